Context: an optimization exercise on an open-source flow, tuned for small area. The choices shown serve that exercise and are no tape-out recipe.
Where RTL was checked, it was by simulation tests only, not by an equivalence proof against the original.
Order is by start time. A run may have started before the one above it ended, and the first run may already hold edits.
Not every run is shown, and edits may drop behaviour that the tests do not exercise.
For runs 2 and 3, only the layout was checked, not whether the RTL still works.

`design/flow/run.sh`:
```
#!/bin/bash
# synth_recipe.tcl (not shown) runs the flow's synth.tcl, then flattens the netlist and writes it again
# the make line also repeats each setting of config.mk as NAME=value (left out here)
make -C /OpenROAD-flow-scripts/flow DESIGN_CONFIG=/design/flow/config.mk WORK_HOME=/design/flow/orfs CLKGATE_MAP_FILE= SYNTH_SCRIPT=/design/flow/synth_recipe.tcl finish
```
`design/flow/config.mk`:
```
export PLATFORM = sky130hd
export DESIGN_NAME = ex_stage
export DESIGN_NICKNAME = ex_stage
export VERILOG_FILES = /design/flow/design.v
export SDC_FILE = /design/flow/constraint.sdc
export NUM_CORES = 4
export LEC_CHECK = 0
export CAP_MARGIN = 20
export CORE_MARGIN = 2
export CORE_UTILIZATION = 40
export SLEW_MARGIN = 20
```
`design/flow/constraint.sdc`:
```
create_clock -name core_clock -period 22.0 [get_ports {clk}]
set_input_delay 4.4000 -clock core_clock [delete_from_list [all_inputs] [get_ports {clk}]]
set_output_delay 4.4000 -clock core_clock [all_outputs]
set_load 0.01 [all_outputs]
```
`design/flow/design.v`:
```
`timescale 1ns/1ps
package ex_pkg;
  localparam int unsigned xlen       = 32;
  localparam int unsigned reg_addr_w = 6;    
  typedef enum logic [3:0] {
    ALU_ADD  = 4'd0,
    ALU_SUB  = 4'd1,
    ALU_AND  = 4'd2,
    ALU_OR   = 4'd3,
    ALU_XOR  = 4'd4,
    ALU_SLL  = 4'd5,
    ALU_SRL  = 4'd6,
    ALU_SRA  = 4'd7,
    ALU_SLT  = 4'd8,
    ALU_SLTU = 4'd9,
    ALU_EQ   = 4'd10,    
    ALU_NE   = 4'd11,
    ALU_LT   = 4'd12,
    ALU_GE   = 4'd13
  } alu_op_e;
  typedef enum logic [1:0] {
    MULT_MUL   = 2'd0,
    MULT_MAC   = 2'd1,
    MULT_DOT8  = 2'd2,   
    MULT_DOT16 = 2'd3    
  } mult_op_e;
endpackage
`timescale 1ns/1ps
package rnn_pkg;
  localparam int unsigned n_wspr = 4;    
  localparam int unsigned n_aspr = 2;    
  localparam int unsigned wspr_sel_w = 2;
  localparam int unsigned aspr_sel_w = 1;
  localparam int unsigned tosprw_w = 3;
  localparam int unsigned tospra_w = 2;
endpackage
`timescale 1ns/1ps
import ex_pkg::*;
module ex_alu (
  input  ex_pkg::alu_op_e            operator_i,
  input  logic [ex_pkg::xlen-1:0]    operand_a_i,
  input  logic [ex_pkg::xlen-1:0]    operand_b_i,
  output logic [ex_pkg::xlen-1:0]    result_o,
  output logic                       comparison_result_o
);
  logic [4:0] shamt;
  logic       is_equal;
  logic       lt_signed;
  logic       lt_unsigned;
  assign shamt       = operand_b_i[4:0];
  assign is_equal    = (operand_a_i == operand_b_i);
  assign lt_signed   = ($signed(operand_a_i) < $signed(operand_b_i));
  assign lt_unsigned = (operand_a_i < operand_b_i);
  always_comb begin
    case (operator_i)
      ALU_EQ:  comparison_result_o = is_equal;
      ALU_NE:  comparison_result_o = ~is_equal;
      ALU_LT:  comparison_result_o = lt_signed;
      ALU_GE:  comparison_result_o = ~lt_signed;
      default: comparison_result_o = 1'b0;
    endcase
  end
  always_comb begin
    case (operator_i)
      ALU_ADD:  result_o = operand_a_i + operand_b_i;
      ALU_SUB:  result_o = operand_a_i - operand_b_i;
      ALU_AND:  result_o = operand_a_i & operand_b_i;
      ALU_OR:   result_o = operand_a_i | operand_b_i;
      ALU_XOR:  result_o = operand_a_i ^ operand_b_i;
      ALU_SLL:  result_o = operand_a_i << shamt;
      ALU_SRL:  result_o = operand_a_i >> shamt;
      ALU_SRA:  result_o = $unsigned($signed(operand_a_i) >>> shamt);
      ALU_SLT:  result_o = {{(xlen-1){1'b0}}, lt_signed};
      ALU_SLTU: result_o = {{(xlen-1){1'b0}}, lt_unsigned};
      ALU_EQ, ALU_NE, ALU_LT, ALU_GE: begin
        result_o = {{(xlen-1){1'b0}}, comparison_result_o};
      end
      default:  result_o = '0;
    endcase
  end
endmodule
`timescale 1ns/1ps
import ex_pkg::*;
module ex_mult (
  input  ex_pkg::mult_op_e           operator_i,
  input  logic [ex_pkg::xlen-1:0]    op_a_i,
  input  logic [ex_pkg::xlen-1:0]    op_b_i,
  input  logic [ex_pkg::xlen-1:0]    op_c_i,
  input  logic [ex_pkg::xlen-1:0]    dot_op_a_i,
  input  logic [ex_pkg::xlen-1:0]    dot_op_b_i,
  input  logic                       dot_spr_operand_i,
  input  logic [ex_pkg::xlen-1:0]    wspr_i,
  input  logic [ex_pkg::xlen-1:0]    aspr_i,
  output logic [ex_pkg::xlen-1:0]    result_o
);
  logic        [xlen-1:0] dot_a;
  logic        [xlen-1:0] dot_b;
  logic        [xlen-1:0] mul_low;
  logic signed [xlen-1:0] dot8_sum;
  logic signed [xlen-1:0] dot16_sum;
  assign dot_a = dot_spr_operand_i ? aspr_i : dot_op_a_i;
  assign dot_b = dot_spr_operand_i ? wspr_i : dot_op_b_i;
  assign mul_low = op_a_i * op_b_i;    
  always_comb begin : dot8_lanes
    logic signed [15:0] lane_prod;
    dot8_sum = $signed(op_c_i);
    for (int i = 0; i < 4; i++) begin
      lane_prod = $signed(dot_a[8*i +: 8]) * $signed(dot_b[8*i +: 8]);
      dot8_sum  = dot8_sum + lane_prod;    
    end
  end
  always_comb begin : dot16_lanes
    logic signed [31:0] lane_prod;
    dot16_sum = $signed(op_c_i);
    for (int i = 0; i < 2; i++) begin
      lane_prod = $signed(dot_a[16*i +: 16]) * $signed(dot_b[16*i +: 16]);
      dot16_sum = dot16_sum + lane_prod;
    end
  end
  always_comb begin
    case (operator_i)
      MULT_MUL:   result_o = mul_low;
      MULT_MAC:   result_o = mul_low + op_c_i;
      MULT_DOT8:  result_o = $unsigned(dot8_sum);
      MULT_DOT16: result_o = $unsigned(dot16_sum);
      default:    result_o = '0;
    endcase
  end
endmodule
`timescale 1ns/1ps
import ex_pkg::*;
import rnn_pkg::*;
module rnn_spr_file (
  input  logic                             clk,
  input  logic                             rst_n,
  input  logic [ex_pkg::xlen-1:0]          wdata_i,
  input  logic                             wspr_we_i,
  input  logic [rnn_pkg::wspr_sel_w-1:0]   wspr_waddr_i,
  input  logic                             aspr_we_i,
  input  logic [rnn_pkg::aspr_sel_w-1:0]   aspr_waddr_i,
  input  logic [rnn_pkg::wspr_sel_w-1:0]   wspr_raddr_i,
  input  logic [rnn_pkg::aspr_sel_w-1:0]   aspr_raddr_i,
  output logic [ex_pkg::xlen-1:0]          wspr_o,
  output logic [ex_pkg::xlen-1:0]          aspr_o
);
  logic [xlen-1:0] wspr_q [n_wspr];
  logic [xlen-1:0] aspr_q [n_aspr];
  always_ff @(posedge clk or negedge rst_n) begin
    if (!rst_n) begin
      for (int i = 0; i < n_wspr; i++) begin
        wspr_q[i] <= '0;
      end
      for (int i = 0; i < n_aspr; i++) begin
        aspr_q[i] <= '0;
      end
    end else begin
      if (wspr_we_i) wspr_q[wspr_waddr_i] <= wdata_i;    
      if (aspr_we_i) aspr_q[aspr_waddr_i] <= wdata_i;    
    end
  end
  assign wspr_o = wspr_q[wspr_raddr_i];
  assign aspr_o = aspr_q[aspr_raddr_i];
endmodule
`timescale 1ns/1ps
import ex_pkg::*;
import rnn_pkg::*;
module ex_writeback (
  input  logic                             clk,
  input  logic                             rst_n,
  input  logic                             alu_en_i,
  input  logic                             mult_en_i,
  input  logic                             csr_access_i,
  input  logic                             lsu_en_i,
  input  logic                             dot_spr_operand_i,
  input  logic [ex_pkg::xlen-1:0]          alu_result_i,
  input  logic [ex_pkg::xlen-1:0]          mult_result_i,
  input  logic [ex_pkg::xlen-1:0]          csr_rdata_i,
  input  logic                             regfile_alu_we_i,
  input  logic [ex_pkg::reg_addr_w-1:0]    regfile_alu_waddr_i,
  input  logic                             regfile_we_i,
  input  logic [ex_pkg::reg_addr_w-1:0]    regfile_waddr_i,
  input  logic [rnn_pkg::tosprw_w-1:0]     lsu_tosprw_ex_i,
  input  logic [rnn_pkg::tospra_w-1:0]     lsu_tospra_ex_i,
  input  logic [ex_pkg::xlen-1:0]          lsu_rdata_i,
  input  logic                             lsu_err_i,
  input  logic                             lsu_ready_ex_i,
  input  logic                             wb_ready_i,
  input  logic                             branch_in_ex_i,
  output logic                             regfile_alu_we_fw_o,
  output logic [ex_pkg::reg_addr_w-1:0]    regfile_alu_waddr_fw_o,
  output logic [ex_pkg::xlen-1:0]          regfile_alu_wdata_fw_o,
  output logic                             regfile_we_wb_o,
  output logic [ex_pkg::reg_addr_w-1:0]    regfile_waddr_wb_o,
  output logic [ex_pkg::xlen-1:0]          regfile_wdata_wb_o,
  output logic                             wspr_we_o,
  output logic [rnn_pkg::wspr_sel_w-1:0]   wspr_waddr_o,
  output logic                             aspr_we_o,
  output logic [rnn_pkg::aspr_sel_w-1:0]   aspr_waddr_o,
  output logic                             compute_load_vliw_o,
  output logic                             ex_ready_o,
  output logic                             ex_valid_o
);
  logic                  load_compute;
  logic                  regfile_we_lsu;
  logic [reg_addr_w-1:0] regfile_waddr_lsu;
  logic [tosprw_w-1:0]   tosprw_wb;
  logic [tospra_w-1:0]   tospra_wb;
  logic                  dot_spr_operand_wb;
  logic [xlen-1:0]       mult_result_q;
  assign load_compute        = dot_spr_operand_i & mult_en_i;
  assign compute_load_vliw_o = load_compute;
  assign regfile_alu_we_fw_o    = regfile_alu_we_i;
  assign regfile_alu_waddr_fw_o = regfile_alu_waddr_i;
  always_comb begin
    regfile_alu_wdata_fw_o = '0;
    if (load_compute) begin
      regfile_alu_wdata_fw_o = alu_result_i;    
    end else if (csr_access_i) begin
      regfile_alu_wdata_fw_o = csr_rdata_i;
    end else if (mult_en_i) begin
      regfile_alu_wdata_fw_o = mult_result_i;
    end else if (alu_en_i) begin
      regfile_alu_wdata_fw_o = alu_result_i;
    end
  end
  always_ff @(posedge clk or negedge rst_n) begin
    if (!rst_n) begin
      regfile_we_lsu     <= 1'b0;
      regfile_waddr_lsu  <= '0;
      tosprw_wb          <= '0;
      tospra_wb          <= '0;
      dot_spr_operand_wb <= 1'b0;
      mult_result_q      <= '0;
    end else if (ex_valid_o) begin
      regfile_we_lsu     <= regfile_we_i & ~lsu_err_i;
      tosprw_wb          <= lsu_tosprw_ex_i;
      tospra_wb          <= lsu_tospra_ex_i;
      dot_spr_operand_wb <= dot_spr_operand_i;
      mult_result_q      <= mult_result_i;
      if (regfile_we_i && !lsu_err_i) begin
        regfile_waddr_lsu <= regfile_waddr_i;    
      end
    end else if (wb_ready_i) begin
      regfile_we_lsu <= 1'b0;    
    end
  end
  assign regfile_we_wb_o    = regfile_we_lsu;
  assign regfile_waddr_wb_o = regfile_waddr_lsu;
  assign regfile_wdata_wb_o = dot_spr_operand_wb ? mult_result_q : lsu_rdata_i;
  assign wspr_we_o    = regfile_we_lsu & tosprw_wb[0];
  assign wspr_waddr_o = tosprw_wb[tosprw_w-1:1];
  assign aspr_we_o    = regfile_we_lsu & tospra_wb[0];
  assign aspr_waddr_o = tospra_wb[tospra_w-1:1];
  assign ex_ready_o = (lsu_ready_ex_i & wb_ready_i) | branch_in_ex_i;
  assign ex_valid_o = (alu_en_i | mult_en_i | csr_access_i | lsu_en_i)
                      & lsu_ready_ex_i & wb_ready_i;
endmodule
`timescale 1ns/1ps
import ex_pkg::*;
import rnn_pkg::*;
module ex_stage (
  input  logic                             clk,
  input  logic                             rst_n,
  input  logic [3:0]                       alu_operator_i,
  input  logic [ex_pkg::xlen-1:0]          alu_operand_a_i,
  input  logic [ex_pkg::xlen-1:0]          alu_operand_b_i,
  input  logic [ex_pkg::xlen-1:0]          alu_operand_c_i,
  input  logic                             alu_en_i,
  input  logic [1:0]                       mult_operator_i,
  input  logic [ex_pkg::xlen-1:0]          mult_operand_a_i,
  input  logic [ex_pkg::xlen-1:0]          mult_operand_b_i,
  input  logic [ex_pkg::xlen-1:0]          mult_operand_c_i,
  input  logic                             mult_en_i,
  input  logic [ex_pkg::xlen-1:0]          mult_dot_op_a_i,
  input  logic [ex_pkg::xlen-1:0]          mult_dot_op_b_i,
  input  logic                             dot_spr_operand_i,
  input  logic                             lsu_en_i,
  input  logic [ex_pkg::xlen-1:0]          lsu_rdata_i,
  input  logic [rnn_pkg::tosprw_w-1:0]     lsu_tosprw_ex_i,
  input  logic [rnn_pkg::tospra_w-1:0]     lsu_tospra_ex_i,
  input  logic                             lsu_ready_ex_i,
  input  logic                             lsu_err_i,
  output logic                             compute_load_vliw_o,
  input  logic                             branch_in_ex_i,
  input  logic [ex_pkg::reg_addr_w-1:0]    regfile_alu_waddr_i,
  input  logic                             regfile_alu_we_i,
  input  logic                             regfile_we_i,
  input  logic [ex_pkg::reg_addr_w-1:0]    regfile_waddr_i,
  input  logic                             csr_access_i,
  input  logic [ex_pkg::xlen-1:0]          csr_rdata_i,
  output logic [ex_pkg::reg_addr_w-1:0]    regfile_waddr_wb_o,
  output logic                             regfile_we_wb_o,
  output logic [ex_pkg::xlen-1:0]          regfile_wdata_wb_o,
  output logic [ex_pkg::reg_addr_w-1:0]    regfile_alu_waddr_fw_o,
  output logic                             regfile_alu_we_fw_o,
  output logic [ex_pkg::xlen-1:0]          regfile_alu_wdata_fw_o,
  output logic [ex_pkg::xlen-1:0]          jump_target_o,
  output logic                             branch_decision_o,
  output logic                             ex_ready_o,
  output logic                             ex_valid_o,
  input  logic                             wb_ready_i
);
  logic [xlen-1:0]       alu_result;
  logic                  alu_cmp_result;
  logic [xlen-1:0]       mult_result;
  logic [xlen-1:0]       wspr;
  logic [xlen-1:0]       aspr;
  logic                  wspr_we;
  logic [wspr_sel_w-1:0] wspr_waddr;
  logic                  aspr_we;
  logic [aspr_sel_w-1:0] aspr_waddr;
  assign branch_decision_o = alu_cmp_result;
  assign jump_target_o     = alu_operand_c_i;
  ex_alu u_alu (
    .operator_i          (alu_operator_i),
    .operand_a_i         (alu_operand_a_i),
    .operand_b_i         (alu_operand_b_i),
    .result_o            (alu_result),
    .comparison_result_o (alu_cmp_result)
  );
  ex_mult u_mult (
    .operator_i        (mult_operator_i),
    .op_a_i            (mult_operand_a_i),
    .op_b_i            (mult_operand_b_i),
    .op_c_i            (mult_operand_c_i),
    .dot_op_a_i        (mult_dot_op_a_i),
    .dot_op_b_i        (mult_dot_op_b_i),
    .dot_spr_operand_i (dot_spr_operand_i),
    .wspr_i            (wspr),
    .aspr_i            (aspr),
    .result_o          (mult_result)
  );
  rnn_spr_file u_spr (
    .clk          (clk),
    .rst_n        (rst_n),
    .wdata_i      (lsu_rdata_i),
    .wspr_we_i    (wspr_we),
    .wspr_waddr_i (wspr_waddr),
    .aspr_we_i    (aspr_we),
    .aspr_waddr_i (aspr_waddr),
    .wspr_raddr_i (lsu_tosprw_ex_i[tosprw_w-1:1]),
    .aspr_raddr_i (lsu_tospra_ex_i[tospra_w-1:1]),
    .wspr_o       (wspr),
    .aspr_o       (aspr)
  );
  ex_writeback u_wb (
    .clk                    (clk),
    .rst_n                  (rst_n),
    .alu_en_i               (alu_en_i),
    .mult_en_i              (mult_en_i),
    .csr_access_i           (csr_access_i),
    .lsu_en_i               (lsu_en_i),
    .dot_spr_operand_i      (dot_spr_operand_i),
    .alu_result_i           (alu_result),
    .mult_result_i          (mult_result),
    .csr_rdata_i            (csr_rdata_i),
    .regfile_alu_we_i       (regfile_alu_we_i),
    .regfile_alu_waddr_i    (regfile_alu_waddr_i),
    .regfile_we_i           (regfile_we_i),
    .regfile_waddr_i        (regfile_waddr_i),
    .lsu_tosprw_ex_i        (lsu_tosprw_ex_i),
    .lsu_tospra_ex_i        (lsu_tospra_ex_i),
    .lsu_rdata_i            (lsu_rdata_i),
    .lsu_err_i              (lsu_err_i),
    .lsu_ready_ex_i         (lsu_ready_ex_i),
    .wb_ready_i             (wb_ready_i),
    .branch_in_ex_i         (branch_in_ex_i),
    .regfile_alu_we_fw_o    (regfile_alu_we_fw_o),
    .regfile_alu_waddr_fw_o (regfile_alu_waddr_fw_o),
    .regfile_alu_wdata_fw_o (regfile_alu_wdata_fw_o),
    .regfile_we_wb_o        (regfile_we_wb_o),
    .regfile_waddr_wb_o     (regfile_waddr_wb_o),
    .regfile_wdata_wb_o     (regfile_wdata_wb_o),
    .wspr_we_o              (wspr_we),
    .wspr_waddr_o           (wspr_waddr),
    .aspr_we_o              (aspr_we),
    .aspr_waddr_o           (aspr_waddr),
    .compute_load_vliw_o    (compute_load_vliw_o),
    .ex_ready_o             (ex_ready_o),
    .ex_valid_o             (ex_valid_o)
  );
endmodule
```
==> impl_metrics.yaml, run 1 <==
critical_path:
  cp_data_required_time_ps: 17600
  slowest_stage: "mux2i_1"
  r2r_slack_ps: 10940
  end_kind: "primary output"
  cp_max_fo: 19
  crit_arrival_ps: 16210
  cp-endpoint: "regfile_alu_wdata_fw_o[31]"
  critPathLaunchType: "primary input"
  crit_start: "lsu_tosprw_ex_i[1]"
  timing.rr.start: "u_spr.wspr_q[3][16]"
  rr_worst_depth: 26
  cp_slowest_stage_delay_ps: 890
  path_class: "primary input to primary output"
  crit_top_cell: "fa_1"
  r2r-end: "u_wb.mult_result_q[31]"
grt:
  met3_usage: 0.0554
  antenna_found_initial: 26
  grt_pass1_vias: 60800
  grt_start_max_net_pins: 92
  grt_pass1_wl_um: 428000
  gr-usage-met2: 0.498
  overflow: 0
  top_usage_layer: "met2"
  use_met1: 0.423
  grt_usage: 0.319
drt:
  vias_per_cell: 5.55
  route.detailed.wl_per_inst_um: 28.2
  drt_wl_total_um: 296000
  drc: 0
  first_pass_iters: 6
  drt-initial-drc-count: 5776
  vias: 58300
  ant_nets: 0
die:
  core_area_um2: 181000
  die_y_um: 432
  pin_count: 470
  die_w_um: 432
  floorplan.initialDensity: 0.404
  die-area_um2: 186000
  fp-row-count: 156
timing:
  setup_tns_ps: 0
  max_freq_ghz: 0.0485
  grt_setup_unrepaired: "no"
  slew_viol_final: 0
  tightest_slew_ps: 1170
  final_hold_viol_count: 0
  fin_skew_ps: 48.2
  finalCriticalPeriod_ps: 20610
  fin_crit_sh: 0.937
  finalSetupViolations: 0
  relSlewSlack: 0.213
final_layout:
  areaGrowthSynthToFinish_pct: 10.0
  nFillCells: 17700
  fin_area_um2: 80500
  layout_commonest_cell: "inv_1"
  layout_common_cells: "inv_1 (1871), fa_1 (1492), nand2_1 (886), ha_1 (509), nor2_1 (460)"
  fin_nets: 10500
  drive_gt1_frac: 0.0797
run_status:
  run_status: "finished clean"
logic_synthesis:
  syn_area_um2: 73200
  synthArstFlopShare: 1.00
  synthFlopType: "dfrtp_1"
  synth.ff_latch_count: 237
  yosys_warnings: 6
  yosysSeqAreaShare: 0.0810
  synth_edf_count: 0
  syn_inst: 7901
  synth_cell_types: 100
  syn_area_per_cell_um2: 9.26
place:
  place_area_um2: 79600
  gp_congestion: 1.08
  portBuffers: 391
  hpwl_um: 253000
clocking:
  numCtsBuffers: 26
  htreeDepth: 1
  path_clk_slew_ps: 60
  cts_buffer_depth: 3
  cts_root_buf: "clkbuf_16"
  cts-resized-gates: 0
  post_cts_buffers: 0
  clkLatencyLatePin_ps: 590
  cts_tree: "done"
  cts.sinks: 237
  cts-hold-fix-buffers: 0
run:
  cap_violations: 0
min_path:
  hold_class: "flop to flop"
-- Yosys cell counts, drive strengths merged, types with 39 or more instances --
cell type  count  area [µm²]
a211oi        39         303
a21o          96         722
a21oi        252        1290
and2         202        1260
buf          118         679
clkbuf       237         890
dfrtp        237        5930
fa          1493       29900
ha           509        6370
inv         1873        7030
mux2         275        3100
mux2i        101        1010
mux4          97        2180
nand2        886        3330
nand3         44         220
nor2         463        1740
nor3          59         305
o21ai        197         997
xnor2        175        1530
xor2          48         420
-- per-stage QoR --
stage,std cells,setup slack (ps),hold slack (ps),util
6_report,10500,1390,478,0.444
5_1_grt,10500,1130,504,0.444
4_1_cts,10500,1280,479,0.444
3_5_place_dp,10400,1280,462,0.439
3_3_place_gp,10400,1370,458,0.439
2_1_floorplan,7901,3140,438,-
-- per-layer routing --
metal | vias up | routed length (µm)
li1 | 24800 | -
met5 | - | 43
met1 | 30400 | 120000
met2 | 2546 | 134000
met3 | 553 | 22600
met4 | 8 | 19800
-- registers in the layout (all words and copies together), names as in the netlist --
name	flops
u_spr.aspr_q	64
u_spr.wspr_q	128
u_wb.dot_spr_operand_wb	1
u_wb.mult_result_q	32
u_wb.regfile_waddr_lsu	6
u_wb.regfile_we_lsu	1
u_wb.tospra_wb	2
u_wb.tosprw_wb	3
-- critical path, delay by kind of cell --
| family | cells | cell delay, ps |
|---|---|---|
| buf+inv | 8 | 1800 |
| simple gates | 2 | 620 |
| xor+xnor | 1 | 230 |
| mux | 2 | 1540 |
| fa+ha+maj | 9 | 5380 |
| compound gates | 6 | 2190 |
-- final cells by class --
| class | count | area, µm² | area share |
|---|---|---|---|
| Antenna cell | 19 | 47.5 | 0.000590 |
| Multi-Input combinational cell | 5433 | 58800 | 0.730 |
| Tap cell | 2370 | 2970 | 0.0368 |
| Timing Repair Buffer | 525 | 4880 | 0.0606 |
| Inverter | 1876 | 7040 | 0.0875 |
| Clock inverter | 9 | 126 | 0.00157 |
| Clock buffer | 38 | 776 | 0.00963 |
| Sequential cell | 237 | 5930 | 0.0737 |
-- how the worst min path moves through the flow --
stage / start / to / slack (ps) / cells after the start
CTS: u_wb.dot_spr_operand_wb / u_wb.dot_spr_operand_wb / 480 / 2
floorplan: u_wb.mult_result_q[20] / u_wb.mult_result_q[20] / 440 / 2
global placement: u_wb.mult_result_q[1] / u_wb.mult_result_q[1] / 460 / 2
detailed placement: u_wb.mult_result_q[7] / u_wb.mult_result_q[7] / 460 / 2
global route: u_wb.mult_result_q[14] / u_wb.mult_result_q[14] / 500 / 2
finish: u_wb.dot_spr_operand_wb / u_wb.dot_spr_operand_wb / 480 / 2
-- cell families after synthesis --
family	count (synthesis)	synth area share
simple gates	1801	0.107
mux	473	0.0860
buf+inv	2231	0.118
fa+ha+maj	2002	0.495
xor+xnor	223	0.0267
flops	237	0.0810
compound gates	934	0.0865
Power of run 1 is left out: the tool's default activity adds up to more than one toggle a clock period on the data nets, which glitch-free logic cannot reach.
--- run 2: outline of the changes from run 1 ---
design/flow/design.v: 382 -> 3212 lines; modules unchanged: 0
  ex_alu: edited, 43 -> 79 lines
  ex_mult: edited, 46 -> 2813 lines, shown in part
  ex_fa: new, 10 lines
  rnn_spr_file: edited, 31 -> 41 lines
  ex_writeback: edited, 91 -> 92 lines
  ex_stage: edited, 122 -> 128 lines
==> module ex_alu as of run 2 <==
module ex_alu (
  input  ex_pkg::alu_op_e            operator_i,
  input  logic [ex_pkg::xlen-1:0]    operand_a_i,
  input  logic [ex_pkg::xlen-1:0]    operand_b_i,
  output logic [ex_pkg::xlen-1:0]    result_o,
  output logic                       comparison_result_o
);
  localparam int unsigned Blk1 = 12;
  localparam int unsigned Blk2 = 22;
  logic [xlen-1:0] a, b, bx, sum;
  logic            sub;
  logic [4:0]      shamt;
  logic            is_equal, lt_signed, lt_unsigned, cout;
  assign a     = operand_a_i;
  assign b     = operand_b_i;
  assign shamt = b[4:0];
  assign sub = (operator_i != ALU_ADD);
  assign bx  = b ^ {xlen{sub}};
  logic [Blk1:0]      cl;
  logic [Blk2:Blk1]   c10, c11;
  logic [xlen:Blk2]   c20, c21;
  logic [xlen-1:0]    s0, s1;
  logic               cm;
  assign cl[0] = sub;
  for (genvar i = 0; i < Blk1; i++) begin : g_lo
    ex_fa u_fa (.a(a[i]), .b(bx[i]), .c(cl[i]), .s(sum[i]), .co(cl[i+1]));
  end
  assign c10[Blk1] = 1'b0;
  assign c11[Blk1] = 1'b1;
  for (genvar i = Blk1; i < Blk2; i++) begin : g_b1
    ex_fa u_fa0 (.a(a[i]), .b(bx[i]), .c(c10[i]), .s(s0[i]), .co(c10[i+1]));
    ex_fa u_fa1 (.a(a[i]), .b(bx[i]), .c(c11[i]), .s(s1[i]), .co(c11[i+1]));
    assign sum[i] = cl[Blk1] ? s1[i] : s0[i];
  end
  assign cm = cl[Blk1] ? c11[Blk2] : c10[Blk2];
  assign c20[Blk2] = 1'b0;
  assign c21[Blk2] = 1'b1;
  for (genvar i = Blk2; i < xlen; i++) begin : g_b2
    ex_fa u_fa0 (.a(a[i]), .b(bx[i]), .c(c20[i]), .s(s0[i]), .co(c20[i+1]));
    ex_fa u_fa1 (.a(a[i]), .b(bx[i]), .c(c21[i]), .s(s1[i]), .co(c21[i+1]));
    assign sum[i] = cm ? s1[i] : s0[i];
  end
  assign cout = cm ? c21[xlen] : c20[xlen];
  assign is_equal    = ~|(a ^ b);
  assign lt_unsigned = ~cout;
  assign lt_signed   = (a[xlen-1] ^ b[xlen-1]) ? a[xlen-1] : ~cout;
  logic            left;
  logic [xlen-1:0] sh_in, sh_out, sh_res;
  assign left = (operator_i == ALU_SLL);
  for (genvar i = 0; i < xlen; i++) begin : g_rev
    assign sh_in[i]  = left ? a[xlen-1-i] : a[i];
    assign sh_res[i] = left ? sh_out[xlen-1-i] : sh_out[i];
  end
  assign sh_out = $unsigned($signed({(operator_i == ALU_SRA) & a[xlen-1], sh_in}) >>> shamt);
  always_comb begin
    case (operator_i)
      ALU_EQ:  comparison_result_o = is_equal;
      ALU_NE:  comparison_result_o = ~is_equal;
      ALU_LT:  comparison_result_o = lt_signed;
      ALU_GE:  comparison_result_o = ~lt_signed;
      default: comparison_result_o = 1'b0;
    endcase
  end
  always_comb begin
    case (operator_i)
      ALU_ADD, ALU_SUB:          result_o = sum;
      ALU_AND:                   result_o = a & b;
      ALU_OR:                    result_o = a | b;
      ALU_XOR:                   result_o = a ^ b;
      ALU_SLL, ALU_SRL, ALU_SRA: result_o = sh_res;
      ALU_SLT:  result_o = {{(xlen-1){1'b0}}, lt_signed};
      ALU_SLTU: result_o = {{(xlen-1){1'b0}}, lt_unsigned};
      ALU_EQ, ALU_NE, ALU_LT, ALU_GE: begin
        result_o = {{(xlen-1){1'b0}}, comparison_result_o};
      end
      default:  result_o = '0;
    endcase
  end
endmodule
==> module ex_mult, changes in run 2, first 45 of 2840 lines <==
@@ -8,39 +8,2806 @@
   input  logic                       dot_spr_operand_i,
-  input  logic [ex_pkg::xlen-1:0]    wspr_i,
-  input  logic [ex_pkg::xlen-1:0]    aspr_i,
+  input  logic [4*ex_pkg::xlen-1:0]  wspr_i,       
+  input  logic [2*ex_pkg::xlen-1:0]  aspr_i,       
+  input  logic [3:0]                 wspr_rd_i,    
+  input  logic [1:0]                 aspr_rd_i,    
   output logic [ex_pkg::xlen-1:0]    result_o
 );
-  logic        [xlen-1:0] dot_a;
-  logic        [xlen-1:0] dot_b;
-  logic        [xlen-1:0] mul_low;
-  logic signed [xlen-1:0] dot8_sum;
-  logic signed [xlen-1:0] dot16_sum;
-  assign dot_a = dot_spr_operand_i ? aspr_i : dot_op_a_i;
-  assign dot_b = dot_spr_operand_i ? wspr_i : dot_op_b_i;
-  assign mul_low = op_a_i * op_b_i;    
-  always_comb begin : dot8_lanes
-    logic signed [15:0] lane_prod;
-    dot8_sum = $signed(op_c_i);
-    for (int i = 0; i < 4; i++) begin
-      lane_prod = $signed(dot_a[8*i +: 8]) * $signed(dot_b[8*i +: 8]);
-      dot8_sum  = dot8_sum + lane_prod;    
-    end
-  end
-  always_comb begin : dot16_lanes
-    logic signed [31:0] lane_prod;
-    dot16_sum = $signed(op_c_i);
-    for (int i = 0; i < 2; i++) begin
-      lane_prod = $signed(dot_a[16*i +: 16]) * $signed(dot_b[16*i +: 16]);
-      dot16_sum = dot16_sum + lane_prod;
-    end
-  end
+  logic        mM, m16, m8, cen;
+  logic [31:0] A, B, C;
+  assign mM  = ~operator_i[1];                     
+  assign m16 = (operator_i == MULT_DOT16);
+  assign m8  = (operator_i == MULT_DOT8);
+  assign cen = (operator_i != MULT_MUL);           
+  logic       sel_op, sel_dot;
+  logic [3:0] sel_w;
+  logic [1:0] sel_a;
+  assign sel_op  = ~operator_i[1];
+  assign sel_dot = operator_i[1] & ~dot_spr_operand_i;
==> module ex_fa as of run 2 <==
module ex_fa (
  input  logic a,
  input  logic b,
  input  logic c,
  output logic s,
  output logic co
);
  assign s  = a ^ b ^ c;
  assign co = (a & b) | (a & c) | (b & c);
endmodule
==> module rnn_spr_file as of run 2 <==
module rnn_spr_file (
  input  logic                             clk,
  input  logic                             rst_n,
  input  logic [ex_pkg::xlen-1:0]          wdata_i,
  input  logic                             wspr_we_i,
  input  logic [rnn_pkg::wspr_sel_w-1:0]   wspr_waddr_i,
  input  logic                             aspr_we_i,
  input  logic [rnn_pkg::aspr_sel_w-1:0]   aspr_waddr_i,
  input  logic [rnn_pkg::wspr_sel_w-1:0]   wspr_raddr_i,
  input  logic [rnn_pkg::aspr_sel_w-1:0]   aspr_raddr_i,
  output logic [rnn_pkg::n_wspr*ex_pkg::xlen-1:0] wspr_o,
  output logic [rnn_pkg::n_aspr*ex_pkg::xlen-1:0] aspr_o,
  output logic [rnn_pkg::n_wspr-1:0]       wspr_rd_o,
  output logic [rnn_pkg::n_aspr-1:0]       aspr_rd_o
);
  logic [n_wspr-1:0] wspr_vld, wspr_we;
  logic [n_aspr-1:0] aspr_vld, aspr_we;
  for (genvar i = 0; i < n_wspr; i++) begin : g_w
    assign wspr_we[i]   = wspr_we_i && (wspr_waddr_i == i);
    assign wspr_rd_o[i] = wspr_vld[i] && (wspr_raddr_i == i);
    always_ff @(posedge clk) begin
      if (wspr_we[i]) wspr_o[i*xlen +: xlen] <= wdata_i;    
    end
  end
  for (genvar i = 0; i < n_aspr; i++) begin : g_a
    assign aspr_we[i]   = aspr_we_i && (aspr_waddr_i == i);
    assign aspr_rd_o[i] = aspr_vld[i] && (aspr_raddr_i == i);
    always_ff @(posedge clk) begin
      if (aspr_we[i]) aspr_o[i*xlen +: xlen] <= wdata_i;    
    end
  end
  always_ff @(posedge clk or negedge rst_n) begin
    if (!rst_n) begin
      wspr_vld <= '0;
      aspr_vld <= '0;
    end else begin
      wspr_vld <= wspr_vld | wspr_we;
      aspr_vld <= aspr_vld | aspr_we;
    end
  end
endmodule
==> module ex_writeback, changes in run 2 <==
@@ -63,12 +63,6 @@
       regfile_waddr_lsu  <= '0;
-      tosprw_wb          <= '0;
-      tospra_wb          <= '0;
       dot_spr_operand_wb <= 1'b0;
-      mult_result_q      <= '0;
     end else if (ex_valid_o) begin
       regfile_we_lsu     <= regfile_we_i & ~lsu_err_i;
-      tosprw_wb          <= lsu_tosprw_ex_i;
-      tospra_wb          <= lsu_tospra_ex_i;
       dot_spr_operand_wb <= dot_spr_operand_i;
-      mult_result_q      <= mult_result_i;
       if (regfile_we_i && !lsu_err_i) begin
@@ -78,2 +72,9 @@
       regfile_we_lsu <= 1'b0;    
+    end
+  end
+  always_ff @(posedge clk) begin
+    if (ex_valid_o) begin
+      tosprw_wb     <= lsu_tosprw_ex_i;
+      tospra_wb     <= lsu_tospra_ex_i;
+      mult_result_q <= mult_result_i;
     end
==> module ex_stage, changes in run 2 <==
@@ -45,4 +45,6 @@
   logic [xlen-1:0]       mult_result;
-  logic [xlen-1:0]       wspr;
-  logic [xlen-1:0]       aspr;
+  logic [n_wspr*xlen-1:0] wspr;
+  logic [n_aspr*xlen-1:0] aspr;
+  logic [n_wspr-1:0]     wspr_rd;
+  logic [n_aspr-1:0]     aspr_rd;
   logic                  wspr_we;
@@ -70,2 +72,4 @@
     .aspr_i            (aspr),
+    .wspr_rd_i         (wspr_rd),
+    .aspr_rd_i         (aspr_rd),
     .result_o          (mult_result)
@@ -83,3 +87,5 @@
     .wspr_o       (wspr),
-    .aspr_o       (aspr)
+    .aspr_o       (aspr),
+    .wspr_rd_o    (wspr_rd),
+    .aspr_rd_o    (aspr_rd)
   );
removed: design/flow/run.sh
==> design/flow/flow/run.sh (new file) <==
#!/bin/bash
# Standard ORFS layout, with the port buffers made from the smallest buffer
# cell instead of the cell buffer_ports picks by default. Each step's output
# goes to its own log in the work folder.
set -euo pipefail
bash standard.sh synth > synth.log 2>&1
bash standard.sh "BUFFER_PORTS_ARGS=-buffer_cell sky130_fd_sc_hd__buf_1" finish > layout.log 2>&1
==> design/flow/standard.sh (new file) <==
#!/bin/bash
# synth_recipe.tcl (not shown) runs the flow's synth.tcl, then flattens the netlist and writes it again
# the make line also repeats each setting of config.mk as NAME=value (left out here)
make -C /OpenROAD-flow-scripts/flow DESIGN_CONFIG=/design/flow/config.mk WORK_HOME=/design/flow/orfs CLKGATE_MAP_FILE= SYNTH_SCRIPT=/design/flow/synth_recipe.tcl "${@:-finish}"
--- a/design/flow/config.mk
+++ b/design/flow/config.mk
@@ -11 +11,3 @@
 export SLEW_MARGIN = 20
+export SYNTH_HIERARCHICAL = 1
+export SYNTH_MINIMUM_KEEP_SIZE = 0
==> impl_metrics.yaml, run 2 <==
die:
  die_w_um: 310
  floorplan.initialDensity: 0.403
  die-area_um2: 96100
  die_y_um: 310
  core_area_um2: 93000
  fp-row-count: 112
  pin_count: 470
final_layout:
  fin_util: 0.449
  largestRegisters: "u_spr.wspr_o x128, u_spr.aspr_o x64, u_wb.mult_result_q x32"
  regMostFlops: "u_spr.wspr_o"
  nFillCells: 8952
  drive_gt1_frac: 0.115
  layout_common_cells: "fa_1 (520), a22oi_1 (452), xnor2_1 (446), buf_1 (388), edfxtp_1 (229)"
  largest_register_ffs: 128
  layout_commonest_cell: "fa_1"
  areaGrowthSynthToFinish_pct: 11.5
  post_layout_nonfiller_instances: 5127
  fin_nets: 4836
drt:
  drt-initial-drc-count: 4824
  first_pass_iters: 9
  vias: 32800
  vias_per_cell: 6.39
  route.detailed.wl_per_inst_um: 32.1
  drt_wl_total_um: 165000
  ant_nets: 0
  drc: 0
timing:
  grt_setup_unrepaired: "no"
  fin_crit_sh: 0.988
  max_freq_ghz: 0.0460
  final_hold_viol_count: 0
  fin_skew_ps: 18.7
  relSlewSlack: 0.218
  finalCriticalPeriod_ps: 21730
  setup_ws_ps: 265
  tightest_slew_ps: 1170
  finalSetupViolations: 0
  slew_viol_final: 0
logic_synthesis:
  synth-simple-area-share: 0.0701
  synthFlopType: "edfxtp_1"
  synth_edf_count: 229
  synthTopCellsByArea: "fa_1 (28%), edfxtp_1 (18%), xnor2_1 (10%)"
  synth_top_area_cell: "fa_1"
  yosysMostFrequentCell: "fa_1"
  synth-compound-area-share: 0.194
  syn_area_per_cell_um2: 10.6
  synthArstFlopShare: 0.0576
  synth_xor_area_frac: 0.118
  synth_top_area_share: 0.278
  yosys_warnings: 10
  yosysSeqAreaShare: 0.193
  synth_comb_area_leader: "adder cells"
  synthMuxAreaShare: 0.0536
  syn_area_um2: 37500
  synth.ff_latch_count: 243
  syn_inst: 3537
  synth_cell_types: 95
  synth_common_cells: "fa_1 (520), a22oi_1 (452), xnor2_1 (446)"
  synth_fa_ha_area_frac: 0.315
clocking:
  cts-hold-fix-buffers: 0
  cts_buffer_depth: 3
  path_clk_slew_ps: 60
  cts.sinks: 243
  htreeDepth: 1
  cts_root_buf: "clkbuf_16"
  numCtsBuffers: 27
  cts_tree: "done"
  clkLatencyLatePin_ps: 530
min_path:
  hold_class: "flop to flop"
critical_path:
  cp_data_required_time_ps: 17600
  path_class: "primary input to primary output"
  cp_max_fo: 22
  slowest_stage: "o41ai_4"
  end_kind: "primary output"
  r2r_slack_ps: 9090
  critPathLaunchType: "primary input"
  crit_top_cell: "fa_1"
  crit_arrival_ps: 17330
  cp_slowest_stage_delay_ps: 640
grt:
  grt_start_max_net_pins: 65
  grt_usage: 0.336
  grt_pass1_wl_um: 232000
  grt_pass1_vias: 32000
  antenna_found_initial: 8
  overflow: 0
place:
  dp_cells: 5063
  portBuffers: 391
  hpwl_um: 133000
  pre_cts_slack_ps: -68.9
  gp_congestion: 1.03
run_status:
  run_status: "finished clean"
run:
  cap_violations: 0
## run 2: logic make-up (layout without fill, tap and decap cells)
group           after synthesis  in the layout
mux                         142            142
flops                       243            243
buf+inv                     448            775
compound gates             1000           1000
other cells                   4             13
fa+ha+maj                   632            632
xor+xnor                    490            490
simple gates                578            578
## run 2: layout make-up
| class | instances | area (µm²) | area share |
|---|---|---|---|
| timing repair buffer | 601 | 3190 | 0.0764 |
| inverter | 124 | 468 | 0.0112 |
| clock buffer | 32 | 694 | 0.0166 |
| clock inverter | 18 | 93.8 | 0.00225 |
| sequential | 243 | 7230 | 0.173 |
| antenna | 4 | 10.0 | 0.000240 |
| tap | 1254 | 1570 | 0.0376 |
| multi-input combinational | 2851 | 28500 | 0.683 |
## run 2: worst max-delay path, delay by kind of cell
family	cells	cell delay (ps)
xor+xnor	8	2140
buf+inv	7	1490
mux	2	460
compound gates	6	1640
simple gates	2	610
fa+ha+maj	15	6570
## run 2: worst paths after layout
path | depth (start not counted) | from | end
min in group asynchronous | 1 | rst_n | u_wb.regfile_waddr_lsu[3]
max reg2reg | 36 | u_spr.wspr_vld[3] | u_wb.mult_result_q[31]
max | 40 | lsu_tosprw_ex_i[2] | regfile_alu_wdata_fw_o[31]
max in group asynchronous | 1 | rst_n | u_wb.dot_spr_operand_wb
min reg2reg | 1 | u_spr.aspr_vld[1] | u_spr.aspr_vld[1]
min | 1 | u_spr.aspr_vld[1] | u_spr.aspr_vld[1]
## run 2: repair_timing
item	4_1_cts	5_1_grt
endpoints found under the setup margin	1	1
resized for setup	1	25
pin swaps	0	4
hold endpoints to repair	0	0
cloned	0	0
setup buffers	0	10
## run 2: per-layer routing
metal  global-route usage  vias up  wire length (µm)
li1                     -    13400                 -
met1                0.455    16600             64000
met2                0.509     2363             71700
met3               0.0835      376             19700
met4                0.151        6              9170
met5                    0        -                38
## run 2: per-module statistics from Yosys (local to each module, per instance)
module	cells	flops+latches	cell area, µm²
ex_mult	1966	0	13300
rnn_spr_file	218	198	6040
ex_alu	617	0	4930
ex_writeback	184	45	2510
ex_stage	32	0	240
ex_fa	1	0	20.0
## run 2: per-stage QoR
stage | area (µm²) | hold WS, ps | setup TNS [ps]
floorplan | 37500 | 424 | 0
global placement | 40700 | 449 | 0
detailed placement | 40700 | 454 | -68.9
CTS | 41500 | 467 | 0
global route | 41800 | 479 | 0
finish | 41800 | 462 | 0
Power of run 2 is left out for the same reason.
==> inputs of run 3 (changes only) <==
--- a/design/flow/config.mk
+++ b/design/flow/config.mk
@@ -10,2 +10,3 @@
 export CORE_UTILIZATION = 40
+export GPL_TIMING_DRIVEN = 0
 export SLEW_MARGIN = 20
==> impl_metrics.yaml, run 3 <==
drt:
  drt_wl_total_um: 184000
  route.detailed.wl_per_inst_um: 34.5
  drc: 0
  drt-initial-drc-count: 5034
  vias: 34300
  vias_per_cell: 6.42
  ant_nets: 0
  first_pass_iters: 9
min_path:
  min_to: "u_spr.wspr_vld[3]"
  hold_class: "flop to flop"
  min_from: "u_spr.wspr_vld[3]"
  hold_depth: 1
critical_path:
  path_class: "primary input to primary output"
  rr_worst_depth: 35
  crit_arrival_ps: 17400
  r2r-end: "u_wb.mult_result_q[31]"
  crit_top_cell: "fa_1"
  slowest_stage: "fa_1"
  r2r_slack_ps: 8980
  cp_max_fo: 10
  timing.rr.start: "u_spr.aspr_vld[0]"
  cp_data_required_time_ps: 17600
  cp_slowest_stage_delay_ps: 520
  end_kind: "primary output"
  cp_num_buf_inv: 6
  critPathLaunchType: "primary input"
  crit_family: "adder cells"
grt:
  gr-usage-met2: 0.563
  met3_usage: 0.0831
  overflow: 0
  grt_pass1_vias: 32800
  top_usage_layer: "met2"
  grt_start_max_net_pins: 34
  grt_usage: 0.375
  antenna_found_initial: 7
  use_met1: 0.516
  grt_pass1_wl_um: 253000
logic_synthesis:
  synth_common_cells: "fa_1 (520), a22oi_1 (452), xnor2_1 (446)"
  synthArstFlopShare: 0.0576
  synth.ff_latch_count: 243
  yosysSeqAreaShare: 0.193
  synth_top_area_cell: "fa_1"
  synth_edf_count: 229
  yosysMostFrequentCell: "fa_1"
  synthFlopType: "edfxtp_1"
  synthTopCellsByArea: "fa_1 (28%), edfxtp_1 (18%), xnor2_1 (10%)"
  syn_inst: 3537
  synth_cell_types: 95
  syn_area_per_cell_um2: 10.6
  yosys_warnings: 10
  synth_top_area_share: 0.278
  syn_area_um2: 37500
clocking:
  cts_tree: "done"
  path_clk_slew_ps: 60
  htreeDepth: 1
  cts.sinks: 243
  cts_buffer_depth: 3
  clkLatencyLatePin_ps: 540
  cts-hold-fix-buffers: 0
  numCtsBuffers: 26
  cts_root_buf: "clkbuf_16"
timing:
  final_hold_viol_count: 0
  setup_ws_ps: 201
  fin_crit_sh: 0.991
  tightest_slew_ps: 1080
  worst_hold_slack_ps: 466
  finalSetupViolations: 0
  finalCriticalPeriod_ps: 21800
  fin_skew_ps: 18.7
  max_freq_ghz: 0.0459
  slew_viol_final: 0
  relSlewSlack: 0.275
final_layout:
  seq_area_um2: 7230
  layout_commonest_cell: "fa_1"
  largestRegisters: "u_spr.wspr_o x128, u_spr.aspr_o x64, u_wb.mult_result_q x32"
  post_layout_nonfiller_instances: 5339
  layout_common_cells: "fa_1 (508), a22oi_1 (443), xnor2_1 (440), buf_1 (429), edfxtp_1 (229)"
  areaGrowthSynthToFinish_pct: 17.5
  fin_area_um2: 44000
  largest_register_ffs: 128
  fin_nets: 5043
  multi_input_area_um2: 29500
  drive_gt1_frac: 0.171
  regMostFlops: "u_spr.wspr_o"
  nFillCells: 8984
place:
  pre_cts_slack_ps: -2550
  portBuffers: 427
  place_area_um2: 41000
  gp_congestion: 1.05
  hpwl_um: 150000
  dp_cells: 5244
die:
  pin_count: 470
  die-area_um2: 96100
  die_y_um: 310
  fp-row-count: 112
  die_w_um: 310
  core_area_um2: 93000
  floorplan.initialDensity: 0.403
run_status:
  run_status: "finished clean"
run:
  cap_violations: 0
[run 3: per-layer routing]
metal  wire [µm]  share of wire  vias up
met1       72600           0.39    17600
met2       80000           0.43     2496
met4       10500          0.057        2
li1            -              -    13800
met5           9       0.000049        -
met3       21300           0.12      379
[run 3: area by class of cell]
| class | count | share of cell area |
|---|---|---|
| Clock inverter | 15 | 0.00262 |
| Clock buffer | 32 | 0.0158 |
| Buffer | 299 | 0.0469 |
| Multi-Input combinational cell | 2851 | 0.670 |
| Inverter | 124 | 0.0112 |
| Sequential cell | 243 | 0.164 |
| Timing Repair Buffer | 510 | 0.0533 |
| Tap cell | 1254 | 0.0357 |
| Antenna cell | 11 | 0.000625 |
[run 3: through the flow]
step | TNS (ps) | utilization
3_3_place_gp | -15120 | 0.437
3_5_place_dp | -12590 | 0.441
6_report | 0 | 0.473
4_1_cts | 0 | 0.460
5_1_grt | -15.5 | 0.473
2_1_floorplan | 0 | -
[run 3: what timing repair did]
action | CTS | global route
gates resized for setup | 305 | 307
setup endpoints to repair | 11 | 1
pin swaps | 16 | 31
setup buffers | 21 | 41
[run 3: worst max-delay path by stage]
stage	start	to	slack, ps	cells past startpoint
detailed placement	lsu_tosprw_ex_i[1]	regfile_alu_wdata_fw_o[31]	-2550	41
CTS	lsu_tospra_ex_i[1]	regfile_alu_wdata_fw_o[31]	2	40
floorplan	lsu_tosprw_ex_i[1]	regfile_alu_wdata_fw_o[31]	1480	39
global placement	dot_spr_operand_i	regfile_alu_wdata_fw_o[31]	-2800	40
finish	lsu_tosprw_ex_i[1]	regfile_alu_wdata_fw_o[31]	200	40
global route	dot_spr_operand_i	regfile_alu_wdata_fw_o[31]	-20	44
[run 3: cells by family after synthesis]
family,Yosys count,share of synthesized area
AOI/OAI and AO/OA,1000,0.194
adders and majority gates,632,0.315
and+or+nand+nor,578,0.0701
xor gates and xnor gates,490,0.118
buffers and inverters,448,0.0553
DFF,243,0.193
muxes,142,0.0536
other,4,0.000401
[run 3: per-module statistics from Yosys, one instance, submodules excluded]
module / area [µm²] / cells
ex_mult: 13300 / 1966
rnn_spr_file: 6040 / 218
ex_alu: 4930 / 617
ex_writeback: 2510 / 184
ex_stage: 240 / 32
ex_fa: 20.0 / 1
Power of run 3 is left out for the same reason.
==> inputs of run 4 (changes only) <==
--- a/design/flow/design.v
+++ b/design/flow/design.v
@@ -81,13 +81,25 @@
   assign cout = cm ? c21[xlen] : c20[xlen];
-  assign is_equal    = ~|(a ^ b);
+  assign is_equal    = ~|p;
   assign lt_unsigned = ~cout;
   assign lt_signed   = (a[xlen-1] ^ b[xlen-1]) ? a[xlen-1] : ~cout;
-  logic            left;
-  logic [xlen-1:0] sh_in, sh_out, sh_res;
-  assign left = (operator_i == ALU_SLL);
+  logic            left, arith, fill;
+  logic [xlen-1:0] sh_in, sh_out;
+  logic [xlen-1:0] st [6];
+  assign left  = (operator_i == ALU_SLL);
+  assign arith = (operator_i == ALU_SRA);
+  assign fill  = arith & a[xlen-1];
   for (genvar i = 0; i < xlen; i++) begin : g_rev
-    assign sh_in[i]  = left ? a[xlen-1-i] : a[i];
-    assign sh_res[i] = left ? sh_out[xlen-1-i] : sh_out[i];
+    assign sh_in[i] = left ? a[xlen-1-i] : a[i];
   end
-  assign sh_out = $unsigned($signed({(operator_i == ALU_SRA) & a[xlen-1], sh_in}) >>> shamt);
+  assign st[0] = sh_in;
+  for (genvar k = 0; k < 5; k++) begin : g_st
+    for (genvar i = 0; i < xlen; i++) begin : g_b
+      if (i + (1 << k) < xlen) begin : g_m
+        assign st[k+1][i] = shamt[k] ? st[k][i + (1 << k)] : st[k][i];
+      end else begin : g_f
+        assign st[k+1][i] = shamt[k] ? fill : st[k][i];
+      end
+    end
+  end
+  assign sh_out = st[5];
   always_comb begin
@@ -101,17 +113,17 @@
   end
-  always_comb begin
-    case (operator_i)
-      ALU_ADD, ALU_SUB:          result_o = sum;
-      ALU_AND:                   result_o = a & b;
-      ALU_OR:                    result_o = a | b;
-      ALU_XOR:                   result_o = a ^ b;
-      ALU_SLL, ALU_SRL, ALU_SRA: result_o = sh_res;
-      ALU_SLT:  result_o = {{(xlen-1){1'b0}}, lt_signed};
-      ALU_SLTU: result_o = {{(xlen-1){1'b0}}, lt_unsigned};
-      ALU_EQ, ALU_NE, ALU_LT, ALU_GE: begin
-        result_o = {{(xlen-1){1'b0}}, comparison_result_o};
-      end
-      default:  result_o = '0;
-    endcase
+  logic            s_sum, s_g, s_p, s_shr, s_bit0;
+  logic [xlen-1:0] g, p, lu, res;
+  assign g      = a & b;
+  assign p      = a ^ b;
+  assign s_sum  = (operator_i == ALU_ADD) | (operator_i == ALU_SUB);
+  assign s_g    = (operator_i == ALU_AND) | (operator_i == ALU_OR);
+  assign s_p    = (operator_i == ALU_OR)  | (operator_i == ALU_XOR);
+  assign s_shr  = (operator_i == ALU_SRL) | (operator_i == ALU_SRA);
+  assign s_bit0 = (operator_i == ALU_SLT) ? lt_signed :
+                  (operator_i == ALU_SLTU) ? lt_unsigned : comparison_result_o;
+  for (genvar i = 0; i < xlen; i++) begin : g_res
+    assign res[i] = (s_sum & sum[i]) | (s_g & g[i]) | (s_p & p[i])
+                  | (s_shr & sh_out[i]) | (left & sh_out[xlen-1-i]);
   end
+  assign result_o = {res[xlen-1:1], res[0] | s_bit0};
 endmodule
--- a/design/flow/config.mk
+++ b/design/flow/config.mk
@@ -10,3 +10,2 @@
 export CORE_UTILIZATION = 40
-export GPL_TIMING_DRIVEN = 0
 export SLEW_MARGIN = 20
==> impl_metrics.yaml, run 4 <==
run:
  cap_violations: 0
grt:
  grt_start_max_net_pins: 52
  gr-usage-met2: 0.532
  grt_pass1_wl_um: 233000
  overflow: 0
  top_usage_layer: "met2"
  grt_pass1_vias: 32000
  antenna_found_initial: 4
  use_met1: 0.456
  grt_usage: 0.342
  met3_usage: 0.0703
timing:
  setup_tns_ps: 0
  final_hold_viol_count: 0
  fin_skew_ps: 27.9
  max_freq_ghz: 0.0461
  slew_viol_final: 0
  worst_hold_slack_ps: 457
  setup_ws_ps: 330
  relSlewSlack: 0.180
  finalSetupViolations: 0
  fin_crit_sh: 0.985
  finalCriticalPeriod_ps: 21670
  tightest_slew_ps: 1220
die:
  die-area_um2: 94900
  die_w_um: 308
  floorplan.initialDensity: 0.403
  pin_count: 470
  fp-row-count: 111
  die_y_um: 308
  core_area_um2: 91700
critical_path:
  timing.rr.start: "u_spr.wspr_vld[1]"
  crit_start: "lsu_tosprw_ex_i[1]"
  critPathLaunchType: "primary input"
  cp_max_fo: 21
  cp_data_required_time_ps: 17600
  crit_arrival_ps: 17270
  crit_top_cell: "fa_1"
  slowest_stage: "fa_1"
  end_kind: "primary output"
  cp_slowest_stage_delay_ps: 620
  path_class: "primary input to primary output"
logic_synthesis:
  yosysMostFrequentCell: "fa_1"
  synth_comb_area_leader: "adder cells"
  syn_area_per_cell_um2: 10.7
  synth_fa_ha_area_frac: 0.309
  yosys_warnings: 11
  synth_xor_area_frac: 0.119
  synth_edf_count: 229
  synthArstFlopShare: 0.0576
  synth.ff_latch_count: 243
  synth_common_cells: "fa_1 (520), a22oi_1 (453), xnor2_1 (446)"
  synthFlopType: "edfxtp_1"
  synthMuxAreaShare: 0.0589
  synth_cell_types: 97
  synth-compound-area-share: 0.195
  synth_top_area_cell: "fa_1"
  syn_area_um2: 37000
  synthTopCellsByArea: "fa_1 (28%), edfxtp_1 (19%), xnor2_1 (11%)"
  syn_inst: 3450
  synth-simple-area-share: 0.0717
  yosysSeqAreaShare: 0.195
  synth_top_area_share: 0.282
final_layout:
  largest_register_ffs: 128
  seq_area_um2: 7230
  largestRegisters: "u_spr.wspr_o x128, u_spr.aspr_o x64, u_wb.mult_result_q x32"
  layout_common_cells: "fa_1 (518), a22oi_1 (453), xnor2_1 (446), buf_1 (387), buf_4 (230)"
  nFillCells: 8786
  post_layout_nonfiller_instances: 4984
  fin_nets: 4734
  areaGrowthSynthToFinish_pct: 11.8
  layout_commonest_cell: "fa_1"
  regMostFlops: "u_spr.wspr_o"
  multi_input_area_um2: 28300
  drive_gt1_frac: 0.134
place:
  gp_congestion: 1.03
  hpwl_um: 133000
  dp_cells: 4925
  pre_cts_slack_ps: -205
  portBuffers: 391
clocking:
  clkLatencyLatePin_ps: 530
  htreeDepth: 1
  cts_tree: "done"
  numCtsBuffers: 24
  path_clk_slew_ps: 60
  cts.sinks: 243
  cts-hold-fix-buffers: 0
  cts_buffer_depth: 3
  cts_root_buf: "clkbuf_16"
drt:
  drt_wl_total_um: 165000
  first_pass_iters: 10
  vias_per_cell: 6.49
  drt-initial-drc-count: 4663
  ant_nets: 0
  route.detailed.wl_per_inst_um: 33.0
  drc: 0
  vias: 32300
run_status:
  run_status: "finished clean"
min_path:
  hold_class: "flop to flop"
  min_from: "u_spr.aspr_vld[1]"
==> run 4: what timing repair did <==
| item | in CTS | in global routing |
|---|---|---|
| setup buffers | 5 | 8 |
| pin swaps | 0 | 4 |
| endpoints found under the setup margin | 1 | 1 |
| hold endpoints to repair | 0 | 0 |
| resized for setup | 6 | 37 |
==> run 4: logic make-up (layout without fill, tap and decap cells) <==
logic type | after synthesis | count (layout)
multiplexers | 156 | 156
buffers and inverters | 396 | 737
XOR/XNOR | 489 | 489
flip-flops | 243 | 243
other | 4 | 11
AO/OA/AOI/OAI | 987 | 987
adder cells (fa/ha/maj) | 600 | 600
AND/OR/NAND/NOR | 575 | 575
==> run 4: worst paths after layout <==
check / end / slack (ps) / cells past startpoint
hold reg to reg: u_spr.aspr_vld[1] / 460 / 1
max in group asynchronous: u_wb.dot_spr_operand_wb / 17450 / 1
setup / recovery: regfile_alu_wdata_fw_o[31] / 330 / 39
setup reg to reg: u_wb.mult_result_q[31] / 9160 / 38
min in group asynchronous: u_spr.wspr_vld[2] / 3980 / 1
hold / removal: u_spr.aspr_vld[1] / 460 / 1
==> run 4: worst max-delay path, delay by kind of cell <==
kind	cells	cell delay, ps
buffers and inverters	6	1360
AND/OR/NAND/NOR	2	480
AO/OA/AOI/OAI	5	1350
XOR/XNOR	8	2160
adder cells (fa/ha/maj)	17	7220
multiplexers	1	230
==> run 4: layout make-up <==
class	instances	area share
Antenna cell	2	0.000121
Clock buffer	26	0.0147
Clock inverter	18	0.00415
Inverter	67	0.00614
Multi-Input combinational cell	2816	0.685
Sequential cell	243	0.175
Tap cell	1186	0.0359
Timing Repair Buffer	626	0.0795
==> run 4: metrics by stage <==
| step | instance area [µm²] | util |
|---|---|---|
| after detailed placement | 40300 | 0.439 |
| final | 41300 | 0.451 |
| after CTS | 41100 | 0.449 |
| after global placement | 40300 | 0.439 |
| after floorplan | 37000 | - |
| after global routing | 41300 | 0.451 |
==> run 4: layer usage <==
metal | up-vias | routed length (µm)
li1 | 13200 | -
met1 | 16500 | 63700
met2 | 2223 | 73500
met3 | 393 | 17600
met4 | 4 | 9850
met5 | - | 23
==> run 4: modules after synthesis, one instance, submodules excluded <==
module | area, µm² | flops+latches | cells
ex_mult | 13300 | 0 | 1966
rnn_spr_file | 6040 | 198 | 218
ex_alu | 4440 | 0 | 530
ex_writeback | 2510 | 45 | 184
ex_stage | 240 | 0 | 32
ex_fa | 20.0 | 0 | 1
Power of run 4 is left out for the same reason.
==> inputs of run 5 (changes only) <==
--- a/design/flow/design.v
+++ b/design/flow/design.v
@@ -42,7 +42,12 @@
   input  logic [ex_pkg::xlen-1:0]    operand_b_i,
-  output logic [ex_pkg::xlen-1:0]    result_o,
-  output logic                       comparison_result_o
+  output logic                       comparison_result_o,
+  input  logic                       alu_en_i,
+  input  logic                       mult_en_i,
+  input  logic                       csr_access_i,
+  input  logic                       dot_spr_operand_i,
+  input  logic [ex_pkg::xlen-1:0]    csr_rdata_i,
+  input  logic [ex_pkg::xlen-1:0]    mult_result_i,
+  output logic [ex_pkg::xlen-1:0]    fw_wdata_o
 );
-  localparam int unsigned Blk1 = 12;
-  localparam int unsigned Blk2 = 22;
+  localparam int unsigned Blk = 20;
   logic [xlen-1:0] a, b, bx, sum;
@@ -56,27 +61,17 @@
   assign bx  = b ^ {xlen{sub}};
-  logic [Blk1:0]      cl;
-  logic [Blk2:Blk1]   c10, c11;
-  logic [xlen:Blk2]   c20, c21;
-  logic [xlen-1:0]    s0, s1;
-  logic               cm;
+  logic [Blk:0]       cl;
+  logic [xlen:Blk]    c0, c1;
+  logic [xlen-1:Blk]  s0, s1;
   assign cl[0] = sub;
-  for (genvar i = 0; i < Blk1; i++) begin : g_lo
+  for (genvar i = 0; i < Blk; i++) begin : g_lo
     ex_fa u_fa (.a(a[i]), .b(bx[i]), .c(cl[i]), .s(sum[i]), .co(cl[i+1]));
   end
-  assign c10[Blk1] = 1'b0;
-  assign c11[Blk1] = 1'b1;
-  for (genvar i = Blk1; i < Blk2; i++) begin : g_b1
-    ex_fa u_fa0 (.a(a[i]), .b(bx[i]), .c(c10[i]), .s(s0[i]), .co(c10[i+1]));
-    ex_fa u_fa1 (.a(a[i]), .b(bx[i]), .c(c11[i]), .s(s1[i]), .co(c11[i+1]));
-    assign sum[i] = cl[Blk1] ? s1[i] : s0[i];
-  end
-  assign cm = cl[Blk1] ? c11[Blk2] : c10[Blk2];
-  assign c20[Blk2] = 1'b0;
-  assign c21[Blk2] = 1'b1;
-  for (genvar i = Blk2; i < xlen; i++) begin : g_b2
-    ex_fa u_fa0 (.a(a[i]), .b(bx[i]), .c(c20[i]), .s(s0[i]), .co(c20[i+1]));
-    ex_fa u_fa1 (.a(a[i]), .b(bx[i]), .c(c21[i]), .s(s1[i]), .co(c21[i+1]));
-    assign sum[i] = cm ? s1[i] : s0[i];
+  assign c0[Blk] = 1'b0;
+  assign c1[Blk] = 1'b1;
+  for (genvar i = Blk; i < xlen; i++) begin : g_hi
+    ex_fa u_fa0 (.a(a[i]), .b(bx[i]), .c(c0[i]), .s(s0[i]), .co(c0[i+1]));
+    ex_fa u_fa1 (.a(a[i]), .b(bx[i]), .c(c1[i]), .s(s1[i]), .co(c1[i+1]));
+    assign sum[i] = cl[Blk] ? s1[i] : s0[i];
   end
-  assign cout = cm ? c21[xlen] : c20[xlen];
+  assign cout = cl[Blk] ? c1[xlen] : c0[xlen];
   assign is_equal    = ~|p;
@@ -113,17 +108,24 @@
   end
-  logic            s_sum, s_g, s_p, s_shr, s_bit0;
-  logic [xlen-1:0] g, p, lu, res;
+  logic            fw_alu, fw_csr, fw_mult;
+  logic            s_sum, s_g, s_p, s_shr, s_shl, s_bit0;
+  logic [xlen-1:0] g, p, res;
+  assign fw_alu  = (dot_spr_operand_i & mult_en_i)
+                 | (~csr_access_i & ~mult_en_i & alu_en_i);
+  assign fw_csr  = ~(dot_spr_operand_i & mult_en_i) & csr_access_i;
+  assign fw_mult = ~dot_spr_operand_i & ~csr_access_i & mult_en_i;
   assign g      = a & b;
   assign p      = a ^ b;
-  assign s_sum  = (operator_i == ALU_ADD) | (operator_i == ALU_SUB);
-  assign s_g    = (operator_i == ALU_AND) | (operator_i == ALU_OR);
-  assign s_p    = (operator_i == ALU_OR)  | (operator_i == ALU_XOR);
-  assign s_shr  = (operator_i == ALU_SRL) | (operator_i == ALU_SRA);
-  assign s_bit0 = (operator_i == ALU_SLT) ? lt_signed :
-                  (operator_i == ALU_SLTU) ? lt_unsigned : comparison_result_o;
+  assign s_sum  = fw_alu & ((operator_i == ALU_ADD) | (operator_i == ALU_SUB));
+  assign s_g    = fw_alu & ((operator_i == ALU_AND) | (operator_i == ALU_OR));
+  assign s_p    = fw_alu & ((operator_i == ALU_OR)  | (operator_i == ALU_XOR));
+  assign s_shr  = fw_alu & ((operator_i == ALU_SRL) | (operator_i == ALU_SRA));
+  assign s_shl  = fw_alu & left;
+  assign s_bit0 = fw_alu & ((operator_i == ALU_SLT) ? lt_signed :
+                            (operator_i == ALU_SLTU) ? lt_unsigned : comparison_result_o);
   for (genvar i = 0; i < xlen; i++) begin : g_res
     assign res[i] = (s_sum & sum[i]) | (s_g & g[i]) | (s_p & p[i])
-                  | (s_shr & sh_out[i]) | (left & sh_out[xlen-1-i]);
+                  | (s_shr & sh_out[i]) | (s_shl & sh_out[xlen-1-i])
+                  | (fw_csr & csr_rdata_i[i]) | (fw_mult & mult_result_i[i]);
   end
-  assign result_o = {res[xlen-1:1], res[0] | s_bit0};
+  assign fw_wdata_o = {res[xlen-1:1], res[0] | s_bit0};
 endmodule
@@ -1686,2 +1688,3 @@
   logic cy1500;
+  logic x1501;
   assign bl0 = 1'b0;
@@ -2941,5 +2944,13 @@
   assign cy1500 = cy1459 ? c1499 : c1479;
-  assign R[31] = cc496 ^ pp116 ^ pp148 ^ pp178 ^ pp206 ^ pp232 ^ pp264 ^ pp294 ^ pp32 ^ pp322 ^ pp348 ^ pp380 ^ pp410 ^ pp438 ^ pp464 ^ pp62 ^ pp90 ^ c752 ^ c744 ^ c746 ^ c748 ^ c750 ^ c966 ^ c968 ^ c970 ^ c1146 ^ c972 ^ c1148 ^ c1150 ^ c1270 ^ c1272 ^ c1334 ^ c1396 ^ cy1500;
+  assign x1501 = cc496 ^ pp116 ^ pp148 ^ pp178 ^ pp206 ^ pp232 ^ pp264 ^ pp294 ^ pp32 ^ pp322 ^ pp348 ^ pp380 ^ pp410 ^ pp438 ^ pp464 ^ pp62 ^ pp90 ^ c752 ^ c744 ^ c746 ^ c748 ^ c750 ^ c966 ^ c968 ^ c970 ^ c1146 ^ c972 ^ c1148 ^ c1150 ^ c1270 ^ c1272 ^ c1334 ^ c1396;
+  ex_xor2 u_r31 (.a(x1501), .b(cy1500), .y(R[31]));
   assign result_o = R;
 endmodule
+module ex_xor2 (
+  input  logic a,
+  input  logic b,
+  output logic y
+);
+  assign y = a ^ b;
+endmodule
 module ex_fa (
@@ -3009,5 +3020,3 @@
   input  logic                             dot_spr_operand_i,
-  input  logic [ex_pkg::xlen-1:0]          alu_result_i,
   input  logic [ex_pkg::xlen-1:0]          mult_result_i,
-  input  logic [ex_pkg::xlen-1:0]          csr_rdata_i,
   input  logic                             regfile_alu_we_i,
@@ -3025,3 +3034,2 @@
   output logic [ex_pkg::reg_addr_w-1:0]    regfile_alu_waddr_fw_o,
-  output logic [ex_pkg::xlen-1:0]          regfile_alu_wdata_fw_o,
   output logic                             regfile_we_wb_o,
@@ -3048,14 +3056,2 @@
   assign regfile_alu_waddr_fw_o = regfile_alu_waddr_i;
-  always_comb begin
-    regfile_alu_wdata_fw_o = '0;
-    if (load_compute) begin
-      regfile_alu_wdata_fw_o = alu_result_i;    
-    end else if (csr_access_i) begin
-      regfile_alu_wdata_fw_o = csr_rdata_i;
-    end else if (mult_en_i) begin
-      regfile_alu_wdata_fw_o = mult_result_i;
-    end else if (alu_en_i) begin
-      regfile_alu_wdata_fw_o = alu_result_i;
-    end
-  end
   always_ff @(posedge clk or negedge rst_n) begin
@@ -3138,3 +3134,2 @@
 );
-  logic [xlen-1:0]       alu_result;
   logic                  alu_cmp_result;
@@ -3155,4 +3150,10 @@
     .operand_b_i         (alu_operand_b_i),
-    .result_o            (alu_result),
-    .comparison_result_o (alu_cmp_result)
+    .comparison_result_o (alu_cmp_result),
+    .alu_en_i            (alu_en_i),
+    .mult_en_i           (mult_en_i),
+    .csr_access_i        (csr_access_i),
+    .dot_spr_operand_i   (dot_spr_operand_i),
+    .csr_rdata_i         (csr_rdata_i),
+    .mult_result_i       (mult_result),
+    .fw_wdata_o          (regfile_alu_wdata_fw_o)
   );
@@ -3195,5 +3196,3 @@
     .dot_spr_operand_i      (dot_spr_operand_i),
-    .alu_result_i           (alu_result),
     .mult_result_i          (mult_result),
-    .csr_rdata_i            (csr_rdata_i),
     .regfile_alu_we_i       (regfile_alu_we_i),
@@ -3211,3 +3210,2 @@
     .regfile_alu_waddr_fw_o (regfile_alu_waddr_fw_o),
-    .regfile_alu_wdata_fw_o (regfile_alu_wdata_fw_o),
     .regfile_we_wb_o        (regfile_we_wb_o),
==> impl_metrics.yaml, run 5 <==
drt:
  drt_wl_total_um: 166000
  vias: 32000
  drc: 0
  ant_nets: 0
  route.detailed.wl_per_inst_um: 34.6
  vias_per_cell: 6.70
  drt-initial-drc-count: 5181
  first_pass_iters: 9
clocking:
  path_clk_slew_ps: 60
  cts.sinks: 243
  cts_tree: "done"
  numCtsBuffers: 27
  cts-hold-fix-buffers: 0
  clkLatencyLatePin_ps: 560
  cts_root_buf: "clkbuf_16"
  htreeDepth: 1
  cts-resized-gates: 0
  post_cts_buffers: 0
  cts_buffer_depth: 3
critical_path:
  crit_arrival_ps: 16570
  path_class: "primary input to primary output"
  crit_family: "adder cells"
  cp_data_required_time_ps: 17600
  cp_slowest_stage_delay_ps: 560
  cp_num_buf_inv: 5
  critPathLaunchType: "primary input"
  end_kind: "primary output"
  crit_top_cell: "fa_1"
  cp_max_fo: 27
  slowest_stage: "fa_1"
final_layout:
  regMostFlops: "u_spr.wspr_o"
  layout_common_cells: "fa_1 (512), a22oi_1 (483), xnor2_1 (455), buf_1 (388), edfxtp_1 (229)"
  drive_gt1_frac: 0.113
  areaGrowthSynthToFinish_pct: 9.77
  fin_nets: 4529
  largestRegisters: "u_spr.wspr_o x128, u_spr.aspr_o x64, u_wb.mult_result_q x32"
  layout_commonest_cell: "fa_1"
  largest_register_ffs: 128
logic_synthesis:
  yosysSeqAreaShare: 0.199
  yosys_warnings: 11
  synth_common_cells: "fa_1 (512), a22oi_1 (483), xnor2_1 (455)"
  synth_top_area_cell: "fa_1"
  synthArstFlopShare: 0.0576
  synth.ff_latch_count: 243
  synthTopCellsByArea: "fa_1 (28%), edfxtp_1 (19%), xnor2_1 (11%)"
  synth_edf_count: 229
  syn_area_per_cell_um2: 10.9
  synth_top_area_share: 0.282
  syn_area_um2: 36300
  synthFlopType: "edfxtp_1"
  syn_inst: 3334
  synth_cell_types: 105
  yosysMostFrequentCell: "fa_1"
timing:
  max_freq_ghz: 0.0477
  finalSetupViolations: 0
  fin_crit_sh: 0.953
  relSlewSlack: 0.157
  slew_viol_final: 0
  tightest_slew_ps: 1260
  grt_setup_unrepaired: "no"
  final_hold_viol_count: 0
  setup_tns_ps: 0
  fin_skew_ps: 19.9
  finalCriticalPeriod_ps: 20970
die:
  die_w_um: 305
  pin_count: 470
  fp-row-count: 110
  die_y_um: 305
  core_area_um2: 90000
  die-area_um2: 93200
  floorplan.initialDensity: 0.403
grt:
  grt_pass1_wl_um: 233000
  antenna_found_initial: 17
  grt_start_max_net_pins: 55
  grt_usage: 0.347
  grt_pass1_vias: 31400
  overflow: 0
place:
  portBuffers: 391
  gp_congestion: 1.04
  hpwl_um: 132000
run:
  cap_violations: 0
run_status:
  run_status: "finished clean"
min_path:
  hold_class: "flop to flop"
## run 5: changes by cell type in the layout (fill, tap and decap cells not counted), moves of 10 or more
cell	change
buf_4	-88
a21o_1	-36
nor2_1	-34
a22oi_1	+30
a22o_1	-25
a21oi_1	-24
nand2_1	+22
o21ai_1	-17
inv_1	-12
a222oi_1	+11
o22ai_1	-11
and3_1	+10
nor3_1	-10
## run 5: per-stage QoR
step	utilization	hold WS, ps	worst slack, ps	instances	area (µm²)
2_1_floorplan	-	424	2190	3337	36300
3_3_place_gp	0.432	442	1320	4723	38900
3_5_place_dp	0.433	445	1190	4724	39000
4_1_cts	0.442	460	1220	4774	39800
5_1_grt	0.443	465	721	4778	39800
6_report	0.443	459	1030	4782	39900
## run 5: worst paths after layout
path	end	slack, ps	depth (start not counted)	from
worst max-delay path	regfile_alu_wdata_fw_o[31]	1030	35	lsu_tosprw_ex_i[2]
worst min-delay path	u_spr.aspr_vld[1]	460	1	u_spr.aspr_vld[1]
worst max register to register	u_wb.mult_result_q[31]	10220	30	u_spr.wspr_vld[0]
worst min register to register	u_spr.aspr_vld[1]	460	1	u_spr.aspr_vld[1]
max in group asynchronous	u_spr.wspr_vld[1]	17550	1	rst_n
min in group asynchronous	u_spr.wspr_vld[0]	3920	1	rst_n
## run 5: Yosys stat by module (local to each module, per instance)
module	cells	copies in the design	cell area (µm²)	flip-flops and latches
ex_alu	564	1	4650	0
ex_fa	1	512	20.0	0
ex_mult	1900	1	13200	0
ex_stage	32	1	240	0
ex_writeback	107	1	1930	45
ex_xor2	1	1	8.76	0
rnn_spr_file	218	1	6040	198
## run 5: layer usage
layer / vias to the layer above / track usage / share of wire
met5: - / 0 / 0.0012
met4: 32 / 0.147 / 0.056
met3: 530 / 0.115 / 0.14
met2: 2705 / 0.541 / 0.44
met1: 16100 / 0.443 / 0.36
li1: 12700 / - / -
## run 5: layout make-up
| cell class | instances | area (µm²) |
|---|---|---|
| Timing Repair Buffer | 537 | 2580 |
| Clock inverter | 19 | 160 |
| Clock buffer | 31 | 691 |
| Inverter | 55 | 206 |
| Fill cell | 8634 | 50200 |
| Tap cell | 1176 | 1470 |
| Antenna cell | 4 | 10.0 |
| Sequential cell | 243 | 7230 |
| Multi-Input combinational cell | 2717 | 27500 |
## run 5: cells by family after synthesis
kind of cell | Yosys count | synth area share
AOI/OAI and AO/OA | 907 | 0.185
adders and majority gates | 592 | 0.310
and+or+nand+nor | 566 | 0.0735
xor gates and xnor gates | 490 | 0.122
buffers and inverters | 377 | 0.0499
DFF | 243 | 0.199
muxes | 155 | 0.0606
other | 4 | 0.000413
## run 5: worst reg2reg max path: cells and delay by family (launching register included)
kind                     cells  cell delay [ps]
buffers and inverters        3             1070
AO/OA/AOI/OAI                2              330
XOR/XNOR                     2              690
adder cells (fa/ha/maj)     16             6850
flip-flops                   1              360
multiplexers                 2              560
AND/OR/NAND/NOR              5             1640
Power of run 5 is left out for the same reason.
==> inputs of run 6 (changes only) <==
--- a/design/flow/config.mk
+++ b/design/flow/config.mk
@@ -7,6 +7,6 @@
 export LEC_CHECK = 0
-export CAP_MARGIN = 20
+export CAP_MARGIN = 5
 export CORE_MARGIN = 2
 export CORE_UTILIZATION = 40
-export SLEW_MARGIN = 20
+export SLEW_MARGIN = 5
 export SYNTH_HIERARCHICAL = 1
==> impl_metrics.yaml, run 6 <==
drt:
  first_pass_iters: 8
  drc: 0
  vias_per_cell: 6.65
  ant_nets: 0
  vias: 31800
  route.detailed.wl_per_inst_um: 34.7
  drt-initial-drc-count: 5228
  drt_wl_total_um: 166000
die:
  die-area_um2: 93200
  core_area_um2: 90000
  floorplan.initialDensity: 0.403
  die_w_um: 305
  fp-row-count: 110
  pin_count: 470
  die_y_um: 305
clocking:
  cts-resized-gates: 0
  clkLatencyLatePin_ps: 570
  cts.sinks: 243
  numCtsBuffers: 27
  cts_root_buf: "clkbuf_16"
  cts-hold-fix-buffers: 0
  path_clk_slew_ps: 60
  cts_buffer_depth: 3
  htreeDepth: 1
  cts_tree: "done"
  post_cts_buffers: 0
logic_synthesis:
  yosysMostFrequentCell: "fa_1"
  synth_top_area_share: 0.282
  syn_area_um2: 36300
  synth_top_area_cell: "fa_1"
  synth_edf_count: 229
  syn_inst: 3334
  synth.ff_latch_count: 243
  synth_common_cells: "fa_1 (512), a22oi_1 (483), xnor2_1 (455)"
  synthTopCellsByArea: "fa_1 (28%), edfxtp_1 (19%), xnor2_1 (11%)"
  synthArstFlopShare: 0.0576
  synth_cell_types: 105
  yosys_warnings: 11
  synthFlopType: "edfxtp_1"
  yosysSeqAreaShare: 0.199
  syn_area_per_cell_um2: 10.9
critical_path:
  cp_max_fo: 17
  cp_num_buf_inv: 5
  crit_top_cell: "fa_1"
  slowest_stage: "and3_1"
  end_kind: "primary output"
  crit_arrival_ps: 16640
  crit_family: "adder cells"
  critPathLaunchType: "primary input"
  cp_slowest_stage_delay_ps: 810
  path_class: "primary input to primary output"
  cp_data_required_time_ps: 17600
place:
  gp_congestion: 1.04
  portBuffers: 391
  place_area_um2: 38900
  hpwl_um: 132000
final_layout:
  layout_commonest_cell: "fa_1"
  fin_nets: 4524
  fin_area_um2: 39900
  areaGrowthSynthToFinish_pct: 9.95
  drive_gt1_frac: 0.111
  largestRegisters: "u_spr.wspr_o x128, u_spr.aspr_o x64, u_wb.mult_result_q x32"
  layout_common_cells: "fa_1 (512), a22oi_1 (483), xnor2_1 (455), buf_1 (388), edfxtp_1 (229)"
  regMostFlops: "u_spr.wspr_o"
  largest_register_ffs: 128
  fin_util: 0.443
grt:
  grt_usage: 0.347
  grt_pass1_vias: 31300
  grt_pass1_wl_um: 233000
  grt_start_max_net_pins: 55
  antenna_found_initial: 20
  overflow: 0
timing:
  fin_crit_sh: 0.956
  grt_setup_unrepaired: "no"
  setup_tns_ps: 0
  slew_viol_final: 0
  max_freq_ghz: 0.0475
  fin_skew_ps: 17.7
  relSlewSlack: 0.103
  finalSetupViolations: 0
  finalCriticalPeriod_ps: 21040
  tightest_slew_ps: 1350
  final_hold_viol_count: 0
run_status:
  run_status: "finished clean"
run:
  cap_violations: 0
min_path:
  hold_class: "flop to flop"
==> run 6: changes by cell type in the layout (fill, tap and decap cells not counted), moves of 2 or more <==
cell       delta
clkbuf_8      +2
a21oi_1       +3
diode_2       +3
bufinv_16     +4
clkinv_2      -5
buf_2         -2
clkinv_1      -3
clkbuf_1      +2
a21oi_2       -3
==> run 6: layer usage <==
layer / global-route usage / share of wire / up-vias
li1: - / - / 12700
met1: 0.439 / 0.36 / 16000
met3: 0.114 / 0.14 / 472
met4: 0.151 / 0.054 / 26
met2: 0.543 / 0.45 / 2618
met5: 0 / 0.0011 / -
==> run 6: worst paths after layout <==
| kind | from | end | slack (ps) | depth (start not counted) |
|---|---|---|---|---|
| worst min register to register | u_spr.aspr_vld[1] | u_spr.aspr_vld[1] | 460 | 1 |
| worst min-delay path | u_spr.aspr_vld[1] | u_spr.aspr_vld[1] | 460 | 1 |
| worst max-delay path | lsu_tosprw_ex_i[1] | regfile_alu_wdata_fw_o[31] | 960 | 35 |
| min in group asynchronous | rst_n | u_spr.wspr_vld[0] | 3920 | 1 |
| worst max register to register | u_spr.wspr_vld[3] | u_wb.mult_result_q[31] | 10170 | 30 |
| max in group asynchronous | rst_n | u_wb.dot_spr_operand_wb | 17550 | 1 |
==> run 6: logic make-up after synthesis <==
kind of cell             after synthesis  share of synthesized area
XOR/XNOR                             490                      0.122
buffers and inverters                377                     0.0499
AND/OR/NAND/NOR                      566                     0.0735
flip-flops                           243                      0.199
AO/OA/AOI/OAI                        907                      0.185
other                                  4                   0.000413
adder cells (fa/ha/maj)              592                      0.310
multiplexers                         155                     0.0606
==> run 6: Yosys stat by module, one instance, submodules excluded <==
module        times used  flops+latches  cell area [µm²]
ex_alu                 1              0             4650
ex_fa                512              0             20.0
ex_mult                1              0            13200
ex_stage               1              0              240
ex_writeback           1             45             1930
ex_xor2                1              0             8.76
rnn_spr_file           1            198             6040
==> run 6: metrics by stage <==
stage / setup slack (ps) / hold slack (ps) / cells
3_5_place_dp: 1180 / 444 / 4723
5_1_grt: 700 / 465 / 4773
6_report: 963 / 457 / 4780
3_3_place_gp: 1320 / 442 / 4723
4_1_cts: 1190 / 460 / 4773
2_1_floorplan: 2190 / 424 / 3337
==> run 6: area by class of cell <==
class | instances | area, µm²
Tap cell | 1176 | 1470
Clock inverter | 15 | 244
Multi-Input combinational cell | 2717 | 27500
Inverter | 55 | 206
Clock buffer | 35 | 726
Sequential cell | 243 | 7230
Timing Repair Buffer | 532 | 2530
Antenna cell | 7 | 17.5
Fill cell | 8672 | 50100
Power of run 6 is left out for the same reason.
==> inputs of run 7 (changes only) <==
==> design/flow/flow/run.sh (replaced) <==
#!/bin/bash
# Standard ORFS layout with two changes: the port buffers are the smallest
# buffer cell, and clock tree synthesis adds no dummy loads. Each step's
# output goes to its own log in the work folder.
set -euo pipefail
bash standard.sh synth > synth.log 2>&1
bash standard.sh "BUFFER_PORTS_ARGS=-buffer_cell sky130_fd_sc_hd__buf_1" \
  "CTS_ARGS=-sink_clustering_enable -repair_clock_nets -dont_use_dummy_load" \
  finish > layout.log 2>&1
==> impl_metrics.yaml, run 7 <==
clocking:
  cts-hold-fix-buffers: 0
  cts.sinks: 243
  cts_buffer_depth: 3
  clkLatencyLatePin_ps: 560
  numCtsBuffers: 27
  post_cts_buffers: 0
  cts-resized-gates: 0
  htreeDepth: 1
  cts_tree: "done"
  path_clk_slew_ps: 50
  cts_root_buf: "clkbuf_16"
die:
  die_y_um: 305
  die_w_um: 305
  floorplan.initialDensity: 0.403
  pin_count: 470
  core_area_um2: 90000
  fp-row-count: 110
  die-area_um2: 93200
drt:
  m1WireLength_um: 59200
  first_pass_iters: 10
  drt-initial-drc-count: 5067
  vias_per_cell: 6.66
  ant_nets: 0
  dr_wl_met2_um: 73400
  dr_wl_met3_um: 22800
  vias: 31700
  route.detailed.wl_per_inst_um: 34.8
  drc: 0
  top_layer_used: "met5"
  drt_wl_total_um: 165000
final_layout:
  drive_gt1_frac: 0.107
  areaGrowthSynthToFinish_pct: 9.12
  layout_common_cells: "fa_1 (512), a22oi_1 (483), xnor2_1 (455), buf_1 (388), edfxtp_1 (229)"
  largest_register_ffs: 128
  regMostFlops: "u_spr.wspr_o"
  fin_nets: 4524
  layout_commonest_cell: "fa_1"
  largestRegisters: "u_spr.wspr_o x128, u_spr.aspr_o x64, u_wb.mult_result_q x32"
timing:
  finalSetupViolations: 0
  finalCriticalPeriod_ps: 20950
  relSlewSlack: 0.0979
  setup_tns_ps: 0
  fin_skew_ps: 33.1
  fin_crit_sh: 0.952
  max_freq_ghz: 0.0477
  tightest_slew_ps: 1350
  final_hold_viol_count: 0
  grt_setup_unrepaired: "no"
  slew_viol_final: 0
grt:
  grt_pass1_vias: 31300
  grt_pass1_wl_um: 233000
  grt_usage: 0.347
  grt_start_max_net_pins: 55
  overflow: 0
  antenna_found_initial: 21
logic_synthesis:
  synthArstFlopShare: 0.0576
  synth_top_area_share: 0.282
  synth_cell_types: 105
  syn_inst: 3334
  yosys_warnings: 11
  synthFlopType: "edfxtp_1"
  syn_area_per_cell_um2: 10.9
  yosysMostFrequentCell: "fa_1"
  synth_top_area_cell: "fa_1"
  synth_common_cells: "fa_1 (512), a22oi_1 (483), xnor2_1 (455)"
  yosysSeqAreaShare: 0.199
  syn_area_um2: 36300
  synthTopCellsByArea: "fa_1 (28%), edfxtp_1 (19%), xnor2_1 (11%)"
  synth_edf_count: 229
  synth.ff_latch_count: 243
critical_path:
  cp_num_buf_inv: 5
  crit_top_cell: "fa_1"
  cp_max_fo: 17
  critPathLaunchType: "primary input"
  cp_data_required_time_ps: 17600
  end_kind: "primary output"
  slowest_stage: "and3_1"
  path_class: "primary input to primary output"
  crit_arrival_ps: 16550
  crit_family: "adder cells"
  cp_slowest_stage_delay_ps: 810
place:
  portBuffers: 391
  gp_congestion: 1.04
  hpwl_um: 132000
run:
  cap_violations: 0
min_path:
  hold_class: "flop to flop"
run_status:
  run_status: "finished clean"
==> run 7: cell count changes in the layout (fill, tap and decap cells not counted), moves of 2 or more <==
cell / previous run / this run
clkinv_2: 2 / 0
clkbuf_1: 6 / 0
diode_2: 7 / 4
bufinv_16: 6 / 0
clkinv_4: 3 / 0
clkinvlp_4: 2 / 0
clkbuf_8: 2 / 0
==> run 7: worst paths after layout <==
path,cells past startpoint,slack (ps),end,start
max,35,1050,regfile_alu_wdata_fw_o[31],lsu_tosprw_ex_i[1]
min,1,450,u_spr.aspr_vld[1],u_spr.aspr_vld[1]
max reg2reg,30,10270,u_wb.mult_result_q[31],u_spr.wspr_vld[0]
min reg2reg,1,450,u_spr.aspr_vld[1],u_spr.aspr_vld[1]
max in group asynchronous,1,17540,u_wb.dot_spr_operand_wb,rst_n
min in group asynchronous,1,3920,u_spr.wspr_vld[0],rst_n
==> run 7: cell type report <==
cell class                 count  area (µm²)
fill                        8693       50400
multi-input combinational   2717       27500
sequential                   243        7230
timing repair buffer         532        2530
tap                         1176        1470
clock buffer                  27         676
inverter                      55         206
antenna                        4        10.0
==> run 7: worst register-to-register path, delay by kind of cell (launching register included) <==
kind            cells  cell delay (ps)
simple gates        5             1600
xor+xnor            2              710
buf+inv             3             1070
fa+ha+maj          16             6850
mux                 2              570
compound gates      2              330
flops               1              350
==> run 7: per-module statistics from Yosys (local to each module, per instance), excerpt <==
module / cells / copies in the design / flip-flops and latches
ex_fa: 1 / 512 / 0
ex_mult: 1900 / 1 / 0
ex_stage: 32 / 1 / 0
ex_writeback: 107 / 1 / 45
ex_xor2: 1 / 1 / 0
rnn_spr_file: 218 / 1 / 198
==> run 7: routing by layer <==
| layer | global-route usage | vias to the layer above |
|---|---|---|
| met2 | 0.537 | 2454 |
| met5 | 0 | - |
| li1 | - | 12600 |
| met1 | 0.434 | 16000 |
| met3 | 0.122 | 533 |
| met4 | 0.163 | 32 |
==> run 7: kinds of logic after synthesis <==
kind of cell               after synthesis  synth area share
DFF                                    243             0.199
other                                    4          0.000413
xor gates and xnor gates               490             0.122
and+or+nand+nor                        566            0.0735
AOI/OAI and AO/OA                      907             0.185
buffers and inverters                  377            0.0499
adders and majority gates              592             0.310
muxes                                  155            0.0606
==> run 7: per-stage QoR <==
stage               setup WS [ps]  area [µm²]  utilization  hold WS [ps]  instances
floorplan                    2190       36300            -           424       3337
global placement             1320       38900        0.432           442       4723
detailed placement           1180       38900        0.432           444       4723
CTS                          1220       39600        0.440           459       4750
global route                  709       39600        0.440           463       4750
finish                       1050       39600        0.440           455       4754
Power of run 7 is left out for the same reason.
==> inputs of run 8 (changes only) <==
==> design/flow/flow/run.sh (replaced) <==
#!/bin/bash
# Standard ORFS layout with two changes: the port buffers are the smallest
# buffer cell, and clock tree synthesis adds no dummy loads and builds the
# tree from small clock buffers. Each step's output goes to its own log in
# the work folder.
set -euo pipefail
bash standard.sh synth > synth.log 2>&1
bash standard.sh "BUFFER_PORTS_ARGS=-buffer_cell sky130_fd_sc_hd__buf_1" \
  "CTS_ARGS=-sink_clustering_enable -repair_clock_nets -dont_use_dummy_load -buf_list {sky130_fd_sc_hd__clkbuf_4 sky130_fd_sc_hd__clkbuf_8}" \
  finish > layout.log 2>&1
==> impl_metrics.yaml, run 8 <==
run_status:
  run_status: "finished clean"
final_layout:
  post_layout_nonfiller_instances: 4772
  layout_common_cells: "fa_1 (512), a22oi_1 (483), xnor2_1 (455), buf_1 (388), edfxtp_1 (229)"
  regMostFlops: "u_spr.wspr_o"
  largest_register_ffs: 128
  layout_commonest_cell: "fa_1"
  areaGrowthSynthToFinish_pct: 8.91
  largestRegisters: "u_spr.wspr_o x128, u_spr.aspr_o x64, u_wb.mult_result_q x32"
  fin_nets: 4540
  drive_gt1_frac: 0.111
  fin_util: 0.439
timing:
  slew_viol_final: 0
  max_freq_ghz: 0.0476
  relSlewSlack: 0.0430
  finalCriticalPeriod_ps: 21000
  final_hold_viol_count: 0
  finalSetupViolations: 0
  fin_crit_sh: 0.954
  tightest_slew_ps: 1440
  setup_tns_ps: 0
  grt_setup_unrepaired: "no"
  fin_skew_ps: 93.0
drt:
  route.detailed.wl_per_inst_um: 34.7
  drt-initial-drc-count: 5204
  drt_wl_total_um: 166000
  first_pass_iters: 10
  vias_per_cell: 6.68
  drc: 0
  vias: 31900
  ant_nets: 0
logic_synthesis:
  synth_edf_count: 229
  synth_common_cells: "fa_1 (512), a22oi_1 (483), xnor2_1 (455)"
  synthTopCellsByArea: "fa_1 (28%), edfxtp_1 (19%), xnor2_1 (11%)"
  synthFlopType: "edfxtp_1"
  synth_top_area_cell: "fa_1"
  synth.ff_latch_count: 243
  syn_area_per_cell_um2: 10.9
  synth_top_area_share: 0.282
  yosys_warnings: 11
  yosysSeqAreaShare: 0.199
  synthArstFlopShare: 0.0576
  syn_inst: 3334
  syn_area_um2: 36300
  yosysMostFrequentCell: "fa_1"
  synth_cell_types: 105
grt:
  antenna_found_initial: 18
  grt_usage: 0.348
  grt_start_max_net_pins: 55
  grt_pass1_wl_um: 233000
  grt_pass1_vias: 31400
  overflow: 0
critical_path:
  crit_top_cell: "fa_1"
  slowest_stage: "fa_1"
  crit_arrival_ps: 16600
  end_kind: "primary output"
  path_class: "primary input to primary output"
  cp_slowest_stage_delay_ps: 560
  cp_num_buf_inv: 5
  cp_max_fo: 27
  cp_data_required_time_ps: 17600
  critPathLaunchType: "primary input"
  crit_family: "adder cells"
die:
  pin_count: 470
  die_w_um: 305
  die_y_um: 305
  core_area_um2: 90000
  die-area_um2: 93200
  fp-row-count: 110
  floorplan.initialDensity: 0.403
run:
  cap_violations: 0
clocking:
  clkLatencyLatePin_ps: 620
  cts-hold-fix-buffers: 0
  post_cts_buffers: 0
  cts_tree: "done"
  path_clk_slew_ps: 50
  numCtsBuffers: 43
  cts-resized-gates: 0
  cts_root_buf: "clkbuf_8"
  htreeDepth: 2
  cts.sinks: 243
  cts_buffer_depth: 3
place:
  portBuffers: 391
  dp_cells: 4723
  hpwl_um: 132000
  gp_congestion: 1.04
min_path:
  hold_class: "flop to flop"
run 8: logic make-up (layout without fill, tap and decap cells):
kind of cell,count (synthesis),after routing,synth area share
buffers and inverters,377,630,0.0499
other,4,13,0.000413
xor gates and xnor gates,490,490,0.122
and+or+nand+nor,566,566,0.0735
muxes,155,155,0.0606
DFF,243,243,0.199
adders and majority gates,592,592,0.310
AOI/OAI and AO/OA,907,907,0.185
run 8: metal layers:
layer,up-vias,part of all wire,global-route usage
met5,-,0.00080,0
met4,22,0.057,0.157
met3,522,0.14,0.120
met2,2651,0.44,0.539
met1,16000,0.36,0.439
li1,12700,-,-
run 8: layout make-up:
cell class | instances | area, µm²
flip-flops and latches | 243 | 7230
inverters | 55 | 206
multi-input cells | 2717 | 27500
clock buffers | 43 | 592
fillers | 8704 | 50500
repair buffers | 532 | 2530
diodes | 6 | 15.0
well taps | 1176 | 1470
run 8: metrics by stage:
stage / setup WS [ps] / cell area (µm²) / hold WS [ps]
4_1_cts: 1220 / 39500 / 458
3_5_place_dp: 1180 / 38900 / 444
2_1_floorplan: 2190 / 36300 / 424
3_3_place_gp: 1320 / 38900 / 442
6_report: 1000 / 39500 / 455
5_1_grt: 706 / 39500 / 475
run 8: path summary, 6_finish.rpt:
kind / startpoint / cells past startpoint / slack (ps) / end
min in group asynchronous: rst_n / 1 / 3860 / u_spr.wspr_vld[0]
setup reg to reg: u_spr.wspr_vld[0] / 30 / 10180 / u_wb.mult_result_q[31]
setup / recovery: lsu_tosprw_ex_i[2] / 35 / 1000 / regfile_alu_wdata_fw_o[31]
max in group asynchronous: rst_n / 1 / 17600 / u_wb.dot_spr_operand_wb
hold reg to reg: u_spr.aspr_vld[1] / 1 / 450 / u_spr.aspr_vld[1]
hold / removal: u_spr.aspr_vld[1] / 1 / 450 / u_spr.aspr_vld[1]
run 8: Yosys stat by module (local to each module, per instance):
module / times used / cells inside
ex_alu: 1 / 564
ex_fa: 512 / 1
ex_mult: 1 / 1900
ex_stage: 1 / 32
ex_writeback: 1 / 107
ex_xor2: 1 / 1
rnn_spr_file: 1 / 218
Power of run 8 is left out for the same reason.
==> inputs of run 9 (changes only) <==
==> design/flow/flow/run.sh (replaced) <==
#!/bin/bash
# Standard ORFS layout with these changes: the port buffers are the smallest
# buffer cell; clock tree synthesis adds no dummy loads and builds the tree
# from small clock buffers; after synthesis, the resizer may not use data
# buffers larger than buf_2. Each step's output goes to its own log in the
# work folder.
set -euo pipefail
bash standard.sh synth > synth.log 2>&1
DU="sky130_fd_sc_hd__probe_p_8 sky130_fd_sc_hd__probec_p_8 sky130_fd_sc_hd__lpflow_bleeder_1 sky130_fd_sc_hd__lpflow_clkbufkapwr_1 sky130_fd_sc_hd__lpflow_clkbufkapwr_16 sky130_fd_sc_hd__lpflow_clkbufkapwr_2 sky130_fd_sc_hd__lpflow_clkbufkapwr_4 sky130_fd_sc_hd__lpflow_clkbufkapwr_8 sky130_fd_sc_hd__lpflow_clkinvkapwr_1 sky130_fd_sc_hd__lpflow_clkinvkapwr_16 sky130_fd_sc_hd__lpflow_clkinvkapwr_2 sky130_fd_sc_hd__lpflow_clkinvkapwr_4 sky130_fd_sc_hd__lpflow_clkinvkapwr_8 sky130_fd_sc_hd__lpflow_decapkapwr_12 sky130_fd_sc_hd__lpflow_decapkapwr_3 sky130_fd_sc_hd__lpflow_decapkapwr_4 sky130_fd_sc_hd__lpflow_decapkapwr_6 sky130_fd_sc_hd__lpflow_decapkapwr_8 sky130_fd_sc_hd__lpflow_inputiso0n_1 sky130_fd_sc_hd__lpflow_inputiso0p_1 sky130_fd_sc_hd__lpflow_inputiso1n_1 sky130_fd_sc_hd__lpflow_inputiso1p_1 sky130_fd_sc_hd__lpflow_inputisolatch_1 sky130_fd_sc_hd__lpflow_isobufsrc_1 sky130_fd_sc_hd__lpflow_isobufsrc_16 sky130_fd_sc_hd__lpflow_isobufsrc_2 sky130_fd_sc_hd__lpflow_isobufsrc_4 sky130_fd_sc_hd__lpflow_isobufsrc_8 sky130_fd_sc_hd__lpflow_isobufsrckapwr_16 sky130_fd_sc_hd__lpflow_lsbuf_lh_hl_isowell_tap_1 sky130_fd_sc_hd__lpflow_lsbuf_lh_hl_isowell_tap_2 sky130_fd_sc_hd__lpflow_lsbuf_lh_hl_isowell_tap_4 sky130_fd_sc_hd__lpflow_lsbuf_lh_isowell_4 sky130_fd_sc_hd__lpflow_lsbuf_lh_isowell_tap_1 sky130_fd_sc_hd__lpflow_lsbuf_lh_isowell_tap_2 sky130_fd_sc_hd__lpflow_lsbuf_lh_isowell_tap_4"
bash standard.sh "BUFFER_PORTS_ARGS=-buffer_cell sky130_fd_sc_hd__buf_1" \
  "CTS_ARGS=-sink_clustering_enable -repair_clock_nets -dont_use_dummy_load -buf_list {sky130_fd_sc_hd__clkbuf_4 sky130_fd_sc_hd__clkbuf_8}" \
  "DONT_USE_CELLS=$DU sky130_fd_sc_hd__buf_4 sky130_fd_sc_hd__buf_6 sky130_fd_sc_hd__buf_8 sky130_fd_sc_hd__buf_12 sky130_fd_sc_hd__buf_16" \
  finish > layout.log 2>&1
==> impl_metrics.yaml, run 9 <==
critical_path:
  crit_start: "mult_operator_i[1]"
  cp_slowest_stage_delay_ps: 660
  path_class: "primary input to primary output"
  cp_data_required_time_ps: 17600
  r2r-end: "u_wb.mult_result_q[31]"
  cp_max_fo: 36
  rr_worst_depth: 30
  critPathLaunchType: "primary input"
  timing.rr.start: "u_spr.wspr_vld[2]"
  end_kind: "primary output"
  r2r_slack_ps: 10160
  crit_family: "adder cells"
  crit_top_cell: "fa_1"
  cp_num_buf_inv: 7
  slowest_stage: "or3b_1"
  crit_arrival_ps: 16700
clocking:
  cts-hold-fix-buffers: 0
  numCtsBuffers: 42
  htreeDepth: 2
  cts_tree: "done"
  post_cts_buffers: 0
  clkLatencyLatePin_ps: 610
  cts.sinks: 243
  cts_root_buf: "clkbuf_8"
  path_clk_slew_ps: 50
  cts_buffer_depth: 3
  cts-resized-gates: 0
timing:
  max_freq_ghz: 0.0474
  setup_tns_ps: 0
  slew_viol_final: 0
  final_hold_viol_count: 0
  fin_skew_ps: 73.4
  fin_crit_sh: 0.959
  tightest_slew_ps: 1420
  finalCriticalPeriod_ps: 21100
  relSlewSlack: 0.0507
  grt_setup_unrepaired: "no"
  finalSetupViolations: 0
logic_synthesis:
  yosysMostFrequentCell: "fa_1"
  synth.ff_latch_count: 243
  synthTopCellsByArea: "fa_1 (28%), edfxtp_1 (19%), xnor2_1 (11%)"
  syn_area_per_cell_um2: 10.9
  synthArstFlopShare: 0.0576
  synth_common_cells: "fa_1 (512), a22oi_1 (483), xnor2_1 (455)"
  synth_top_area_cell: "fa_1"
  synth_edf_count: 229
  yosysSeqAreaShare: 0.199
  synth_top_area_share: 0.282
  synthFlopType: "edfxtp_1"
  syn_area_um2: 36300
  syn_inst: 3334
  yosys_warnings: 11
  synth_cell_types: 105
drt:
  first_pass_iters: 9
  vias_per_cell: 6.68
  drc: 0
  ant_nets: 0
  vias: 31900
  drt-initial-drc-count: 5190
  route.detailed.wl_per_inst_um: 35.6
  drt_wl_total_um: 170000
final_layout:
  layout_commonest_cell: "fa_1"
  largest_register_ffs: 128
  areaGrowthSynthToFinish_pct: 10.7
  layout_common_cells: "fa_1 (512), a22oi_1 (483), xnor2_1 (455), buf_1 (388), edfxtp_1 (229)"
  regMostFlops: "u_spr.wspr_o"
  fin_nets: 4546
  drive_gt1_frac: 0.0895
  largestRegisters: "u_spr.wspr_o x128, u_spr.aspr_o x64, u_wb.mult_result_q x32"
min_path:
  hold_class: "flop to flop"
  min_to: "u_spr.aspr_vld[1]"
  hold_depth: 1
  min_from: "u_spr.aspr_vld[1]"
die:
  die-area_um2: 93200
  core_area_um2: 90000
  fp-row-count: 110
  die_y_um: 305
  pin_count: 470
  die_w_um: 305
  floorplan.initialDensity: 0.403
place:
  gp_congestion: 1.08
  portBuffers: 391
  hpwl_um: 138000
grt:
  overflow: 0
  grt_start_max_net_pins: 55
  grt_pass1_wl_um: 238000
  antenna_found_initial: 18
  grt_usage: 0.359
  grt_pass1_vias: 32100
run_status:
  run_status: "finished clean"
run:
  cap_violations: 0
-- run 9: changes by cell type in the layout (fill, tap and decap cells not counted), sizes merged --
cell and delta:
buf -141, bufbuf +38, clkdlybuf4s18 +27, diode -3, clkbuf -1, dlygate4sd1 +83
-- run 9: per-module statistics from Yosys, one instance, submodules excluded --
module	times used	cells
rnn_spr_file	1	218
ex_mult	1	1900
ex_fa	512	1
ex_xor2	1	1
ex_writeback	1	107
ex_alu	1	564
ex_stage	1	32
-- run 9: kinds of logic (layout without fill, tap and decap cells) --
logic type,after synthesis,count (layout),share of synthesized area
compound gates,907,907,0.185
mux,155,155,0.0606
flops,243,243,0.199
xor+xnor,490,490,0.122
buf+inv,377,636,0.0499
simple gates,566,566,0.0735
other cells,4,10,0.000413
fa+ha+maj,592,592,0.310
-- run 9: area by class of cell --
cell class	instances	area [µm²]
diodes	3	7.51
clock buffers	42	578
fillers	8656	49800
inverters	55	206
multi-input cells	2717	27500
flip-flops and latches	243	7230
well taps	1176	1470
repair buffers	539	3180
-- run 9: worst max path at each step --
stage                                  to  cells past startpoint
3_3_place_gp   regfile_alu_wdata_fw_o[31]                     34
2_1_floorplan  regfile_alu_wdata_fw_o[21]                     37
3_5_place_dp   regfile_alu_wdata_fw_o[31]                     35
4_1_cts        regfile_alu_wdata_fw_o[31]                     35
6_report       regfile_alu_wdata_fw_o[31]                     34
5_1_grt        regfile_alu_wdata_fw_o[31]                     35
-- run 9: per-stage QoR --
| step | utilization | worst slack, ps | cell area (µm²) | hold slack (ps) | cells |
|---|---|---|---|---|---|
| 2_1_floorplan | - | 2190 | 36300 | 424 | 3337 |
| 3_3_place_gp | 0.440 | 1150 | 39600 | 445 | 4730 |
| 3_5_place_dp | 0.440 | 979 | 39600 | 444 | 4730 |
| 4_1_cts | 0.446 | 1020 | 40200 | 458 | 4772 |
| 5_1_grt | 0.446 | 534 | 40200 | 479 | 4774 |
| 6_report | 0.446 | 905 | 40200 | 455 | 4775 |
-- run 9: routing by layer --
metal / vias to the layer above / global-route usage / part of all wire
met2: 2487 / 0.570 / 0.46
met5: - / 0 / 0.00078
met1: 16200 / 0.461 / 0.37
li1: 12700 / - / -
met4: 24 / 0.162 / 0.056
met3: 456 / 0.0912 / 0.12
Power of run 9 is left out for the same reason.
==> inputs of run 10 (changes only) <==
==> design/flow/flow/run.sh (replaced) <==
#!/bin/bash
# Standard ORFS layout with these changes: the port buffers are the smallest
# buffer cell; clock tree synthesis adds no dummy loads, builds the tree from
# small clock buffers and uses larger sink clusters. Each step's output goes
# to its own log in the work folder.
set -euo pipefail
bash standard.sh synth > synth.log 2>&1
bash standard.sh "BUFFER_PORTS_ARGS=-buffer_cell sky130_fd_sc_hd__buf_1" \
  "CTS_ARGS=-sink_clustering_enable -repair_clock_nets -dont_use_dummy_load -buf_list {sky130_fd_sc_hd__clkbuf_4 sky130_fd_sc_hd__clkbuf_16} -sink_clustering_size 30 -sink_clustering_max_diameter 80" \
  finish > layout.log 2>&1
==> impl_metrics.yaml, run 10 <==
logic_synthesis:
  synth.ff_latch_count: 243
  syn_inst: 3334
  synthFlopType: "edfxtp_1"
  synth_cell_types: 105
  synthTopCellsByArea: "fa_1 (28%), edfxtp_1 (19%), xnor2_1 (11%)"
  yosys_warnings: 11
  synth_edf_count: 229
  syn_area_um2: 36300
  yosysMostFrequentCell: "fa_1"
  synth_common_cells: "fa_1 (512), a22oi_1 (483), xnor2_1 (455)"
  synthArstFlopShare: 0.0576
  yosysSeqAreaShare: 0.199
  synth_top_area_share: 0.282
  synth_top_area_cell: "fa_1"
  syn_area_per_cell_um2: 10.9
die:
  pin_count: 470
  fp-row-count: 110
  die_y_um: 305
  die_w_um: 305
  core_area_um2: 90000
  die-area_um2: 93200
  floorplan.initialDensity: 0.403
critical_path:
  cp_slowest_stage_delay_ps: 570
  crit_arrival_ps: 16590
  end_kind: "primary output"
  slowest_stage: "fa_1"
  path_class: "primary input to primary output"
  critPathLaunchType: "primary input"
  crit_top_cell: "fa_1"
  cp_max_fo: 27
  cp_data_required_time_ps: 17600
  r2r_slack_ps: 10220
grt:
  grt_pass1_vias: 31300
  overflow: 0
  use_met1: 0.438
  gr-usage-met2: 0.536
  antenna_found_initial: 16
  met3_usage: 0.116
  top_usage_layer: "met2"
  grt_usage: 0.346
  grt_pass1_wl_um: 232000
  grt_start_max_net_pins: 55
final_layout:
  post_layout_nonfiller_instances: 4745
  nFillCells: 8724
  largest_register_ffs: 128
  layout_commonest_cell: "fa_1"
  fin_nets: 4513
  drive_gt1_frac: 0.104
  regMostFlops: "u_spr.wspr_o"
  largestRegisters: "u_spr.wspr_o x128, u_spr.aspr_o x64, u_wb.mult_result_q x32"
  layout_common_cells: "fa_1 (512), a22oi_1 (483), xnor2_1 (455), buf_1 (388), edfxtp_1 (229)"
  areaGrowthSynthToFinish_pct: 8.38
drt:
  route.detailed.wl_per_inst_um: 34.8
  drt_wl_total_um: 165000
  drt-initial-drc-count: 5339
  drc: 0
  first_pass_iters: 10
  vias: 31800
  vias_per_cell: 6.69
  ant_nets: 0
place:
  portBuffers: 391
  hpwl_um: 132000
  gp_congestion: 1.04
  dp_cells: 4723
clocking:
  htreeDepth: 1
  cts_buffer_depth: 3
  cts_root_buf: "clkbuf_16"
  post_cts_buffers: 0
  cts-hold-fix-buffers: 0
  numCtsBuffers: 16
  cts.sinks: 243
  clkLatencyLatePin_ps: 530
  cts_tree: "done"
  path_clk_slew_ps: 40
  cts-resized-gates: 0
timing:
  tightest_slew_ps: 1350
  relSlewSlack: 0.0839
  grt_setup_unrepaired: "no"
  finalSetupViolations: 0
  setup_tns_ps: 0
  slew_viol_final: 0
  fin_skew_ps: 85.6
  finalCriticalPeriod_ps: 20990
  max_freq_ghz: 0.0477
  fin_crit_sh: 0.954
  final_hold_viol_count: 0
  worst_hold_slack_ps: 458
min_path:
  hold_class: "flop to flop"
run_status:
  run_status: "finished clean"
run:
  cap_violations: 0
run 10: cell types whose count changed in the layout (fill, tap and decap cells not counted), moves of 3 or more:
cell | previous run | this run
buf_4 | 0 | 141
bufbuf_8 | 38 | 0
dlygate4sd1_1 | 83 | 0
clkdlybuf4s18_2 | 27 | 0
diode_2 | 3 | 6
clkbuf_8 | 42 | 0
clkbuf_16 | 0 | 16
run 10: critical path, delay by kind of cell:
family / cells / cell delay, ps
compound gates: 4 / 780
mux: 2 / 560
simple gates: 6 / 1880
buf+inv: 5 / 1350
fa+ha+maj: 16 / 6870
xor+xnor: 2 / 740
run 10: worst paths after layout:
| path | from | endpoint | depth (start not counted) |
|---|---|---|---|
| max | lsu_tosprw_ex_i[2] | regfile_alu_wdata_fw_o[31] | 35 |
| min reg2reg | u_spr.aspr_vld[0] | u_spr.aspr_vld[0] | 1 |
| min | u_spr.aspr_vld[0] | u_spr.aspr_vld[0] | 1 |
| max reg2reg | u_spr.wspr_vld[0] | u_wb.mult_result_q[31] | 30 |
| min in group asynchronous | rst_n | u_spr.aspr_vld[1] | 1 |
| max in group asynchronous | rst_n | u_spr.aspr_vld[0] | 1 |
run 10: per-module statistics from Yosys (local to each module, per instance):
| module | cell area [µm²] | flops+latches | cells | times used |
|---|---|---|---|---|
| ex_fa | 20.0 | 0 | 1 | 512 |
| rnn_spr_file | 6040 | 198 | 218 | 1 |
| ex_alu | 4650 | 0 | 564 | 1 |
| ex_writeback | 1930 | 45 | 107 | 1 |
| ex_xor2 | 8.76 | 0 | 1 | 1 |
| ex_mult | 13200 | 0 | 1900 | 1 |
| ex_stage | 240 | 0 | 32 | 1 |
run 10: metal layers:
| metal | vias to the layer above | share of wire |
|---|---|---|
| li1 | 12600 | - |
| met1 | 16000 | 0.36 |
| met2 | 2621 | 0.44 |
| met3 | 499 | 0.14 |
| met4 | 22 | 0.059 |
| met5 | - | 0.00076 |
run 10: metrics by stage:
stage | util | cell area, µm² | setup WS, ps
floorplan | - | 36300 | 2190
global placement | 0.432 | 38900 | 1320
detailed placement | 0.432 | 38900 | 1180
CTS | 0.437 | 39300 | 1220
global route | 0.437 | 39300 | 708
finish | 0.437 | 39300 | 1010
run 10: logic make-up after synthesis:
kind of cell | after synthesis | synth area share
AO/OA/AOI/OAI | 907 | 0.185
XOR/XNOR | 490 | 0.122
adder cells (fa/ha/maj) | 592 | 0.310
buffers and inverters | 377 | 0.0499
flip-flops | 243 | 0.199
multiplexers | 155 | 0.0606
other | 4 | 0.000413
AND/OR/NAND/NOR | 566 | 0.0735
run 10: final cells by class:
cell class                 count  area, µm²  share of cell area
clock buffer                  16        400              0.0102
sequential                   243       7230               0.184
inverter                      55        206             0.00525
timing repair buffer         532       2530              0.0644
multi-input combinational   2717      27500               0.699
antenna                        6       15.0            0.000382
tap                         1176       1470              0.0374
Power of run 10 is left out for the same reason.
==> inputs of run 11 (changes only) <==
--- a/design/flow/flow/run.sh
+++ b/design/flow/flow/run.sh
@@ -8,3 +8,3 @@
 bash standard.sh "BUFFER_PORTS_ARGS=-buffer_cell sky130_fd_sc_hd__buf_1" \
-  "CTS_ARGS=-sink_clustering_enable -repair_clock_nets -dont_use_dummy_load -buf_list {sky130_fd_sc_hd__clkbuf_4 sky130_fd_sc_hd__clkbuf_16} -sink_clustering_size 30 -sink_clustering_max_diameter 80" \
+  "CTS_ARGS=-sink_clustering_enable -repair_clock_nets -dont_use_dummy_load -buf_list {sky130_fd_sc_hd__clkbuf_4 sky130_fd_sc_hd__clkbuf_8} -sink_clustering_size 16 -sink_clustering_max_diameter 80" \
   finish > layout.log 2>&1
==> impl_metrics.yaml, run 11 <==
critical_path:
  crit_family: "adder cells"
  crit_start: "lsu_tosprw_ex_i[2]"
  cp_max_fo: 27
  cp_num_buf_inv: 5
  cp_data_required_time_ps: 17600
  slowest_stage: "xnor2_1"
  crit_top_cell: "fa_1"
  cp_slowest_stage_delay_ps: 570
  path_class: "primary input to primary output"
  end_kind: "primary output"
  crit_arrival_ps: 16610
  timing.rr.start: "u_spr.wspr_vld[0]"
  critPathLaunchType: "primary input"
logic_synthesis:
  yosys_warnings: 11
  syn_area_um2: 36300
  synthFlopType: "edfxtp_1"
  synth_top_area_share: 0.282
  synth.ff_latch_count: 243
  synthArstFlopShare: 0.0576
  synthTopCellsByArea: "fa_1 (28%), edfxtp_1 (19%), xnor2_1 (11%)"
  synth_top_area_cell: "fa_1"
  yosysSeqAreaShare: 0.199
  syn_area_per_cell_um2: 10.9
  synth_common_cells: "fa_1 (512), a22oi_1 (483), xnor2_1 (455)"
  synth_cell_types: 105
  yosysMostFrequentCell: "fa_1"
  syn_inst: 3334
  synth_edf_count: 229
grt:
  grt_usage: 0.346
  grt_pass1_wl_um: 232000
  grt_start_max_net_pins: 55
  overflow: 0
  grt_pass1_vias: 31300
  antenna_found_initial: 18
timing:
  setup_tns_ps: 0
  relSlewSlack: 0.123
  fin_crit_sh: 0.955
  finalCriticalPeriod_ps: 21010
  grt_setup_unrepaired: "no"
  finalSetupViolations: 0
  final_hold_viol_count: 0
  fin_skew_ps: 59.4
  max_freq_ghz: 0.0476
  slew_viol_final: 0
  tightest_slew_ps: 1320
drt:
  route.detailed.wl_per_inst_um: 34.8
  vias_per_cell: 6.68
  drt_wl_total_um: 165000
  vias: 31700
  first_pass_iters: 9
  ant_nets: 0
  drc: 0
  drt-initial-drc-count: 5297
place:
  gp_congestion: 1.04
  portBuffers: 391
  hpwl_um: 132000
run:
  cap_violations: 0
final_layout:
  areaGrowthSynthToFinish_pct: 7.98
  layout_commonest_cell: "fa_1"
  layout_common_cells: "fa_1 (512), a22oi_1 (483), xnor2_1 (455), buf_1 (388), edfxtp_1 (229)"
  regMostFlops: "u_spr.wspr_o"
  largestRegisters: "u_spr.wspr_o x128, u_spr.aspr_o x64, u_wb.mult_result_q x32"
  largest_register_ffs: 128
  drive_gt1_frac: 0.105
  fin_nets: 4516
die:
  fp-row-count: 110
  floorplan.initialDensity: 0.403
  pin_count: 470
  die_y_um: 305
  die-area_um2: 93200
  die_w_um: 305
  core_area_um2: 90000
clocking:
  post_cts_buffers: 0
  cts.sinks: 243
  cts_tree: "done"
  cts-resized-gates: 0
  htreeDepth: 1
  cts_buffer_depth: 3
  cts_root_buf: "clkbuf_8"
  cts-hold-fix-buffers: 0
  path_clk_slew_ps: 90
  clkLatencyLatePin_ps: 580
  numCtsBuffers: 19
min_path:
  min_from: "u_spr.aspr_vld[1]"
  hold_class: "flop to flop"
run_status:
  run_status: "finished clean"
==> run 11: cell counts after synthesis <==
No cell type changed its count.
==> run 11: cell type report <==
cell class	instances	area, µm²
fill	8741	50800
multi-input combinational	2717	27500
sequential	243	7230
timing repair buffer	532	2530
tap	1176	1470
clock buffer	19	262
inverter	55	206
antenna	4	10.0
==> run 11: worst paths after layout <==
path	cells past startpoint	endpoint	slack [ps]
max	35	regfile_alu_wdata_fw_o[31]	990
min	1	u_spr.aspr_vld[1]	460
max reg2reg	30	u_wb.mult_result_q[31]	10230
min reg2reg	1	u_spr.aspr_vld[1]	460
max in group asynchronous	1	u_spr.aspr_vld[0]	17600
min in group asynchronous	1	u_spr.wspr_vld[0]	3880
==> run 11: per-stage QoR <==
stage          hold WS [ps]  setup slack, ps  utilization  area (µm²)  std cells
2_1_floorplan           424             2190            -       36300       3337
5_1_grt                 476              706        0.435       39200       4742
3_3_place_gp            442             1320        0.432       38900       4723
6_report                463              987        0.436       39200       4746
4_1_cts                 469             1220        0.435       39200       4742
3_5_place_dp            444             1180        0.432       38900       4723
==> run 11: layer usage <==
| metal | GRT usage | vias to the layer above | routed length, µm |
|---|---|---|---|
| met5 | 0 | - | 189 |
| met4 | 0.159 | 32 | 9540 |
| met3 | 0.110 | 497 | 22100 |
| met2 | 0.538 | 2542 | 73400 |
| li1 | - | 12600 | - |
| met1 | 0.442 | 16000 | 59800 |
==> run 11: modules after synthesis (local to each module, per instance) <==
module	area [µm²]	cells
ex_mult	13200	1900
rnn_spr_file	6040	218
ex_alu	4650	564
ex_writeback	1930	107
ex_stage	240	32
ex_fa	20.0	1
ex_xor2	8.76	1
==> run 11: cell families after synthesis <==
logic type	share of synthesized area
AO/OA/AOI/OAI	0.185
XOR/XNOR	0.122
adder cells (fa/ha/maj)	0.310
buffers and inverters	0.0499
flip-flops	0.199
multiplexers	0.0606
other	0.000413
AND/OR/NAND/NOR	0.0735
Power of run 11 is left out for the same reason.
==> inputs of run 12 (changes only) <==
--- a/design/flow/config.mk
+++ b/design/flow/config.mk
@@ -9,3 +9,3 @@
 export CORE_MARGIN = 2
-export CORE_UTILIZATION = 40
+export CORE_UTILIZATION = 50
 export SLEW_MARGIN = 5
==> impl_metrics.yaml, run 12 <==
place:
  portBuffers: 391
  gp_congestion: 1.09
  hpwl_um: 137000
drt:
  drc: 0
  drt_wl_total_um: 170000
  first_pass_iters: 10
  route.detailed.wl_per_inst_um: 37.6
  ant_nets: 0
  vias: 32200
  drt-initial-drc-count: 4469
  vias_per_cell: 7.13
clocking:
  post_cts_buffers: 0
  cts_root_buf: "clkbuf_8"
  htreeDepth: 1
  cts_tree: "done"
  cts.sinks: 243
  cts_buffer_depth: 3
  path_clk_slew_ps: 80
  clkLatencyLatePin_ps: 570
  numCtsBuffers: 19
  cts-hold-fix-buffers: 0
  cts-resized-gates: 0
critical_path:
  crit_start: "dot_spr_operand_i"
  cp_slowest_stage_delay_ps: 910
  end_kind: "primary output"
  critPathLaunchType: "primary input"
  cp_data_required_time_ps: 17600
  crit_top_cell: "fa_1"
  timing.rr.start: "u_spr.aspr_vld[0]"
  crit_arrival_ps: 16670
  path_class: "primary input to primary output"
  slowest_stage: "and3_1"
  cp_max_fo: 35
  cp_num_buf_inv: 3
  crit_family: "adder cells"
timing:
  slew_viol_final: 0
  finalCriticalPeriod_ps: 21070
  max_freq_ghz: 0.0475
  relSlewSlack: 0.140
  fin_skew_ps: 66.6
  tightest_slew_ps: 1290
  fin_crit_sh: 0.958
  setup_tns_ps: 0
  final_hold_viol_count: 0
  finalSetupViolations: 0
  grt_setup_unrepaired: "no"
logic_synthesis:
  synth_common_cells: "fa_1 (512), a22oi_1 (483), xnor2_1 (455)"
  syn_area_per_cell_um2: 10.9
  syn_inst: 3334
  synth_cell_types: 105
  synth_top_area_share: 0.282
  synth_top_area_cell: "fa_1"
  yosys_warnings: 11
  yosysSeqAreaShare: 0.199
  yosysMostFrequentCell: "fa_1"
  syn_area_um2: 36300
  synth.ff_latch_count: 243
  synthArstFlopShare: 0.0576
  synthTopCellsByArea: "fa_1 (28%), edfxtp_1 (19%), xnor2_1 (11%)"
  synthFlopType: "edfxtp_1"
  synth_edf_count: 229
die:
  die-area_um2: 74800
  die_w_um: 273
  core_area_um2: 71700
  fp-row-count: 98
  die_y_um: 273
  floorplan.initialDensity: 0.506
  pin_count: 470
final_layout:
  layout_commonest_cell: "fa_1"
  regMostFlops: "u_spr.wspr_o"
  seq_area_um2: 7230
  largestRegisters: "u_spr.wspr_o x128, u_spr.aspr_o x64, u_wb.mult_result_q x32"
  layout_common_cells: "fa_1 (512), a22oi_1 (483), xnor2_1 (455), buf_1 (387), edfxtp_1 (229)"
  nFillCells: 6362
  fin_util: 0.543
  largest_register_ffs: 128
  fin_nets: 4512
  areaGrowthSynthToFinish_pct: 7.24
  drive_gt1_frac: 0.104
  multi_input_area_um2: 27500
grt:
  antenna_found_initial: 13
  grt_start_max_net_pins: 40
  overflow: 0
  grt_usage: 0.453
  grt_pass1_wl_um: 241000
  grt_pass1_vias: 33200
run:
  cap_violations: 0
min_path:
  min_from: "u_spr.aspr_vld[1]"
  hold_class: "flop to flop"
run_status:
  run_status: "finished clean"
-- run 12: cell counts after synthesis --
No cell type changed its count.
-- run 12: layout make-up --
class	count	share of cell area
Timing Repair Buffer	528	0.0650
Tap cell	950	0.0305
Sequential cell	243	0.186
Clock buffer	19	0.00672
Multi-Input combinational cell	2717	0.707
Antenna cell	5	0.000321
Inverter	55	0.00530
-- run 12: path summary, 6_finish.rpt --
check | endpoint | slack (ps) | depth (start not counted)
worst min-delay path | u_spr.aspr_vld[1] | 470 | 1
worst max-delay path | regfile_alu_wdata_fw_o[31] | 930 | 33
worst max register to register | u_wb.mult_result_q[31] | 10210 | 29
max in group asynchronous | u_spr.aspr_vld[0] | 17600 | 1
worst min register to register | u_spr.aspr_vld[1] | 470 | 1
min in group asynchronous | u_wb.regfile_waddr_lsu[0] | 3880 | 1
-- run 12: metal layers --
metal  vias up  share of wire  global-route usage
met1     16400           0.35               0.548
met3       620           0.12               0.134
li1      12600              -                   -
met5         -        0.00061                   0
met2      2583           0.46               0.715
met4        16          0.076               0.275
-- run 12: stage by stage --
| stage | instance area, µm² | cells | hold WS [ps] | worst slack [ps] |
|---|---|---|---|---|
| final | 38900 | 4517 | 467 | 928 |
| after detailed placement | 38600 | 4493 | 443 | 1160 |
| after CTS | 38900 | 4512 | 470 | 1140 |
| after global placement | 38600 | 4493 | 439 | 1280 |
| after floorplan | 36300 | 3337 | 424 | 2190 |
| after global routing | 38900 | 4512 | 484 | 572 |
-- run 12: Yosys stat by module, one instance, submodules excluded --
| module | times used | flip-flops and latches | cells inside | cell area [µm²] |
|---|---|---|---|---|
| ex_mult | 1 | 0 | 1900 | 13200 |
| rnn_spr_file | 1 | 198 | 218 | 6040 |
| ex_alu | 1 | 0 | 564 | 4650 |
| ex_writeback | 1 | 45 | 107 | 1930 |
| ex_stage | 1 | 0 | 32 | 240 |
| ex_fa | 512 | 0 | 1 | 20.0 |
| ex_xor2 | 1 | 0 | 1 | 8.76 |
-- run 12: worst reg2reg max path: cells and delay by family (launching register included) --
| family | cells | cell delay (ps) |
|---|---|---|
| adder cells (fa/ha/maj) | 16 | 7010 |
| AO/OA/AOI/OAI | 5 | 1630 |
| buffers and inverters | 1 | 220 |
| AND/OR/NAND/NOR | 4 | 1660 |
| flip-flops | 1 | 340 |
| multiplexers | 2 | 490 |
| XOR/XNOR | 1 | 180 |
-- run 12: kinds of logic after synthesis --
| kind of cell | synth area share |
|---|---|
| buf+inv | 0.0499 |
| other cells | 0.000413 |
| compound gates | 0.185 |
| fa+ha+maj | 0.310 |
| xor+xnor | 0.122 |
| simple gates | 0.0735 |
| flops | 0.199 |
| mux | 0.0606 |
Power of run 12 is left out for the same reason.
==> inputs of run 13 (changes only) <==
--- a/design/flow/flow/run.sh
+++ b/design/flow/flow/run.sh
@@ -9,2 +9,2 @@
   "CTS_ARGS=-sink_clustering_enable -repair_clock_nets -dont_use_dummy_load -buf_list {sky130_fd_sc_hd__clkbuf_4 sky130_fd_sc_hd__clkbuf_8} -sink_clustering_size 16 -sink_clustering_max_diameter 80" \
-  finish > layout.log 2>&1
+  REMOVE_ABC_BUFFERS=1 finish > layout.log 2>&1
--- a/design/flow/config.mk
+++ b/design/flow/config.mk
@@ -9,3 +9,4 @@
 export CORE_MARGIN = 2
-export CORE_UTILIZATION = 50
+export CORE_UTILIZATION = 40
+export GPL_TIMING_DRIVEN = 0
 export SLEW_MARGIN = 5
==> impl_metrics.yaml, run 13 <==
timing:
  relSlewSlack: -0.0334
  grt_setup_unrepaired: "no"
  final_hold_viol_count: 0
  slew_viol_final: 3
  max_freq_ghz: 0.0460
  fin_skew_ps: 56.3
  finalCriticalPeriod_ps: 21750
  worst_hold_slack_ps: 467
  fin_crit_sh: 0.989
  finalSetupViolations: 0
  tightest_slew_ps: 1550
  setup_ws_ps: 250
logic_synthesis:
  synth_comb_area_leader: "adder cells"
  syn_area_per_cell_um2: 10.9
  synthArstFlopShare: 0.0576
  synth_top_area_cell: "fa_1"
  synth-compound-area-share: 0.185
  synthFlopType: "edfxtp_1"
  synth_edf_count: 229
  yosysSeqAreaShare: 0.199
  synth-simple-area-share: 0.0735
  synth_xor_area_frac: 0.122
  synth_common_cells: "fa_1 (512), a22oi_1 (483), xnor2_1 (455)"
  syn_inst: 3334
  syn_area_um2: 36300
  yosysMostFrequentCell: "fa_1"
  synth_top_area_share: 0.282
  synth_fa_ha_area_frac: 0.310
  synth.ff_latch_count: 243
  synth_cell_types: 105
  synthTopCellsByArea: "fa_1 (28%), edfxtp_1 (19%), xnor2_1 (11%)"
  synthMuxAreaShare: 0.0606
  yosys_warnings: 11
drt:
  route.detailed.wl_per_inst_um: 34.0
  vias: 31200
  ant_nets: 0
  first_pass_iters: 9
  drc: 0
  drt_wl_total_um: 159000
  drt-initial-drc-count: 4240
  vias_per_cell: 6.68
final_layout:
  fin_nets: 4432
  drive_gt1_frac: 0.0908
  nFillCells: 8653
  areaGrowthSynthToFinish_pct: 8.41
  layout_common_cells: "fa_1 (512), a22oi_1 (483), xnor2_1 (455), buf_1 (386), edfxtp_1 (229)"
  fin_util: 0.437
  regMostFlops: "u_spr.wspr_o"
  largestRegisters: "u_spr.wspr_o x128, u_spr.aspr_o x64, u_wb.mult_result_q x32"
  layout_commonest_cell: "fa_1"
  largest_register_ffs: 128
grt:
  grt_start_max_net_pins: 39
  antenna_found_initial: 28
  grt_pass1_wl_um: 225000
  overflow: 0
  grt_pass1_vias: 30700
  grt_usage: 0.333
critical_path:
  end_kind: "primary output"
  slowest_stage: "ha_2"
  r2r_slack_ps: 9520
  cp_max_fo: 33
  path_class: "primary input to primary output"
  crit_top_cell: "fa_1"
  critPathLaunchType: "primary input"
  crit_arrival_ps: 17350
  cp_data_required_time_ps: 17600
  cp_slowest_stage_delay_ps: 930
die:
  die_w_um: 305
  core_area_um2: 90000
  pin_count: 470
  floorplan.initialDensity: 0.403
  die_y_um: 305
  fp-row-count: 110
  die-area_um2: 93200
clocking:
  cts_buffer_depth: 3
  path_clk_slew_ps: 100
  cts_root_buf: "clkbuf_8"
  cts_tree: "done"
  numCtsBuffers: 19
  cts-hold-fix-buffers: 0
  clkLatencyLatePin_ps: 520
  cts.sinks: 243
  htreeDepth: 1
run_status:
  violatedChecks: "capacitance limit, slew limit"
  run_status: "finished with violations"
place:
  portBuffers: 391
  gp_congestion: 1.00
  pre_cts_slack_ps: 30.7
  hpwl_um: 126000
run:
  cap_violations: 1
min_path:
  hold_class: "flop to flop"
run 13: cell counts after synthesis:
Identical to the previous run, type by type.
run 13: timing repair:
item                                    in CTS  in global routing
gates resized for setup                      0                 12
setup buffers                                0                  2
endpoints found under the setup margin       0                 11
run 13: path summary, 6_finish.rpt:
kind	cells past startpoint	start	to
min reg2reg	1	u_spr.aspr_vld[1]	u_spr.aspr_vld[1]
max in group asynchronous	1	rst_n	u_spr.wspr_vld[3]
min	1	u_spr.aspr_vld[1]	u_spr.aspr_vld[1]
min in group asynchronous	1	rst_n	u_wb.regfile_waddr_lsu[3]
max	34	mult_operator_i[1]	regfile_alu_wdata_fw_o[31]
max reg2reg	31	u_spr.wspr_vld[0]	u_wb.mult_result_q[31]
run 13: cells by family after synthesis:
group	after synthesis
AOI/OAI and AO/OA	907
xor gates and xnor gates	490
adders and majority gates	592
buffers and inverters	377
DFF	243
muxes	155
other	4
and+or+nand+nor	566
run 13: metrics by stage:
step | TNS (ps) | instance area [µm²] | std cells
after CTS | 0 | 39300 | 4655
after global routing | 0 | 39300 | 4666
after global placement | -244810 | 37600 | 4582
final | 0 | 39400 | 4671
after detailed placement | 0 | 39000 | 4636
after floorplan | -6340 | 34700 | 3015
run 13: area by class of cell:
| class | count | area (µm²) | share of cell area |
|---|---|---|---|
| Tap cell | 1176 | 1470 | 0.0374 |
| Clock buffer | 19 | 262 | 0.00664 |
| Sequential cell | 243 | 7230 | 0.184 |
| Multi-Input combinational cell | 2717 | 27600 | 0.702 |
| Antenna cell | 13 | 32.5 | 0.000827 |
| Inverter | 55 | 213 | 0.00540 |
| Timing Repair Buffer | 448 | 2520 | 0.0641 |
run 13: critical path: cells and delay by family:
family	cells	cell delay (ps)
adders and majority gates	17	7930
buffers and inverters	7	2120
muxes	2	640
and+or+nand+nor	3	910
AOI/OAI and AO/OA	3	780
xor gates and xnor gates	2	450
run 13: per-module statistics from Yosys (local to each module, per instance):
| module | times used | area, µm² | flops+latches |
|---|---|---|---|
| rnn_spr_file | 1 | 6040 | 198 |
| ex_fa | 512 | 20.0 | 0 |
| ex_mult | 1 | 13200 | 0 |
| ex_writeback | 1 | 1930 | 45 |
| ex_alu | 1 | 4650 | 0 |
| ex_xor2 | 1 | 8.76 | 0 |
| ex_stage | 1 | 240 | 0 |
run 13: metal layers:
layer,part of all wire,global-route usage,routed length [µm],vias to the layer above
met3,0.13,0.0977,20000,365
li1,-,-,-,12500
met4,0.052,0.144,8190,22
met2,0.44,0.510,70600,2335
met5,0.00076,0,120,-
met1,0.38,0.440,60000,16000
Power of run 13 is left out for the same reason.
==> inputs of run 14 (changes only) <==
--- a/design/flow/design.v
+++ b/design/flow/design.v
@@ -51,4 +51,4 @@
 );
-  localparam int unsigned Blk = 20;
-  logic [xlen-1:0] a, b, bx, sum;
+  localparam int unsigned Blk = 22;
+  logic [xlen-1:0] a, b, bx, sum, g, p;
   logic            sub;
@@ -59,2 +59,4 @@
   assign shamt = b[4:0];
+  assign g     = a & b;
+  assign p     = a ^ b;
   assign sub = (operator_i != ALU_ADD);
@@ -110,3 +112,3 @@
   logic            s_sum, s_g, s_p, s_shr, s_shl, s_bit0;
-  logic [xlen-1:0] g, p, res;
+  logic [xlen-1:0] res;
   assign fw_alu  = (dot_spr_operand_i & mult_en_i)
@@ -115,4 +117,2 @@
   assign fw_mult = ~dot_spr_operand_i & ~csr_access_i & mult_en_i;
-  assign g      = a & b;
-  assign p      = a ^ b;
   assign s_sum  = fw_alu & ((operator_i == ALU_ADD) | (operator_i == ALU_SUB));
@@ -162,4 +162,4 @@
     A = ({32{sel_op}} & op_a_i) | ({32{sel_dot}} & dot_op_a_i);
-    B = ({32{sel_op}} & op_b_i) | ({32{sel_dot}} & dot_op_b_i);
     for (int i = 0; i < 2; i++) A = A | ({32{sel_a[i]}} & aspr_i[32*i +: 32]);
+    B = ({32{sel_op}} & op_b_i) | ({32{sel_dot}} & dot_op_b_i);
     for (int i = 0; i < 4; i++) B = B | ({32{sel_w[i]}} & wspr_i[32*i +: 32]);
@@ -1579,2 +1579,3 @@
   logic c1392;
+  logic [31:0] R;
   logic s1393;
@@ -1583,3 +1584,2 @@
   logic c1396;
-  logic [31:0] R;
   logic s1397;
@@ -1642,7 +1642,7 @@
   logic c1454;
-  logic s1455;
-  logic c1456;
-  logic s1457;
-  logic c1458;
-  logic cy1459;
+  logic cy1455;
+  logic s1456;
+  logic c1457;
+  logic s1458;
+  logic c1459;
   logic s1460;
@@ -1683,8 +1683,4 @@
   logic c1495;
-  logic s1496;
-  logic c1497;
-  logic s1498;
-  logic c1499;
-  logic cy1500;
-  logic x1501;
+  logic cy1496;
+  logic x1497;
   assign bl0 = 1'b0;
@@ -2384,4 +2380,3 @@
   ex_fa u_s509 (.a(pp239), .b(pp269), .c(pp297), .s(s509), .co(c510));
-  assign s511 = pp323 ^ pp355;
-  assign c512 = pp323 & pp355;
+  ex_fa u_s511 (.a(pp323), .b(pp355), .c(pp37), .s(s511), .co(c512));
   ex_fa u_s513 (.a(cc472), .b(c498), .c(pp124), .s(s513), .co(c514));
@@ -2390,4 +2385,3 @@
   ex_fa u_s519 (.a(pp324), .b(pp356), .c(pp38), .s(s519), .co(c520));
-  assign s521 = pp386 ^ pp414;
-  assign c522 = pp386 & pp414;
+  ex_fa u_s521 (.a(pp386), .b(pp414), .c(pp440), .s(s521), .co(c522));
   ex_fa u_s523 (.a(cc473), .b(pp125), .c(pp155), .s(s523), .co(c524));
@@ -2396,4 +2390,3 @@
   ex_fa u_s529 (.a(pp357), .b(pp387), .c(pp39), .s(s529), .co(c530));
-  assign s531 = pp415 ^ pp441;
-  assign c532 = pp415 & pp441;
+  ex_fa u_s531 (.a(pp415), .b(pp441), .c(pp67), .s(s531), .co(c532));
   ex_fa u_s533 (.a(cc474), .b(pp10), .c(pp126), .s(s533), .co(c534));
@@ -2402,4 +2395,3 @@
   ex_fa u_s539 (.a(pp326), .b(pp358), .c(pp388), .s(s539), .co(c540));
-  assign s541 = pp40 ^ pp416;
-  assign c542 = pp40 & pp416;
+  ex_fa u_s541 (.a(pp40), .b(pp416), .c(pp442), .s(s541), .co(c542));
   ex_fa u_s543 (.a(cc475), .b(pp11), .c(pp127), .s(s543), .co(c544));
@@ -2408,4 +2400,3 @@
   ex_fa u_s549 (.a(pp327), .b(pp359), .c(pp389), .s(s549), .co(c550));
-  assign s551 = pp41 ^ pp417;
-  assign c552 = pp41 & pp417;
+  ex_fa u_s551 (.a(pp41), .b(pp417), .c(pp443), .s(s551), .co(c552));
   ex_fa u_s553 (.a(cc476), .b(pp12), .c(pp128), .s(s553), .co(c554));
@@ -2414,4 +2405,3 @@
   ex_fa u_s559 (.a(pp328), .b(pp360), .c(pp390), .s(s559), .co(c560));
-  assign s561 = pp418 ^ pp42;
-  assign c562 = pp418 & pp42;
+  ex_fa u_s561 (.a(pp418), .b(pp42), .c(pp444), .s(s561), .co(c562));
   ex_fa u_s563 (.a(cc477), .b(pp129), .c(pp13), .s(s563), .co(c564));
@@ -2420,4 +2410,3 @@
   ex_fa u_s569 (.a(pp329), .b(pp361), .c(pp391), .s(s569), .co(c570));
-  assign s571 = pp419 ^ pp43;
-  assign c572 = pp419 & pp43;
+  ex_fa u_s571 (.a(pp419), .b(pp43), .c(pp445), .s(s571), .co(c572));
   ex_fa u_s573 (.a(cc478), .b(pp130), .c(pp14), .s(s573), .co(c574));
@@ -2426,4 +2415,3 @@
   ex_fa u_s579 (.a(pp330), .b(pp362), .c(pp392), .s(s579), .co(c580));
-  assign s581 = pp420 ^ pp44;
-  assign c582 = pp420 & pp44;
+  ex_fa u_s581 (.a(pp420), .b(pp44), .c(pp446), .s(s581), .co(c582));
   ex_fa u_s583 (.a(cc479), .b(pp131), .c(pp15), .s(s583), .co(c584));
@@ -2432,4 +2420,3 @@
   ex_fa u_s589 (.a(pp331), .b(pp363), .c(pp393), .s(s589), .co(c590));
-  assign s591 = pp421 ^ pp447;
-  assign c592 = pp421 & pp447;
+  ex_fa u_s591 (.a(pp421), .b(pp447), .c(pp45), .s(s591), .co(c592));
   ex_fa u_s593 (.a(cc480), .b(pp100), .c(pp132), .s(s593), .co(c594));
@@ -2438,4 +2425,3 @@
   ex_fa u_s599 (.a(pp306), .b(pp332), .c(pp364), .s(s599), .co(c600));
-  assign s601 = pp394 ^ pp422;
-  assign c602 = pp394 & pp422;
+  ex_fa u_s601 (.a(pp394), .b(pp422), .c(pp448), .s(s601), .co(c602));
   ex_fa u_s603 (.a(cc481), .b(pp101), .c(pp133), .s(s603), .co(c604));
@@ -2444,4 +2430,3 @@
   ex_fa u_s609 (.a(pp307), .b(pp333), .c(pp365), .s(s609), .co(c610));
-  assign s611 = pp395 ^ pp423;
-  assign c612 = pp395 & pp423;
+  ex_fa u_s611 (.a(pp395), .b(pp423), .c(pp449), .s(s611), .co(c612));
   ex_fa u_s613 (.a(cc482), .b(pp102), .c(pp134), .s(s613), .co(c614));
@@ -2450,4 +2435,3 @@
   ex_fa u_s619 (.a(pp308), .b(pp334), .c(pp366), .s(s619), .co(c620));
-  assign s621 = pp396 ^ pp424;
-  assign c622 = pp396 & pp424;
+  ex_fa u_s621 (.a(pp396), .b(pp424), .c(pp450), .s(s621), .co(c622));
   ex_fa u_s623 (.a(cc483), .b(pp103), .c(pp135), .s(s623), .co(c624));
@@ -2456,4 +2440,3 @@
   ex_fa u_s629 (.a(pp309), .b(pp335), .c(pp367), .s(s629), .co(c630));
-  assign s631 = pp397 ^ pp425;
-  assign c632 = pp397 & pp425;
+  ex_fa u_s631 (.a(pp397), .b(pp425), .c(pp451), .s(s631), .co(c632));
   ex_fa u_s633 (.a(cc484), .b(pp104), .c(pp136), .s(s633), .co(c634));
@@ -2462,4 +2445,3 @@
   ex_fa u_s639 (.a(pp310), .b(pp336), .c(pp368), .s(s639), .co(c640));
-  assign s641 = pp398 ^ pp426;
-  assign c642 = pp398 & pp426;
+  ex_fa u_s641 (.a(pp398), .b(pp426), .c(pp452), .s(s641), .co(c642));
   ex_fa u_s643 (.a(cc485), .b(pp105), .c(pp137), .s(s643), .co(c644));
@@ -2468,4 +2450,3 @@
   ex_fa u_s649 (.a(pp311), .b(pp337), .c(pp369), .s(s649), .co(c650));
-  assign s651 = pp399 ^ pp427;
-  assign c652 = pp399 & pp427;
+  ex_fa u_s651 (.a(pp399), .b(pp427), .c(pp453), .s(s651), .co(c652));
   ex_fa u_s653 (.a(cc486), .b(pp106), .c(pp138), .s(s653), .co(c654));
@@ -2474,4 +2455,3 @@
   ex_fa u_s659 (.a(pp312), .b(pp338), .c(pp370), .s(s659), .co(c660));
-  assign s661 = pp400 ^ pp428;
-  assign c662 = pp400 & pp428;
+  ex_fa u_s661 (.a(pp400), .b(pp428), .c(pp454), .s(s661), .co(c662));
   ex_fa u_s663 (.a(cc487), .b(pp107), .c(pp139), .s(s663), .co(c664));
@@ -2480,4 +2460,3 @@
   ex_fa u_s669 (.a(pp313), .b(pp339), .c(pp371), .s(s669), .co(c670));
-  assign s671 = pp401 ^ pp429;
-  assign c672 = pp401 & pp429;
+  ex_fa u_s671 (.a(pp401), .b(pp429), .c(pp455), .s(s671), .co(c672));
   ex_fa u_s673 (.a(cc488), .b(pp108), .c(pp140), .s(s673), .co(c674));
@@ -2486,4 +2465,3 @@
   ex_fa u_s679 (.a(pp314), .b(pp340), .c(pp372), .s(s679), .co(c680));
-  assign s681 = pp402 ^ pp430;
-  assign c682 = pp402 & pp430;
+  ex_fa u_s681 (.a(pp402), .b(pp430), .c(pp456), .s(s681), .co(c682));
   ex_fa u_s683 (.a(cc489), .b(pp109), .c(pp141), .s(s683), .co(c684));
@@ -2492,4 +2470,3 @@
   ex_fa u_s689 (.a(pp315), .b(pp341), .c(pp373), .s(s689), .co(c690));
-  assign s691 = pp403 ^ pp431;
-  assign c692 = pp403 & pp431;
+  ex_fa u_s691 (.a(pp403), .b(pp431), .c(pp457), .s(s691), .co(c692));
   ex_fa u_s693 (.a(cc490), .b(pp110), .c(pp142), .s(s693), .co(c694));
@@ -2498,4 +2475,3 @@
   ex_fa u_s699 (.a(pp316), .b(pp342), .c(pp374), .s(s699), .co(c700));
-  assign s701 = pp404 ^ pp432;
-  assign c702 = pp404 & pp432;
+  ex_fa u_s701 (.a(pp404), .b(pp432), .c(pp458), .s(s701), .co(c702));
   ex_fa u_s703 (.a(cc491), .b(pp111), .c(pp143), .s(s703), .co(c704));
@@ -2504,4 +2480,3 @@
   ex_fa u_s709 (.a(pp317), .b(pp343), .c(pp375), .s(s709), .co(c710));
-  assign s711 = pp405 ^ pp433;
-  assign c712 = pp405 & pp433;
+  ex_fa u_s711 (.a(pp405), .b(pp433), .c(pp459), .s(s711), .co(c712));
   ex_fa u_s713 (.a(cc492), .b(pp112), .c(pp144), .s(s713), .co(c714));
@@ -2510,4 +2485,3 @@
   ex_fa u_s719 (.a(pp318), .b(pp344), .c(pp376), .s(s719), .co(c720));
-  assign s721 = pp406 ^ pp434;
-  assign c722 = pp406 & pp434;
+  ex_fa u_s721 (.a(pp406), .b(pp434), .c(pp460), .s(s721), .co(c722));
   ex_fa u_s723 (.a(cc493), .b(pp113), .c(pp145), .s(s723), .co(c724));
@@ -2516,4 +2490,3 @@
   ex_fa u_s729 (.a(pp319), .b(pp345), .c(pp377), .s(s729), .co(c730));
-  assign s731 = pp407 ^ pp435;
-  assign c732 = pp407 & pp435;
+  ex_fa u_s731 (.a(pp407), .b(pp435), .c(pp461), .s(s731), .co(c732));
   ex_fa u_s733 (.a(cc494), .b(pp114), .c(pp146), .s(s733), .co(c734));
@@ -2522,4 +2495,3 @@
   ex_fa u_s739 (.a(pp320), .b(pp346), .c(pp378), .s(s739), .co(c740));
-  assign s741 = pp408 ^ pp436;
-  assign c742 = pp408 & pp436;
+  ex_fa u_s741 (.a(pp408), .b(pp436), .c(pp462), .s(s741), .co(c742));
   ex_fa u_s743 (.a(cc495), .b(pp115), .c(pp147), .s(s743), .co(c744));
@@ -2528,4 +2500,3 @@
   ex_fa u_s749 (.a(pp321), .b(pp347), .c(pp379), .s(s749), .co(c750));
-  assign s751 = pp409 ^ pp437;
-  assign c752 = pp409 & pp437;
+  ex_fa u_s751 (.a(pp409), .b(pp437), .c(pp463), .s(s751), .co(c752));
   ex_fa u_s753 (.a(cc467), .b(neg1), .c(neg13), .s(s753), .co(c754));
@@ -2535,4 +2506,3 @@
   ex_fa u_s761 (.a(pp267), .b(pp295), .c(pp35), .s(s761), .co(c762));
-  assign s763 = pp353 ^ pp383;
-  assign c764 = pp353 & pp383;
+  ex_fa u_s763 (.a(pp353), .b(pp383), .c(pp411), .s(s763), .co(c764));
   ex_fa u_s765 (.a(c500), .b(pp180), .c(pp238), .s(s765), .co(c766));
@@ -2540,109 +2510,106 @@
   ex_fa u_s769 (.a(pp36), .b(pp384), .c(pp412), .s(s769), .co(c770));
-  assign s771 = pp6 ^ pp64;
-  assign c772 = pp6 & pp64;
-  ex_fa u_s773 (.a(pp37), .b(pp385), .c(pp413), .s(s773), .co(c774));
-  ex_fa u_s775 (.a(pp439), .b(pp65), .c(pp7), .s(s775), .co(c776));
-  ex_fa u_s777 (.a(pp91), .b(s497), .c(s511), .s(s777), .co(c778));
-  ex_fa u_s779 (.a(c504), .b(s505), .c(s507), .s(s779), .co(c780));
-  ex_fa u_s781 (.a(pp440), .b(pp66), .c(pp8), .s(s781), .co(c782));
-  ex_fa u_s783 (.a(pp92), .b(c512), .c(s521), .s(s783), .co(c784));
-  ex_fa u_s785 (.a(c506), .b(c508), .c(c510), .s(s785), .co(c786));
-  ex_fa u_s787 (.a(s513), .b(s515), .c(s517), .s(s787), .co(c788));
-  ex_fa u_s789 (.a(pp67), .b(pp9), .c(pp93), .s(s789), .co(c790));
-  ex_fa u_s791 (.a(c522), .b(s531), .c(c514), .s(s791), .co(c792));
-  ex_fa u_s793 (.a(c516), .b(c518), .c(c520), .s(s793), .co(c794));
-  ex_fa u_s795 (.a(s523), .b(s525), .c(s527), .s(s795), .co(c796));
-  ex_fa u_s797 (.a(pp442), .b(pp68), .c(pp94), .s(s797), .co(c798));
-  ex_fa u_s799 (.a(c532), .b(s541), .c(c524), .s(s799), .co(c800));
-  ex_fa u_s801 (.a(c526), .b(c528), .c(c530), .s(s801), .co(c802));
-  ex_fa u_s803 (.a(s533), .b(s535), .c(s537), .s(s803), .co(c804));
-  ex_fa u_s805 (.a(pp443), .b(pp69), .c(pp95), .s(s805), .co(c806));
-  ex_fa u_s807 (.a(c542), .b(s551), .c(c534), .s(s807), .co(c808));
-  ex_fa u_s809 (.a(c536), .b(c538), .c(c540), .s(s809), .co(c810));
-  ex_fa u_s811 (.a(s543), .b(s545), .c(s547), .s(s811), .co(c812));
-  ex_fa u_s813 (.a(pp444), .b(pp70), .c(pp96), .s(s813), .co(c814));
-  ex_fa u_s815 (.a(c552), .b(s561), .c(c544), .s(s815), .co(c816));
-  ex_fa u_s817 (.a(c546), .b(c548), .c(c550), .s(s817), .co(c818));
-  ex_fa u_s819 (.a(s553), .b(s555), .c(s557), .s(s819), .co(c820));
-  ex_fa u_s821 (.a(pp445), .b(pp71), .c(pp97), .s(s821), .co(c822));
-  ex_fa u_s823 (.a(c562), .b(s571), .c(c554), .s(s823), .co(c824));
-  ex_fa u_s825 (.a(c556), .b(c558), .c(c560), .s(s825), .co(c826));
-  ex_fa u_s827 (.a(s563), .b(s565), .c(s567), .s(s827), .co(c828));
-  ex_fa u_s829 (.a(pp446), .b(pp72), .c(pp98), .s(s829), .co(c830));
-  ex_fa u_s831 (.a(c572), .b(s581), .c(c564), .s(s831), .co(c832));
-  ex_fa u_s833 (.a(c566), .b(c568), .c(c570), .s(s833), .co(c834));
-  ex_fa u_s835 (.a(s573), .b(s575), .c(s577), .s(s835), .co(c836));
-  ex_fa u_s837 (.a(pp45), .b(pp73), .c(pp99), .s(s837), .co(c838));
-  ex_fa u_s839 (.a(c582), .b(s591), .c(c574), .s(s839), .co(c840));
-  ex_fa u_s841 (.a(c576), .b(c578), .c(c580), .s(s841), .co(c842));
-  ex_fa u_s843 (.a(s583), .b(s585), .c(s587), .s(s843), .co(c844));
-  ex_fa u_s845 (.a(pp448), .b(pp46), .c(pp74), .s(s845), .co(c846));
-  ex_fa u_s847 (.a(c592), .b(s601), .c(c584), .s(s847), .co(c848));
-  ex_fa u_s849 (.a(c586), .b(c588), .c(c590), .s(s849), .co(c850));
-  ex_fa u_s851 (.a(s593), .b(s595), .c(s597), .s(s851), .co(c852));
-  ex_fa u_s853 (.a(pp449), .b(pp47), .c(pp75), .s(s853), .co(c854));
-  ex_fa u_s855 (.a(c602), .b(s611), .c(c594), .s(s855), .co(c856));
-  ex_fa u_s857 (.a(c596), .b(c598), .c(c600), .s(s857), .co(c858));
-  ex_fa u_s859 (.a(s603), .b(s605), .c(s607), .s(s859), .co(c860));
-  ex_fa u_s861 (.a(pp450), .b(pp48), .c(pp76), .s(s861), .co(c862));
-  ex_fa u_s863 (.a(c612), .b(s621), .c(c604), .s(s863), .co(c864));
-  ex_fa u_s865 (.a(c606), .b(c608), .c(c610), .s(s865), .co(c866));
-  ex_fa u_s867 (.a(s613), .b(s615), .c(s617), .s(s867), .co(c868));
-  ex_fa u_s869 (.a(pp451), .b(pp49), .c(pp77), .s(s869), .co(c870));
-  ex_fa u_s871 (.a(c622), .b(s631), .c(c614), .s(s871), .co(c872));
-  ex_fa u_s873 (.a(c616), .b(c618), .c(c620), .s(s873), .co(c874));
-  ex_fa u_s875 (.a(s623), .b(s625), .c(s627), .s(s875), .co(c876));
-  ex_fa u_s877 (.a(pp452), .b(pp50), .c(pp78), .s(s877), .co(c878));
-  ex_fa u_s879 (.a(c632), .b(s641), .c(c624), .s(s879), .co(c880));
-  ex_fa u_s881 (.a(c626), .b(c628), .c(c630), .s(s881), .co(c882));
-  ex_fa u_s883 (.a(s633), .b(s635), .c(s637), .s(s883), .co(c884));
-  ex_fa u_s885 (.a(pp453), .b(pp51), .c(pp79), .s(s885), .co(c886));
-  ex_fa u_s887 (.a(c642), .b(s651), .c(c634), .s(s887), .co(c888));
-  ex_fa u_s889 (.a(c636), .b(c638), .c(c640), .s(s889), .co(c890));
-  ex_fa u_s891 (.a(s643), .b(s645), .c(s647), .s(s891), .co(c892));
-  ex_fa u_s893 (.a(pp454), .b(pp52), .c(pp80), .s(s893), .co(c894));
-  ex_fa u_s895 (.a(c652), .b(s661), .c(c644), .s(s895), .co(c896));
-  ex_fa u_s897 (.a(c646), .b(c648), .c(c650), .s(s897), .co(c898));
-  ex_fa u_s899 (.a(s653), .b(s655), .c(s657), .s(s899), .co(c900));
-  ex_fa u_s901 (.a(pp455), .b(pp53), .c(pp81), .s(s901), .co(c902));
-  ex_fa u_s903 (.a(c662), .b(s671), .c(c654), .s(s903), .co(c904));
-  ex_fa u_s905 (.a(c656), .b(c658), .c(c660), .s(s905), .co(c906));
-  ex_fa u_s907 (.a(s663), .b(s665), .c(s667), .s(s907), .co(c908));
-  ex_fa u_s909 (.a(pp456), .b(pp54), .c(pp82), .s(s909), .co(c910));
-  ex_fa u_s911 (.a(c672), .b(s681), .c(c664), .s(s911), .co(c912));
-  ex_fa u_s913 (.a(c666), .b(c668), .c(c670), .s(s913), .co(c914));
-  ex_fa u_s915 (.a(s673), .b(s675), .c(s677), .s(s915), .co(c916));
-  ex_fa u_s917 (.a(pp457), .b(pp55), .c(pp83), .s(s917), .co(c918));
-  ex_fa u_s919 (.a(c682), .b(s691), .c(c674), .s(s919), .co(c920));
-  ex_fa u_s921 (.a(c676), .b(c678), .c(c680), .s(s921), .co(c922));
-  ex_fa u_s923 (.a(s683), .b(s685), .c(s687), .s(s923), .co(c924));
-  ex_fa u_s925 (.a(pp458), .b(pp56), .c(pp84), .s(s925), .co(c926));
-  ex_fa u_s927 (.a(c692), .b(s701), .c(c684), .s(s927), .co(c928));
-  ex_fa u_s929 (.a(c686), .b(c688), .c(c690), .s(s929), .co(c930));
-  ex_fa u_s931 (.a(s693), .b(s695), .c(s697), .s(s931), .co(c932));
-  ex_fa u_s933 (.a(pp459), .b(pp57), .c(pp85), .s(s933), .co(c934));
-  ex_fa u_s935 (.a(c702), .b(s711), .c(c694), .s(s935), .co(c936));
-  ex_fa u_s937 (.a(c696), .b(c698), .c(c700), .s(s937), .co(c938));
-  ex_fa u_s939 (.a(s703), .b(s705), .c(s707), .s(s939), .co(c940));
-  ex_fa u_s941 (.a(pp460), .b(pp58), .c(pp86), .s(s941), .co(c942));
-  ex_fa u_s943 (.a(c712), .b(s721), .c(c704), .s(s943), .co(c944));
-  ex_fa u_s945 (.a(c706), .b(c708), .c(c710), .s(s945), .co(c946));
-  ex_fa u_s947 (.a(s713), .b(s715), .c(s717), .s(s947), .co(c948));
-  ex_fa u_s949 (.a(pp461), .b(pp59), .c(pp87), .s(s949), .co(c950));
-  ex_fa u_s951 (.a(c722), .b(s731), .c(c714), .s(s951), .co(c952));
-  ex_fa u_s953 (.a(c716), .b(c718), .c(c720), .s(s953), .co(c954));
-  ex_fa u_s955 (.a(s723), .b(s725), .c(s727), .s(s955), .co(c956));
-  ex_fa u_s957 (.a(pp462), .b(pp60), .c(pp88), .s(s957), .co(c958));
-  ex_fa u_s959 (.a(c732), .b(s741), .c(c724), .s(s959), .co(c960));
-  ex_fa u_s961 (.a(c726), .b(c728), .c(c730), .s(s961), .co(c962));
-  ex_fa u_s963 (.a(s733), .b(s735), .c(s737), .s(s963), .co(c964));
-  ex_fa u_s965 (.a(pp463), .b(pp61), .c(pp89), .s(s965), .co(c966));
-  ex_fa u_s967 (.a(c742), .b(s751), .c(c734), .s(s967), .co(c968));
-  ex_fa u_s969 (.a(c736), .b(c738), .c(c740), .s(s969), .co(c970));
-  ex_fa u_s971 (.a(s743), .b(s745), .c(s747), .s(s971), .co(c972));
+  ex_fa u_s771 (.a(pp6), .b(pp64), .c(c502), .s(s771), .co(c772));
+  ex_fa u_s773 (.a(pp385), .b(pp413), .c(pp439), .s(s773), .co(c774));
+  ex_fa u_s775 (.a(pp65), .b(pp7), .c(pp91), .s(s775), .co(c776));
+  ex_fa u_s777 (.a(s497), .b(c504), .c(s505), .s(s777), .co(c778));
+  ex_fa u_s779 (.a(s507), .b(s509), .c(s511), .s(s779), .co(c780));
+  ex_fa u_s781 (.a(pp66), .b(pp8), .c(pp92), .s(s781), .co(c782));
+  ex_fa u_s783 (.a(c506), .b(c508), .c(c510), .s(s783), .co(c784));
+  ex_fa u_s785 (.a(c512), .b(s513), .c(s515), .s(s785), .co(c786));
+  ex_fa u_s787 (.a(s517), .b(s519), .c(s521), .s(s787), .co(c788));
+  ex_fa u_s789 (.a(pp9), .b(pp93), .c(c514), .s(s789), .co(c790));
+  ex_fa u_s791 (.a(c516), .b(c518), .c(c520), .s(s791), .co(c792));
+  ex_fa u_s793 (.a(c522), .b(s523), .c(s525), .s(s793), .co(c794));
+  ex_fa u_s795 (.a(s527), .b(s529), .c(s531), .s(s795), .co(c796));
+  ex_fa u_s797 (.a(pp68), .b(pp94), .c(c524), .s(s797), .co(c798));
+  ex_fa u_s799 (.a(c526), .b(c528), .c(c530), .s(s799), .co(c800));
+  ex_fa u_s801 (.a(c532), .b(s533), .c(s535), .s(s801), .co(c802));
+  ex_fa u_s803 (.a(s537), .b(s539), .c(s541), .s(s803), .co(c804));
+  ex_fa u_s805 (.a(pp69), .b(pp95), .c(c534), .s(s805), .co(c806));
+  ex_fa u_s807 (.a(c536), .b(c538), .c(c540), .s(s807), .co(c808));
+  ex_fa u_s809 (.a(c542), .b(s543), .c(s545), .s(s809), .co(c810));
+  ex_fa u_s811 (.a(s547), .b(s549), .c(s551), .s(s811), .co(c812));
+  ex_fa u_s813 (.a(pp70), .b(pp96), .c(c544), .s(s813), .co(c814));
+  ex_fa u_s815 (.a(c546), .b(c548), .c(c550), .s(s815), .co(c816));
+  ex_fa u_s817 (.a(c552), .b(s553), .c(s555), .s(s817), .co(c818));
+  ex_fa u_s819 (.a(s557), .b(s559), .c(s561), .s(s819), .co(c820));
+  ex_fa u_s821 (.a(pp71), .b(pp97), .c(c554), .s(s821), .co(c822));
+  ex_fa u_s823 (.a(c556), .b(c558), .c(c560), .s(s823), .co(c824));
+  ex_fa u_s825 (.a(c562), .b(s563), .c(s565), .s(s825), .co(c826));
+  ex_fa u_s827 (.a(s567), .b(s569), .c(s571), .s(s827), .co(c828));
+  ex_fa u_s829 (.a(pp72), .b(pp98), .c(c564), .s(s829), .co(c830));
+  ex_fa u_s831 (.a(c566), .b(c568), .c(c570), .s(s831), .co(c832));
+  ex_fa u_s833 (.a(c572), .b(s573), .c(s575), .s(s833), .co(c834));
+  ex_fa u_s835 (.a(s577), .b(s579), .c(s581), .s(s835), .co(c836));
+  ex_fa u_s837 (.a(pp73), .b(pp99), .c(c574), .s(s837), .co(c838));
+  ex_fa u_s839 (.a(c576), .b(c578), .c(c580), .s(s839), .co(c840));
+  ex_fa u_s841 (.a(c582), .b(s583), .c(s585), .s(s841), .co(c842));
+  ex_fa u_s843 (.a(s587), .b(s589), .c(s591), .s(s843), .co(c844));
+  ex_fa u_s845 (.a(pp46), .b(pp74), .c(c584), .s(s845), .co(c846));
+  ex_fa u_s847 (.a(c586), .b(c588), .c(c590), .s(s847), .co(c848));
+  ex_fa u_s849 (.a(c592), .b(s593), .c(s595), .s(s849), .co(c850));
+  ex_fa u_s851 (.a(s597), .b(s599), .c(s601), .s(s851), .co(c852));
+  ex_fa u_s853 (.a(pp47), .b(pp75), .c(c594), .s(s853), .co(c854));
+  ex_fa u_s855 (.a(c596), .b(c598), .c(c600), .s(s855), .co(c856));
+  ex_fa u_s857 (.a(c602), .b(s603), .c(s605), .s(s857), .co(c858));
+  ex_fa u_s859 (.a(s607), .b(s609), .c(s611), .s(s859), .co(c860));
+  ex_fa u_s861 (.a(pp48), .b(pp76), .c(c604), .s(s861), .co(c862));
+  ex_fa u_s863 (.a(c606), .b(c608), .c(c610), .s(s863), .co(c864));
+  ex_fa u_s865 (.a(c612), .b(s613), .c(s615), .s(s865), .co(c866));
+  ex_fa u_s867 (.a(s617), .b(s619), .c(s621), .s(s867), .co(c868));
+  ex_fa u_s869 (.a(pp49), .b(pp77), .c(c614), .s(s869), .co(c870));
+  ex_fa u_s871 (.a(c616), .b(c618), .c(c620), .s(s871), .co(c872));
+  ex_fa u_s873 (.a(c622), .b(s623), .c(s625), .s(s873), .co(c874));
+  ex_fa u_s875 (.a(s627), .b(s629), .c(s631), .s(s875), .co(c876));
+  ex_fa u_s877 (.a(pp50), .b(pp78), .c(c624), .s(s877), .co(c878));
+  ex_fa u_s879 (.a(c626), .b(c628), .c(c630), .s(s879), .co(c880));
+  ex_fa u_s881 (.a(c632), .b(s633), .c(s635), .s(s881), .co(c882));
+  ex_fa u_s883 (.a(s637), .b(s639), .c(s641), .s(s883), .co(c884));
+  ex_fa u_s885 (.a(pp51), .b(pp79), .c(c634), .s(s885), .co(c886));
+  ex_fa u_s887 (.a(c636), .b(c638), .c(c640), .s(s887), .co(c888));
+  ex_fa u_s889 (.a(c642), .b(s643), .c(s645), .s(s889), .co(c890));
+  ex_fa u_s891 (.a(s647), .b(s649), .c(s651), .s(s891), .co(c892));
+  ex_fa u_s893 (.a(pp52), .b(pp80), .c(c644), .s(s893), .co(c894));
+  ex_fa u_s895 (.a(c646), .b(c648), .c(c650), .s(s895), .co(c896));
+  ex_fa u_s897 (.a(c652), .b(s653), .c(s655), .s(s897), .co(c898));
+  ex_fa u_s899 (.a(s657), .b(s659), .c(s661), .s(s899), .co(c900));
+  ex_fa u_s901 (.a(pp53), .b(pp81), .c(c654), .s(s901), .co(c902));
+  ex_fa u_s903 (.a(c656), .b(c658), .c(c660), .s(s903), .co(c904));
+  ex_fa u_s905 (.a(c662), .b(s663), .c(s665), .s(s905), .co(c906));
+  ex_fa u_s907 (.a(s667), .b(s669), .c(s671), .s(s907), .co(c908));
+  ex_fa u_s909 (.a(pp54), .b(pp82), .c(c664), .s(s909), .co(c910));
+  ex_fa u_s911 (.a(c666), .b(c668), .c(c670), .s(s911), .co(c912));
+  ex_fa u_s913 (.a(c672), .b(s673), .c(s675), .s(s913), .co(c914));
+  ex_fa u_s915 (.a(s677), .b(s679), .c(s681), .s(s915), .co(c916));
+  ex_fa u_s917 (.a(pp55), .b(pp83), .c(c674), .s(s917), .co(c918));
+  ex_fa u_s919 (.a(c676), .b(c678), .c(c680), .s(s919), .co(c920));
+  ex_fa u_s921 (.a(c682), .b(s683), .c(s685), .s(s921), .co(c922));
+  ex_fa u_s923 (.a(s687), .b(s689), .c(s691), .s(s923), .co(c924));
+  ex_fa u_s925 (.a(pp56), .b(pp84), .c(c684), .s(s925), .co(c926));
+  ex_fa u_s927 (.a(c686), .b(c688), .c(c690), .s(s927), .co(c928));
+  ex_fa u_s929 (.a(c692), .b(s693), .c(s695), .s(s929), .co(c930));
+  ex_fa u_s931 (.a(s697), .b(s699), .c(s701), .s(s931), .co(c932));
+  ex_fa u_s933 (.a(pp57), .b(pp85), .c(c694), .s(s933), .co(c934));
+  ex_fa u_s935 (.a(c696), .b(c698), .c(c700), .s(s935), .co(c936));
+  ex_fa u_s937 (.a(c702), .b(s703), .c(s705), .s(s937), .co(c938));
+  ex_fa u_s939 (.a(s707), .b(s709), .c(s711), .s(s939), .co(c940));
+  ex_fa u_s941 (.a(pp58), .b(pp86), .c(c704), .s(s941), .co(c942));
+  ex_fa u_s943 (.a(c706), .b(c708), .c(c710), .s(s943), .co(c944));
+  ex_fa u_s945 (.a(c712), .b(s713), .c(s715), .s(s945), .co(c946));
+  ex_fa u_s947 (.a(s717), .b(s719), .c(s721), .s(s947), .co(c948));
+  ex_fa u_s949 (.a(pp59), .b(pp87), .c(c714), .s(s949), .co(c950));
+  ex_fa u_s951 (.a(c716), .b(c718), .c(c720), .s(s951), .co(c952));
+  ex_fa u_s953 (.a(c722), .b(s723), .c(s725), .s(s953), .co(c954));
+  ex_fa u_s955 (.a(s727), .b(s729), .c(s731), .s(s955), .co(c956));
+  ex_fa u_s957 (.a(pp60), .b(pp88), .c(c724), .s(s957), .co(c958));
+  ex_fa u_s959 (.a(c726), .b(c728), .c(c730), .s(s959), .co(c960));
+  ex_fa u_s961 (.a(c732), .b(s733), .c(s735), .s(s961), .co(c962));
+  ex_fa u_s963 (.a(s737), .b(s739), .c(s741), .s(s963), .co(c964));
+  ex_fa u_s965 (.a(pp61), .b(pp89), .c(c734), .s(s965), .co(c966));
+  ex_fa u_s967 (.a(c736), .b(c738), .c(c740), .s(s967), .co(c968));
+  ex_fa u_s969 (.a(c742), .b(s743), .c(s745), .s(s969), .co(c970));
+  ex_fa u_s971 (.a(s747), .b(s749), .c(s751), .s(s971), .co(c972));
   ex_fa u_s973 (.a(cc465), .b(neg0), .c(neg12), .s(s973), .co(c974));
-  assign s975 = neg4 ^ neg8;
-  assign c976 = neg4 & neg8;
-  assign s977 = cc466 ^ pp118;
-  assign c978 = cc466 & pp118;
+  ex_fa u_s975 (.a(neg4), .b(neg8), .c(pp1), .s(s975), .co(c976));
+  ex_fa u_s977 (.a(cc466), .b(pp118), .c(pp2), .s(s977), .co(c978));
   ex_fa u_s979 (.a(pp149), .b(pp235), .c(pp265), .s(s979), .co(c980));
@@ -2651,212 +2618,238 @@
   ex_fa u_s985 (.a(pp34), .b(pp352), .c(pp382), .s(s985), .co(c986));
-  assign s987 = pp4 ^ c756;
-  assign c988 = pp4 & c756;
-  ex_fa u_s989 (.a(pp411), .b(pp5), .c(pp63), .s(s989), .co(c990));
-  ex_fa u_s991 (.a(s499), .b(s763), .c(c758), .s(s991), .co(c992));
-  ex_fa u_s993 (.a(s501), .b(s759), .c(s761), .s(s993), .co(c994));
-  ex_fa u_s995 (.a(c764), .b(s771), .c(c502), .s(s995), .co(c996));
-  ex_fa u_s997 (.a(c760), .b(c762), .c(s503), .s(s997), .co(c998));
-  ex_fa u_s999 (.a(s765), .b(s767), .c(s769), .s(s999), .co(c1000));
-  ex_fa u_s1001 (.a(c772), .b(c766), .c(c768), .s(s1001), .co(c1002));
-  ex_fa u_s1003 (.a(c770), .b(s509), .c(s773), .s(s1003), .co(c1004));
-  ex_fa u_s1005 (.a(s775), .b(s777), .c(s779), .s(s1005), .co(c1006));
-  ex_fa u_s1007 (.a(c774), .b(c776), .c(s519), .s(s1007), .co(c1008));
-  ex_fa u_s1009 (.a(s781), .b(c778), .c(s783), .s(s1009), .co(c1010));
-  ex_fa u_s1011 (.a(c780), .b(s785), .c(s787), .s(s1011), .co(c1012));
-  ex_fa u_s1013 (.a(c782), .b(s529), .c(s789), .s(s1013), .co(c1014));
-  ex_fa u_s1015 (.a(c784), .b(c786), .c(c788), .s(s1015), .co(c1016));
-  ex_fa u_s1017 (.a(s791), .b(s793), .c(s795), .s(s1017), .co(c1018));
-  ex_fa u_s1019 (.a(c790), .b(s539), .c(s797), .s(s1019), .co(c1020));
-  ex_fa u_s1021 (.a(c792), .b(c794), .c(c796), .s(s1021), .co(c1022));
-  ex_fa u_s1023 (.a(s799), .b(s801), .c(s803), .s(s1023), .co(c1024));
-  ex_fa u_s1025 (.a(c798), .b(s549), .c(s805), .s(s1025), .co(c1026));
-  ex_fa u_s1027 (.a(c800), .b(c802), .c(c804), .s(s1027), .co(c1028));
-  ex_fa u_s1029 (.a(s807), .b(s809), .c(s811), .s(s1029), .co(c1030));
-  ex_fa u_s1031 (.a(c806), .b(s559), .c(s813), .s(s1031), .co(c1032));
-  ex_fa u_s1033 (.a(c808), .b(c810), .c(c812), .s(s1033), .co(c1034));
-  ex_fa u_s1035 (.a(s815), .b(s817), .c(s819), .s(s1035), .co(c1036));
-  ex_fa u_s1037 (.a(c814), .b(s569), .c(s821), .s(s1037), .co(c1038));
-  ex_fa u_s1039 (.a(c816), .b(c818), .c(c820), .s(s1039), .co(c1040));
-  ex_fa u_s1041 (.a(s823), .b(s825), .c(s827), .s(s1041), .co(c1042));
-  ex_fa u_s1043 (.a(c822), .b(s579), .c(s829), .s(s1043), .co(c1044));
-  ex_fa u_s1045 (.a(c824), .b(c826), .c(c828), .s(s1045), .co(c1046));
-  ex_fa u_s1047 (.a(s831), .b(s833), .c(s835), .s(s1047), .co(c1048));
-  ex_fa u_s1049 (.a(c830), .b(s589), .c(s837), .s(s1049), .co(c1050));
-  ex_fa u_s1051 (.a(c832), .b(c834), .c(c836), .s(s1051), .co(c1052));
-  ex_fa u_s1053 (.a(s839), .b(s841), .c(s843), .s(s1053), .co(c1054));
-  ex_fa u_s1055 (.a(c838), .b(s599), .c(s845), .s(s1055), .co(c1056));
-  ex_fa u_s1057 (.a(c840), .b(c842), .c(c844), .s(s1057), .co(c1058));
-  ex_fa u_s1059 (.a(s847), .b(s849), .c(s851), .s(s1059), .co(c1060));
-  ex_fa u_s1061 (.a(c846), .b(s609), .c(s853), .s(s1061), .co(c1062));
-  ex_fa u_s1063 (.a(c848), .b(c850), .c(c852), .s(s1063), .co(c1064));
-  ex_fa u_s1065 (.a(s855), .b(s857), .c(s859), .s(s1065), .co(c1066));
-  ex_fa u_s1067 (.a(c854), .b(s619), .c(s861), .s(s1067), .co(c1068));
-  ex_fa u_s1069 (.a(c856), .b(c858), .c(c860), .s(s1069), .co(c1070));
-  ex_fa u_s1071 (.a(s863), .b(s865), .c(s867), .s(s1071), .co(c1072));
-  ex_fa u_s1073 (.a(c862), .b(s629), .c(s869), .s(s1073), .co(c1074));
-  ex_fa u_s1075 (.a(c864), .b(c866), .c(c868), .s(s1075), .co(c1076));
-  ex_fa u_s1077 (.a(s871), .b(s873), .c(s875), .s(s1077), .co(c1078));
-  ex_fa u_s1079 (.a(c870), .b(s639), .c(s877), .s(s1079), .co(c1080));
-  ex_fa u_s1081 (.a(c872), .b(c874), .c(c876), .s(s1081), .co(c1082));
-  ex_fa u_s1083 (.a(s879), .b(s881), .c(s883), .s(s1083), .co(c1084));
-  ex_fa u_s1085 (.a(c878), .b(s649), .c(s885), .s(s1085), .co(c1086));
-  ex_fa u_s1087 (.a(c880), .b(c882), .c(c884), .s(s1087), .co(c1088));
-  ex_fa u_s1089 (.a(s887), .b(s889), .c(s891), .s(s1089), .co(c1090));
-  ex_fa u_s1091 (.a(c886), .b(s659), .c(s893), .s(s1091), .co(c1092));
-  ex_fa u_s1093 (.a(c888), .b(c890), .c(c892), .s(s1093), .co(c1094));
-  ex_fa u_s1095 (.a(s895), .b(s897), .c(s899), .s(s1095), .co(c1096));
-  ex_fa u_s1097 (.a(c894), .b(s669), .c(s901), .s(s1097), .co(c1098));
-  ex_fa u_s1099 (.a(c896), .b(c898), .c(c900), .s(s1099), .co(c1100));
-  ex_fa u_s1101 (.a(s903), .b(s905), .c(s907), .s(s1101), .co(c1102));
-  ex_fa u_s1103 (.a(c902), .b(s679), .c(s909), .s(s1103), .co(c1104));
-  ex_fa u_s1105 (.a(c904), .b(c906), .c(c908), .s(s1105), .co(c1106));
-  ex_fa u_s1107 (.a(s911), .b(s913), .c(s915), .s(s1107), .co(c1108));
-  ex_fa u_s1109 (.a(c910), .b(s689), .c(s917), .s(s1109), .co(c1110));
-  ex_fa u_s1111 (.a(c912), .b(c914), .c(c916), .s(s1111), .co(c1112));
-  ex_fa u_s1113 (.a(s919), .b(s921), .c(s923), .s(s1113), .co(c1114));
-  ex_fa u_s1115 (.a(c918), .b(s699), .c(s925), .s(s1115), .co(c1116));
-  ex_fa u_s1117 (.a(c920), .b(c922), .c(c924), .s(s1117), .co(c1118));
-  ex_fa u_s1119 (.a(s927), .b(s929), .c(s931), .s(s1119), .co(c1120));
-  ex_fa u_s1121 (.a(c926), .b(s709), .c(s933), .s(s1121), .co(c1122));
-  ex_fa u_s1123 (.a(c928), .b(c930), .c(c932), .s(s1123), .co(c1124));
-  ex_fa u_s1125 (.a(s935), .b(s937), .c(s939), .s(s1125), .co(c1126));
-  ex_fa u_s1127 (.a(c934), .b(s719), .c(s941), .s(s1127), .co(c1128));
-  ex_fa u_s1129 (.a(c936), .b(c938), .c(c940), .s(s1129), .co(c1130));
-  ex_fa u_s1131 (.a(s943), .b(s945), .c(s947), .s(s1131), .co(c1132));
-  ex_fa u_s1133 (.a(c942), .b(s729), .c(s949), .s(s1133), .co(c1134));
-  ex_fa u_s1135 (.a(c944), .b(c946), .c(c948), .s(s1135), .co(c1136));
-  ex_fa u_s1137 (.a(s951), .b(s953), .c(s955), .s(s1137), .co(c1138));
-  ex_fa u_s1139 (.a(c950), .b(s739), .c(s957), .s(s1139), .co(c1140));
-  ex_fa u_s1141 (.a(c952), .b(c954), .c(c956), .s(s1141), .co(c1142));
-  ex_fa u_s1143 (.a(s959), .b(s961), .c(s963), .s(s1143), .co(c1144));
-  ex_fa u_s1145 (.a(c958), .b(s749), .c(s965), .s(s1145), .co(c1146));
-  ex_fa u_s1147 (.a(c960), .b(c962), .c(c964), .s(s1147), .co(c1148));
-  ex_fa u_s1149 (.a(s967), .b(s969), .c(s971), .s(s1149), .co(c1150));
-  ex_fa u_s1151 (.a(s975), .b(pp1), .c(pp117), .s(s1151), .co(c1152));
-  ex_fa u_s1153 (.a(c976), .b(c974), .c(pp2), .s(s1153), .co(c1154));
-  assign s1155 = pp234 ^ pp350;
-  assign c1156 = pp234 & pp350;
-  ex_fa u_s1157 (.a(pp381), .b(s753), .c(c978), .s(s1157), .co(c1158));
-  ex_fa u_s1159 (.a(s755), .b(s979), .c(s981), .s(s1159), .co(c1160));
-  ex_fa u_s1161 (.a(c980), .b(c982), .c(s757), .s(s1161), .co(c1162));
-  ex_fa u_s1163 (.a(s983), .b(s985), .c(s987), .s(s1163), .co(c1164));
-  ex_fa u_s1165 (.a(c984), .b(c986), .c(s989), .s(s1165), .co(c1166));
-  ex_fa u_s1167 (.a(c988), .b(s991), .c(s993), .s(s1167), .co(c1168));
-  ex_fa u_s1169 (.a(c990), .b(c992), .c(c994), .s(s1169), .co(c1170));
-  ex_fa u_s1171 (.a(s995), .b(s997), .c(s999), .s(s1171), .co(c1172));
-  ex_fa u_s1173 (.a(c996), .b(c1000), .c(c998), .s(s1173), .co(c1174));
-  ex_fa u_s1175 (.a(s1001), .b(s1003), .c(s1005), .s(s1175), .co(c1176));
-  ex_fa u_s1177 (.a(c1002), .b(c1004), .c(s1007), .s(s1177), .co(c1178));
-  ex_fa u_s1179 (.a(s1009), .b(c1006), .c(s1011), .s(s1179), .co(c1180));
-  ex_fa u_s1181 (.a(c1008), .b(s1013), .c(c1010), .s(s1181), .co(c1182));
-  ex_fa u_s1183 (.a(c1012), .b(s1015), .c(s1017), .s(s1183), .co(c1184));
-  ex_fa u_s1185 (.a(c1014), .b(s1019), .c(c1016), .s(s1185), .co(c1186));
-  ex_fa u_s1187 (.a(c1018), .b(s1021), .c(s1023), .s(s1187), .co(c1188));
-  ex_fa u_s1189 (.a(c1020), .b(s1025), .c(c1022), .s(s1189), .co(c1190));
-  ex_fa u_s1191 (.a(c1024), .b(s1027), .c(s1029), .s(s1191), .co(c1192));
-  ex_fa u_s1193 (.a(c1026), .b(s1031), .c(c1028), .s(s1193), .co(c1194));
-  ex_fa u_s1195 (.a(c1030), .b(s1033), .c(s1035), .s(s1195), .co(c1196));
-  ex_fa u_s1197 (.a(c1032), .b(s1037), .c(c1034), .s(s1197), .co(c1198));
-  ex_fa u_s1199 (.a(c1036), .b(s1039), .c(s1041), .s(s1199), .co(c1200));
-  ex_fa u_s1201 (.a(c1038), .b(s1043), .c(c1040), .s(s1201), .co(c1202));
-  ex_fa u_s1203 (.a(c1042), .b(s1045), .c(s1047), .s(s1203), .co(c1204));
-  ex_fa u_s1205 (.a(c1044), .b(s1049), .c(c1046), .s(s1205), .co(c1206));
-  ex_fa u_s1207 (.a(c1048), .b(s1051), .c(s1053), .s(s1207), .co(c1208));
-  ex_fa u_s1209 (.a(c1050), .b(s1055), .c(c1052), .s(s1209), .co(c1210));
-  ex_fa u_s1211 (.a(c1054), .b(s1057), .c(s1059), .s(s1211), .co(c1212));
-  ex_fa u_s1213 (.a(c1056), .b(s1061), .c(c1058), .s(s1213), .co(c1214));
-  ex_fa u_s1215 (.a(c1060), .b(s1063), .c(s1065), .s(s1215), .co(c1216));
-  ex_fa u_s1217 (.a(c1062), .b(s1067), .c(c1064), .s(s1217), .co(c1218));
-  ex_fa u_s1219 (.a(c1066), .b(s1069), .c(s1071), .s(s1219), .co(c1220));
-  ex_fa u_s1221 (.a(c1068), .b(s1073), .c(c1070), .s(s1221), .co(c1222));
-  ex_fa u_s1223 (.a(c1072), .b(s1075), .c(s1077), .s(s1223), .co(c1224));
-  ex_fa u_s1225 (.a(c1074), .b(s1079), .c(c1076), .s(s1225), .co(c1226));
-  ex_fa u_s1227 (.a(c1078), .b(s1081), .c(s1083), .s(s1227), .co(c1228));
-  ex_fa u_s1229 (.a(c1080), .b(s1085), .c(c1082), .s(s1229), .co(c1230));
-  ex_fa u_s1231 (.a(c1084), .b(s1087), .c(s1089), .s(s1231), .co(c1232));
-  ex_fa u_s1233 (.a(c1086), .b(s1091), .c(c1088), .s(s1233), .co(c1234));
-  ex_fa u_s1235 (.a(c1090), .b(s1093), .c(s1095), .s(s1235), .co(c1236));
-  ex_fa u_s1237 (.a(c1092), .b(s1097), .c(c1094), .s(s1237), .co(c1238));
-  ex_fa u_s1239 (.a(c1096), .b(s1099), .c(s1101), .s(s1239), .co(c1240));
-  ex_fa u_s1241 (.a(c1098), .b(s1103), .c(c1100), .s(s1241), .co(c1242));
-  ex_fa u_s1243 (.a(c1102), .b(s1105), .c(s1107), .s(s1243), .co(c1244));
-  ex_fa u_s1245 (.a(c1104), .b(s1109), .c(c1106), .s(s1245), .co(c1246));
-  ex_fa u_s1247 (.a(c1108), .b(s1111), .c(s1113), .s(s1247), .co(c1248));
-  ex_fa u_s1249 (.a(c1110), .b(s1115), .c(c1112), .s(s1249), .co(c1250));
-  ex_fa u_s1251 (.a(c1114), .b(s1117), .c(s1119), .s(s1251), .co(c1252));
-  ex_fa u_s1253 (.a(c1116), .b(s1121), .c(c1118), .s(s1253), .co(c1254));
-  ex_fa u_s1255 (.a(c1120), .b(s1123), .c(s1125), .s(s1255), .co(c1256));
-  ex_fa u_s1257 (.a(c1122), .b(s1127), .c(c1124), .s(s1257), .co(c1258));
-  ex_fa u_s1259 (.a(c1126), .b(s1129), .c(s1131), .s(s1259), .co(c1260));
-  ex_fa u_s1261 (.a(c1128), .b(s1133), .c(c1130), .s(s1261), .co(c1262));
-  ex_fa u_s1263 (.a(c1132), .b(s1135), .c(s1137), .s(s1263), .co(c1264));
-  ex_fa u_s1265 (.a(c1134), .b(s1139), .c(c1136), .s(s1265), .co(c1266));
-  ex_fa u_s1267 (.a(c1138), .b(s1141), .c(s1143), .s(s1267), .co(c1268));
-  ex_fa u_s1269 (.a(c1140), .b(s1145), .c(c1142), .s(s1269), .co(c1270));
-  ex_fa u_s1271 (.a(c1144), .b(s1147), .c(s1149), .s(s1271), .co(c1272));
-  assign s1273 = pp233 ^ pp349;
-  assign c1274 = pp233 & pp349;
-  ex_fa u_s1275 (.a(s1155), .b(s977), .c(c1152), .s(s1275), .co(c1276));
-  ex_fa u_s1277 (.a(c1156), .b(c1154), .c(s1157), .s(s1277), .co(c1278));
-  ex_fa u_s1279 (.a(c1158), .b(c1160), .c(s1161), .s(s1279), .co(c1280));
-  ex_fa u_s1281 (.a(c1162), .b(s1165), .c(c1164), .s(s1281), .co(c1282));
-  ex_fa u_s1283 (.a(c1166), .b(c1168), .c(s1169), .s(s1283), .co(c1284));
-  ex_fa u_s1285 (.a(c1170), .b(c1172), .c(s1173), .s(s1285), .co(c1286));
-  ex_fa u_s1287 (.a(c1174), .b(s1177), .c(c1176), .s(s1287), .co(c1288));
-  ex_fa u_s1289 (.a(c1178), .b(s1181), .c(c1180), .s(s1289), .co(c1290));
-  ex_fa u_s1291 (.a(c1182), .b(s1185), .c(c1184), .s(s1291), .co(c1292));
-  ex_fa u_s1293 (.a(c1186), .b(s1189), .c(c1188), .s(s1293), .co(c1294));
-  ex_fa u_s1295 (.a(c1190), .b(s1193), .c(c1192), .s(s1295), .co(c1296));
-  ex_fa u_s1297 (.a(c1194), .b(s1197), .c(c1196), .s(s1297), .co(c1298));
-  ex_fa u_s1299 (.a(c1198), .b(s1201), .c(c1200), .s(s1299), .co(c1300));
-  ex_fa u_s1301 (.a(c1202), .b(s1205), .c(c1204), .s(s1301), .co(c1302));
-  ex_fa u_s1303 (.a(c1206), .b(s1209), .c(c1208), .s(s1303), .co(c1304));
-  ex_fa u_s1305 (.a(c1210), .b(s1213), .c(c1212), .s(s1305), .co(c1306));
-  ex_fa u_s1307 (.a(c1214), .b(s1217), .c(c1216), .s(s1307), .co(c1308));
-  ex_fa u_s1309 (.a(c1218), .b(s1221), .c(c1220), .s(s1309), .co(c1310));
-  ex_fa u_s1311 (.a(c1222), .b(s1225), .c(c1224), .s(s1311), .co(c1312));
-  ex_fa u_s1313 (.a(c1226), .b(s1229), .c(c1228), .s(s1313), .co(c1314));
-  ex_fa u_s1315 (.a(c1230), .b(s1233), .c(c1232), .s(s1315), .co(c1316));
-  ex_fa u_s1317 (.a(c1234), .b(s1237), .c(c1236), .s(s1317), .co(c1318));
-  ex_fa u_s1319 (.a(c1238), .b(s1241), .c(c1240), .s(s1319), .co(c1320));
-  ex_fa u_s1321 (.a(c1242), .b(s1245), .c(c1244), .s(s1321), .co(c1322));
-  ex_fa u_s1323 (.a(c1246), .b(s1249), .c(c1248), .s(s1323), .co(c1324));
-  ex_fa u_s1325 (.a(c1250), .b(s1253), .c(c1252), .s(s1325), .co(c1326));
-  ex_fa u_s1327 (.a(c1254), .b(s1257), .c(c1256), .s(s1327), .co(c1328));
-  ex_fa u_s1329 (.a(c1258), .b(s1261), .c(c1260), .s(s1329), .co(c1330));
-  ex_fa u_s1331 (.a(c1262), .b(s1265), .c(c1264), .s(s1331), .co(c1332));
-  ex_fa u_s1333 (.a(c1266), .b(s1269), .c(c1268), .s(s1333), .co(c1334));
-  assign s1335 = s973 ^ s1273;
-  assign c1336 = s973 & s1273;
-  ex_fa u_s1337 (.a(c1274), .b(s1153), .c(s1275), .s(s1337), .co(c1338));
-  ex_fa u_s1339 (.a(c1276), .b(s1159), .c(s1277), .s(s1339), .co(c1340));
-  ex_fa u_s1341 (.a(c1278), .b(s1163), .c(s1279), .s(s1341), .co(c1342));
-  ex_fa u_s1343 (.a(c1280), .b(s1167), .c(s1281), .s(s1343), .co(c1344));
-  ex_fa u_s1345 (.a(s1171), .b(c1282), .c(s1283), .s(s1345), .co(c1346));
-  ex_fa u_s1347 (.a(c1284), .b(s1285), .c(s1175), .s(s1347), .co(c1348));
-  ex_fa u_s1349 (.a(c1286), .b(s1179), .c(s1287), .s(s1349), .co(c1350));
-  ex_fa u_s1351 (.a(s1183), .b(c1288), .c(s1289), .s(s1351), .co(c1352));
-  ex_fa u_s1353 (.a(s1187), .b(c1290), .c(s1291), .s(s1353), .co(c1354));
-  ex_fa u_s1355 (.a(s1191), .b(c1292), .c(s1293), .s(s1355), .co(c1356));
-  ex_fa u_s1357 (.a(s1195), .b(c1294), .c(s1295), .s(s1357), .co(c1358));
-  ex_fa u_s1359 (.a(s1199), .b(c1296), .c(s1297), .s(s1359), .co(c1360));
-  ex_fa u_s1361 (.a(s1203), .b(c1298), .c(s1299), .s(s1361), .co(c1362));
-  ex_fa u_s1363 (.a(s1207), .b(c1300), .c(s1301), .s(s1363), .co(c1364));
-  ex_fa u_s1365 (.a(s1211), .b(c1302), .c(s1303), .s(s1365), .co(c1366));
-  ex_fa u_s1367 (.a(s1215), .b(c1304), .c(s1305), .s(s1367), .co(c1368));
-  ex_fa u_s1369 (.a(s1219), .b(c1306), .c(s1307), .s(s1369), .co(c1370));
-  ex_fa u_s1371 (.a(s1223), .b(c1308), .c(s1309), .s(s1371), .co(c1372));
-  ex_fa u_s1373 (.a(s1227), .b(c1310), .c(s1311), .s(s1373), .co(c1374));
-  ex_fa u_s1375 (.a(s1231), .b(c1312), .c(s1313), .s(s1375), .co(c1376));
-  ex_fa u_s1377 (.a(s1235), .b(c1314), .c(s1315), .s(s1377), .co(c1378));
-  ex_fa u_s1379 (.a(s1239), .b(c1316), .c(s1317), .s(s1379), .co(c1380));
-  ex_fa u_s1381 (.a(s1243), .b(c1318), .c(s1319), .s(s1381), .co(c1382));
-  ex_fa u_s1383 (.a(s1247), .b(c1320), .c(s1321), .s(s1383), .co(c1384));
-  ex_fa u_s1385 (.a(s1251), .b(c1322), .c(s1323), .s(s1385), .co(c1386));
-  ex_fa u_s1387 (.a(s1255), .b(c1324), .c(s1325), .s(s1387), .co(c1388));
-  ex_fa u_s1389 (.a(s1259), .b(c1326), .c(s1327), .s(s1389), .co(c1390));
-  ex_fa u_s1391 (.a(s1263), .b(c1328), .c(s1329), .s(s1391), .co(c1392));
-  ex_fa u_s1393 (.a(s1267), .b(c1330), .c(s1331), .s(s1393), .co(c1394));
-  ex_fa u_s1395 (.a(s1271), .b(c1332), .c(s1333), .s(s1395), .co(c1396));
-  ex_fa u_s1397 (.a(s1151), .b(s1335), .c(1'b0), .s(s1397), .co(c1398));
+  ex_fa u_s987 (.a(pp4), .b(c756), .c(s757), .s(s987), .co(c988));
+  ex_fa u_s989 (.a(pp5), .b(pp63), .c(s499), .s(s989), .co(c990));
+  ex_fa u_s991 (.a(c758), .b(s501), .c(s759), .s(s991), .co(c992));
+  assign s993 = s761 ^ s763;
+  assign c994 = s761 & s763;
+  ex_fa u_s995 (.a(c760), .b(c762), .c(c764), .s(s995), .co(c996));
+  ex_fa u_s997 (.a(s503), .b(s765), .c(s767), .s(s997), .co(c998));
+  assign s999 = s769 ^ s771;
+  assign c1000 = s769 & s771;
+  ex_fa u_s1001 (.a(c766), .b(c768), .c(c770), .s(s1001), .co(c1002));
+  ex_fa u_s1003 (.a(s773), .b(s775), .c(c772), .s(s1003), .co(c1004));
+  assign s1005 = s777 ^ s779;
+  assign c1006 = s777 & s779;
+  ex_fa u_s1007 (.a(c774), .b(c776), .c(s781), .s(s1007), .co(c1008));
+  ex_fa u_s1009 (.a(c778), .b(c780), .c(s783), .s(s1009), .co(c1010));
+  assign s1011 = s785 ^ s787;
+  assign c1012 = s785 & s787;
+  ex_fa u_s1013 (.a(c782), .b(c784), .c(c786), .s(s1013), .co(c1014));
+  ex_fa u_s1015 (.a(c788), .b(s789), .c(s791), .s(s1015), .co(c1016));
+  assign s1017 = s793 ^ s795;
+  assign c1018 = s793 & s795;
+  ex_fa u_s1019 (.a(c790), .b(c792), .c(c794), .s(s1019), .co(c1020));
+  ex_fa u_s1021 (.a(c796), .b(s797), .c(s799), .s(s1021), .co(c1022));
+  assign s1023 = s801 ^ s803;
+  assign c1024 = s801 & s803;
+  ex_fa u_s1025 (.a(c798), .b(c800), .c(c802), .s(s1025), .co(c1026));
+  ex_fa u_s1027 (.a(c804), .b(s805), .c(s807), .s(s1027), .co(c1028));
+  assign s1029 = s809 ^ s811;
+  assign c1030 = s809 & s811;
+  ex_fa u_s1031 (.a(c806), .b(c808), .c(c810), .s(s1031), .co(c1032));
+  ex_fa u_s1033 (.a(c812), .b(s813), .c(s815), .s(s1033), .co(c1034));
+  assign s1035 = s817 ^ s819;
+  assign c1036 = s817 & s819;
+  ex_fa u_s1037 (.a(c814), .b(c816), .c(c818), .s(s1037), .co(c1038));
+  ex_fa u_s1039 (.a(c820), .b(s821), .c(s823), .s(s1039), .co(c1040));
+  assign s1041 = s825 ^ s827;
+  assign c1042 = s825 & s827;
+  ex_fa u_s1043 (.a(c822), .b(c824), .c(c826), .s(s1043), .co(c1044));
+  ex_fa u_s1045 (.a(c828), .b(s829), .c(s831), .s(s1045), .co(c1046));
+  assign s1047 = s833 ^ s835;
+  assign c1048 = s833 & s835;
+  ex_fa u_s1049 (.a(c830), .b(c832), .c(c834), .s(s1049), .co(c1050));
+  ex_fa u_s1051 (.a(c836), .b(s837), .c(s839), .s(s1051), .co(c1052));
+  assign s1053 = s841 ^ s843;
+  assign c1054 = s841 & s843;
+  ex_fa u_s1055 (.a(c838), .b(c840), .c(c842), .s(s1055), .co(c1056));
+  ex_fa u_s1057 (.a(c844), .b(s845), .c(s847), .s(s1057), .co(c1058));
+  assign s1059 = s849 ^ s851;
+  assign c1060 = s849 & s851;
+  ex_fa u_s1061 (.a(c846), .b(c848), .c(c850), .s(s1061), .co(c1062));
+  ex_fa u_s1063 (.a(c852), .b(s853), .c(s855), .s(s1063), .co(c1064));
+  assign s1065 = s857 ^ s859;
+  assign c1066 = s857 & s859;
+  ex_fa u_s1067 (.a(c854), .b(c856), .c(c858), .s(s1067), .co(c1068));
+  ex_fa u_s1069 (.a(c860), .b(s861), .c(s863), .s(s1069), .co(c1070));
+  assign s1071 = s865 ^ s867;
+  assign c1072 = s865 & s867;
+  ex_fa u_s1073 (.a(c862), .b(c864), .c(c866), .s(s1073), .co(c1074));
+  ex_fa u_s1075 (.a(c868), .b(s869), .c(s871), .s(s1075), .co(c1076));
+  assign s1077 = s873 ^ s875;
+  assign c1078 = s873 & s875;
+  ex_fa u_s1079 (.a(c870), .b(c872), .c(c874), .s(s1079), .co(c1080));
+  ex_fa u_s1081 (.a(c876), .b(s877), .c(s879), .s(s1081), .co(c1082));
+  assign s1083 = s881 ^ s883;
+  assign c1084 = s881 & s883;
+  ex_fa u_s1085 (.a(c878), .b(c880), .c(c882), .s(s1085), .co(c1086));
+  ex_fa u_s1087 (.a(c884), .b(s885), .c(s887), .s(s1087), .co(c1088));
+  assign s1089 = s889 ^ s891;
+  assign c1090 = s889 & s891;
+  ex_fa u_s1091 (.a(c886), .b(c888), .c(c890), .s(s1091), .co(c1092));
+  ex_fa u_s1093 (.a(c892), .b(s893), .c(s895), .s(s1093), .co(c1094));
+  assign s1095 = s897 ^ s899;
+  assign c1096 = s897 & s899;
+  ex_fa u_s1097 (.a(c894), .b(c896), .c(c898), .s(s1097), .co(c1098));
+  ex_fa u_s1099 (.a(c900), .b(s901), .c(s903), .s(s1099), .co(c1100));
+  assign s1101 = s905 ^ s907;
+  assign c1102 = s905 & s907;
+  ex_fa u_s1103 (.a(c902), .b(c904), .c(c906), .s(s1103), .co(c1104));
+  ex_fa u_s1105 (.a(c908), .b(s909), .c(s911), .s(s1105), .co(c1106));
+  assign s1107 = s913 ^ s915;
+  assign c1108 = s913 & s915;
+  ex_fa u_s1109 (.a(c910), .b(c912), .c(c914), .s(s1109), .co(c1110));
+  ex_fa u_s1111 (.a(c916), .b(s917), .c(s919), .s(s1111), .co(c1112));
+  assign s1113 = s921 ^ s923;
+  assign c1114 = s921 & s923;
+  ex_fa u_s1115 (.a(c918), .b(c920), .c(c922), .s(s1115), .co(c1116));
+  ex_fa u_s1117 (.a(c924), .b(s925), .c(s927), .s(s1117), .co(c1118));
+  assign s1119 = s929 ^ s931;
+  assign c1120 = s929 & s931;
+  ex_fa u_s1121 (.a(c926), .b(c928), .c(c930), .s(s1121), .co(c1122));
+  ex_fa u_s1123 (.a(c932), .b(s933), .c(s935), .s(s1123), .co(c1124));
+  assign s1125 = s937 ^ s939;
+  assign c1126 = s937 & s939;
+  ex_fa u_s1127 (.a(c934), .b(c936), .c(c938), .s(s1127), .co(c1128));
+  ex_fa u_s1129 (.a(c940), .b(s941), .c(s943), .s(s1129), .co(c1130));
+  assign s1131 = s945 ^ s947;
+  assign c1132 = s945 & s947;
+  ex_fa u_s1133 (.a(c942), .b(c944), .c(c946), .s(s1133), .co(c1134));
+  ex_fa u_s1135 (.a(c948), .b(s949), .c(s951), .s(s1135), .co(c1136));
+  assign s1137 = s953 ^ s955;
+  assign c1138 = s953 & s955;
+  ex_fa u_s1139 (.a(c950), .b(c952), .c(c954), .s(s1139), .co(c1140));
+  ex_fa u_s1141 (.a(c956), .b(s957), .c(s959), .s(s1141), .co(c1142));
+  assign s1143 = s961 ^ s963;
+  assign c1144 = s961 & s963;
+  ex_fa u_s1145 (.a(c958), .b(c960), .c(c962), .s(s1145), .co(c1146));
+  ex_fa u_s1147 (.a(c964), .b(s965), .c(s967), .s(s1147), .co(c1148));
+  assign s1149 = s969 ^ s971;
+  assign c1150 = s969 & s971;
+  ex_fa u_s1151 (.a(pp117), .b(pp233), .c(pp349), .s(s1151), .co(c1152));
+  ex_fa u_s1153 (.a(c974), .b(pp234), .c(pp350), .s(s1153), .co(c1154));
+  ex_fa u_s1155 (.a(pp381), .b(s753), .c(c978), .s(s1155), .co(c1156));
+  ex_fa u_s1157 (.a(s755), .b(s979), .c(s981), .s(s1157), .co(c1158));
+  ex_fa u_s1159 (.a(c980), .b(c982), .c(s983), .s(s1159), .co(c1160));
+  assign s1161 = s985 ^ s987;
+  assign c1162 = s985 & s987;
+  ex_fa u_s1163 (.a(c984), .b(c986), .c(s989), .s(s1163), .co(c1164));
+  ex_fa u_s1165 (.a(s993), .b(c988), .c(s991), .s(s1165), .co(c1166));
+  ex_fa u_s1167 (.a(c990), .b(c994), .c(c992), .s(s1167), .co(c1168));
+  ex_fa u_s1169 (.a(s995), .b(s997), .c(s999), .s(s1169), .co(c1170));
+  ex_fa u_s1171 (.a(c996), .b(c998), .c(s1001), .s(s1171), .co(c1172));
+  ex_fa u_s1173 (.a(c1000), .b(s1005), .c(s1003), .s(s1173), .co(c1174));
+  ex_fa u_s1175 (.a(c1002), .b(s1007), .c(c1004), .s(s1175), .co(c1176));
+  ex_fa u_s1177 (.a(c1006), .b(s1011), .c(s1009), .s(s1177), .co(c1178));
+  ex_fa u_s1179 (.a(c1008), .b(c1012), .c(s1017), .s(s1179), .co(c1180));
+  ex_fa u_s1181 (.a(c1010), .b(s1013), .c(s1015), .s(s1181), .co(c1182));
+  ex_fa u_s1183 (.a(c1018), .b(s1023), .c(c1014), .s(s1183), .co(c1184));
+  ex_fa u_s1185 (.a(c1016), .b(s1019), .c(s1021), .s(s1185), .co(c1186));
+  ex_fa u_s1187 (.a(c1024), .b(s1029), .c(c1020), .s(s1187), .co(c1188));
+  ex_fa u_s1189 (.a(c1022), .b(s1025), .c(s1027), .s(s1189), .co(c1190));
+  ex_fa u_s1191 (.a(c1030), .b(s1035), .c(c1026), .s(s1191), .co(c1192));
+  ex_fa u_s1193 (.a(c1028), .b(s1031), .c(s1033), .s(s1193), .co(c1194));
+  ex_fa u_s1195 (.a(c1036), .b(s1041), .c(c1032), .s(s1195), .co(c1196));
+  ex_fa u_s1197 (.a(c1034), .b(s1037), .c(s1039), .s(s1197), .co(c1198));
+  ex_fa u_s1199 (.a(c1042), .b(s1047), .c(c1038), .s(s1199), .co(c1200));
+  ex_fa u_s1201 (.a(c1040), .b(s1043), .c(s1045), .s(s1201), .co(c1202));
+  ex_fa u_s1203 (.a(c1048), .b(s1053), .c(c1044), .s(s1203), .co(c1204));
+  ex_fa u_s1205 (.a(c1046), .b(s1049), .c(s1051), .s(s1205), .co(c1206));
+  ex_fa u_s1207 (.a(c1054), .b(s1059), .c(c1050), .s(s1207), .co(c1208));
+  ex_fa u_s1209 (.a(c1052), .b(s1055), .c(s1057), .s(s1209), .co(c1210));
+  ex_fa u_s1211 (.a(c1060), .b(s1065), .c(c1056), .s(s1211), .co(c1212));
+  ex_fa u_s1213 (.a(c1058), .b(s1061), .c(s1063), .s(s1213), .co(c1214));
+  ex_fa u_s1215 (.a(c1066), .b(s1071), .c(c1062), .s(s1215), .co(c1216));
+  ex_fa u_s1217 (.a(c1064), .b(s1067), .c(s1069), .s(s1217), .co(c1218));
+  ex_fa u_s1219 (.a(c1072), .b(s1077), .c(c1068), .s(s1219), .co(c1220));
+  ex_fa u_s1221 (.a(c1070), .b(s1073), .c(s1075), .s(s1221), .co(c1222));
+  ex_fa u_s1223 (.a(c1078), .b(s1083), .c(c1074), .s(s1223), .co(c1224));
+  ex_fa u_s1225 (.a(c1076), .b(s1079), .c(s1081), .s(s1225), .co(c1226));
+  ex_fa u_s1227 (.a(c1084), .b(s1089), .c(c1080), .s(s1227), .co(c1228));
+  ex_fa u_s1229 (.a(c1082), .b(s1085), .c(s1087), .s(s1229), .co(c1230));
+  ex_fa u_s1231 (.a(c1090), .b(s1095), .c(c1086), .s(s1231), .co(c1232));
+  ex_fa u_s1233 (.a(c1088), .b(s1091), .c(s1093), .s(s1233), .co(c1234));
+  ex_fa u_s1235 (.a(c1096), .b(s1101), .c(c1092), .s(s1235), .co(c1236));
+  ex_fa u_s1237 (.a(c1094), .b(s1097), .c(s1099), .s(s1237), .co(c1238));
+  ex_fa u_s1239 (.a(c1102), .b(s1107), .c(c1098), .s(s1239), .co(c1240));
+  ex_fa u_s1241 (.a(c1100), .b(s1103), .c(s1105), .s(s1241), .co(c1242));
+  ex_fa u_s1243 (.a(c1108), .b(s1113), .c(c1104), .s(s1243), .co(c1244));
+  ex_fa u_s1245 (.a(c1106), .b(s1109), .c(s1111), .s(s1245), .co(c1246));
+  ex_fa u_s1247 (.a(c1114), .b(s1119), .c(c1110), .s(s1247), .co(c1248));
+  ex_fa u_s1249 (.a(c1112), .b(s1115), .c(s1117), .s(s1249), .co(c1250));
+  ex_fa u_s1251 (.a(c1120), .b(s1125), .c(c1116), .s(s1251), .co(c1252));
+  ex_fa u_s1253 (.a(c1118), .b(s1121), .c(s1123), .s(s1253), .co(c1254));
+  ex_fa u_s1255 (.a(c1126), .b(s1131), .c(c1122), .s(s1255), .co(c1256));
+  ex_fa u_s1257 (.a(c1124), .b(s1127), .c(s1129), .s(s1257), .co(c1258));
+  ex_fa u_s1259 (.a(c1132), .b(s1137), .c(c1128), .s(s1259), .co(c1260));
+  ex_fa u_s1261 (.a(c1130), .b(s1133), .c(s1135), .s(s1261), .co(c1262));
+  ex_fa u_s1263 (.a(c1138), .b(s1143), .c(c1134), .s(s1263), .co(c1264));
+  ex_fa u_s1265 (.a(c1136), .b(s1139), .c(s1141), .s(s1265), .co(c1266));
+  ex_fa u_s1267 (.a(c1144), .b(s1149), .c(c1140), .s(s1267), .co(c1268));
+  ex_fa u_s1269 (.a(c1142), .b(s1145), .c(s1147), .s(s1269), .co(c1270));
+  ex_fa u_s1271 (.a(c1152), .b(c976), .c(s1153), .s(s1271), .co(c1272));
+  ex_fa u_s1273 (.a(c1154), .b(s1155), .c(s1157), .s(s1273), .co(c1274));
+  ex_fa u_s1275 (.a(c1156), .b(c1158), .c(s1159), .s(s1275), .co(c1276));
+  ex_fa u_s1277 (.a(c1160), .b(s1163), .c(c1162), .s(s1277), .co(c1278));
+  ex_fa u_s1279 (.a(c1164), .b(c1166), .c(s1167), .s(s1279), .co(c1280));
+  ex_fa u_s1281 (.a(c1168), .b(s1171), .c(c1170), .s(s1281), .co(c1282));
+  ex_fa u_s1283 (.a(c1172), .b(c1174), .c(s1175), .s(s1283), .co(c1284));
+  ex_fa u_s1285 (.a(c1176), .b(s1179), .c(c1178), .s(s1285), .co(c1286));
+  ex_fa u_s1287 (.a(c1180), .b(s1183), .c(c1182), .s(s1287), .co(c1288));
+  ex_fa u_s1289 (.a(c1184), .b(s1187), .c(c1186), .s(s1289), .co(c1290));
+  ex_fa u_s1291 (.a(c1188), .b(s1191), .c(c1190), .s(s1291), .co(c1292));
+  ex_fa u_s1293 (.a(c1192), .b(s1195), .c(c1194), .s(s1293), .co(c1294));
+  ex_fa u_s1295 (.a(c1196), .b(s1199), .c(c1198), .s(s1295), .co(c1296));
+  ex_fa u_s1297 (.a(c1200), .b(s1203), .c(c1202), .s(s1297), .co(c1298));
+  ex_fa u_s1299 (.a(c1204), .b(s1207), .c(c1206), .s(s1299), .co(c1300));
+  ex_fa u_s1301 (.a(c1208), .b(s1211), .c(c1210), .s(s1301), .co(c1302));
+  ex_fa u_s1303 (.a(c1212), .b(s1215), .c(c1214), .s(s1303), .co(c1304));
+  ex_fa u_s1305 (.a(c1216), .b(s1219), .c(c1218), .s(s1305), .co(c1306));
+  ex_fa u_s1307 (.a(c1220), .b(s1223), .c(c1222), .s(s1307), .co(c1308));
+  ex_fa u_s1309 (.a(c1224), .b(s1227), .c(c1226), .s(s1309), .co(c1310));
+  ex_fa u_s1311 (.a(c1228), .b(s1231), .c(c1230), .s(s1311), .co(c1312));
+  ex_fa u_s1313 (.a(c1232), .b(s1235), .c(c1234), .s(s1313), .co(c1314));
+  ex_fa u_s1315 (.a(c1236), .b(s1239), .c(c1238), .s(s1315), .co(c1316));
+  ex_fa u_s1317 (.a(c1240), .b(s1243), .c(c1242), .s(s1317), .co(c1318));
+  ex_fa u_s1319 (.a(c1244), .b(s1247), .c(c1246), .s(s1319), .co(c1320));
+  ex_fa u_s1321 (.a(c1248), .b(s1251), .c(c1250), .s(s1321), .co(c1322));
+  ex_fa u_s1323 (.a(c1252), .b(s1255), .c(c1254), .s(s1323), .co(c1324));
+  ex_fa u_s1325 (.a(c1256), .b(s1259), .c(c1258), .s(s1325), .co(c1326));
+  ex_fa u_s1327 (.a(c1260), .b(s1263), .c(c1262), .s(s1327), .co(c1328));
+  ex_fa u_s1329 (.a(c1264), .b(s1267), .c(c1266), .s(s1329), .co(c1330));
+  ex_fa u_s1331 (.a(s973), .b(s1151), .c(s975), .s(s1331), .co(c1332));
+  assign s1333 = s977 ^ s1271;
+  assign c1334 = s977 & s1271;
+  assign s1335 = c1272 ^ s1273;
+  assign c1336 = c1272 & s1273;
+  ex_fa u_s1337 (.a(s1161), .b(c1274), .c(s1275), .s(s1337), .co(c1338));
+  ex_fa u_s1339 (.a(c1276), .b(s1165), .c(s1277), .s(s1339), .co(c1340));
+  ex_fa u_s1341 (.a(c1278), .b(s1169), .c(s1279), .s(s1341), .co(c1342));
+  ex_fa u_s1343 (.a(c1280), .b(s1173), .c(s1281), .s(s1343), .co(c1344));
+  ex_fa u_s1345 (.a(s1177), .b(c1282), .c(s1283), .s(s1345), .co(c1346));
+  ex_fa u_s1347 (.a(s1181), .b(c1284), .c(s1285), .s(s1347), .co(c1348));
+  ex_fa u_s1349 (.a(s1185), .b(c1286), .c(s1287), .s(s1349), .co(c1350));
+  ex_fa u_s1351 (.a(s1189), .b(c1288), .c(s1289), .s(s1351), .co(c1352));
+  ex_fa u_s1353 (.a(s1193), .b(c1290), .c(s1291), .s(s1353), .co(c1354));
+  ex_fa u_s1355 (.a(s1197), .b(c1292), .c(s1293), .s(s1355), .co(c1356));
+  ex_fa u_s1357 (.a(s1201), .b(c1294), .c(s1295), .s(s1357), .co(c1358));
+  ex_fa u_s1359 (.a(s1205), .b(c1296), .c(s1297), .s(s1359), .co(c1360));
+  ex_fa u_s1361 (.a(s1209), .b(c1298), .c(s1299), .s(s1361), .co(c1362));
+  ex_fa u_s1363 (.a(s1213), .b(c1300), .c(s1301), .s(s1363), .co(c1364));
+  ex_fa u_s1365 (.a(s1217), .b(c1302), .c(s1303), .s(s1365), .co(c1366));
+  ex_fa u_s1367 (.a(s1221), .b(c1304), .c(s1305), .s(s1367), .co(c1368));
+  ex_fa u_s1369 (.a(s1225), .b(c1306), .c(s1307), .s(s1369), .co(c1370));
+  ex_fa u_s1371 (.a(s1229), .b(c1308), .c(s1309), .s(s1371), .co(c1372));
+  ex_fa u_s1373 (.a(s1233), .b(c1310), .c(s1311), .s(s1373), .co(c1374));
+  ex_fa u_s1375 (.a(s1237), .b(c1312), .c(s1313), .s(s1375), .co(c1376));
+  ex_fa u_s1377 (.a(s1241), .b(c1314), .c(s1315), .s(s1377), .co(c1378));
+  ex_fa u_s1379 (.a(s1245), .b(c1316), .c(s1317), .s(s1379), .co(c1380));
+  ex_fa u_s1381 (.a(s1249), .b(c1318), .c(s1319), .s(s1381), .co(c1382));
+  ex_fa u_s1383 (.a(s1253), .b(c1320), .c(s1321), .s(s1383), .co(c1384));
+  ex_fa u_s1385 (.a(s1257), .b(c1322), .c(s1323), .s(s1385), .co(c1386));
+  ex_fa u_s1387 (.a(s1261), .b(c1324), .c(s1325), .s(s1387), .co(c1388));
+  ex_fa u_s1389 (.a(s1265), .b(c1326), .c(s1327), .s(s1389), .co(c1390));
+  ex_fa u_s1391 (.a(s1269), .b(c1328), .c(s1329), .s(s1391), .co(c1392));
+  ex_fa u_s1393 (.a(s1331), .b(1'b0), .c(1'b0), .s(s1393), .co(c1394));
+  ex_fa u_s1395 (.a(c1332), .b(s1333), .c(c1394), .s(s1395), .co(c1396));
+  ex_fa u_s1397 (.a(c1334), .b(s1335), .c(c1396), .s(s1397), .co(c1398));
   ex_fa u_s1399 (.a(c1336), .b(s1337), .c(c1398), .s(s1399), .co(c1400));
@@ -2869,16 +2862,16 @@
   ex_fa u_s1413 (.a(c1350), .b(s1351), .c(c1412), .s(s1413), .co(c1414));
-  ex_fa u_s1415 (.a(c1352), .b(s1353), .c(c1414), .s(s1415), .co(c1416));
+  assign R[0] = s1393;
+  assign R[1] = s1395;
+  assign R[2] = s1397;
+  assign R[3] = s1399;
+  assign R[4] = s1401;
+  assign R[5] = s1403;
+  assign R[6] = s1405;
+  assign R[7] = s1407;
+  assign R[8] = s1409;
+  assign R[9] = s1411;
+  assign R[10] = s1413;
+  ex_fa u_s1415 (.a(c1352), .b(s1353), .c(1'b0), .s(s1415), .co(c1416));
   ex_fa u_s1417 (.a(c1354), .b(s1355), .c(c1416), .s(s1417), .co(c1418));
-  assign R[0] = s1397;
-  assign R[1] = s1399;
-  assign R[2] = s1401;
-  assign R[3] = s1403;
-  assign R[4] = s1405;
-  assign R[5] = s1407;
-  assign R[6] = s1409;
-  assign R[7] = s1411;
-  assign R[8] = s1413;
-  assign R[9] = s1415;
-  assign R[10] = s1417;
-  ex_fa u_s1419 (.a(c1356), .b(s1357), .c(1'b0), .s(s1419), .co(c1420));
+  ex_fa u_s1419 (.a(c1356), .b(s1357), .c(c1418), .s(s1419), .co(c1420));
   ex_fa u_s1421 (.a(c1358), .b(s1359), .c(c1420), .s(s1421), .co(c1422));
@@ -2890,5 +2883,5 @@
   ex_fa u_s1433 (.a(c1370), .b(s1371), .c(c1432), .s(s1433), .co(c1434));
-  ex_fa u_s1435 (.a(c1372), .b(s1373), .c(c1434), .s(s1435), .co(c1436));
-  ex_fa u_s1437 (.a(c1374), .b(s1375), .c(c1436), .s(s1437), .co(c1438));
-  ex_fa u_s1439 (.a(c1356), .b(s1357), .c(1'b1), .s(s1439), .co(c1440));
+  ex_fa u_s1435 (.a(c1352), .b(s1353), .c(1'b1), .s(s1435), .co(c1436));
+  ex_fa u_s1437 (.a(c1354), .b(s1355), .c(c1436), .s(s1437), .co(c1438));
+  ex_fa u_s1439 (.a(c1356), .b(s1357), .c(c1438), .s(s1439), .co(c1440));
   ex_fa u_s1441 (.a(c1358), .b(s1359), .c(c1440), .s(s1441), .co(c1442));
@@ -2900,16 +2893,16 @@
   ex_fa u_s1453 (.a(c1370), .b(s1371), .c(c1452), .s(s1453), .co(c1454));
-  ex_fa u_s1455 (.a(c1372), .b(s1373), .c(c1454), .s(s1455), .co(c1456));
-  ex_fa u_s1457 (.a(c1374), .b(s1375), .c(c1456), .s(s1457), .co(c1458));
-  assign R[11] = c1418 ? s1439 : s1419;
-  assign R[12] = c1418 ? s1441 : s1421;
-  assign R[13] = c1418 ? s1443 : s1423;
-  assign R[14] = c1418 ? s1445 : s1425;
-  assign R[15] = c1418 ? s1447 : s1427;
-  assign R[16] = c1418 ? s1449 : s1429;
-  assign R[17] = c1418 ? s1451 : s1431;
-  assign R[18] = c1418 ? s1453 : s1433;
-  assign R[19] = c1418 ? s1455 : s1435;
-  assign R[20] = c1418 ? s1457 : s1437;
-  assign cy1459 = c1418 ? c1458 : c1438;
-  ex_fa u_s1460 (.a(c1376), .b(s1377), .c(1'b0), .s(s1460), .co(c1461));
+  assign R[11] = c1414 ? s1435 : s1415;
+  assign R[12] = c1414 ? s1437 : s1417;
+  assign R[13] = c1414 ? s1439 : s1419;
+  assign R[14] = c1414 ? s1441 : s1421;
+  assign R[15] = c1414 ? s1443 : s1423;
+  assign R[16] = c1414 ? s1445 : s1425;
+  assign R[17] = c1414 ? s1447 : s1427;
+  assign R[18] = c1414 ? s1449 : s1429;
+  assign R[19] = c1414 ? s1451 : s1431;
+  assign R[20] = c1414 ? s1453 : s1433;
+  assign cy1455 = c1414 ? c1454 : c1434;
+  ex_fa u_s1456 (.a(c1372), .b(s1373), .c(1'b0), .s(s1456), .co(c1457));
+  ex_fa u_s1458 (.a(c1374), .b(s1375), .c(c1457), .s(s1458), .co(c1459));
+  ex_fa u_s1460 (.a(c1376), .b(s1377), .c(c1459), .s(s1460), .co(c1461));
   ex_fa u_s1462 (.a(c1378), .b(s1379), .c(c1461), .s(s1462), .co(c1463));
@@ -2921,5 +2914,5 @@
   ex_fa u_s1474 (.a(c1390), .b(s1391), .c(c1473), .s(s1474), .co(c1475));
-  ex_fa u_s1476 (.a(c1392), .b(s1393), .c(c1475), .s(s1476), .co(c1477));
-  ex_fa u_s1478 (.a(c1394), .b(s1395), .c(c1477), .s(s1478), .co(c1479));
-  ex_fa u_s1480 (.a(c1376), .b(s1377), .c(1'b1), .s(s1480), .co(c1481));
+  ex_fa u_s1476 (.a(c1372), .b(s1373), .c(1'b1), .s(s1476), .co(c1477));
+  ex_fa u_s1478 (.a(c1374), .b(s1375), .c(c1477), .s(s1478), .co(c1479));
+  ex_fa u_s1480 (.a(c1376), .b(s1377), .c(c1479), .s(s1480), .co(c1481));
   ex_fa u_s1482 (.a(c1378), .b(s1379), .c(c1481), .s(s1482), .co(c1483));
@@ -2931,17 +2924,15 @@
   ex_fa u_s1494 (.a(c1390), .b(s1391), .c(c1493), .s(s1494), .co(c1495));
-  ex_fa u_s1496 (.a(c1392), .b(s1393), .c(c1495), .s(s1496), .co(c1497));
-  ex_fa u_s1498 (.a(c1394), .b(s1395), .c(c1497), .s(s1498), .co(c1499));
-  assign R[21] = cy1459 ? s1480 : s1460;
-  assign R[22] = cy1459 ? s1482 : s1462;
-  assign R[23] = cy1459 ? s1484 : s1464;
-  assign R[24] = cy1459 ? s1486 : s1466;
-  assign R[25] = cy1459 ? s1488 : s1468;
-  assign R[26] = cy1459 ? s1490 : s1470;
-  assign R[27] = cy1459 ? s1492 : s1472;
-  assign R[28] = cy1459 ? s1494 : s1474;
-  assign R[29] = cy1459 ? s1496 : s1476;
-  assign R[30] = cy1459 ? s1498 : s1478;
-  assign cy1500 = cy1459 ? c1499 : c1479;
-  assign x1501 = cc496 ^ pp116 ^ pp148 ^ pp178 ^ pp206 ^ pp232 ^ pp264 ^ pp294 ^ pp32 ^ pp322 ^ pp348 ^ pp380 ^ pp410 ^ pp438 ^ pp464 ^ pp62 ^ pp90 ^ c752 ^ c744 ^ c746 ^ c748 ^ c750 ^ c966 ^ c968 ^ c970 ^ c1146 ^ c972 ^ c1148 ^ c1150 ^ c1270 ^ c1272 ^ c1334 ^ c1396;
-  ex_xor2 u_r31 (.a(x1501), .b(cy1500), .y(R[31]));
+  assign R[21] = cy1455 ? s1476 : s1456;
+  assign R[22] = cy1455 ? s1478 : s1458;
+  assign R[23] = cy1455 ? s1480 : s1460;
+  assign R[24] = cy1455 ? s1482 : s1462;
+  assign R[25] = cy1455 ? s1484 : s1464;
+  assign R[26] = cy1455 ? s1486 : s1466;
+  assign R[27] = cy1455 ? s1488 : s1468;
+  assign R[28] = cy1455 ? s1490 : s1470;
+  assign R[29] = cy1455 ? s1492 : s1472;
+  assign R[30] = cy1455 ? s1494 : s1474;
+  assign cy1496 = cy1455 ? c1495 : c1475;
+  assign x1497 = cc496 ^ pp116 ^ pp148 ^ pp178 ^ pp206 ^ pp232 ^ pp264 ^ pp294 ^ pp32 ^ pp322 ^ pp348 ^ pp380 ^ pp410 ^ pp438 ^ pp464 ^ pp62 ^ pp90 ^ c744 ^ c746 ^ c748 ^ c750 ^ c752 ^ c966 ^ c968 ^ c970 ^ c972 ^ c1150 ^ c1146 ^ c1148 ^ c1268 ^ c1270 ^ c1330 ^ c1392;
+  ex_xor2 u_r31 (.a(x1497), .b(cy1496), .y(R[31]));
   assign result_o = R;
--- a/design/flow/flow/run.sh
+++ b/design/flow/flow/run.sh
@@ -9,2 +9,2 @@
   "CTS_ARGS=-sink_clustering_enable -repair_clock_nets -dont_use_dummy_load -buf_list {sky130_fd_sc_hd__clkbuf_4 sky130_fd_sc_hd__clkbuf_8} -sink_clustering_size 16 -sink_clustering_max_diameter 80" \
-  REMOVE_ABC_BUFFERS=1 finish > layout.log 2>&1
+  finish > layout.log 2>&1
--- a/design/flow/config.mk
+++ b/design/flow/config.mk
@@ -10,3 +10,3 @@
 export CORE_UTILIZATION = 40
-export GPL_TIMING_DRIVEN = 0
+export GPL_ROUTABILITY_DRIVEN = 0
 export SLEW_MARGIN = 5
==> impl_metrics.yaml, run 14 <==
run_status:
  run_status: "finished clean"
clocking:
  clkLatencyLatePin_ps: 550
  cts-hold-fix-buffers: 0
  cts_root_buf: "clkbuf_8"
  htreeDepth: 1
  cts_tree: "done"
  post_cts_buffers: 0
  numCtsBuffers: 20
  cts-resized-gates: 0
  cts.sinks: 243
  cts_buffer_depth: 3
  path_clk_slew_ps: 100
die:
  floorplan.initialDensity: 0.403
  core_area_um2: 89900
  die-area_um2: 93100
  die_w_um: 305
  die_y_um: 305
  pin_count: 470
  fp-row-count: 110
final_layout:
  layout_commonest_cell: "fa_1"
  fin_nets: 4487
  drive_gt1_frac: 0.0890
  largestRegisters: "u_spr.wspr_o x128, u_spr.aspr_o x64, u_wb.mult_result_q x32"
  regMostFlops: "u_spr.wspr_o"
  layout_common_cells: "fa_1 (511), a22oi_1 (496), xnor2_1 (484), buf_1 (387), edfxtp_1 (229)"
  largest_register_ffs: 128
  areaGrowthSynthToFinish_pct: 7.09
timing:
  finalSetupViolations: 0
  slew_viol_final: 0
  tightest_slew_ps: 1340
  fin_skew_ps: 27.5
  fin_crit_sh: 0.958
  setup_tns_ps: 0
  final_hold_viol_count: 0
  relSlewSlack: 0.105
  finalCriticalPeriod_ps: 21080
  grt_setup_unrepaired: "no"
  max_freq_ghz: 0.0474
grt:
  overflow: 0
  grt_pass1_vias: 31200
  grt_usage: 0.334
  grt_pass1_wl_um: 226000
  grt_start_max_net_pins: 65
  antenna_found_initial: 22
place:
  portBuffers: 391
  hpwl_um: 128000
logic_synthesis:
  synth_cell_types: 90
  synthArstFlopShare: 0.0576
  syn_area_per_cell_um2: 10.9
  synth_top_area_share: 0.282
  synthTopCellsByArea: "fa_1 (28%), edfxtp_1 (19%), xnor2_1 (12%)"
  syn_inst: 3337
  yosysSeqAreaShare: 0.199
  synth.ff_latch_count: 243
  synth_edf_count: 229
  yosysMostFrequentCell: "fa_1"
  synthFlopType: "edfxtp_1"
  synth_top_area_cell: "fa_1"
  synth_common_cells: "fa_1 (511), a22oi_1 (496), xnor2_1 (484)"
  yosys_warnings: 11
  syn_area_um2: 36300
critical_path:
  r2r-end: "u_wb.mult_result_q[31]"
  timing.rr.start: "u_spr.wspr_vld[3]"
  cp_max_fo: 20
  end_kind: "primary output"
  crit_start: "lsu_tosprw_ex_i[1]"
  cp_slowest_stage_delay_ps: 570
  cp_data_required_time_ps: 17600
  path_class: "primary input to primary output"
  rr_worst_depth: 31
  critPathLaunchType: "primary input"
  crit_arrival_ps: 16680
  r2r_slack_ps: 10280
  slowest_stage: "fa_1"
  crit_top_cell: "fa_1"
run:
  cap_violations: 0
drt:
  drt_wl_total_um: 159000
  drc: 0
  route.detailed.wl_per_inst_um: 33.7
  ant_nets: 0
  first_pass_iters: 10
  drt-initial-drc-count: 5243
  vias_per_cell: 6.65
  vias: 31400
min_path:
  min_to: "u_spr.aspr_vld[0]"
  hold_class: "flop to flop"
  hold_depth: 1
  min_from: "u_spr.aspr_vld[0]"
## run 14: cell types whose count changed in the layout (fill, tap and decap cells not counted), sizes merged, moves of 25 or more
cell   delta
xnor2    +27
o22ai    +35
nor2     -32
a31oi    +25
nand2    -71
buf      +60
## run 14: worst max path at each step
stage,slack [ps],depth (start not counted),end
2_1_floorplan,2190,32,regfile_alu_wdata_fw_o[0]
3_3_place_gp,1140,37,regfile_alu_wdata_fw_o[31]
3_5_place_dp,1040,37,regfile_alu_wdata_fw_o[31]
4_1_cts,1030,37,regfile_alu_wdata_fw_o[31]
5_1_grt,600,37,regfile_alu_wdata_fw_o[31]
6_report,920,37,regfile_alu_wdata_fw_o[31]
## run 14: routing by layer
metal,GRT usage,share of wire,vias up,routed length (µm)
met4,0.161,0.061,24,9630
met2,0.511,0.44,2679,69900
met5,0,0.00094,-,149
met3,0.0941,0.14,470,21700
li1,-,-,12600,-
met1,0.436,0.36,15700,57800
## run 14: cell families after synthesis
logic type	count (synthesis)	synth area share
AND/OR/NAND/NOR	481	0.0654
adder cells (fa/ha/maj)	588	0.309
other	4	0.000414
multiplexers	142	0.0545
flip-flops	243	0.199
XOR/XNOR	494	0.121
buffers and inverters	399	0.0541
AO/OA/AOI/OAI	986	0.197
## run 14: per-stage QoR
stage	setup WS [ps]	util	instance area, µm²	hold slack, ps	std cells
CTS	1030	0.432	38800	474	4717
finish	917	0.432	38800	476	4725
global placement	1140	0.429	38500	442	4697
detailed placement	1040	0.429	38500	450	4697
global route	595	0.432	38800	495	4723
floorplan	2190	-	36300	424	3341
## run 14: cell type report
type	count	area [µm²]
multi-input combinational	2699	27200
timing repair buffer	510	2370
clock buffer	20	275
inverter	69	259
tap	1176	1470
antenna	8	20.0
fill	8696	51100
sequential	243	7230
## run 14: Yosys stat by module, one instance, submodules excluded
| module | flops+latches | copies in the design | area, µm² |
|---|---|---|---|
| ex_mult | 0 | 1 | 13300 |
| rnn_spr_file | 198 | 1 | 6040 |
| ex_alu | 0 | 1 | 4470 |
| ex_writeback | 45 | 1 | 1930 |
| ex_stage | 0 | 1 | 240 |
| ex_fa | 0 | 511 | 20.0 |
| ex_xor2 | 0 | 1 | 8.76 |
## run 14: worst max-delay path, delay by kind of cell
| kind | cells | cell delay [ps] |
|---|---|---|
| xor gates and xnor gates | 2 | 360 |
| AOI/OAI and AO/OA | 7 | 1690 |
| buffers and inverters | 7 | 1720 |
| adders and majority gates | 17 | 6970 |
| muxes | 2 | 590 |
| and+or+nand+nor | 2 | 910 |
Power of run 14 is left out for the same reason.
==> inputs of run 15 (changes only) <==
--- a/design/flow/config.mk
+++ b/design/flow/config.mk
@@ -11,2 +11,3 @@
 export GPL_ROUTABILITY_DRIVEN = 0
+export PLACE_DENSITY = 0.7
 export SLEW_MARGIN = 5
==> impl_metrics.yaml, run 15 <==
critical_path:
  slowest_stage: "a222oi_1"
  rr_worst_depth: 30
  end_kind: "primary output"
  path_class: "primary input to primary output"
  cp_slowest_stage_delay_ps: 1480
  crit_top_cell: "fa_1"
  cp_max_fo: 28
  timing.rr.start: "u_spr.wspr_vld[3]"
  r2r-end: "u_wb.mult_result_q[31]"
  crit_arrival_ps: 17190
  cp_data_required_time_ps: 17600
  critPathLaunchType: "primary input"
  r2r_slack_ps: 9830
drt:
  vias: 32800
  drc: 0
  drt_wl_total_um: 159000
  vias_per_cell: 6.93
  ant_nets: 0
  drt-initial-drc-count: 5895
  first_pass_iters: 11
  route.detailed.wl_per_inst_um: 33.7
logic_synthesis:
  synth_xor_area_frac: 0.121
  synth_fa_ha_area_frac: 0.309
  synth_cell_types: 90
  synth-compound-area-share: 0.197
  synthMuxAreaShare: 0.0545
  synth_common_cells: "fa_1 (511), a22oi_1 (496), xnor2_1 (484)"
  synth-simple-area-share: 0.0654
  yosys_warnings: 11
  synth_comb_area_leader: "adder cells"
  syn_area_per_cell_um2: 10.9
  syn_inst: 3337
  synthTopCellsByArea: "fa_1 (28%), edfxtp_1 (19%), xnor2_1 (12%)"
  synth_top_area_share: 0.282
  synth.ff_latch_count: 243
  yosysMostFrequentCell: "fa_1"
  syn_area_um2: 36300
  yosysSeqAreaShare: 0.199
  synth_edf_count: 229
  synthArstFlopShare: 0.0576
  synthFlopType: "edfxtp_1"
  synth_top_area_cell: "fa_1"
timing:
  tightest_slew_ps: 1520
  relSlewSlack: -0.0118
  grt_setup_unrepaired: "no"
  finalSetupViolations: 0
  slew_viol_final: 2
  setup_tns_ps: 0
  setup_ws_ps: 406
  max_freq_ghz: 0.0463
  fin_skew_ps: 25.3
  final_hold_viol_count: 0
  worst_hold_slack_ps: 484
  finalCriticalPeriod_ps: 21590
  fin_crit_sh: 0.982
clocking:
  cts_tree: "done"
  cts_buffer_depth: 3
  cts-hold-fix-buffers: 0
  htreeDepth: 1
  clkLatencyLatePin_ps: 520
  post_cts_buffers: 0
  numCtsBuffers: 19
  path_clk_slew_ps: 80
  cts_root_buf: "clkbuf_8"
  cts-resized-gates: 0
  cts.sinks: 243
final_layout:
  nFillCells: 8590
  layout_commonest_cell: "fa_1"
  fin_nets: 4481
  areaGrowthSynthToFinish_pct: 7.09
  largest_register_ffs: 128
  layout_common_cells: "fa_1 (511), a22oi_1 (496), xnor2_1 (484), buf_1 (387), edfxtp_1 (229)"
  drive_gt1_frac: 0.0874
  regMostFlops: "u_spr.wspr_o"
  fin_area_um2: 38800
  largestRegisters: "u_spr.wspr_o x128, u_spr.aspr_o x64, u_wb.mult_result_q x32"
die:
  pin_count: 470
  fp-row-count: 110
  die_y_um: 305
  floorplan.initialDensity: 0.403
  die-area_um2: 93100
  core_area_um2: 89900
  die_w_um: 305
grt:
  grt_usage: 0.332
  grt_start_max_net_pins: 61
  grt_pass1_vias: 32100
  overflow: 0
  grt_pass1_wl_um: 225000
  antenna_found_initial: 31
place:
  portBuffers: 391
  place_area_um2: 38500
  hpwl_um: 126000
  pre_cts_slack_ps: 928
run_status:
  run_status: "finished with violations"
  violatedChecks: "slew limit"
min_path:
  min_to: "u_spr.aspr_vld[0]"
  min_from: "u_spr.aspr_vld[0]"
  hold_class: "flop to flop"
  hold_depth: 1
run:
  cap_violations: 0
run 15: cell counts after synthesis:
Identical to the previous run, type by type.
run 15: Yosys stat by module (local to each module, per instance):
module | times used | area [µm²] | flip-flops and latches
ex_fa | 511 | 20.0 | 0
ex_mult | 1 | 13300 | 0
rnn_spr_file | 1 | 6040 | 198
ex_alu | 1 | 4470 | 0
ex_writeback | 1 | 1930 | 45
ex_xor2 | 1 | 8.76 | 0
ex_stage | 1 | 240 | 0
run 15: area by class of cell:
cell class                 count  area [µm²]  share of cell area
multi-input combinational   2699       27200               0.701
tap                         1176        1470              0.0379
timing repair buffer         505        2350              0.0604
sequential                   243        7230               0.186
clock buffer                  19         262             0.00674
inverter                      69         259             0.00667
antenna                       23        57.6             0.00148
run 15: kinds of logic (layout without fill, tap and decap cells):
logic type,count (synthesis),in the layout
muxes,142,142
and+or+nand+nor,481,481
AOI/OAI and AO/OA,986,986
DFF,243,243
buffers and inverters,399,593
xor gates and xnor gates,494,494
other,4,31
adders and majority gates,588,588
run 15: worst max path at each step:
| stage | startpoint | to | slack [ps] |
|---|---|---|---|
| 2_1_floorplan | alu_operator_i[1] | regfile_alu_wdata_fw_o[0] | 2190 |
| 3_3_place_gp | lsu_tosprw_ex_i[1] | regfile_alu_wdata_fw_o[31] | 1040 |
| 3_5_place_dp | lsu_tosprw_ex_i[1] | regfile_alu_wdata_fw_o[31] | 930 |
| 4_1_cts | lsu_tosprw_ex_i[1] | regfile_alu_wdata_fw_o[31] | 900 |
| 5_1_grt | lsu_tosprw_ex_i[1] | regfile_alu_wdata_fw_o[31] | 250 |
| 6_report | dot_spr_operand_i | regfile_alu_wdata_fw_o[26] | 410 |
run 15: layer usage:
metal,global-route usage,vias to the layer above,share of wire
li1,-,12600,-
met2,0.484,3354,0.42
met5,0.000517,-,0.0037
met3,0.160,775,0.17
met4,0.188,34,0.076
met1,0.400,16000,0.33
run 15: worst max-delay path, delay by kind of cell:
| kind | cells | cell delay (ps) |
|---|---|---|
| AO/OA/AOI/OAI | 5 | 2940 |
| AND/OR/NAND/NOR | 1 | 520 |
| adder cells (fa/ha/maj) | 16 | 6820 |
| buffers and inverters | 4 | 1470 |
| XOR/XNOR | 1 | 190 |
| multiplexers | 2 | 800 |
run 15: through the flow:
step	util	instances
after floorplan	-	3341
after global placement	0.428	4692
after detailed placement	0.428	4692
after CTS	0.431	4711
after global routing	0.431	4714
final	0.432	4734
Power of run 15 is left out for the same reason.
==> inputs of run 16 (changes only) <==
--- a/design/flow/config.mk
+++ b/design/flow/config.mk
@@ -7,3 +7,3 @@
 export LEC_CHECK = 0
-export CAP_MARGIN = 5
+export CAP_MARGIN = 0
 export CORE_MARGIN = 2
@@ -11,4 +11,3 @@
 export GPL_ROUTABILITY_DRIVEN = 0
-export PLACE_DENSITY = 0.7
-export SLEW_MARGIN = 5
+export SLEW_MARGIN = 0
 export SYNTH_HIERARCHICAL = 1
==> impl_metrics.yaml, run 16 <==
final_layout:
  fin_nets: 4487
  drive_gt1_frac: 0.0890
  largest_register_ffs: 128
  regMostFlops: "u_spr.wspr_o"
  areaGrowthSynthToFinish_pct: 7.09
  layout_commonest_cell: "fa_1"
  fin_util: 0.432
  layout_common_cells: "fa_1 (511), a22oi_1 (496), xnor2_1 (484), buf_1 (387), edfxtp_1 (229)"
  largestRegisters: "u_spr.wspr_o x128, u_spr.aspr_o x64, u_wb.mult_result_q x32"
logic_synthesis:
  yosysSeqAreaShare: 0.199
  synth_common_cells: "fa_1 (511), a22oi_1 (496), xnor2_1 (484)"
  syn_area_um2: 36300
  synthArstFlopShare: 0.0576
  synth.ff_latch_count: 243
  synth_edf_count: 229
  yosys_warnings: 11
  yosysMostFrequentCell: "fa_1"
  syn_inst: 3337
  synthFlopType: "edfxtp_1"
  synth_cell_types: 90
  syn_area_per_cell_um2: 10.9
  synth_top_area_cell: "fa_1"
  synth_top_area_share: 0.282
  synthTopCellsByArea: "fa_1 (28%), edfxtp_1 (19%), xnor2_1 (12%)"
clocking:
  numCtsBuffers: 20
  cts-resized-gates: 0
  cts-hold-fix-buffers: 0
  cts_buffer_depth: 3
  clkLatencyLatePin_ps: 550
  post_cts_buffers: 0
  htreeDepth: 1
  path_clk_slew_ps: 100
  cts_tree: "done"
  cts.sinks: 243
  cts_root_buf: "clkbuf_8"
critical_path:
  cp_slowest_stage_delay_ps: 570
  end_kind: "primary output"
  crit_arrival_ps: 16680
  crit_top_cell: "fa_1"
  slowest_stage: "fa_1"
  cp_max_fo: 20
  critPathLaunchType: "primary input"
  path_class: "primary input to primary output"
  cp_data_required_time_ps: 17600
run:
  cap_violations: 0
drt:
  vias: 31400
  drt_wl_total_um: 159000
  vias_per_cell: 6.65
  ant_nets: 0
  first_pass_iters: 10
  route.detailed.wl_per_inst_um: 33.7
  drt-initial-drc-count: 5243
  drc: 0
timing:
  setup_tns_ps: 0
  tightest_slew_ps: 1340
  fin_skew_ps: 27.5
  fin_crit_sh: 0.958
  setup_ws_ps: 917
  max_freq_ghz: 0.0474
  grt_setup_unrepaired: "no"
  final_hold_viol_count: 0
  finalCriticalPeriod_ps: 21080
  finalSetupViolations: 0
  slew_viol_final: 0
  relSlewSlack: 0.105
die:
  die_w_um: 305
  die-area_um2: 93100
  core_area_um2: 89900
  fp-row-count: 110
  pin_count: 470
  die_y_um: 305
  floorplan.initialDensity: 0.403
grt:
  grt_start_max_net_pins: 65
  grt_pass1_wl_um: 226000
  grt_pass1_vias: 31200
  antenna_found_initial: 22
  overflow: 0
  grt_usage: 0.334
place:
  pre_cts_slack_ps: 1040
  hpwl_um: 128000
  portBuffers: 391
min_path:
  hold_class: "flop to flop"
run_status:
  run_status: "finished clean"
-- run 16: cell families (layout without fill, tap and decap cells) --
| family | Yosys count | in the layout | share of synthesized area |
|---|---|---|---|
| and+or+nand+nor | 481 | 481 | 0.0654 |
| xor gates and xnor gates | 494 | 494 | 0.121 |
| adders and majority gates | 588 | 588 | 0.309 |
| other | 4 | 16 | 0.000414 |
| muxes | 142 | 142 | 0.0545 |
| AOI/OAI and AO/OA | 986 | 986 | 0.197 |
| buffers and inverters | 399 | 599 | 0.0541 |
| DFF | 243 | 243 | 0.199 |
-- run 16: path summary, 6_finish.rpt --
path	startpoint	end	slack, ps	cells past startpoint
worst max-delay path	lsu_tosprw_ex_i[1]	regfile_alu_wdata_fw_o[31]	920	37
worst min-delay path	u_spr.aspr_vld[0]	u_spr.aspr_vld[0]	480	1
worst max register to register	u_spr.wspr_vld[3]	u_wb.mult_result_q[31]	10280	31
worst min register to register	u_spr.aspr_vld[0]	u_spr.aspr_vld[0]	480	1
max in group asynchronous	rst_n	u_wb.dot_spr_operand_wb	17260	1
min in group asynchronous	rst_n	u_spr.wspr_vld[0]	4040	1
-- run 16: worst max-delay path: cells and delay by family --
family                   cells  cell delay [ps]
adder cells (fa/ha/maj)     17             6970
buffers and inverters        7             1720
multiplexers                 2              590
AND/OR/NAND/NOR              2              910
AO/OA/AOI/OAI                7             1690
XOR/XNOR                     2              360
-- run 16: final cells by class --
cell class,instances,area [µm²]
Inverter,69,259
Clock buffer,20,275
Multi-Input combinational cell,2699,27200
Fill cell,8696,51100
Tap cell,1176,1470
Timing Repair Buffer,510,2370
Antenna cell,8,20.0
Sequential cell,243,7230
-- run 16: per-module statistics from Yosys (local to each module, per instance) --
module | cell area [µm²] | copies in the design | flops+latches | cells
ex_fa | 20.0 | 511 | 0 | 1
ex_alu | 4470 | 1 | 0 | 556
ex_mult | 13300 | 1 | 0 | 1912
ex_xor2 | 8.76 | 1 | 0 | 1
ex_writeback | 1930 | 1 | 45 | 107
rnn_spr_file | 6040 | 1 | 198 | 218
ex_stage | 240 | 1 | 0 | 32
-- run 16: layer usage --
metal,track usage,wire [µm],share of wire,vias to the layer above
met5,0,149,0.00094,-
met4,0.161,9630,0.061,24
met3,0.0941,21700,0.14,470
met2,0.511,69900,0.44,2679
met1,0.436,57800,0.36,15700
li1,-,-,-,12600
-- run 16: metrics by stage --
step	hold WS, ps	area, µm²	cells
4_1_cts	474	38800	4717
2_1_floorplan	424	36300	3341
5_1_grt	495	38800	4723
6_report	476	38800	4725
3_5_place_dp	450	38500	4697
3_3_place_gp	442	38500	4697
Power of run 16 is left out for the same reason.

separate check: timing with driven ports:
No port has a modelled driver above. Below, the same layouts with a new extraction and two added sets of constraints. Step 1 (the two cells are an assumption about what drives the block):
set clk [get_ports {clk}]
set_driving_cell -lib_cell sky130_fd_sc_hd__clkbuf_16 $clk
set_driving_cell -lib_cell sky130_fd_sc_hd__buf_2 [delete_from_list [all_inputs] $clk]
Step 2 times the ports against the registers' clock, not the clock port: input delays grow and output delays shrink by t, the midpoint of the rising clock arrivals with the driver on. Slacks: no drivers / after step 1 / after step 2; pairs: no drivers / after step 1.
run	shift t [ns]	setup WS [ns]	latest minus earliest clock arrival (ns)
run 1	0.636	1.387 / 1.354 / 1.354	0.048 / 0.048
run 2	0.570	0.265 / 0.244 / 0.244	0.019 / 0.019
run 3	0.577	0.201 / 0.165 / 0.165	0.020 / 0.020
run 4	0.570	0.330 / 0.309 / 0.309	0.028 / 0.028
run 5	0.605	1.029 / 1.005 / 1.005	0.021 / 0.021
run 6	0.606	0.963 / 0.937 / 0.937	0.018 / 0.018
run 7	0.589	1.049 / 1.023 / 1.023	0.035 / 0.035
run 8	0.623	1.002 / 0.977 / 0.977	0.093 / 0.093
run 9	0.614	0.905 / 0.883 / 0.883	0.077 / 0.078
run 10	0.533	1.015 / 0.989 / 0.989	0.086 / 0.086
run 11	0.588	0.987 / 0.962 / 0.962	0.060 / 0.059
run 12	0.589	0.928 / 0.901 / 0.901	0.067 / 0.067
run 13	0.522	0.250 / 0.227 / 0.227	0.057 / 0.057
run 14	0.577	0.917 / 0.897 / 0.897	0.028 / 0.027
run 15	0.557	0.406 / 0.376 / 0.376	0.025 / 0.025
run 16	0.577	0.917 / 0.897 / 0.897	0.028 / 0.027
For run 3, which loses most, drivers alone change the setup slack by -0.036 ns; drivers and shift together by -0.036 ns.
